From an optimization exercise on the open Yosys and OpenROAD flow, aimed at small area, a short achievable clock period and few clock cycles per item; shortcuts taken in it are not production practice.
At most, simulation tests tie the RTL to the original design; equivalence was not proved.
Runs are listed by start time; runs that overlapped did not see each other's results, and the first one shown may already differ from the original design.
The series may have gaps, and a smaller design here may also do less where the tests do not look.
Function not checked in runs 3, 5 to 10 and 13: the RTL went through the layout flow alone.
Power and IR drop assume default switching activity.

===== flow/run.sh =====
#!/bin/bash
# synth_recipe.tcl (not shown) runs the flow's synth.tcl, then flattens the netlist and writes it again
# the make line also repeats each setting of config.mk as NAME=value (left out here)
make -C /OpenROAD-flow-scripts/flow DESIGN_CONFIG=/design/flow/config.mk WORK_HOME=/design/flow/orfs CLKGATE_MAP_FILE= SYNTH_SCRIPT=/design/flow/synth_recipe.tcl finish

===== flow/config.mk =====
export PLATFORM = sky130hd
export DESIGN_NAME = multicycle_alu
export DESIGN_NICKNAME = multicycle_alu
export VERILOG_FILES = /design/flow/design.v
export SDC_FILE = /design/flow/constraint.sdc
export NUM_CORES = 4
export LEC_CHECK = 0
export CAP_MARGIN = 20
export CORE_MARGIN = 2
export CORE_UTILIZATION = 40
export SLEW_MARGIN = 20

===== flow/constraint.sdc =====
create_clock -name core_clock -period 5.5 [get_ports {clk}]
set_input_delay 1.1000 -clock core_clock [delete_from_list [all_inputs] [get_ports {clk}]]
set_output_delay 1.1000 -clock core_clock [all_outputs]
set_load 0.01 [all_outputs]

===== flow/design.v =====
package alu_pkg;
  localparam int OP_BITS = 12;
  localparam int OP_ADD = 0;
  localparam int OP_SUB = 1;
  localparam int OP_MUL = 2;
  localparam int OP_DIV = 3;
  localparam int OP_SHR = 4;
  localparam int OP_SHL = 5;
  localparam int OP_ROR = 6;
  localparam int OP_ROL = 7;
  localparam int OP_AND = 8;
  localparam int OP_OR  = 9;
  localparam int OP_NEG = 10;
  localparam int OP_NOT = 11;
  typedef enum logic [1:0] {
    IDLE = 2'd0,
    ITER = 2'd1,
    FIX  = 2'd2
  } state_t;
  function automatic logic onehot_ok(input logic [OP_BITS-1:0] c);
    onehot_ok = (c != '0) && ((c & (c - 12'd1)) == '0);
  endfunction
endpackage
module seq_muldiv_core #(
  parameter int WIDTH = 32
) (
  input  logic             clk,
  input  logic             clr,
  input  logic             load,
  input  logic             is_div,
  input  logic [WIDTH-1:0] opa,
  input  logic [WIDTH-1:0] opb,
  output logic             last,
  output logic [WIDTH-1:0] hi,
  output logic [WIDTH-1:0] lo
);
  localparam int CW = $clog2(WIDTH) + 1;
  logic             run;
  logic             div_mode;
  logic [CW-1:0]    cnt;
  logic [WIDTH-1:0] operand;
  logic [WIDTH:0]   add_a;
  logic [WIDTH:0]   add_b;
  logic             add_cin;
  logic [WIDTH+1:0] sum;
  logic [WIDTH:0]   mul_next;
  logic             trial_ok;
  always_comb begin
    if (div_mode) begin
      add_a   = {hi, lo[WIDTH-1]};
      add_b   = ~{1'b0, operand};
      add_cin = 1'b1;
    end else begin
      add_a   = {1'b0, hi};
      add_b   = {1'b0, operand};
      add_cin = 1'b0;
    end
    sum      = {1'b0, add_a} + {1'b0, add_b} + {{(WIDTH+1){1'b0}}, add_cin};
    trial_ok = sum[WIDTH+1];
    mul_next = lo[0] ? sum[WIDTH:0] : {1'b0, hi};
  end
  assign last = run && (cnt == CW'(WIDTH - 1));
  always_ff @(posedge clk) begin
    if (clr) begin
      run      <= 1'b0;
      div_mode <= 1'b0;
      cnt      <= '0;
      operand  <= '0;
      hi       <= '0;
      lo       <= '0;
    end else if (load) begin
      run      <= 1'b1;
      div_mode <= is_div;
      cnt      <= '0;
      operand  <= opb;
      hi       <= '0;
      lo       <= opa;
    end else if (run) begin
      cnt <= cnt + 1'b1;
      run <= !last;
      if (div_mode) begin
        hi <= trial_ok ? sum[WIDTH-1:0] : {hi[WIDTH-2:0], lo[WIDTH-1]};
        lo <= {lo[WIDTH-2:0], trial_ok};
      end else begin
        {hi, lo} <= {mul_next, lo[WIDTH-1:1]};
      end
    end
  end
endmodule
module multicycle_alu #(
  parameter int WIDTH         = 32,
  parameter bit SIGNED_MULDIV = 1'b1
) (
  input  logic               clk,
  input  logic               clr,
  input  logic               start,
  input  logic [alu_pkg::OP_BITS-1:0] CONTROL,
  input  logic [WIDTH-1:0]   A,
  input  logic [WIDTH-1:0]   B,
  output logic [WIDTH-1:0]   ZLO,
  output logic [WIDTH-1:0]   ZHI,
  output logic               busy,
  output logic               done,
  output logic               div_by_zero,
  output logic               illegal_op
);
  localparam int SW = $clog2(WIDTH);
  alu_pkg::state_t             state;
  logic [alu_pkg::OP_BITS-1:0] op_q;
  logic [WIDTH-1:0]   a_q;
  logic [WIDTH-1:0]   b_q;
  logic               pend;
  logic               neg_q;
  logic               neg_r;
  logic               a_neg;
  logic               b_neg;
  logic [WIDTH-1:0]   a_mag;
  logic [WIDTH-1:0]   b_mag;
  logic               go_iter;
  logic               core_load;
  logic               core_last;
  logic [WIDTH-1:0]   core_hi;
  logic [WIDTH-1:0]   core_lo;
  always_comb begin
    a_neg     = SIGNED_MULDIV && A[WIDTH-1];
    b_neg     = SIGNED_MULDIV && B[WIDTH-1];
    a_mag     = a_neg ? -A : A;
    b_mag     = b_neg ? -B : B;
    go_iter   = alu_pkg::onehot_ok(CONTROL) &&
                (CONTROL[alu_pkg::OP_MUL] || (CONTROL[alu_pkg::OP_DIV] && (B != '0)));
    core_load = (state == alu_pkg::IDLE) && start && go_iter;
  end
  seq_muldiv_core #(.WIDTH(WIDTH)) u_core (
    .clk    (clk),
    .clr    (clr),
    .load   (core_load),
    .is_div (CONTROL[alu_pkg::OP_DIV]),
    .opa    (a_mag),
    .opb    (b_mag),
    .last   (core_last),
    .hi     (core_hi),
    .lo     (core_lo)
  );
  logic [SW-1:0]    amt;
  logic [SW:0]      amt_c;
  logic             shift_big;
  logic [WIDTH-1:0] one_res;
  always_comb begin
    amt       = b_q[SW-1:0];
    amt_c     = (SW+1)'(WIDTH) - {1'b0, amt};
    shift_big = |b_q[WIDTH-1:SW];
    one_res   = '0;
    if (op_q[alu_pkg::OP_ADD])      one_res = a_q + b_q;
    else if (op_q[alu_pkg::OP_SUB]) one_res = a_q - b_q;
    else if (op_q[alu_pkg::OP_NEG]) one_res = '0 - a_q;
    else if (op_q[alu_pkg::OP_NOT]) one_res = ~a_q;
    else if (op_q[alu_pkg::OP_AND]) one_res = a_q & b_q;
    else if (op_q[alu_pkg::OP_OR])  one_res = a_q | b_q;
    else if (op_q[alu_pkg::OP_SHL]) one_res = shift_big ? '0 : (a_q << amt);
    else if (op_q[alu_pkg::OP_SHR]) one_res = shift_big ? '0 : (a_q >> amt);
    else if (op_q[alu_pkg::OP_ROL]) one_res = (a_q << amt) | (a_q >> amt_c);
    else if (op_q[alu_pkg::OP_ROR]) one_res = (a_q >> amt) | (a_q << amt_c);
  end
  logic [2*WIDTH-1:0] prod;
  logic [WIDTH-1:0]   quo;
  logic [WIDTH-1:0]   rem;
  always_comb begin
    prod = {core_hi, core_lo};
    if (neg_q) prod = -prod;
    quo = neg_q ? -core_lo : core_lo;
    rem = neg_r ? -core_hi : core_hi;
  end
  always_ff @(posedge clk) begin
    if (clr) begin
      state       <= alu_pkg::IDLE;
      op_q        <= '0;
      a_q         <= '0;
      b_q         <= '0;
      pend        <= 1'b0;
      neg_q       <= 1'b0;
      neg_r       <= 1'b0;
      ZLO         <= '0;
      ZHI         <= '0;
      busy        <= 1'b0;
      done        <= 1'b0;
      div_by_zero <= 1'b0;
      illegal_op  <= 1'b0;
    end else begin
      done <= 1'b0;
      unique case (state)
        alu_pkg::IDLE: begin
          if (pend) begin
            pend <= 1'b0;
            done <= 1'b1;
            if (!alu_pkg::onehot_ok(op_q)) begin
              illegal_op  <= 1'b1;
              div_by_zero <= 1'b0;
            end else if (op_q[alu_pkg::OP_DIV]) begin
              ZLO         <= '1;
              ZHI         <= a_q;
              div_by_zero <= 1'b1;
              illegal_op  <= 1'b0;
            end else begin
              ZLO         <= one_res;
              ZHI         <= '0;
              div_by_zero <= 1'b0;
              illegal_op  <= 1'b0;
            end
          end
          if (start) begin
            a_q   <= A;
            b_q   <= B;
            op_q  <= CONTROL;
            neg_q <= a_neg ^ b_neg;
            neg_r <= a_neg;
            if (go_iter) begin
              state <= alu_pkg::ITER;
              busy  <= 1'b1;
            end else begin
              pend <= 1'b1;
            end
          end
        end
        alu_pkg::ITER: begin
          if (core_last) state <= alu_pkg::FIX;
        end
        alu_pkg::FIX: begin
          state       <= alu_pkg::IDLE;
          busy        <= 1'b0;
          done        <= 1'b1;
          div_by_zero <= 1'b0;
          illegal_op  <= 1'b0;
          if (op_q[alu_pkg::OP_MUL]) begin
            ZHI <= prod[2*WIDTH-1:WIDTH];
            ZLO <= prod[WIDTH-1:0];
          end else begin
            ZHI <= rem;
            ZLO <= quo;
          end
        end
        default: state <= alu_pkg::IDLE;
      endcase
    end
  end
endmodule

==> results.py, run 1 <==
metrics = {
    "global_routing": {
        "track_usage_pct": 38.9,
        "overflow": 0,
        "grt_max_degree": 126,
        "antenna_found_initial": 11,
        "grt_pass1_vias": 31700,
        "grt_pass1_wl_um": 225000,
    },
    "sta": {
        "finalSetupViolCount": 0,
        "rsz0062_at_grt": "no",
        "finalSetupTns_ns": 0,
        "relSlewSlack_pct": 14.6,
        "drv_slew": 0,
        "fmax_ghz": 0.214,
        "hold_viol_final": 0,
        "worst_pin_slew_ns": 1.28,
        "fin_crit_sh_pct": 84.9,
        "period_minus_slack_ns": 4.67,
        "fin_skew_ns": 0.0160,
    },
    "worst_hold_path": {
        "whs_path_depth": 2,
        "hold_class": "reg -> reg",
        "worstHoldStart": "busy$_SDFFE_PP0P_",
        "hold_path_end": "busy$_SDFFE_PP0P_",
    },
    "placement": {
        "dp_hpwl_um": 116000,
        "numPortBuffers": 146,
        "dpl-instance-area_um2": 32900,
        "place.gp.congestion": 1.07,
    },
    "worst_setup_path": {
        "critPathMaxStageDelay_ns": 0.90,
        "rr_worst_depth": 12,
        "critPathMostFrequentCell": "o21ai_0",
        "endpoint_kind": "flop",
        "worstPathMaxFanout": 71,
        "critPathKind": "reg -> reg",
        "critical_path.reg2reg.startpoint": "u_core.div_mode$_SDFFE_PP0P_",
        "critPathSlowestCell": "dfxtp_4",
        "cp_data_arrival_time_ns": 5.15,
        "rrSetupSlack_ns": 0.83,
        "reg2reg_to": "u_core.hi[22]$_SDFFE_PP0P_",
        "worstPathCellList": "buf_4, xor2_1, ha_1, a21oi_1, o21ai_0, a221oi_1, o21ai_0, a41o_1, nor2_1, nor2b_1, mux2_2, a221o_1",
        "worst_ep_required_time_ns": 5.98,
        "cp-start-kind": "flop",
    },
    "routing": {
        "routed_wl_um": 156000,
        "drt_iter0_markers": 5086,
        "vias": 34200,
        "via_per_inst": 6.81,
        "final_antenna_net_count": 0,
        "drc_errors": 0,
        "dr.pass1.iters": 7,
        "wire_per_inst_um": 31.1,
    },
    "cells_and_area": {
        "final_nets": 4247,
        "drive_gt1_share_pct": 11.9,
        "seq_area_um2": 5070,
        "design_area_um2": 34000,
        "area_growth_pct": 12.5,
        "multi_input_area_um2": 23200,
        "fillers": 7642,
    },
    "cts": {
        "cts_buffer_depth": 3,
        "cts_setup_buffers": 0,
        "clockRootBuffer": "clkbuf_16",
        "htree_num_levels": 1,
        "cts.sinks": 252,
        "cts_resized": 0,
        "cts_buffers": 29,
        "clk_pin_slew_ns": 0.07,
        "clk_latency_ns": 0.59,
        "postCtsHoldBufs": 0,
        "cts_tree": "done",
    },
    "yosys": {
        "synthCells": 4074,
        "synth_edf_count": 0,
        "synth.distinct_cells": 93,
        "ys_seq_area_share_pct": 16.7,
        "yosysTopAreaCell": "dfxtp_1",
        "synth_area_um2": 30200,
        "ys_ff_latch": 252,
        "synth_nets": 4291,
        "synth_top_area_share_pct": 16.7,
        "ys_async_sr_fraction_pct": 0,
        "ys_warn_count": 2,
        "synthTopCellsByArea": "dfxtp_1, mux4_2, a21oi_1",
        "synth_area_per_cell_um2": 7.41,
        "synth_ff_type": "dfxtp_1",
    },
    "floorplan": {
        "dieHeight_um": 279,
        "rows": 100,
        "die_w_um": 279,
        "dieArea_um2": 77700,
        "boundaryPins": 147,
        "core_region_area_um2": 74600,
        "start_util_pct": 40.5,
    },
    "power_and_ir_drop": {
        "vdd_drop_max_v": 0.000224,
        "powerDensity_nw_per_um2": 198,
        "leakagePower_nw": 12.7,
        "power_w": 0.00671,
    },
    "run_status": {
        "status": "finished clean",
    },
    "run": {
        "max-cap-violations": 0,
    },
}
==> flip-flops by register name, summed over array words and instances (netlist names), 2 cells and up <==
register and flops:
state 2, b_q 32, op_q 12, a_q 31, u_core.cnt 6, u_core.hi 32, ZLO 32, u_core.lo 32
u_core.operand 32, ZHI 32
==> cells by family (layout without fill, tap and decap cells) <==
family,after synthesis,in the layout,share of synthesized area [%]
flip-flops,252,252,16.7
buffers and inverters,527,506,6.69
AND/OR/NAND/NOR,1311,1311,19.9
adder cells (fa/ha/maj),140,140,5.86
AO/OA/AOI/OAI,1263,1263,27.4
XOR/XNOR,263,263,7.63
multiplexers,318,318,15.8
other,0,4,0
==> routing by layer <==
layer	wire, um	track usage (%)
met4	13100	27.1
met1	60400	50.1
met2	65500	57.6
met5	92	0
met3	17300	8.60
==> layout by cell type, fill, tap and decap left out, types with 27 or more instances in the layout <==
master,count
nor2_1,443
nand2_1,404
a21oi_1,353
dfxtp_1,241
o21ai_0,236
buf_4,166
a211oi_1,161
mux2i_1,145
clkdlybuf4s50_1,145
xor2_1,139
ha_1,134
inv_1,122
mux4_2,122
xnor2_1,120
nor3_1,111
nand3_1,67
o31ai_1,54
a31oi_1,52
mux2_2,51
or3_1,44
o22ai_1,43
nand2b_1,38
nor2b_1,36
a221oi_1,31
clkbuf_16,30
a21o_1,29
or4_1,28
nor4_1,28
nand4_1,27
o211ai_1,27
==> stage by stage <==
step / instances / utilization (%) / hold WS [ns] / worst slack (ns)
global route: 5023 / 45.5 / 0.514 / 0.524
global placement: 4968 / 44.1 / 0.458 / 0.505
finish: 5026 / 45.5 / 0.483 / 0.831
floorplan: 4074 / - / 0.444 / 0.625
CTS: 5022 / 45.5 / 0.491 / 0.842
detailed placement: 4968 / 44.1 / 0.475 / 0.501
==> Yosys cell counts, drive strengths merged (123+ instances only) <==
master,instances
dfxtp,252
nand2,406
inv,127
xor2,140
o21ai,240
clkbuf,322
a211oi,161
nor2,448
a21oi,353
ha,135
mux2i,145
xnor2,123
==> worst max-delay path: cells and delay by family (launching register included) <==
kind | cells | cell delay, ns
buffers and inverters | 1 | 0.33
DFF | 1 | 0.90
and+or+nand+nor | 2 | 0.83
adders and majority gates | 1 | 0.42
AOI/OAI and AO/OA | 6 | 1.47
muxes | 1 | 0.42
xor gates and xnor gates | 1 | 0.11
==> final cells by class <==
type	count	share of cell area, %
tap	969	3.57
clock inverter	18	0.741
antenna	4	0.0295
clock buffer	36	2.39
inverter	130	1.44
multi-input combinational	3295	68.3
timing repair buffer	322	8.57
sequential	252	14.9
==> how the worst max path moves through the flow <==
stage,from,endpoint,slack [ns],depth (start not counted)
after floorplan,b_q[0]$_SDFFE_PP0P_,ZLO[6]$_SDFFE_PP0P_,0.62,17
after global placement,B[1],u_core.hi[8]$_SDFFE_PP0P_,0.51,14
after detailed placement,B[1],u_core.hi[8]$_SDFFE_PP0P_,0.50,14
after CTS,u_core.div_mode$_SDFFE_PP0P_,u_core.hi[22]$_SDFFE_PP0P_,0.84,10
after global routing,u_core.div_mode$_SDFFE_PP0P_,u_core.hi[22]$_SDFFE_PP0P_,0.52,10
final,u_core.div_mode$_SDFFE_PP0P_,u_core.hi[22]$_SDFFE_PP0P_,0.83,12
==> where the power goes <==
part	switching (W)	internal [W]
combinational	0.00163	0.000893
sequential	0.000100	0.00188
clock	0.000904	0.00129
total	0.00264	0.00407
Testbench counts, summed over its fixed seeds: cycles 142,290, ops 8,000.
==> run 2, diff against run 1 <==
==> flow/design.v (replaced) <==
package alu_pkg;
  localparam int OP_BITS = 12;
  localparam int OP_ADD = 0;
  localparam int OP_SUB = 1;
  localparam int OP_MUL = 2;
  localparam int OP_DIV = 3;
  localparam int OP_SHR = 4;
  localparam int OP_SHL = 5;
  localparam int OP_ROR = 6;
  localparam int OP_ROL = 7;
  localparam int OP_AND = 8;
  localparam int OP_OR  = 9;
  localparam int OP_NEG = 10;
  localparam int OP_NOT = 11;
  function automatic logic onehot_ok(input logic [OP_BITS-1:0] c);
    onehot_ok = (c != '0) && ((c & (c - 12'd1)) == '0);
  endfunction
endpackage
module bit_len31 (
  input  logic [30:0] y,
  output logic [5:0]  len
);
  always_comb begin
    len = 6'd0;
    for (int i = 0; i < 31; i++)
      if (y[i]) len = 6'(i + 1);
  end
endmodule
module multicycle_alu #(
  parameter int WIDTH         = 32,
  parameter bit SIGNED_MULDIV = 1'b1
) (
  input  logic               clk,
  input  logic               clr,
  input  logic               start,
  input  logic [alu_pkg::OP_BITS-1:0] CONTROL,
  input  logic [WIDTH-1:0]   A,
  input  logic [WIDTH-1:0]   B,
  output logic [WIDTH-1:0]   ZLO,
  output logic [WIDTH-1:0]   ZHI,
  output logic               busy,
  output logic               done,
  output logic               div_by_zero,
  output logic               illegal_op
);
  localparam logic [2:0] S_IDLE  = 3'd0;
  localparam logic [2:0] S_MUL   = 3'd1;
  localparam logic [2:0] S_DABS  = 3'd2;
  localparam logic [2:0] S_DNORM = 3'd3;
  localparam logic [2:0] S_DIV   = 3'd4;
  localparam logic [2:0] S_FIX   = 3'd5;
  logic [2:0]  state;
  logic [31:0] a_q, b_q;
  logic [11:0] op_q;
  logic        legal_q;
  logic        pend;
  logic [5:0]  cnt;
  logic        p_q;
  logic        first_q;
  logic        nq, nr;
  logic [5:0]  la_q, lb_q;
  logic        acc;
  logic        legal_in;
  logic        mul_in, div_in;
  logic        neg_amt;
  logic [5:0]  la_in, lb_in;
  assign acc = start && !busy;
  always_comb begin
    legal_in = alu_pkg::onehot_ok(CONTROL);
    mul_in   = legal_in && CONTROL[alu_pkg::OP_MUL];
    div_in   = legal_in && CONTROL[alu_pkg::OP_DIV] && (B != '0);
    neg_amt  = CONTROL[alu_pkg::OP_ROL] || CONTROL[alu_pkg::OP_SHL];
  end
  logic [5:0] lena, lenb;
  bit_len31 u_lena (.y(A[30:0] ^ {31{A[31]}}), .len(lena));
  bit_len31 u_lenb (.y(B[30:0] ^ {31{B[31]}}), .len(lenb));
  assign la_in = lena + {5'd0, A[31]};
  assign lb_in = lenb;
  logic [6:0] k_raw;
  logic [5:0] k;
  logic       fix_need;
  always_comb begin
    k_raw = {1'b0, la_q} + 7'd1 - {1'b0, lb_q};
    if (k_raw[6])             k = 6'd0;
    else if (k_raw[5:0] > 32) k = 6'd32;
    else                      k = k_raw[5:0];
    fix_need = nq || nr;
  end
  logic [4:0]  rot_amt;
  logic [5:0]  thr;
  logic [31:0] rot, tmask;
  logic        is_shl;
  always_comb begin
    is_shl  = op_q[alu_pkg::OP_SHL];
    if (state == S_DNORM) begin
      rot_amt = k[4:0];
      thr     = k;
    end else begin
      rot_amt = b_q[4:0];
      thr     = (is_shl && b_q[4:0] == 5'd0) ? 6'd32 : {1'b0, b_q[4:0]};
    end
    rot = a_q;
    if (rot_amt[0]) rot = {rot[0],    rot[31:1]};
    if (rot_amt[1]) rot = {rot[1:0],  rot[31:2]};
    if (rot_amt[2]) rot = {rot[3:0],  rot[31:4]};
    if (rot_amt[3]) rot = {rot[7:0],  rot[31:8]};
    if (rot_amt[4]) rot = {rot[15:0], rot[31:16]};
    for (int j = 0; j < 32; j++) tmask[j] = (thr <= 6'(31 - j));
  end
  logic        m_zx, m_inv, m_ya, m_yz;
  logic [31:0] m_sum;
  always_comb begin
    m_zx  = 1'b0;
    m_inv = 1'b0;
    m_ya  = 1'b0;
    m_yz  = 1'b0;
    if (state == S_FIX) begin
      m_zx = 1'b1; m_inv = 1'b1; m_yz = 1'b1;
    end else if (state == S_DABS || op_q[alu_pkg::OP_NEG]) begin
      m_zx = 1'b1; m_inv = 1'b1; m_ya = 1'b1;
    end else if (op_q[alu_pkg::OP_SUB]) begin
      m_inv = 1'b1;
    end
    m_sum = (a_q & {32{!m_zx}}) +
            ((m_yz ? ZLO : (m_ya ? a_q : b_q)) ^ {32{m_inv}}) +
            {31'd0, m_inv};
  end
  logic        big;
  logic [31:0] one_res;
  always_comb begin
    big = |b_q[31:5];
    one_res = m_sum;
    if (op_q[alu_pkg::OP_NOT])      one_res = ~a_q;
    else if (op_q[alu_pkg::OP_AND]) one_res = a_q & b_q;
    else if (op_q[alu_pkg::OP_OR])  one_res = a_q | b_q;
    else if (op_q[alu_pkg::OP_SHR]) one_res = big ? '0 : (rot & tmask);
    else if (op_q[alu_pkg::OP_SHL]) one_res = big ? '0 : (rot & ~tmask);
    else if (op_q[alu_pkg::OP_ROR] || op_q[alu_pkg::OP_ROL]) one_res = rot;
  end
  logic        e_one, e_two, e_neg, e_cin;
  logic [33:0] e_x, e_y, e_sum, bext;
  logic [31:0] hi_sh;
  logic        ok;
  always_comb begin
    bext  = {{2{b_q[31]}}, b_q};
    hi_sh = {ZHI[30:0], ZLO[31]};
    e_one = 1'b0; e_two = 1'b0; e_neg = 1'b0; e_cin = 1'b0;
    e_x   = '0;
    case (state)
      S_MUL: begin
        e_one = a_q[0] ^ p_q;
        e_two = (a_q[1] & !a_q[0] & !p_q) | (!a_q[1] & a_q[0] & p_q);
        e_neg = a_q[1];
        e_cin = e_neg;
        e_x   = first_q ? '0 : {{2{ZHI[31]}}, ZHI};
      end
      S_DIV: begin
        e_one = 1'b1;
        e_neg = !b_q[31];
        e_cin = e_neg;
        e_x   = {2'b00, hi_sh};
      end
      default: begin
        e_cin = 1'b1;
        e_x   = ~{2'b00, ZHI};
      end
    endcase
    e_y   = (e_one ? bext : (e_two ? {bext[32:0], 1'b0} : '0)) ^ {34{e_neg}};
    e_sum = e_x + e_y + {33'd0, e_cin};
    ok    = !e_sum[33];
  end
  always_ff @(posedge clk) begin
    if (clr) begin
      state       <= S_IDLE;
      pend        <= 1'b0;
      busy        <= 1'b0;
      done        <= 1'b0;
      ZLO         <= '0;
      ZHI         <= '0;
      div_by_zero <= 1'b0;
      illegal_op  <= 1'b0;
    end else begin
      done <= 1'b0;
      if (pend) begin
        done <= 1'b1;
        if (!legal_q) begin
          illegal_op  <= 1'b1;
          div_by_zero <= 1'b0;
        end else if (op_q[alu_pkg::OP_DIV]) begin
          ZLO         <= '1;
          ZHI         <= a_q;
          div_by_zero <= 1'b1;
          illegal_op  <= 1'b0;
        end else begin
          ZLO         <= one_res;
          ZHI         <= '0;
          div_by_zero <= 1'b0;
          illegal_op  <= 1'b0;
        end
      end
      case (state)
        S_MUL: begin
          ZHI     <= e_sum[33:2];
          ZLO     <= {e_sum[1:0], ZLO[31:2]};
          a_q     <= {2'b00, a_q[31:2]};
          p_q     <= a_q[1];
          first_q <= 1'b0;
          cnt     <= cnt + 6'd1;
          if (cnt == 6'd14) busy <= 1'b0;
          if (cnt == 6'd15) begin
            state       <= S_IDLE;
            done        <= 1'b1;
            div_by_zero <= 1'b0;
            illegal_op  <= 1'b0;
          end
        end
        S_DABS: begin
          a_q   <= m_sum;
          state <= S_DNORM;
        end
        S_DNORM: begin
          ZHI <= rot & tmask;
          ZLO <= rot & ~tmask;
          cnt <= k;
          if (k == 6'd0) begin
            if (fix_need) begin
              state <= S_FIX;
              busy  <= 1'b0;
            end else begin
              state       <= S_IDLE;
              busy        <= 1'b0;
              done        <= 1'b1;
              div_by_zero <= 1'b0;
              illegal_op  <= 1'b0;
            end
          end else begin
            state <= S_DIV;
            if (k == 6'd1 && !fix_need) busy <= 1'b0;
          end
        end
        S_DIV: begin
          ZHI <= ok ? e_sum[31:0] : hi_sh;
          ZLO <= {ZLO[30:0], ok};
          cnt <= cnt - 6'd1;
          if (cnt == 6'd2 && !fix_need) busy <= 1'b0;
          if (cnt == 6'd1) begin
            if (fix_need) begin
              state <= S_FIX;
              busy  <= 1'b0;
            end else begin
              state       <= S_IDLE;
              done        <= 1'b1;
              div_by_zero <= 1'b0;
              illegal_op  <= 1'b0;
            end
          end
        end
        S_FIX: begin
          if (nq) ZLO <= m_sum;
          if (nr) ZHI <= e_sum[31:0];
          state       <= S_IDLE;
          done        <= 1'b1;
          div_by_zero <= 1'b0;
          illegal_op  <= 1'b0;
        end
        default: ;
      endcase
      pend <= 1'b0;
      if (acc) begin
        a_q     <= A;
        b_q     <= {B[31:5], neg_amt ? 5'd0 - B[4:0] : B[4:0]};
        op_q    <= CONTROL;
        legal_q <= legal_in;
        la_q    <= la_in;
        lb_q    <= lb_in;
        nq      <= A[31] ^ B[31];
        nr      <= A[31];
        p_q     <= 1'b0;
        first_q <= 1'b1;
        cnt     <= '0;
        if (mul_in) begin
          state <= S_MUL;
          busy  <= 1'b1;
        end else if (div_in) begin
          state <= A[31] ? S_DABS : S_DNORM;
          busy  <= 1'b1;
        end else begin
          pend  <= 1'b1;
        end
      end
    end
  end
endmodule
==> results.py, run 2 <==
metrics = {
    "sta": {
        "fin_crit_sh_pct": 96.5,
        "worst_pin_slew_ns": 1.15,
        "drv_slew": 0,
        "hold_viol_final": 0,
        "relSlewSlack_pct": 23.6,
        "fmax_ghz": 0.188,
        "finalSetupTns_ns": 0,
        "rsz0062_at_grt": "no",
        "fin_skew_ns": 0.0177,
        "period_minus_slack_ns": 5.31,
        "finalSetupViolCount": 0,
    },
    "routing": {
        "final_antenna_net_count": 0,
        "dr.pass1.iters": 9,
        "drt_iter0_markers": 4965,
        "routed_wl_um": 145000,
        "via_per_inst": 7.11,
        "wire_per_inst_um": 34.0,
        "vias": 30300,
        "drc_errors": 0,
    },
    "worst_setup_path": {
        "rrSetupSlack_ns": 0.19,
        "worst_ep_required_time_ns": 5.93,
        "rr_worst_depth": 18,
        "critical_path.reg2reg.startpoint": "la_q[1]$_DFFE_PP_",
        "crit_family": "simple AND/OR/NAND/NOR gates",
        "critPathSlowestCell": "mux2i_1",
        "worstPathMaxFanout": 27,
        "cp_data_arrival_time_ns": 5.74,
        "startpoint": "la_q[1]$_DFFE_PP_",
        "cp_num_buf_inv": 3,
        "critPathKind": "reg -> reg",
        "reg2reg_to": "ZHI[6]$_SDFF_PP0_",
        "worstPathCellList": "inv_1, ha_1, inv_1, ha_1, fa_1, and3_1, or3_1, a21oi_4, a21o_2, buf_4, a2111oi_0, nor4_2, mux2i_1, mux2i_1, nand2_1, a21oi_1, a21oi_1, a211oi_1",
        "critPathMaxStageDelay_ns": 0.56,
        "cp-start-kind": "flop",
        "endpoint_kind": "flop",
    },
    "power_and_ir_drop": {
        "leakagePower_nw": 10.1,
        "vdd_drop_max_v": 0.000253,
        "powerDensity_nw_per_um2": 182,
    },
    "cells_and_area": {
        "fillers": 5958,
        "multi_input_area_um2": 17600,
        "seq_area_um2": 4330,
        "layout_common_cells": "nand2_1, a21oi_1, nor2_1",
        "area_growth_pct": 16.4,
        "fin_util_pct": 47.2,
        "final_common_cell": "nand2_1",
        "final_nets": 3652,
        "drive_gt1_share_pct": 11.4,
    },
    "yosys": {
        "synth_top_area_share_pct": 12.3,
        "yosysTopAreaCell": "edfxtp_1",
        "synth_area_um2": 23400,
        "synth_edf_count": 96,
        "ys_seq_area_share_pct": 18.5,
        "ys_ff_latch": 168,
        "synth_ff_type": "edfxtp_1",
        "synth.distinct_cells": 99,
        "ys_warn_count": 2,
        "ys_async_sr_fraction_pct": 0,
        "synthTopCellsByCount": "nand2_1, a21oi_1, nor2_1, o21ai_0, clkbuf_1",
        "synthCells": 3385,
        "synth_nets": 3547,
        "synth_area_per_cell_um2": 6.92,
        "synth.most_common_cell": "nand2_1",
        "synthTopCellsByArea": "edfxtp_1, a21oi_1, o21ai_0",
    },
    "cts": {
        "cts.sinks": 168,
        "cts_buffer_depth": 2,
        "clk_pin_slew_ns": 0.08,
        "htree_num_levels": 4,
        "cts_tree": "done",
        "clk_latency_ns": 0.52,
        "cts_buffers": 17,
        "clockRootBuffer": "clkbuf_16",
        "postCtsHoldBufs": 0,
    },
    "worst_hold_path": {
        "worstHoldStart": "illegal_op$_SDFF_PP0_",
        "whs_path_depth": 1,
        "hold_path_end": "illegal_op$_SDFF_PP0_",
        "hold_class": "reg -> reg",
    },
    "floorplan": {
        "core_region_area_um2": 57800,
        "die_w_um": 246,
        "start_util_pct": 40.5,
        "rows": 88,
        "boundaryPins": 147,
        "dieArea_um2": 60500,
        "dieHeight_um": 246,
    },
    "global_routing": {
        "grt_pass1_vias": 27600,
        "track_usage_pct": 46.7,
        "grt_pass1_wl_um": 203000,
        "antenna_found_initial": 4,
        "overflow": 0,
        "grt_max_degree": 56,
    },
    "run_status": {
        "status": "finished clean",
    },
    "run": {
        "max-cap-violations": 0,
    },
    "placement": {
        "numPortBuffers": 146,
        "dp_hpwl_um": 108000,
        "place.gp.congestion": 1.12,
    },
}
## run 2: changes by cell type after synthesis, moves of 88 or more
| cell | before | now |
|---|---|---|
| mux4_2 | 122 | 1 |
| dfxtp_1 | 252 | 72 |
| mux2i_1 | 145 | 44 |
| nor2_1 | 445 | 333 |
| clkbuf_1 | 321 | 231 |
| edfxtp_1 | 0 | 96 |
| o21ai_0 | 236 | 324 |
## run 2: routing by layer
| metal | part of all wire [%] | track usage [%] | up-vias |
|---|---|---|---|
| li1 | - | - | 12900 |
| met1 | 39 | 60.8 | 14500 |
| met2 | 39 | 65.4 | 2409 |
| met3 | 13 | 13.5 | 551 |
| met4 | 8.7 | 33.0 | 0 |
| met5 | 0 | 0 | - |
## run 2: through the flow
step           total power, W  instance area [um2]  instances  worst slack, ns  hold slack, ns
2_1_floorplan         0.00255                23400       3385            0.261           0.467
3_3_place_gp          0.00350                26600       4234            0.257           0.524
3_5_place_dp          0.00351                26600       4234            0.165           0.526
4_1_cts               0.00486                27200       4266            0.122           0.545
5_1_grt               0.00509                27300       4268           0.0134           0.561
6_report              0.00497                27300       4270            0.192           0.541
## run 2: logic make-up after synthesis
group / share of synthesized area [%]
compound gates: 41.1
simple gates: 20.9
buf+inv: 7.11
flops: 18.5
xor+xnor: 5.01
fa+ha+maj: 4.60
mux: 2.83
## run 2: worst max-delay path by stage
stage                                    end  slack (ns)  depth (start not counted)
final                      ZHI[6]$_SDFF_PP0_        0.19                         18
after floorplan           ZHI[28]$_SDFF_PP0_        0.26                         23
after CTS                 ZHI[24]$_SDFF_PP0_        0.12                         21
after detailed placement  ZHI[24]$_SDFF_PP0_        0.17                         21
after global placement    ZHI[24]$_SDFF_PP0_        0.26                         21
after global routing      ZHI[20]$_SDFF_PP0_        0.01                         19
## run 2: repair_timing
item	in CTS	in global routing
endpoints found under the setup margin	0	9
resized for setup	0	6
setup buffers	0	1
## run 2: cell type report
type                       count  area share (%)
timing repair buffer         392            12.6
multi-input combinational   2824            64.5
clock inverter                14           0.647
inverter                      87            1.20
sequential                   168            15.9
antenna                        2          0.0184
clock buffer                  18            1.57
tap                          765            3.51
## run 2: report_power, final
group	total (W)	leakage [nW]	switching, W	internal (W)
Clock	0.00137	0.290	0.000716	0.000654
Sequential	0.00153	1.48	0.000145	0.00139
Combinational	0.00207	8.33	0.00134	0.000727
Total	0.00497	10.1	0.00220	0.00277
Testbench counts for the RTL of run 2, summed over its fixed seeds: cycles 53,253, ops 8,000.
==> run 3, diff against run 2 <==
==> flow/design.v (replaced) <==
package alu_pkg;
  localparam int OP_BITS = 12;
  localparam int OP_ADD = 0;
  localparam int OP_SUB = 1;
  localparam int OP_MUL = 2;
  localparam int OP_DIV = 3;
  localparam int OP_SHR = 4;
  localparam int OP_SHL = 5;
  localparam int OP_ROR = 6;
  localparam int OP_ROL = 7;
  localparam int OP_AND = 8;
  localparam int OP_OR  = 9;
  localparam int OP_NEG = 10;
  localparam int OP_NOT = 11;
  function automatic logic onehot_ok(input logic [OP_BITS-1:0] c);
    onehot_ok = (c != '0) && ((c & (c - 12'd1)) == '0);
  endfunction
endpackage
module bit_len31 (
  input  logic [30:0] y,
  output logic [5:0]  len
);
  always_comb begin
    len = 6'd0;
    for (int i = 0; i < 31; i++)
      if (y[i]) len = 6'(i + 1);
  end
endmodule
module multicycle_alu #(
  parameter int WIDTH         = 32,
  parameter bit SIGNED_MULDIV = 1'b1
) (
  input  logic               clk,
  input  logic               clr,
  input  logic               start,
  input  logic [alu_pkg::OP_BITS-1:0] CONTROL,
  input  logic [WIDTH-1:0]   A,
  input  logic [WIDTH-1:0]   B,
  output logic [WIDTH-1:0]   ZLO,
  output logic [WIDTH-1:0]   ZHI,
  output logic               busy,
  output logic               done,
  output logic               div_by_zero,
  output logic               illegal_op
);
  localparam logic [2:0] S_IDLE  = 3'd0;
  localparam logic [2:0] S_MUL   = 3'd1;
  localparam logic [2:0] S_MFF   = 3'd2;
  localparam logic [2:0] S_DABS  = 3'd3;
  localparam logic [2:0] S_DNORM = 3'd4;
  localparam logic [2:0] S_DIV   = 3'd5;
  localparam logic [2:0] S_FIXQ  = 3'd6;
  localparam logic [2:0] S_FIXR  = 3'd7;
  logic [2:0]  state;
  logic [31:0] a_q, b_q;
  logic [11:0] op_q;
  logic        legal_q;
  logic        pend;
  logic [5:0]  cnt;
  logic [1:0]  mlen_q;
  logic        nq, nr;
  logic [5:0]  la_q, lb_q;
  logic        xs_a, xs_na, xs_hi, xs_sh, xs_nhi, xs_nlo;
  logic        c_one, c_two, c_neg, c_cin;
  logic        acc;
  logic        legal_in, mul_in, div_in, neg_amt;
  logic [5:0]  lena, lenb;
  assign acc = start && !busy;
  always_comb begin
    legal_in = alu_pkg::onehot_ok(CONTROL);
    mul_in   = legal_in && CONTROL[alu_pkg::OP_MUL];
    div_in   = legal_in && CONTROL[alu_pkg::OP_DIV] && (B != '0);
    neg_amt  = CONTROL[alu_pkg::OP_ROL] || CONTROL[alu_pkg::OP_SHL];
  end
  bit_len31 u_lena (.y(A[30:0] ^ {31{A[31]}}), .len(lena));
  bit_len31 u_lenb (.y(B[30:0] ^ {31{B[31]}}), .len(lenb));
  logic [6:0] k_raw;
  logic [5:0] k;
  always_comb begin
    k_raw = {1'b0, la_q} + 7'd1 - {1'b0, lb_q};
    if (k_raw[6])             k = 6'd0;
    else if (k_raw[5:0] > 32) k = 6'd32;
    else                      k = k_raw[5:0];
  end
  logic [4:0]  rot_amt;
  logic [5:0]  thr;
  logic [31:0] rot, tmask, rlo, rhi;
  always_comb begin
    if (state == S_DNORM) begin
      rot_amt = k[4:0];
      thr     = k;
    end else begin
      rot_amt = b_q[4:0];
      thr     = (op_q[alu_pkg::OP_SHL] && b_q[4:0] == 5'd0) ? 6'd32 : {1'b0, b_q[4:0]};
    end
    rot = a_q;
    if (rot_amt[0]) rot = {rot[0],    rot[31:1]};
    if (rot_amt[1]) rot = {rot[1:0],  rot[31:2]};
    if (rot_amt[2]) rot = {rot[3:0],  rot[31:4]};
    if (rot_amt[3]) rot = {rot[7:0],  rot[31:8]};
    if (rot_amt[4]) rot = {rot[15:0], rot[31:16]};
    for (int j = 0; j < 32; j++) tmask[j] = (thr <= 6'(31 - j));
    rlo = rot & tmask;
    rhi = rot & ~tmask;
  end
  logic [33:0] e_x, e_y, sum, bext;
  logic [31:0] hi_sh;
  logic        ok;
  always_comb begin
    bext  = {{2{b_q[31]}}, b_q};
    hi_sh = {ZHI[30:0], ZLO[31]};
    e_x   = ({34{xs_a}}   & {2'b00, a_q})
          | ({34{xs_na}}  & ~{2'b00, a_q})
          | ({34{xs_hi}}  & {{2{ZHI[31]}}, ZHI})
          | ({34{xs_sh}}  & {2'b00, hi_sh})
          | ({34{xs_nhi}} & ~{2'b00, ZHI})
          | ({34{xs_nlo}} & ~{2'b00, ZLO});
    e_y   = (({34{c_one}} & bext) | ({34{c_two}} & {bext[32:0], 1'b0})) ^ {34{c_neg}};
    sum   = e_x + e_y + {33'd0, c_cin};
    ok    = !sum[33];
  end
  logic        big;
  logic [31:0] one_res;
  always_comb begin
    big = |b_q[31:5];
    one_res = sum[31:0];
    if (op_q[alu_pkg::OP_NOT])      one_res = ~a_q;
    else if (op_q[alu_pkg::OP_AND]) one_res = a_q & b_q;
    else if (op_q[alu_pkg::OP_OR])  one_res = a_q | b_q;
    else if (op_q[alu_pkg::OP_SHR]) one_res = big ? '0 : rlo;
    else if (op_q[alu_pkg::OP_SHL]) one_res = big ? '0 : rhi;
    else if (op_q[alu_pkg::OP_ROR] || op_q[alu_pkg::OP_ROL]) one_res = rot;
  end
  logic [2:0] nstate;
  logic       fin;        
  logic       pre_fin;    
  logic       mul_last;   
  always_comb begin
    nstate   = state;
    fin      = 1'b0;
    pre_fin  = 1'b0;
    mul_last = (cnt[1:0] == 2'd3) && (cnt[3:2] == mlen_q);
    case (state)
      S_MUL: begin
        if (mul_last) begin
          if (mlen_q == 2'd3) begin nstate = S_IDLE; fin = 1'b1; end
          else nstate = S_MFF;
        end
        pre_fin = (mlen_q == 2'd3 && cnt[3:0] == 4'd14) ||
                  (mlen_q == 2'd2 && cnt[3:0] == 4'd11);
      end
      S_MFF: begin
        if (cnt[3:2] == 2'd3) begin nstate = S_IDLE; fin = 1'b1; end
        pre_fin = (cnt[3:2] == 2'd2);
      end
      S_DABS: nstate = S_DNORM;
      S_DNORM: begin
        if (k == 6'd0) begin
          if (nq)      nstate = S_FIXQ;
          else if (nr) nstate = S_FIXR;
          else begin nstate = S_IDLE; fin = 1'b1; end
          pre_fin = nq ^ nr;
        end else begin
          nstate  = S_DIV;
          pre_fin = (k == 6'd1) && !nq && !nr;
        end
      end
      S_DIV: begin
        if (cnt == 6'd1) begin
          if (nq)      nstate = S_FIXQ;
          else if (nr) nstate = S_FIXR;
          else begin nstate = S_IDLE; fin = 1'b1; end
          pre_fin = nq ^ nr;
        end else begin
          pre_fin = (cnt == 6'd2) && !nq && !nr;
        end
      end
      S_FIXQ: begin
        if (nr) nstate = S_FIXR;
        else begin nstate = S_IDLE; fin = 1'b1; end
        pre_fin = nr;
      end
      S_FIXR: begin nstate = S_IDLE; fin = 1'b1; end
      default: ;
    endcase
  end
  always_ff @(posedge clk) begin
    if (clr) begin
      state       <= S_IDLE;
      pend        <= 1'b0;
      busy        <= 1'b0;
      done        <= 1'b0;
      ZLO         <= '0;
      ZHI         <= '0;
      div_by_zero <= 1'b0;
      illegal_op  <= 1'b0;
    end else begin
      state <= nstate;
      done  <= fin;
      if (pre_fin || fin) busy <= 1'b0;
      if (fin) begin
        div_by_zero <= 1'b0;
        illegal_op  <= 1'b0;
      end
      if (pend) begin
        done <= 1'b1;
        if (!legal_q) begin
          illegal_op  <= 1'b1;
          div_by_zero <= 1'b0;
        end else if (op_q[alu_pkg::OP_DIV]) begin
          ZLO         <= '1;
          ZHI         <= a_q;
          div_by_zero <= 1'b1;
          illegal_op  <= 1'b0;
        end else begin
          ZLO         <= one_res;
          ZHI         <= '0;
          div_by_zero <= 1'b0;
          illegal_op  <= 1'b0;
        end
      end
      case (state)
        S_MUL: begin
          ZHI <= sum[33:2];
          ZLO <= {sum[1:0], ZLO[31:2]};
        end
        S_MFF: begin
          ZHI <= {{8{ZHI[31]}}, ZHI[31:8]};
          ZLO <= {ZHI[7:0], ZLO[31:8]};
        end
        S_DNORM: begin
          ZHI <= rlo;
          ZLO <= rhi;
        end
        S_DIV: begin
          ZHI <= ok ? sum[31:0] : hi_sh;
          ZLO <= {ZLO[30:0], ok};
        end
        S_FIXQ: ZLO <= sum[31:0];
        S_FIXR: ZHI <= sum[31:0];
        default: ;
      endcase
      pend <= acc && !mul_in && !div_in;
      if (acc) begin
        state <= mul_in ? S_MUL : (div_in ? (A[31] ? S_DABS : S_DNORM) : S_IDLE);
        busy  <= mul_in || div_in;
      end
    end
  end
  always_ff @(posedge clk) begin
    op_q    <= CONTROL;
    legal_q <= legal_in;
    if (!busy) begin
      a_q    <= A;
      b_q    <= {B[31:5], neg_amt ? 5'd0 - B[4:0] : B[4:0]};
      la_q   <= lena + {5'd0, A[31]};
      lb_q   <= lenb;
      mlen_q <= lena[4:3];
      nq     <= A[31] ^ B[31];
      nr     <= A[31];
    end else if (state == S_DABS) begin
      a_q <= sum[31:0];
    end else begin
      a_q <= {2'b00, a_q[31:2]};
    end
    if (!busy) cnt <= '0;
    else case (state)
      S_MUL:   cnt <= cnt + 6'd1;
      S_MFF:   cnt <= cnt + 6'd4;
      S_DNORM: cnt <= k;
      S_DIV:   cnt <= cnt - 6'd1;
      default: cnt <= '0;
    endcase
    xs_a <= 1'b0; xs_na <= 1'b0; xs_hi <= 1'b0; xs_sh <= 1'b0;
    xs_nhi <= 1'b0; xs_nlo <= 1'b0;
    c_one <= 1'b0; c_two <= 1'b0; c_neg <= 1'b0; c_cin <= 1'b0;
    if (!busy) begin
      if (CONTROL[alu_pkg::OP_MUL]) begin
        c_one <= A[0];
        c_two <= A[1] & !A[0];
        c_neg <= A[1];
        c_cin <= A[1];
      end else if (CONTROL[alu_pkg::OP_NEG] || CONTROL[alu_pkg::OP_DIV]) begin
        xs_na <= 1'b1;
        c_cin <= 1'b1;
      end else begin
        xs_a  <= 1'b1;
        c_one <= 1'b1;
        c_neg <= CONTROL[alu_pkg::OP_SUB];
        c_cin <= CONTROL[alu_pkg::OP_SUB];
      end
    end else begin
      case (nstate)
        S_MUL: begin
          xs_hi <= 1'b1;
          c_one <= a_q[2] ^ a_q[1];
          c_two <= (a_q[3] & !a_q[2] & !a_q[1]) | (!a_q[3] & a_q[2] & a_q[1]);
          c_neg <= a_q[3];
          c_cin <= a_q[3];
        end
        S_DIV: begin
          xs_sh <= 1'b1;
          c_one <= 1'b1;
          c_neg <= !b_q[31];
          c_cin <= !b_q[31];
        end
        S_FIXQ: begin
          xs_nlo <= 1'b1;
          c_cin  <= 1'b1;
        end
        S_FIXR: begin
          xs_nhi <= 1'b1;
          c_cin  <= 1'b1;
        end
        default: ;
      endcase
    end
  end
endmodule
--- a/flow/config.mk
+++ b/flow/config.mk
@@ -8,4 +8,5 @@
 export CAP_MARGIN = 20
 export CORE_MARGIN = 2
 export CORE_UTILIZATION = 40
+export SETUP_SLACK_MARGIN = 1.5
 export SLEW_MARGIN = 20
==> results.py, run 3 <==
metrics = {
    "cts": {
        "clk_pin_slew_ns": 0.10,
        "cts_buffer_depth": 2,
        "clockRootBuffer": "clkbuf_16",
        "cts.sinks": 176,
        "htree_num_levels": 4,
        "cts_tree": "done",
        "cts_buffers": 17,
        "clk_latency_ns": 0.55,
    },
    "global_routing": {
        "grt_pass1_wl_um": 183000,
        "antenna_found_initial": 14,
        "track_usage_pct": 48.7,
        "overflow": 0,
        "grt_max_degree": 72,
        "grt_pass1_vias": 24500,
    },
    "yosys": {
        "ys_async_sr_fraction_pct": 0,
        "ys_seq_area_share_pct": 19.9,
        "synth_top_area_share_pct": 12.9,
        "ys_ff_latch": 176,
        "synth_edf_count": 47,
        "synthCells": 2797,
        "synth_area_um2": 20100,
        "yosysTopAreaCell": "dfxtp_1",
        "ys_warn_count": 2,
        "synth_area_per_cell_um2": 7.18,
        "synthTopCellsByCount": "nand2_1, nor2_1, a21oi_1, clkbuf_1, mux2i_1",
        "synth_nets": 2936,
        "synthTopCellsByArea": "dfxtp_1, mux2i_1, edfxtp_1",
        "synth.distinct_cells": 95,
        "synth_ff_type": "dfxtp_1",
        "synth.most_common_cell": "nand2_1",
    },
    "routing": {
        "routed_wl_um": 132000,
        "dr.pass1.iters": 9,
        "final_antenna_net_count": 0,
        "via_per_inst": 7.28,
        "wire_per_inst_um": 35.5,
        "drt_iter0_markers": 4539,
        "vias": 27100,
        "drc_errors": 0,
    },
    "worst_setup_path": {
        "worst_ep_required_time_ns": 5.97,
        "endpoint_kind": "flop",
        "cp-start-kind": "flop",
        "critPathKind": "reg -> reg",
        "worstPathMaxFanout": 7,
        "worstPathCellList": "ha_4, ha_4, a21o_1, and4_4, or3_4, buf_12, and4b_2, buf_6, buf_12, buf_16, o211ai_1, mux2i_2, mux2i_1, mux2_4, mux2i_2, buf_4, nor4_4, o221a_2",
        "critPathMaxStageDelay_ns": 0.55,
        "critPathSlowestCell": "nor4_4",
        "cp_data_arrival_time_ns": 5.09,
    },
    "sta": {
        "period_minus_slack_ns": 4.61,
        "fin_skew_ns": 0.0271,
        "finalSetupTns_ns": 0,
        "fmax_ghz": 0.217,
        "fin_crit_sh_pct": 83.9,
        "relSlewSlack_pct": 19.3,
        "hold_viol_final": 0,
        "worst_pin_slew_ns": 1.21,
        "drv_slew": 0,
        "rsz0062_at_grt": "yes",
        "finalSetupViolCount": 0,
    },
    "power_and_ir_drop": {
        "leakagePower_nw": 10.2,
        "vdd_drop_max_v": 0.000221,
        "powerDensity_nw_per_um2": 240,
        "switching_share_pct": 46.8,
        "power.switching_w": 0.00305,
        "power_frac_comb_pct": 55.5,
        "clkPwrFrac_pct": 20.4,
        "internal_power_w": 0.00347,
        "p_seq_share_pct": 24.1,
    },
    "run": {
        "max-cap-violations": 0,
    },
    "cells_and_area": {
        "fillers": 4752,
        "drive_gt1_share_pct": 23.2,
        "layout_common_cells": "nand2_1, buf_4, nor2_1",
        "area_growth_pct": 35.1,
        "final_nets": 3169,
        "design_area_um2": 27100,
        "final_common_cell": "nand2_1",
    },
    "run_status": {
        "status": "finished clean",
    },
    "placement": {
        "numPortBuffers": 146,
        "dp_hpwl_um": 93700,
        "place.gp.congestion": 1.11,
        "dpl-instance-area_um2": 23000,
    },
    "worst_hold_path": {
        "hold_class": "reg -> reg",
    },
    "floorplan": {
        "dieArea_um2": 52000,
        "start_util_pct": 40.3,
        "boundaryPins": 147,
        "dieHeight_um": 228,
        "die_w_um": 228,
        "rows": 82,
        "core_region_area_um2": 49900,
    },
}
[run 3: cell count changes after synthesis, moves of 29 or more]
cell | previous run | this run
a22oi_1 | 91 | 47
edfxtp_1 | 96 | 47
a21oi_1 | 367 | 202
xor2_1 | 65 | 20
o21ai_0 | 324 | 160
dfxtp_1 | 72 | 129
nand4_1 | 18 | 47
a2111oi_0 | 34 | 3
mux2i_1 | 44 | 179
a211oi_1 | 112 | 47
a21o_1 | 60 | 26
clkbuf_1 | 231 | 195
nand2_1 | 370 | 338
nor2_1 | 333 | 253
[run 3: path summary, 6_finish.rpt]
check / from / end / slack [ns] / depth (start not counted)
hold / removal: ZLO[0]$_SDFFE_PP0P_ / ZLO[0]$_SDFFE_PP0P_ / 0.52 / 1
setup / recovery: la_q[2]$_DFFE_PN_ / ZHI[8]$_SDFFE_PP0P_ / 0.89 / 18
setup reg to reg: la_q[2]$_DFFE_PN_ / ZHI[8]$_SDFFE_PP0P_ / 0.89 / 18
hold reg to reg: ZLO[0]$_SDFFE_PP0P_ / ZLO[0]$_SDFFE_PP0P_ / 0.52 / 1
[run 3: final cells by class]
class,count,area (um2),area share (%)
multi-input combinational,2287,16900,62.2
timing repair buffer,463,4450,16.4
sequential,176,4020,14.8
tap,672,841,3.10
clock buffer,18,429,1.58
inverter,85,319,1.18
clock inverter,14,148,0.544
antenna,15,37.5,0.138
[run 3: logic make-up (layout without fill, tap and decap cells)]
logic type | count (synthesis) | in the layout | share of synthesized area, %
muxes | 213 | 213 | 10.8
DFF | 176 | 176 | 19.9
AOI/OAI and AO/OA | 958 | 958 | 32.9
buffers and inverters | 334 | 580 | 6.71
adders and majority gates | 61 | 61 | 3.90
xor gates and xnor gates | 75 | 75 | 3.31
other | 0 | 15 | 0
and+or+nand+nor | 980 | 980 | 22.4
[run 3: per-layer routing]
layer  up-vias  global-route usage [%]  routed length, um
met3       790                    19.8              18200
li1      11100                       -                  -
met4         6                    41.5              14900
met1     12800                    56.9              46400
met5         -                  0.0919                 38
met2      2437                    69.1              52800
[run 3: timing repair]
item,CTS,global route
gates resized for setup,314,197
setup buffers,75,39
hold buffers,0,0
pin swaps,81,83
gates cloned,10,1
endpoints found under the setup margin,94,93
[run 3: through the flow]
| step | hold slack [ns] | worst slack (ns) | util, % | instances | total power [W] |
|---|---|---|---|---|---|
| floorplan | 0.530 | 1.47 | - | 2797 | 0.00294 |
| finish | 0.520 | 0.885 | 54.4 | 3730 | 0.00651 |
| global route | 0.556 | 0.764 | 54.3 | 3716 | 0.00660 |
| detailed placement | 0.488 | 0.577 | 46.0 | 3558 | 0.00415 |
| CTS | 0.510 | 1.16 | 51.9 | 3675 | 0.00599 |
| global placement | 0.484 | 0.611 | 46.0 | 3558 | 0.00413 |
[run 3: critical path: cells and delay by family, from the launching register on]
family / cells / cell delay (ns)
adder cells (fa/ha/maj): 2 / 0.49
buffers and inverters: 5 / 0.71
AND/OR/NAND/NOR: 4 / 1.37
AO/OA/AOI/OAI: 3 / 0.80
flip-flops: 1 / 0.42
multiplexers: 4 / 0.75
[run 3: power groups by stage]
stage / clock network [W] / logic [W] / registers [W]
floorplan: 0 / 0.00144 / 0.00150
global placement: 0 / 0.00256 / 0.00157
CTS: 0.00132 / 0.00312 / 0.00155
finish: 0.00133 / 0.00362 / 0.00157
global route: 0.00137 / 0.00367 / 0.00156
detailed placement: 0 / 0.00257 / 0.00157
==> run 4, diff against run 3 <==
--- a/flow/design.v
+++ b/flow/design.v
@@ -59,7 +59,8 @@
   logic [5:0]  cnt;
   logic [1:0]  mlen_q;
   logic        nq, nr;
-  logic [5:0]  la_q, lb_q;
+  logic [5:0]  k_q;
+  logic        seen;
   logic        xs_a, xs_na, xs_hi, xs_sh, xs_nhi, xs_nlo;
   logic        c_one, c_two, c_neg, c_cin;
   logic        acc;
@@ -75,12 +76,13 @@
   bit_len31 u_lena (.y(A[30:0] ^ {31{A[31]}}), .len(lena));
   bit_len31 u_lenb (.y(B[30:0] ^ {31{B[31]}}), .len(lenb));
   logic [6:0] k_raw;
-  logic [5:0] k;
+  logic [5:0] k_in, k;
   always_comb begin
-    k_raw = {1'b0, la_q} + 7'd1 - {1'b0, lb_q};
-    if (k_raw[6])             k = 6'd0;
-    else if (k_raw[5:0] > 32) k = 6'd32;
-    else                      k = k_raw[5:0];
+    k_raw = {1'b0, lena} + {6'd0, A[31]} + 7'd1 - {1'b0, lenb};
+    if (k_raw[6])             k_in = 6'd0;
+    else if (k_raw[5:0] > 32) k_in = 6'd32;
+    else                      k_in = k_raw[5:0];
+    k = k_q;
   end
   logic [4:0]  rot_amt;
   logic [5:0]  thr;
@@ -124,8 +126,7 @@
   always_comb begin
     big = |b_q[31:5];
     one_res = sum[31:0];
-    if (op_q[alu_pkg::OP_NOT])      one_res = ~a_q;
-    else if (op_q[alu_pkg::OP_AND]) one_res = a_q & b_q;
+    if (op_q[alu_pkg::OP_AND])      one_res = a_q & b_q;
     else if (op_q[alu_pkg::OP_OR])  one_res = a_q | b_q;
     else if (op_q[alu_pkg::OP_SHR]) one_res = big ? '0 : rlo;
     else if (op_q[alu_pkg::OP_SHL]) one_res = big ? '0 : rhi;
@@ -190,13 +191,13 @@
       pend        <= 1'b0;
       busy        <= 1'b0;
       done        <= 1'b0;
-      ZLO         <= '0;
-      ZHI         <= '0;
+      seen        <= 1'b0;
       div_by_zero <= 1'b0;
       illegal_op  <= 1'b0;
     end else begin
       state <= nstate;
       done  <= fin;
+      if (fin || pend) seen <= 1'b1;
       if (pre_fin || fin) busy <= 1'b0;
       if (fin) begin
         div_by_zero <= 1'b0;
@@ -207,6 +208,10 @@
         if (!legal_q) begin
           illegal_op  <= 1'b1;
           div_by_zero <= 1'b0;
+          if (!seen) begin
+            ZLO <= sum[31:0];
+            ZHI <= '0;
+          end
         end else if (op_q[alu_pkg::OP_DIV]) begin
           ZLO         <= '1;
           ZHI         <= a_q;
@@ -253,8 +258,7 @@
     if (!busy) begin
       a_q    <= A;
       b_q    <= {B[31:5], neg_amt ? 5'd0 - B[4:0] : B[4:0]};
-      la_q   <= lena + {5'd0, A[31]};
-      lb_q   <= lenb;
+      k_q    <= k_in;
       mlen_q <= lena[4:3];
       nq     <= A[31] ^ B[31];
       nr     <= A[31];
@@ -275,7 +279,8 @@
     xs_nhi <= 1'b0; xs_nlo <= 1'b0;
     c_one <= 1'b0; c_two <= 1'b0; c_neg <= 1'b0; c_cin <= 1'b0;
     if (!busy) begin
-      if (CONTROL[alu_pkg::OP_MUL]) begin
+      if (!legal_in) begin
+      end else if (CONTROL[alu_pkg::OP_MUL]) begin
         c_one <= A[0];
         c_two <= A[1] & !A[0];
         c_neg <= A[1];
@@ -283,6 +288,8 @@
       end else if (CONTROL[alu_pkg::OP_NEG] || CONTROL[alu_pkg::OP_DIV]) begin
         xs_na <= 1'b1;
         c_cin <= 1'b1;
+      end else if (CONTROL[alu_pkg::OP_NOT]) begin
+        xs_na <= 1'b1;
       end else begin
         xs_a  <= 1'b1;
         c_one <= 1'b1;
--- a/flow/config.mk
+++ b/flow/config.mk
@@ -8,5 +8,4 @@
 export CAP_MARGIN = 20
 export CORE_MARGIN = 2
 export CORE_UTILIZATION = 40
-export SETUP_SLACK_MARGIN = 1.5
 export SLEW_MARGIN = 20
==> results.py, run 4 <==
metrics = {
    "power_and_ir_drop": {
        "clkPwrFrac_pct": 29.7,
        "leakagePower_nw": 8.56,
        "power.switching_w": 0.00169,
        "power_w": 0.00428,
        "switching_share_pct": 39.5,
        "p_seq_share_pct": 37.9,
        "power_frac_comb_pct": 32.4,
        "vdd_drop_max_v": 0.000228,
        "internal_power_w": 0.00259,
        "powerDensity_nw_per_um2": 190,
    },
    "yosys": {
        "ys_warn_count": 2,
        "synth_ff_type": "edfxtp_1",
        "ys_async_sr_fraction_pct": 0,
        "synth.distinct_cells": 90,
        "ys_seq_area_share_pct": 23.7,
        "synth.most_common_cell": "nand2_1",
        "ys_ff_latch": 171,
        "synthTopCellsByArea": "edfxtp_1, mux2i_1, dfxtp_1",
        "synth_top_area_share_pct": 16.8,
        "synthTopCellsByCount": "nand2_1, nor2_1, a21oi_1, mux2i_1, clkbuf_1",
        "synth_area_per_cell_um2": 7.71,
        "synth_edf_count": 106,
        "synth_nets": 2588,
        "synth_area_um2": 18900,
        "yosysTopAreaCell": "edfxtp_1",
        "synthCells": 2452,
    },
    "cells_and_area": {
        "diodes": 0,
        "final_nets": 2731,
        "fin_util_pct": 48.2,
        "final_common_cell": "nand2_1",
        "area_growth_pct": 18.9,
        "layout_common_cells": "nand2_1, nor2_1, a21oi_1",
        "fillers": 4698,
        "drive_gt1_share_pct": 11.9,
    },
    "run_status": {
        "status": "finished clean",
    },
    "routing": {
        "vias": 22600,
        "drt_iter0_markers": 3477,
        "top_layer": "met5",
        "routed_wl_um": 111000,
        "dr.pass1.iters": 30,
        "final_antenna_net_count": 0,
        "wl_met3_um": 15800,
        "via_per_inst": 7.03,
        "wire_per_inst_um": 34.6,
        "drc_errors": 0,
        "wl_met2_um": 45100,
        "wirelength_met1_um": 43500,
    },
    "sta": {
        "period_minus_slack_ns": 5.25,
        "worst_pin_slew_ns": 1.18,
        "drv_slew": 0,
        "fin_skew_ns": 0.0203,
        "hold_viol_final": 0,
        "fmax_ghz": 0.191,
        "relSlewSlack_pct": 21.4,
        "holdWs_ns": 0.457,
        "finalSetupViolCount": 0,
        "rsz0062_at_grt": "no",
        "fin_crit_sh_pct": 95.4,
        "finalSetupTns_ns": 0,
    },
    "placement": {
        "place.gp.congestion": 1.07,
        "numPortBuffers": 146,
        "dp_hpwl_um": 86400,
    },
    "cts": {
        "cts_buffers": 17,
        "cts.sinks": 171,
        "clk_latency_ns": 0.52,
        "htree_num_levels": 4,
        "clk_pin_slew_ns": 0.07,
        "cts_buffer_depth": 2,
        "cts_tree": "done",
        "clockRootBuffer": "clkbuf_16",
    },
    "floorplan": {
        "dieArea_um2": 49000,
        "boundaryPins": 147,
        "start_util_pct": 40.5,
        "core_region_area_um2": 46700,
        "rows": 79,
        "dieHeight_um": 221,
        "die_w_um": 221,
    },
    "global_routing": {
        "grt_pass1_vias": 20700,
        "antenna_found_initial": 4,
        "overflow": 0,
        "grt_pass1_wl_um": 155000,
        "grt_max_degree": 62,
        "track_usage_pct": 44.2,
    },
    "worst_setup_path": {
        "cp-start-kind": "flop",
        "cp_data_arrival_time_ns": 5.44,
        "worstPathMaxFanout": 32,
        "critPathKind": "reg -> reg",
        "worst_ep_required_time_ns": 5.70,
        "endpoint_kind": "flop",
    },
    "run": {
        "max-cap-violations": 0,
    },
    "worst_hold_path": {
        "hold_class": "reg -> reg",
    },
}
run 4: routing by layer:
metal	up-vias	global-route usage (%)
met1	10900	58.1
met4	6	23.2
met3	344	16.5
met2	1750	62.4
li1	9565	-
met5	-	3.13
run 4: logic make-up (layout without fill, tap and decap cells):
kind of cell | after synthesis | in the layout | share of synthesized area (%)
adders and majority gates | 60 | 60 | 4.13
DFF | 171 | 171 | 23.7
xor gates and xnor gates | 79 | 79 | 3.66
buffers and inverters | 289 | 445 | 6.05
AOI/OAI and AO/OA | 866 | 866 | 30.2
muxes | 223 | 223 | 14.3
and+or+nand+nor | 764 | 764 | 18.0
run 4: worst paths after layout:
path | end | startpoint | slack, ns | cells past startpoint
setup / recovery | ZHI[31]$_DFFE_PP_ | xs_na$_SDFF_PP0_ | 0.25 | 14
hold / removal | seen$_SDFFE_PP0P_ | seen$_SDFFE_PP0P_ | 0.46 | 2
setup reg to reg | ZHI[31]$_DFFE_PP_ | xs_na$_SDFF_PP0_ | 0.25 | 14
hold reg to reg | seen$_SDFFE_PP0P_ | seen$_SDFFE_PP0P_ | 0.46 | 2
run 4: power by group through the flow:
stage                     sequential, W  combinational, W  clock, W
final                           0.00162           0.00139   0.00127
after global routing            0.00161           0.00144   0.00132
after CTS                       0.00160           0.00132   0.00128
after detailed placement        0.00163           0.00132         0
after global placement          0.00163           0.00131         0
after floorplan                 0.00152          0.000754         0
run 4: critical path: stages, from the launching register on:
cell       delay (ns)
dfxtp_1          0.47
buf_4            0.44
mux2i_1          0.14
o2111ai_1        0.13
ha_1             0.35
and3_1           0.25
and2_1           0.27
a221o_1          0.39
a21oi_1          0.45
a21oi_1          0.25
o41ai_2          0.42
o21a_2           0.46
nor2_1           0.08
nor2_1           0.48
o21ai_0          0.31
run 4: repair_timing:
action	in CTS	in global routing
setup buffers	0	1
gates resized for setup	0	24
hold buffers	0	0
setup endpoints to repair	0	14
run 4: cell type report:
type | count | area, um2 | share of cell area (%)
well taps | 607 | 759 | 3.38
clock inverters | 12 | 129 | 0.573
flip-flops and latches | 171 | 4490 | 20.0
multi-input cells | 1992 | 13400 | 59.7
repair buffers | 331 | 2930 | 13.0
clock buffers | 20 | 447 | 1.99
inverters | 82 | 308 | 1.37
run 4: through the flow:
stage,cell area (um2),cells,setup WS (ns)
3_5_place_dp,21800,3182,-0.496
3_3_place_gp,21800,3182,-0.491
4_1_cts,22400,3214,0.0423
2_1_floorplan,18900,2452,0.449
5_1_grt,22500,3215,0.0160
6_report,22500,3215,0.251
Testbench counts for the RTL of run 4, summed over its fixed seeds: cycles 48,966, ops 8,000.
==> run 5, diff against run 4 <==
--- a/flow/design.v
+++ b/flow/design.v
@@ -64,19 +64,22 @@
   logic        xs_a, xs_na, xs_hi, xs_sh, xs_nhi, xs_nlo;
   logic        c_one, c_two, c_neg, c_cin;
   logic        acc;
-  logic        legal_in, mul_in, div_in, neg_amt;
+  logic        legal_in, mul_in, div_in, neg_amt, b_zero;
+  logic        dz_q;
+  logic [5:0]  k_in;
   logic [5:0]  lena, lenb;
   assign acc = start && !busy;
   always_comb begin
     legal_in = alu_pkg::onehot_ok(CONTROL);
     mul_in   = legal_in && CONTROL[alu_pkg::OP_MUL];
-    div_in   = legal_in && CONTROL[alu_pkg::OP_DIV] && (B != '0);
+    b_zero   = (B == '0);
+    div_in   = legal_in && CONTROL[alu_pkg::OP_DIV] && !b_zero && (k_in != 6'd0);
     neg_amt  = CONTROL[alu_pkg::OP_ROL] || CONTROL[alu_pkg::OP_SHL];
   end
   bit_len31 u_lena (.y(A[30:0] ^ {31{A[31]}}), .len(lena));
   bit_len31 u_lenb (.y(B[30:0] ^ {31{B[31]}}), .len(lenb));
   logic [6:0] k_raw;
-  logic [5:0] k_in, k;
+  logic [5:0] k;
   always_comb begin
     k_raw = {1'b0, lena} + {6'd0, A[31]} + 7'd1 - {1'b0, lenb};
     if (k_raw[6])             k_in = 6'd0;
@@ -213,9 +216,9 @@
             ZHI <= '0;
           end
         end else if (op_q[alu_pkg::OP_DIV]) begin
-          ZLO         <= '1;
+          ZLO         <= {32{dz_q}};
           ZHI         <= a_q;
-          div_by_zero <= 1'b1;
+          div_by_zero <= dz_q;
           illegal_op  <= 1'b0;
         end else begin
           ZLO         <= one_res;
@@ -259,6 +262,7 @@
       a_q    <= A;
       b_q    <= {B[31:5], neg_amt ? 5'd0 - B[4:0] : B[4:0]};
       k_q    <= k_in;
+      dz_q   <= b_zero;
       mlen_q <= lena[4:3];
       nq     <= A[31] ^ B[31];
       nr     <= A[31];
--- a/flow/config.mk
+++ b/flow/config.mk
@@ -7,5 +7,6 @@
 export LEC_CHECK = 0
 export CAP_MARGIN = 20
 export CORE_MARGIN = 2
-export CORE_UTILIZATION = 40
+export CORE_UTILIZATION = 60
+export SETUP_SLACK_MARGIN = 1.8
 export SLEW_MARGIN = 20
==> results.py, run 5 <==
metrics = {
    "yosys": {
        "synth_xor_area_share_pct": 3.21,
        "synth_compound_area_share_pct": 31.8,
        "synth_comb_area_leader": "compound AO/OA/AOI/OAI gates",
        "muxShareOfSynthArea_pct": 14.0,
        "ys_warn_count": 2,
        "synth_area_per_cell_um2": 7.45,
        "synth_ff_type": "edfxtp_1",
        "ys_seq_area_share_pct": 21.0,
        "synthTopCellsByCount": "nor2_1, a21oi_1, nand2_1, mux2i_1, clkbuf_1",
        "synth_fa_ha_area_share_pct": 3.53,
        "synth_area_um2": 21500,
        "synthSimpleGateAreaFrac_pct": 19.0,
        "synthTopCellsByArea": "edfxtp_1, mux2i_1, a21oi_1",
        "synth_edf_count": 107,
        "synth.distinct_cells": 95,
        "synthCells": 2891,
        "synth_nets": 3027,
        "synth_top_area_share_pct": 14.9,
        "yosysTopAreaCell": "edfxtp_1",
        "synth.most_common_cell": "nor2_1",
        "ys_async_sr_fraction_pct": 0,
        "ys_ff_latch": 172,
    },
    "floorplan": {
        "boundaryPins": 147,
        "start_util_pct": 60.7,
        "dieHeight_um": 193,
        "die_w_um": 193,
        "rows": 69,
    },
    "sta": {
        "worst_endpoint_kind": "register input",
        "worst_endpoint": "state[1]$_SDFF_PP0_/D",
    },
    "placement": {
        "numPortBuffers": 146,
        "placedCellCount": 3386,
        "place.gp.congestion": 1.31,
        "dp_hpwl_um": 91900,
        "dpl-instance-area_um2": 23800,
    },
    "global_routing": {
        "grt_max_degree": 64,
        "overflow": 291,
        "track_usage_pct": 85.0,
    },
    "run_status": {
        "lastStage": "global routing",
        "firstError": "[ERROR GRT-0232] Routing congestion too high. Check the congestion heatmap in the GUI.",
        "status": "stopped before the end",
    },
    "cts": {
        "clockRootBuffer": "clkbuf_16",
        "cts_buffer_depth": 2,
        "cts_buffers": 17,
        "cts.sinks": 172,
        "htree_num_levels": 4,
    },
}
run 5: cell count changes after synthesis, moves of 26 or more:
cell and delta:
nor2_1 +51, clkbuf_1 +33, o211ai_1 +30, mux2i_1 +60, a21oi_1 +57, o21a_1 -27
inv_1 +46, nand2_1 -26, o2111ai_1 -26, a22oi_1 +33, nand3_1 +43
run 5: worst max-delay path by stage:
stage | startpoint | end
2_1_floorplan | B[4] | state[0]$_SDFF_PP0_
3_3_place_gp | B[1] | state[2]$_SDFF_PP0_
3_5_place_dp | B[1] | state[2]$_SDFF_PP0_
4_1_cts | B[2] | state[1]$_SDFF_PP0_
run 5: cells by family after synthesis:
group,after synthesis
AOI/OAI and AO/OA,1021
xor gates and xnor gates,79
adders and majority gates,58
buffers and inverters,390
DFF,172
muxes,281
and+or+nand+nor,890
run 5: metrics by stage:
| stage | setup WS [ns] | TNS (ns) |
|---|---|---|
| 2_1_floorplan | 0.975 | 0 |
| 3_3_place_gp | 0.0834 | 0 |
| 3_5_place_dp | -0.213 | -0.771 |
| 4_1_cts | 0.896 | 0 |
run 5: power by group through the flow:
stage,clock (W),sequential [W],combinational [W]
floorplan,0,0.00149,0.000968
global placement,0,0.00159,0.00149
detailed placement,0,0.00159,0.00151
CTS,0.00127,0.00153,0.00163
run 5: timing repair:
item,4_1_cts
cloned,4
pin swaps,91
setup buffers,80
resized for setup,280
hold buffers,0
setup endpoints to repair,102
run 5: routing by layer:
metal | GRT overflow | global-route usage, %
met5 | 8 | 59.5
met4 | 97 | 78.4
met3 | 23 | 75.6
met2 | 148 | 96.4
met1 | 15 | 86.2
==> run 6, diff against run 5 <==
--- a/flow/design.v
+++ b/flow/design.v
@@ -76,6 +76,14 @@
     div_in   = legal_in && CONTROL[alu_pkg::OP_DIV] && !b_zero && (k_in != 6'd0);
     neg_amt  = CONTROL[alu_pkg::OP_ROL] || CONTROL[alu_pkg::OP_SHL];
   end
+  logic        swap;
+  logic [31:0] mplier;
+  logic [5:0]  mlen_in;
+  always_comb begin
+    swap    = CONTROL[alu_pkg::OP_MUL] && (lenb < lena);
+    mplier  = swap ? B : A;
+    mlen_in = swap ? lenb : lena;
+  end
   bit_len31 u_lena (.y(A[30:0] ^ {31{A[31]}}), .len(lena));
   bit_len31 u_lenb (.y(B[30:0] ^ {31{B[31]}}), .len(lenb));
   logic [6:0] k_raw;
@@ -259,11 +267,11 @@
     op_q    <= CONTROL;
     legal_q <= legal_in;
     if (!busy) begin
-      a_q    <= A;
-      b_q    <= {B[31:5], neg_amt ? 5'd0 - B[4:0] : B[4:0]};
+      a_q    <= mplier;
+      b_q    <= swap ? A : {B[31:5], neg_amt ? 5'd0 - B[4:0] : B[4:0]};
       k_q    <= k_in;
       dz_q   <= b_zero;
-      mlen_q <= lena[4:3];
+      mlen_q <= mlen_in[4:3];
       nq     <= A[31] ^ B[31];
       nr     <= A[31];
     end else if (state == S_DABS) begin
@@ -285,10 +293,10 @@
     if (!busy) begin
       if (!legal_in) begin
       end else if (CONTROL[alu_pkg::OP_MUL]) begin
-        c_one <= A[0];
-        c_two <= A[1] & !A[0];
-        c_neg <= A[1];
-        c_cin <= A[1];
+        c_one <= mplier[0];
+        c_two <= mplier[1] & !mplier[0];
+        c_neg <= mplier[1];
+        c_cin <= mplier[1];
       end else if (CONTROL[alu_pkg::OP_NEG] || CONTROL[alu_pkg::OP_DIV]) begin
         xs_na <= 1'b1;
         c_cin <= 1'b1;
--- a/flow/config.mk
+++ b/flow/config.mk
@@ -8,5 +8,5 @@
 export CAP_MARGIN = 20
 export CORE_MARGIN = 2
 export CORE_UTILIZATION = 60
-export SETUP_SLACK_MARGIN = 1.8
+export SETUP_SLACK_MARGIN = 0.5
 export SLEW_MARGIN = 20
==> results.py, run 6 <==
metrics = {
    "power_and_ir_drop": {
        "internal_power_w": 0.00304,
        "powerDensity_nw_per_um2": 229,
        "leakagePower_nw": 9.46,
        "p_seq_share_pct": 32.5,
        "vdd_drop_max_v": 0.000242,
        "power_w": 0.00548,
        "clkPwrFrac_pct": 22.9,
        "power.switching_w": 0.00244,
        "switching_share_pct": 44.5,
        "power_frac_comb_pct": 44.6,
    },
    "cells_and_area": {
        "design_area_um2": 23900,
        "final_nets": 2834,
        "final_common_cell": "a21oi_1",
        "fin_cells": 3153,
        "fin_util_pct": 73.1,
        "drive_gt1_share_pct": 16.0,
        "multi_input_area_um2": 14500,
        "layout_common_cells": "a21oi_1, mux2i_1, nand2_1",
        "area_growth_pct": 19.6,
        "seq_area_um2": 4520,
        "fillers": 2458,
    },
    "global_routing": {
        "grt_pass1_vias": 23200,
        "grt_pass1_wl_um": 152000,
        "track_usage_pct": 58.7,
        "grt_max_degree": 65,
        "antenna_found_initial": 5,
        "overflow": 0,
    },
    "placement": {
        "dp_hpwl_um": 75800,
        "place.gp.congestion": 1.17,
        "dpl-instance-area_um2": 23000,
        "numPortBuffers": 146,
        "placedCellCount": 3108,
    },
    "worst_setup_path": {
        "startpoint": "B[3]",
        "endpoint_kind": "flop",
        "cp-start-kind": "input port",
        "worstPathMaxFanout": 3,
        "worst_ep_required_time_ns": 5.90,
        "critPathKind": "in -> reg",
        "cp_data_arrival_time_ns": 5.67,
        "critical_path.reg2reg.startpoint": "ZHI[0]$_DFFE_PP_",
    },
    "yosys": {
        "synth_edf_count": 107,
        "synth.distinct_cells": 85,
        "synth_area_per_cell_um2": 7.89,
        "synthTopCellsByArea": "edfxtp_1, mux2i_1, dfxtp_1",
        "synth_compound_area_share_pct": 29.4,
        "synth_fa_ha_area_share_pct": 4.11,
        "ys_warn_count": 2,
        "synth_comb_area_leader": "compound AO/OA/AOI/OAI gates",
        "yosysTopAreaCell": "edfxtp_1",
        "synth.most_common_cell": "a21oi_1",
        "muxShareOfSynthArea_pct": 18.4,
        "synth_top_area_share_pct": 16.1,
        "synth_nets": 2673,
        "synthSimpleGateAreaFrac_pct": 15.4,
        "ys_seq_area_share_pct": 22.6,
        "synth_ff_type": "edfxtp_1",
        "synthCells": 2533,
        "synthTopCellsByCount": "a21oi_1, mux2i_1, nand2_1, nor2_1, o21ai_0",
        "ys_ff_latch": 172,
        "synth_xor_area_share_pct": 3.24,
        "ys_async_sr_fraction_pct": 0,
        "synth_area_um2": 20000,
    },
    "routing": {
        "drt_iter0_markers": 6040,
        "via_per_inst": 8.05,
        "dr.pass1.iters": 17,
        "routed_wl_um": 106000,
        "vias": 25400,
        "wire_per_inst_um": 33.7,
        "drc_errors": 0,
        "final_antenna_net_count": 0,
    },
    "cts": {
        "clockRootBuffer": "clkbuf_16",
        "cts_tree": "done",
        "clk_pin_slew_ns": 0.07,
        "cts.sinks": 172,
        "postCtsHoldBufs": 0,
        "cts_buffer_depth": 2,
        "cts_buffers": 17,
        "clk_latency_ns": 0.48,
        "htree_num_levels": 4,
    },
    "sta": {
        "finalSetupViolCount": 0,
        "fin_skew_ns": 0.0175,
        "rsz0062_at_grt": "yes",
        "period_minus_slack_ns": 5.27,
        "fin_crit_sh_pct": 95.8,
        "relSlewSlack_pct": 20.5,
        "worst_pin_slew_ns": 1.19,
        "hold_viol_final": 0,
        "fmax_ghz": 0.190,
        "drv_slew": 0,
    },
    "floorplan": {
        "rows": 66,
        "die_w_um": 186,
        "boundaryPins": 147,
        "start_util_pct": 61.1,
        "dieHeight_um": 186,
        "dieArea_um2": 34800,
        "core_region_area_um2": 32700,
    },
    "worst_hold_path": {
        "hold_class": "reg -> reg",
        "worstHoldStart": "div_by_zero$_SDFFE_PP0P_",
    },
    "run": {
        "max-cap-violations": 0,
    },
    "run_status": {
        "status": "finished clean",
    },
}
==> run 6: cell types whose count changed after synthesis, moves of 14 or more <==
cell / change
nor2_1: -106
nand2_1: -51
mux4_2: +31
a31oi_1: -30
o211ai_1: -28
o221ai_1: +27
a21oi_1: -26
buf_2: -22
clkbuf_1: -21
a22oi_1: +20
o21ai_1: -20
buf_1: +19
nor3_1: -14
o21ai_0: +14
==> run 6: path summary, 6_finish.rpt <==
check                             end  slack, ns  cells past startpoint
max reg2reg          ZHI[2]$_DFFE_PP_       0.43                     15
min reg2reg  div_by_zero$_SDFFE_PP0P_       0.49                      2
min          div_by_zero$_SDFFE_PP0P_       0.49                      2
max                 busy$_SDFFE_PP0P_       0.23                     24
==> run 6: cell type report <==
type,instances,share of cell area (%)
multi-input combinational,2006,60.7
antenna,4,0.0419
timing repair buffer,369,13.6
clock inverter,13,0.503
inverter,128,2.02
tap,442,2.31
clock buffer,19,1.90
sequential,172,18.9
==> run 6: per-stage QoR <==
stage / hold slack [ns] / setup WS [ns] / TNS, ns
6_report: 0.488 / 0.231 / 0
5_1_grt: 0.543 / -0.0128 / -0.0128
4_1_cts: 0.489 / 0.400 / 0
3_5_place_dp: 0.477 / -0.676 / -3.41
3_3_place_gp: 0.464 / -0.469 / -2.12
2_1_floorplan: 0.449 / 0.321 / 0
==> run 6: kinds of logic (layout without fill, tap and decap cells) <==
| kind of cell | Yosys count | after routing |
|---|---|---|
| adders and majority gates | 63 | 63 |
| xor gates and xnor gates | 74 | 74 |
| buffers and inverters | 355 | 529 |
| other | 0 | 4 |
| and+or+nand+nor | 665 | 665 |
| muxes | 307 | 307 |
| DFF | 172 | 172 |
| AOI/OAI and AO/OA | 897 | 897 |
==> run 6: critical path, stage by stage <==
cell and delay (ns):
clkdlybuf4s15_2 0.22, a31o_4 0.26, a32oi_2 0.26, o221ai_2 0.14, a221oi_2 0.28, o221ai_2 0.13, a221oi_2 0.32, nor2_1 0.10
o21ai_1 0.15, nand2b_1 0.14, ha_4 0.32, inv_4 0.04, ha_4 0.15, fa_2 0.37, a21oi_4 0.16, o21bai_4 0.10
xnor2_2 0.17, nor3_2 0.27, nor2_2 0.09, nor4bb_2 0.34, buf_4 0.21, a21o_1 0.12, nand2_1 0.08, a21oi_2 0.15
==> run 6: repair_timing <==
item | 4_1_cts | 5_1_grt
gates resized for setup | 73 | 42
gates cloned | 0 | 0
setup buffers | 3 | 6
pin swaps | 28 | 19
setup endpoints to repair | 8 | 38
==> run 6: power groups by stage <==
stage / combinational, W / sequential, W / clock (W)
floorplan: 0.00138 / 0.00163 / 0
global placement: 0.00216 / 0.00176 / 0
detailed placement: 0.00219 / 0.00176 / 0
CTS: 0.00222 / 0.00174 / 0.00123
global route: 0.00248 / 0.00176 / 0.00127
finish: 0.00244 / 0.00178 / 0.00126
==> run 6: metal layers <==
metal	vias to the layer above	wire, um	global-route usage (%)
met5	-	501	4.95
met4	22	10700	39.9
met3	922	21000	34.5
met2	2932	39600	79.4
met1	11500	34400	68.8
li1	9972	-	-
==> run 7, diff against run 6 <==
--- a/flow/config.mk
+++ b/flow/config.mk
@@ -7,6 +7,5 @@
 export LEC_CHECK = 0
 export CAP_MARGIN = 20
 export CORE_MARGIN = 2
-export CORE_UTILIZATION = 60
-export SETUP_SLACK_MARGIN = 0.5
+export CORE_UTILIZATION = 50
 export SLEW_MARGIN = 20
==> results.py, run 7 <==
metrics = {
    "worst_setup_path": {
        "cp-start-kind": "input port",
        "worstPathMaxFanout": 3,
        "worst_ep_required_time_ns": 5.91,
        "rr_worst_depth": 13,
        "endpoint_kind": "flop",
        "cp_data_arrival_time_ns": 5.78,
        "critical_path.reg2reg.startpoint": "xs_sh$_SDFF_PN0_",
        "rrSetupSlack_ns": 0.25,
        "critPathKind": "in -> reg",
        "reg2reg_to": "ZLO[30]$_DFFE_PP_",
    },
    "yosys": {
        "ys_async_sr_fraction_pct": 0,
        "synth_top_area_share_pct": 16.1,
        "synthTopCellsByCount": "a21oi_1, mux2i_1, nand2_1, nor2_1, o21ai_0",
        "synth_edf_count": 107,
        "synth.most_common_cell": "a21oi_1",
        "synthCells": 2533,
        "synth_area_per_cell_um2": 7.89,
        "ys_warn_count": 2,
        "ys_ff_latch": 172,
        "synth_nets": 2673,
        "synth_area_um2": 20000,
        "synth.distinct_cells": 85,
        "ys_seq_area_share_pct": 22.6,
        "synth_ff_type": "edfxtp_1",
        "yosysTopAreaCell": "edfxtp_1",
        "synthTopCellsByArea": "edfxtp_1, mux2i_1, dfxtp_1",
    },
    "cts": {
        "cts_buffers": 17,
        "cts_tree": "done",
        "clockRootBuffer": "clkbuf_16",
        "clk_pin_slew_ns": 0.09,
        "htree_num_levels": 4,
        "cts.sinks": 172,
        "cts_buffer_depth": 2,
        "clk_latency_ns": 0.51,
    },
    "sta": {
        "drv_slew": 0,
        "fin_skew_ns": 0.0186,
        "rsz0062_at_grt": "yes",
        "relSlewSlack_pct": 16.1,
        "hold_viol_final": 0,
        "period_minus_slack_ns": 5.38,
        "fmax_ghz": 0.186,
        "worst_pin_slew_ns": 1.26,
        "finalSetupTns_ns": 0,
        "finalSetupViolCount": 0,
        "fin_crit_sh_pct": 97.7,
    },
    "global_routing": {
        "grt_pass1_vias": 22800,
        "antenna_found_initial": 9,
        "track_usage_pct": 54.3,
        "grt_max_degree": 65,
        "overflow": 0,
        "grt_pass1_wl_um": 162000,
    },
    "floorplan": {
        "rows": 73,
        "core_region_area_um2": 39500,
        "die_w_um": 204,
        "dieHeight_um": 204,
        "boundaryPins": 147,
        "start_util_pct": 50.5,
        "dieArea_um2": 41600,
    },
    "power_and_ir_drop": {
        "vdd_drop_max_v": 0.000277,
        "leakagePower_nw": 9.58,
        "powerDensity_nw_per_um2": 237,
        "power_w": 0.00568,
    },
    "routing": {
        "drc_errors": 0,
        "final_antenna_net_count": 0,
        "drt_iter0_markers": 5144,
        "dr.pass1.iters": 10,
        "vias": 24900,
        "wire_per_inst_um": 35.4,
        "routed_wl_um": 115000,
        "via_per_inst": 7.64,
    },
    "worst_hold_path": {
        "worstHoldStart": "seen$_SDFFE_PP0P_",
        "hold_class": "reg -> reg",
        "whs_path_depth": 2,
        "hold_path_end": "seen$_SDFFE_PP0P_",
    },
    "cells_and_area": {
        "multi_input_area_um2": 14300,
        "seq_area_um2": 4520,
        "drive_gt1_share_pct": 15.3,
        "fin_util_pct": 60.5,
        "layout_common_cells": "a21oi_1, buf_4, mux2i_1",
        "final_nets": 2851,
        "fillers": 3417,
        "final_common_cell": "a21oi_1",
        "area_growth_pct": 19.8,
    },
    "run": {
        "max-cap-violations": 0,
    },
    "placement": {
        "dp_hpwl_um": 85400,
        "place.gp.congestion": 1.15,
        "numPortBuffers": 146,
    },
    "run_status": {
        "status": "finished clean",
    },
}
run 7: cell counts after synthesis:
No cell type changed its count.
run 7: worst max-delay path by stage:
stage                     depth (start not counted)  slack, ns                  end  start
after detailed placement                         24      -0.78  state[0]$_SDFF_PP0_  B[31]
after global routing                             21      -0.08  state[0]$_SDFF_PP0_   A[1]
after CTS                                        23       0.06  state[0]$_SDFF_PP0_  B[10]
final                                            21       0.12  state[0]$_SDFF_PP0_   A[1]
after floorplan                                  24       0.03  state[0]$_SDFF_PP0_  B[31]
after global placement                           25      -0.62  state[0]$_SDFF_PP0_  B[31]
run 7: power breakdown:
| part | internal (W) | leakage, nW | switching [W] |
|---|---|---|---|
| sequential | 0.00151 | 1.62 | 0.000281 |
| combinational | 0.000910 | 7.66 | 0.00163 |
| clock | 0.000702 | 0.302 | 0.000648 |
| total | 0.00312 | 9.58 | 0.00256 |
run 7: per-stage QoR:
step           instance area, um2  cells  hold WS (ns)  setup WS [ns]
3_5_place_dp                23200   3215         0.483         -0.784
4_1_cts                     23800   3247         0.498         0.0585
3_3_place_gp                23200   3215         0.464         -0.618
2_1_floorplan               20000   2533         0.449         0.0259
6_report                    23900   3258         0.494          0.125
5_1_grt                     23900   3252         0.514        -0.0792
run 7: routing by layer:
metal | GRT usage (%) | wire length [um]
met4 | 36.8 | 10500
met1 | 66.4 | 40400
met3 | 23.3 | 18800
met5 | 0.595 | 67
met2 | 76.8 | 45600
run 7: layout make-up:
class                           count  share of cell area (%)
Multi-Input combinational cell   2006                    59.8
Sequential cell                   172                    18.9
Timing Repair Buffer              386                    13.9
Tap cell                          525                    2.74
Clock buffer                       21                    2.06
Inverter                          128                    2.01
Clock inverter                     11                   0.476
Antenna cell                        9                  0.0941
run 7: logic make-up (layout without fill, tap and decap cells):
family / Yosys count / in the layout / synth area share [%]
multiplexers: 307 / 307 / 18.4
flip-flops: 172 / 172 / 22.6
XOR/XNOR: 74 / 74 / 3.24
AO/OA/AOI/OAI: 897 / 897 / 29.4
AND/OR/NAND/NOR: 665 / 665 / 15.4
buffers and inverters: 355 / 546 / 6.88
adder cells (fa/ha/maj): 63 / 63 / 4.11
other: 0 / 9 / 0
run 7: timing repair:
action	4_1_cts	5_1_grt
pin swaps	5	18
setup buffers	0	2
hold buffers	0	0
gates resized for setup	11	31
setup endpoints to repair	5	9
run 7: critical path, cell delays in order:
cell	delay [ns]
clkdlybuf4s50_1	0.56
buf_4	0.15
nor2_1	0.04
a221oi_1	0.28
buf_4	0.16
nor2_1	0.04
o311a_1	0.32
o32ai_1	0.29
nand3_1	0.18
fa_1	0.47
ha_4	0.21
fa_2	0.39
a21oi_4	0.19
o21bai_4	0.11
xor2_2	0.18
a31oi_1	0.22
nor2_2	0.09
nor4bb_1	0.27
buf_4	0.17
nand2_2	0.08
a311oi_2	0.28
==> run 8, diff against run 7 <==
--- a/flow/config.mk
+++ b/flow/config.mk
@@ -5,7 +5,8 @@
 export SDC_FILE = /design/flow/constraint.sdc
 export NUM_CORES = 4
 export LEC_CHECK = 0
+export ABC_AREA = 1
 export CAP_MARGIN = 20
 export CORE_MARGIN = 2
-export CORE_UTILIZATION = 50
+export CORE_UTILIZATION = 45
 export SLEW_MARGIN = 20
==> results.py, run 8 <==
metrics = {
    "run_status": {
        "status": "finished clean",
    },
    "floorplan": {
        "core_region_area_um2": 42100,
        "dieArea_um2": 44600,
        "boundaryPins": 147,
        "start_util_pct": 45.9,
        "rows": 75,
        "dieHeight_um": 211,
        "die_w_um": 211,
    },
    "power_and_ir_drop": {
        "vdd_drop_max_v": 0.000271,
        "power_frac_comb_pct": 47.7,
        "internal_power_w": 0.00295,
        "leakagePower_nw": 9.80,
        "powerDensity_nw_per_um2": 256,
        "switching_share_pct": 49.4,
        "p_seq_share_pct": 30.5,
        "clkPwrFrac_pct": 21.7,
        "power.switching_w": 0.00288,
    },
    "placement": {
        "place_ws_ns": -0.537,
        "numPortBuffers": 146,
        "placedCellCount": 3638,
        "place.gp.congestion": 1.16,
        "dp_hpwl_um": 84600,
    },
    "yosys": {
        "synth_ff_type": "edfxtp_1",
        "ys_async_sr_fraction_pct": 0,
        "ys_seq_area_share_pct": 23.4,
        "synth_area_um2": 19300,
        "synth_xor_area_share_pct": 5.43,
        "synthCells": 2955,
        "synthSimpleGateAreaFrac_pct": 22.3,
        "yosysTopAreaCell": "edfxtp_1",
        "synth.most_common_cell": "nand2_1",
        "synth.distinct_cells": 69,
        "synth_compound_area_share_pct": 32.3,
        "synth_edf_count": 107,
        "synth_comb_area_leader": "compound AO/OA/AOI/OAI gates",
        "muxShareOfSynthArea_pct": 1.09,
        "ys_ff_latch": 172,
        "synth_fa_ha_area_share_pct": 4.14,
        "synth_top_area_share_pct": 16.6,
        "synthTopCellsByArea": "edfxtp_1, nand2_1, dfxtp_1",
        "synth_nets": 3095,
        "synthTopCellsByCount": "nand2_1, inv_1, o21ai_0, nor2_1, o21ai_1",
        "ys_warn_count": 2,
        "synth_area_per_cell_um2": 6.54,
    },
    "global_routing": {
        "use_met2_pct": 70.5,
        "use_met1_pct": 57.0,
        "grt_busiest_layer": "met2",
        "grt_pass1_vias": 22900,
        "grt_max_degree": 73,
        "use_met3_pct": 23.0,
        "overflow": 0,
        "track_usage_pct": 50.4,
        "grt_pass1_wl_um": 161000,
        "antenna_found_initial": 10,
    },
    "worst_setup_path": {
        "worst_ep_required_time_ns": 5.89,
        "rrSetupSlack_ns": 0.17,
        "critPathSlowestCell": "edfxtp_1",
        "worstPathMaxFanout": 5,
        "critPathMaxStageDelay_ns": 0.53,
        "cp_data_arrival_time_ns": 5.72,
        "reg2reg_to": "ZLO[24]$_DFFE_PP_",
        "cp-start-kind": "flop",
        "critical_path.reg2reg.startpoint": "ZHI[0]$_DFFE_PP_",
        "endpoint_kind": "flop",
        "rr_worst_depth": 28,
        "critPathKind": "reg -> reg",
        "critPathMostFrequentCell": "nand2_1",
    },
    "worst_hold_path": {
        "hold_class": "reg -> reg",
        "whs_path_depth": 2,
        "hold_path_end": "seen$_SDFFE_PP0P_",
        "worstHoldStart": "seen$_SDFFE_PP0P_",
    },
    "sta": {
        "finalSetupViolCount": 0,
        "drv_slew": 0,
        "hold_viol_final": 0,
        "fmax_ghz": 0.188,
        "period_minus_slack_ns": 5.33,
        "setup_slack_ns": 0.169,
        "relSlewSlack_pct": 21.6,
        "worst_pin_slew_ns": 1.16,
        "fin_skew_ns": 0.0298,
        "fin_crit_sh_pct": 96.9,
    },
    "cts": {
        "cts_setup_buffers": 0,
        "cts_tree": "done",
        "cts_buffer_depth": 2,
        "clk_latency_ns": 0.53,
        "clk_pin_slew_ns": 0.08,
        "htree_num_levels": 4,
        "cts_buffers": 17,
        "postCtsHoldBufs": 0,
        "clockRootBuffer": "clkbuf_16",
        "cts.sinks": 172,
    },
    "routing": {
        "drc_errors": 0,
        "final_antenna_net_count": 0,
        "via_per_inst": 6.76,
        "vias": 24800,
        "dr.pass1.iters": 10,
        "wire_per_inst_um": 30.6,
        "routed_wl_um": 112000,
        "drt_iter0_markers": 4512,
    },
    "cells_and_area": {
        "fillers": 4270,
        "multi_input_area_um2": 12800,
        "layout_common_cells": "nand2_1, inv_1, o21ai_0",
        "area_growth_pct": 17.8,
        "final_nets": 3260,
        "fin_cells": 3674,
        "final_common_cell": "nand2_1",
        "drive_gt1_share_pct": 9.99,
        "seq_area_um2": 4520,
    },
    "run": {
        "max-cap-violations": 0,
    },
}
run 8: cell count changes after synthesis, moves of 29 or more:
| cell | change |
|---|---|
| buf_1 | -29 |
| mux4_2 | -44 |
| o21ai_0 | +51 |
| a22oi_1 | -103 |
| inv_1 | +209 |
| a21oi_1 | -73 |
| o211ai_1 | +35 |
| nand2_1 | +428 |
| o21ai_1 | +178 |
| clkbuf_1 | -51 |
| xor2_1 | +43 |
| mux2i_1 | -208 |
| mux2_2 | -33 |
| o22ai_1 | +30 |
run 8: final cells by class:
| cell class | instances | share of cell area [%] |
|---|---|---|
| Multi-Input combinational cell | 2250 | 56.1 |
| Sequential cell | 172 | 19.8 |
| Timing Repair Buffer | 325 | 12.6 |
| Inverter | 354 | 5.87 |
| Tap cell | 539 | 2.96 |
| Clock buffer | 18 | 1.93 |
| Clock inverter | 14 | 0.632 |
| Antenna cell | 2 | 0.0220 |
run 8: how the worst max path moves through the flow:
| stage | from | end | slack, ns | cells past startpoint |
|---|---|---|---|---|
| 2_1_floorplan | B[31] | state[0]$_SDFF_PP0_ | 0.27 | 30 |
| 3_3_place_gp | A[2] | state[0]$_SDFF_PP0_ | -0.39 | 46 |
| 3_5_place_dp | A[2] | state[0]$_SDFF_PP0_ | -0.54 | 46 |
| 4_1_cts | A[2] | state[0]$_SDFF_PP0_ | 0.03 | 46 |
| 5_1_grt | B[2] | state[0]$_SDFF_PP0_ | -0.004 | 41 |
| 6_report | ZHI[0]$_DFFE_PP_ | ZLO[24]$_DFFE_PP_ | 0.17 | 28 |
run 8: kinds of logic after synthesis:
family,after synthesis
AO/OA/AOI/OAI,1004
buffers and inverters,533
multiplexers,21
adder cells (fa/ha/maj),61
XOR/XNOR,119
flip-flops,172
AND/OR/NAND/NOR,1045
run 8: critical path, delay by kind of cell, from the launching register on:
family	cells	cell delay (ns)
buffers and inverters	1	0.07
AOI/OAI and AO/OA	12	2.09
and+or+nand+nor	12	1.32
adders and majority gates	2	0.89
DFF	1	0.53
xor gates and xnor gates	1	0.27
run 8: timing repair:
item	in CTS	in global routing
setup endpoints to repair	1	21
pin swaps	0	4
resized for setup	2	29
run 8: power by group through the flow:
stage	Sequential, W	Combinational, W	Clock (W)
after CTS	0.00175	0.00256	0.00126
after detailed placement	0.00177	0.00254	0
after global placement	0.00177	0.00252	0
final	0.00178	0.00278	0.00126
after floorplan	0.00164	0.00158	0
after global routing	0.00177	0.00292	0.00131
run 8: per-stage QoR:
| stage | setup TNS [ns] | instance area, um2 | total power [W] | hold slack [ns] | utilization (%) |
|---|---|---|---|---|---|
| after CTS | 0 | 22600 | 0.00557 | 0.471 | 53.7 |
| after detailed placement | -2.05 | 22000 | 0.00432 | 0.460 | 52.3 |
| after global placement | -1.65 | 22000 | 0.00430 | 0.453 | 52.2 |
| after floorplan | 0 | 19300 | 0.00322 | 0.437 | - |
| after global routing | -0.00448 | 22800 | 0.00599 | 0.494 | 54.0 |
| final | 0 | 22800 | 0.00582 | 0.472 | 54.0 |
run 8: per-layer routing:
layer	up-vias	part of all wire [%]
met5	-	0.067
met4	12	12
met3	687	15
met2	2145	40
met1	11300	33
li1	10700	-
==> run 9, diff against run 8 <==
==> flow/flow/run.sh (new file) <==
#!/bin/bash
# The standard ORFS layout (standard.sh, standard synthesis included),
# with one change: the port buffers are buf_1 cells instead of the larger
# delay buffers buffer_ports picks by default. Every port still gets its own
# buffer. make's full output goes to run_standard.log in this folder.
set -euo pipefail
bash standard.sh finish \
  "BUFFER_PORTS_ARGS=-buffer_cell sky130_fd_sc_hd__buf_1" \
  > run_standard.log 2>&1
==> flow/standard.sh (new file) <==
#!/bin/bash
# synth_recipe.tcl (not shown) runs the flow's synth.tcl, then flattens the netlist and writes it again
# the make line also repeats each setting of config.mk as NAME=value (left out here)
make -C /OpenROAD-flow-scripts/flow DESIGN_CONFIG=/design/flow/config.mk WORK_HOME=/design/flow/orfs CLKGATE_MAP_FILE= SYNTH_SCRIPT=/design/flow/synth_recipe.tcl "${@:-finish}"
removed: flow/run.sh
==> results.py, run 9 <==
metrics = {
    "global_routing": {
        "track_usage_pct": 50.7,
        "grt_max_degree": 81,
        "antenna_found_initial": 7,
        "use_met3_pct": 21.3,
        "grt_busiest_layer": "met2",
        "use_met1_pct": 58.5,
        "grt_pass1_wl_um": 161000,
        "use_met2_pct": 72.0,
        "grt_pass1_vias": 22700,
        "overflow": 0,
    },
    "placement": {
        "placedCellCount": 3629,
        "dp_hpwl_um": 85900,
        "numPortBuffers": 146,
        "dpl-instance-area_um2": 21000,
        "place.gp.congestion": 1.12,
    },
    "floorplan": {
        "boundaryPins": 147,
        "dieHeight_um": 211,
        "dieArea_um2": 44600,
        "die_w_um": 211,
        "core_region_area_um2": 42100,
        "rows": 75,
        "start_util_pct": 45.9,
    },
    "yosys": {
        "synth_xor_area_share_pct": 5.43,
        "synth.most_common_cell": "nand2_1",
        "synth_edf_count": 107,
        "synth.distinct_cells": 69,
        "ys_warn_count": 2,
        "yosysTopAreaCell": "edfxtp_1",
        "muxShareOfSynthArea_pct": 1.09,
        "synth_ff_type": "edfxtp_1",
        "synth_nets": 3095,
        "synth_compound_area_share_pct": 32.3,
        "synth_top_area_share_pct": 16.6,
        "ys_async_sr_fraction_pct": 0,
        "synthTopCellsByArea": "edfxtp_1, nand2_1, dfxtp_1",
        "synthTopCellsByCount": "nand2_1, inv_1, o21ai_0, nor2_1, o21ai_1",
        "synth_area_per_cell_um2": 6.54,
        "synth_area_um2": 19300,
        "ys_ff_latch": 172,
        "synth_comb_area_leader": "compound AO/OA/AOI/OAI gates",
        "synthSimpleGateAreaFrac_pct": 22.3,
        "ys_seq_area_share_pct": 23.4,
        "synthCells": 2955,
        "synth_fa_ha_area_share_pct": 4.14,
    },
    "power_and_ir_drop": {
        "vdd_drop_max_v": 0.000337,
        "leakagePower_nw": 9.28,
        "clkPwrFrac_pct": 21.4,
        "p_seq_share_pct": 31.0,
        "power.switching_w": 0.00294,
        "switching_share_pct": 50.4,
        "power_frac_comb_pct": 47.6,
        "power_w": 0.00583,
        "powerDensity_nw_per_um2": 269,
        "internal_power_w": 0.00289,
    },
    "cts": {
        "clk_pin_slew_ns": 0.08,
        "cts_tree": "done",
        "cts_setup_buffers": 0,
        "htree_num_levels": 4,
        "cts.sinks": 172,
        "clockRootBuffer": "clkbuf_16",
        "cts_buffer_depth": 2,
        "clk_latency_ns": 0.55,
        "cts_buffers": 17,
    },
    "sta": {
        "drv_slew": 0,
        "fin_crit_sh_pct": 93.4,
        "finalSetupViolCount": 0,
        "period_minus_slack_ns": 5.13,
        "worst_pin_slew_ns": 1.03,
        "relSlewSlack_pct": 30.6,
        "hold_viol_final": 0,
        "fin_skew_ns": 0.0350,
        "fmax_ghz": 0.195,
    },
    "cells_and_area": {
        "area_growth_pct": 12.1,
        "drive_gt1_share_pct": 9.13,
        "final_common_cell": "nand2_1",
        "fillers": 4341,
        "design_area_um2": 21700,
        "final_nets": 3249,
        "layout_common_cells": "nand2_1, inv_1, o21ai_0",
        "fin_cells": 3665,
    },
    "worst_setup_path": {
        "worst_ep_required_time_ns": 5.90,
        "critPathMostFrequentCell": "nand2_1",
        "worstPathMaxFanout": 32,
        "critPathKind": "reg -> reg",
        "cp_data_arrival_time_ns": 5.53,
        "critPathMaxStageDelay_ns": 0.51,
        "cp-start-kind": "flop",
        "critPathSlowestCell": "o21ai_1",
        "endpoint_kind": "flop",
    },
    "routing": {
        "final_antenna_net_count": 0,
        "drc_errors": 0,
        "wire_per_inst_um": 30.7,
        "via_per_inst": 6.79,
        "routed_wl_um": 113000,
        "drt_iter0_markers": 4420,
        "dr.pass1.iters": 10,
        "vias": 24900,
    },
    "run": {
        "max-cap-violations": 0,
    },
    "run_status": {
        "status": "finished clean",
    },
    "worst_hold_path": {
        "hold_class": "reg -> reg",
    },
}
==> run 9: cells by family after synthesis <==
group,count (synthesis)
simple gates,1045
compound gates,1004
buf+inv,533
flops,172
xor+xnor,119
fa+ha+maj,61
mux,21
==> run 9: layout make-up <==
| type | instances | area [um2] | share of cell area, % |
|---|---|---|---|
| Antenna cell | 4 | 10.0 | 0.0462 |
| Clock buffer | 18 | 429 | 1.98 |
| Clock inverter | 14 | 124 | 0.572 |
| Inverter | 354 | 1340 | 6.17 |
| Multi-Input combinational cell | 2250 | 12700 | 58.7 |
| Sequential cell | 172 | 4520 | 20.8 |
| Tap cell | 539 | 674 | 3.11 |
| Timing Repair Buffer | 314 | 1850 | 8.55 |
==> run 9: path summary, 6_finish.rpt <==
check	depth (start not counted)	from	endpoint	slack, ns
setup / recovery	32	xs_nhi$_SDFF_PN0_	ZLO[25]$_DFFE_PP_	0.37
hold / removal	2	illegal_op$_SDFFE_PP0P_	illegal_op$_SDFFE_PP0P_	0.46
setup reg to reg	32	xs_nhi$_SDFF_PN0_	ZLO[25]$_DFFE_PP_	0.37
hold reg to reg	2	illegal_op$_SDFFE_PP0P_	illegal_op$_SDFFE_PP0P_	0.46
==> run 9: repair_timing <==
action | CTS | global route
hold buffers | 0 | 0
hold endpoints to repair | 0 | 0
gates resized for setup | 0 | 12
setup endpoints to repair | 0 | 7
==> run 9: power groups by stage <==
stage	Sequential, W	Combinational (W)	Clock (W)
after floorplan	0.00164	0.00158	0
after global placement	0.00180	0.00253	0
after detailed placement	0.00180	0.00255	0
after CTS	0.00177	0.00255	0.00125
after global routing	0.00179	0.00292	0.00129
final	0.00181	0.00278	0.00125
==> run 9: worst max-delay path, delay by kind of cell, from the launching register on <==
family | cells | cell delay (ns)
simple gates | 17 | 1.90
flops | 1 | 0.30
buf+inv | 6 | 0.87
compound gates | 8 | 1.63
fa+ha+maj | 1 | 0.27
==> run 9: routing by layer <==
layer  up-vias  wire length [um]
met2      2089             45300
met4         8             12500
li1      10700                 -
met5         -                49
met1     11400             39100
met3       682             15700
==> run 9: per-stage QoR <==
stage	setup slack (ns)	setup TNS [ns]	util, %	hold WS [ns]
2_1_floorplan	0.266	0	-	0.437
3_3_place_gp	-0.142	-0.509	50.0	0.454
3_5_place_dp	-0.168	-0.535	50.0	0.454
4_1_cts	0.375	0	51.3	0.466
5_1_grt	-0.00668	-0.00668	51.4	0.494
6_report	0.365	0	51.4	0.462
==> run 10, diff against run 9 <==
--- a/flow/design.v
+++ b/flow/design.v
@@ -45,7 +45,6 @@
 );
   localparam logic [2:0] S_IDLE  = 3'd0;
   localparam logic [2:0] S_MUL   = 3'd1;
-  localparam logic [2:0] S_MFF   = 3'd2;
   localparam logic [2:0] S_DABS  = 3'd3;
   localparam logic [2:0] S_DNORM = 3'd4;
   localparam logic [2:0] S_DIV   = 3'd5;
@@ -57,12 +56,12 @@
   logic        legal_q;
   logic        pend;
   logic [5:0]  cnt;
-  logic [1:0]  mlen_q;
   logic        nq, nr;
-  logic [5:0]  k_q;
   logic        seen;
   logic        xs_a, xs_na, xs_hi, xs_sh, xs_nhi, xs_nlo;
   logic        c_one, c_two, c_neg, c_cin;
+  logic        c_dbl, c_ff;    
+  logic [3:0]  zrem_q;         
   logic        acc;
   logic        legal_in, mul_in, div_in, neg_amt, b_zero;
   logic        dz_q;
@@ -93,7 +92,7 @@
     if (k_raw[6])             k_in = 6'd0;
     else if (k_raw[5:0] > 32) k_in = 6'd32;
     else                      k_in = k_raw[5:0];
-    k = k_q;
+    k = cnt;
   end
   logic [4:0]  rot_amt;
   logic [5:0]  thr;
@@ -146,24 +145,25 @@
   logic [2:0] nstate;
   logic       fin;        
   logic       pre_fin;    
-  logic       mul_last;   
+  logic [5:0] rem_n;      
+  logic [4:0] nb;         
+  logic       nd_one, nd_two, nd_neg, nd_dbl, nd_ff;
   always_comb begin
     nstate   = state;
     fin      = 1'b0;
     pre_fin  = 1'b0;
-    mul_last = (cnt[1:0] == 2'd3) && (cnt[3:2] == mlen_q);
+    rem_n  = cnt - (c_ff ? 6'd4 : (c_dbl ? 6'd2 : 6'd1));
+    nb     = c_ff ? a_q[11:7] : (c_dbl ? a_q[7:3] : a_q[5:1]);
+    nd_one = nb[1] ^ nb[0];
+    nd_two = (nb[2] & !nb[1] & !nb[0]) | (!nb[2] & nb[1] & nb[0]);
+    nd_neg = nb[2];
+    nd_ff  = (rem_n <= {2'b00, zrem_q}) && (rem_n >= 6'd4);
+    nd_dbl = !nd_ff && (rem_n >= 6'd2) && (nb[4] == nb[3]) && (nb[3] == nb[2]);
     case (state)
       S_MUL: begin
-        if (mul_last) begin
-          if (mlen_q == 2'd3) begin nstate = S_IDLE; fin = 1'b1; end
-          else nstate = S_MFF;
-        end
-        pre_fin = (mlen_q == 2'd3 && cnt[3:0] == 4'd14) ||
-                  (mlen_q == 2'd2 && cnt[3:0] == 4'd11);
-      end
-      S_MFF: begin
-        if (cnt[3:2] == 2'd3) begin nstate = S_IDLE; fin = 1'b1; end
-        pre_fin = (cnt[3:2] == 2'd2);
+        if (rem_n == 6'd0) begin nstate = S_IDLE; fin = 1'b1; end
+        pre_fin = (rem_n == 6'd1) || (rem_n == 6'd2 && nd_dbl) ||
+                  (rem_n == 6'd4 && nd_ff);
       end
       S_DABS: nstate = S_DNORM;
       S_DNORM: begin
@@ -237,12 +237,16 @@
       end
       case (state)
         S_MUL: begin
-          ZHI <= sum[33:2];
-          ZLO <= {sum[1:0], ZLO[31:2]};
-        end
-        S_MFF: begin
-          ZHI <= {{8{ZHI[31]}}, ZHI[31:8]};
-          ZLO <= {ZHI[7:0], ZLO[31:8]};
+          if (c_ff) begin
+            ZHI <= {{8{ZHI[31]}}, ZHI[31:8]};
+            ZLO <= {ZHI[7:0], ZLO[31:8]};
+          end else if (c_dbl) begin
+            ZHI <= {{2{sum[33]}}, sum[33:4]};
+            ZLO <= {sum[3:0], ZLO[31:4]};
+          end else begin
+            ZHI <= sum[33:2];
+            ZLO <= {sum[1:0], ZLO[31:2]};
+          end
         end
         S_DNORM: begin
           ZHI <= rlo;
@@ -269,27 +273,28 @@
     if (!busy) begin
       a_q    <= mplier;
       b_q    <= swap ? A : {B[31:5], neg_amt ? 5'd0 - B[4:0] : B[4:0]};
-      k_q    <= k_in;
       dz_q   <= b_zero;
-      mlen_q <= mlen_in[4:3];
       nq     <= A[31] ^ B[31];
       nr     <= A[31];
     end else if (state == S_DABS) begin
       a_q <= sum[31:0];
     end else begin
-      a_q <= {2'b00, a_q[31:2]};
+      if (c_ff)       a_q <= {{8{a_q[31]}}, a_q[31:8]};
+      else if (c_dbl) a_q <= {{4{a_q[31]}}, a_q[31:4]};
+      else            a_q <= {{2{a_q[31]}}, a_q[31:2]};
     end
-    if (!busy) cnt <= '0;
-    else case (state)
-      S_MUL:   cnt <= cnt + 6'd1;
-      S_MFF:   cnt <= cnt + 6'd4;
-      S_DNORM: cnt <= k;
+    if (!busy) begin
+      cnt    <= CONTROL[alu_pkg::OP_MUL] ? 6'd16 : k_in;
+      zrem_q <= 4'(6'd16 - ((mlen_in + 6'd2) >> 1));
+    end else case (state)
+      S_MUL:   cnt <= rem_n;
       S_DIV:   cnt <= cnt - 6'd1;
-      default: cnt <= '0;
+      default: ;
     endcase
     xs_a <= 1'b0; xs_na <= 1'b0; xs_hi <= 1'b0; xs_sh <= 1'b0;
     xs_nhi <= 1'b0; xs_nlo <= 1'b0;
     c_one <= 1'b0; c_two <= 1'b0; c_neg <= 1'b0; c_cin <= 1'b0;
+    c_dbl <= 1'b0; c_ff <= 1'b0;
     if (!busy) begin
       if (!legal_in) begin
       end else if (CONTROL[alu_pkg::OP_MUL]) begin
@@ -297,6 +302,7 @@
         c_two <= mplier[1] & !mplier[0];
         c_neg <= mplier[1];
         c_cin <= mplier[1];
+        c_dbl <= (mplier[3] == mplier[2]) && (mplier[2] == mplier[1]);
       end else if (CONTROL[alu_pkg::OP_NEG] || CONTROL[alu_pkg::OP_DIV]) begin
         xs_na <= 1'b1;
         c_cin <= 1'b1;
@@ -312,10 +318,12 @@
       case (nstate)
         S_MUL: begin
           xs_hi <= 1'b1;
-          c_one <= a_q[2] ^ a_q[1];
-          c_two <= (a_q[3] & !a_q[2] & !a_q[1]) | (!a_q[3] & a_q[2] & a_q[1]);
-          c_neg <= a_q[3];
-          c_cin <= a_q[3];
+          c_one <= nd_one;
+          c_two <= nd_two;
+          c_neg <= nd_neg;
+          c_cin <= nd_neg;
+          c_dbl <= nd_dbl;
+          c_ff  <= nd_ff;
         end
         S_DIV: begin
           xs_sh <= 1'b1;
==> flow/run.sh (new file) <==
#!/bin/bash
# synth_recipe.tcl (not shown) runs the flow's synth.tcl, then flattens the netlist and writes it again
# the make line also repeats each setting of config.mk as NAME=value (left out here)
make -C /OpenROAD-flow-scripts/flow DESIGN_CONFIG=/design/flow/config.mk WORK_HOME=/design/flow/orfs CLKGATE_MAP_FILE= SYNTH_SCRIPT=/design/flow/synth_recipe.tcl finish
removed: flow/flow/run.sh
removed: flow/standard.sh
==> results.py, run 10 <==
metrics = {
    "routing": {
        "wirelength_met1_um": 43900,
        "wl_met2_um": 51400,
        "drt_iter0_markers": 4976,
        "routed_wl_um": 132000,
        "top_layer": "met5",
        "dr.pass1.iters": 12,
        "via_per_inst": 6.94,
        "wire_per_inst_um": 32.4,
        "drc_errors": 0,
        "vias": 28300,
        "wl_met3_um": 22400,
        "final_antenna_net_count": 0,
    },
    "placement": {
        "place.gp.congestion": 1.18,
        "placedCellCount": 4023,
        "numPortBuffers": 146,
        "dp_hpwl_um": 97400,
    },
    "cells_and_area": {
        "multi_input_area_um2": 13900,
        "final_common_cell": "nand2_1",
        "seq_area_um2": 4510,
        "area_growth_pct": 19.6,
        "drive_gt1_share_pct": 11.1,
        "fillers": 4458,
        "final_nets": 3591,
        "fin_cells": 4074,
        "layout_common_cells": "nand2_1, inv_1, o21ai_0",
    },
    "worst_hold_path": {
        "hold_class": "reg -> reg",
    },
    "sta": {
        "worst_pin_slew_ns": 1.32,
        "finalSetupViolCount": 0,
        "holdWs_ns": 0.471,
        "fin_skew_ns": 0.0385,
        "period_minus_slack_ns": 5.30,
        "drv_slew": 0,
        "fin_crit_sh_pct": 96.4,
        "relSlewSlack_pct": 11.2,
        "finalSetupTns_ns": 0,
        "hold_viol_final": 0,
        "fmax_ghz": 0.189,
    },
    "yosys": {
        "synthCells": 3251,
        "ys_ff_latch": 170,
        "synth_area_per_cell_um2": 6.36,
        "synth.distinct_cells": 63,
        "synth_top_area_share_pct": 16.0,
        "synth_edf_count": 110,
        "synth.most_common_cell": "nand2_1",
        "yosysTopAreaCell": "edfxtp_1",
        "synth_nets": 3395,
        "ys_seq_area_share_pct": 21.8,
        "synth_area_um2": 20700,
        "synth_ff_type": "edfxtp_1",
        "ys_async_sr_fraction_pct": 0,
        "ys_warn_count": 2,
        "synthTopCellsByArea": "edfxtp_1, nand2_1, inv_1",
        "synthTopCellsByCount": "nand2_1, inv_1, o21ai_0, nor2_1, a21oi_1",
    },
    "global_routing": {
        "grt_pass1_vias": 26700,
        "track_usage_pct": 54.5,
        "overflow": 0,
        "grt_max_degree": 119,
        "grt_pass1_wl_um": 186000,
        "antenna_found_initial": 19,
    },
    "power_and_ir_drop": {
        "vdd_drop_max_v": 0.000296,
        "internal_power_w": 0.00311,
        "power.switching_w": 0.00325,
        "switching_share_pct": 51.2,
        "clkPwrFrac_pct": 21.1,
        "p_seq_share_pct": 28.4,
        "powerDensity_nw_per_um2": 257,
        "leakagePower_nw": 11.1,
        "power_frac_comb_pct": 50.6,
    },
    "run": {
        "max-cap-violations": 0,
    },
    "cts": {
        "clk_pin_slew_ns": 0.08,
        "cts.sinks": 170,
        "postCtsHoldBufs": 0,
        "clk_latency_ns": 0.55,
        "htree_num_levels": 4,
        "clockRootBuffer": "clkbuf_16",
        "cts_tree": "done",
        "cts_buffer_depth": 2,
        "cts_buffers": 17,
    },
    "floorplan": {
        "dieArea_um2": 47700,
        "boundaryPins": 147,
        "core_region_area_um2": 45400,
        "rows": 78,
        "dieHeight_um": 218,
        "die_w_um": 218,
        "start_util_pct": 45.6,
    },
    "worst_setup_path": {
        "cp_num_buf_inv": 8,
        "endpoint_kind": "flop",
        "critPathSlowestCell": "fa_2",
        "crit_family": "compound AO/OA/AOI/OAI gates",
        "critPathKind": "in -> reg",
        "worst_ep_required_time_ns": 5.89,
        "critPathMaxStageDelay_ns": 0.38,
        "cp_data_arrival_time_ns": 5.69,
        "worstPathMaxFanout": 19,
        "cp-start-kind": "input port",
    },
    "run_status": {
        "status": "finished clean",
    },
}
==> run 10: what timing repair did <==
item                       in CTS  in global routing
pin swaps                       1                 13
setup endpoints to repair       5                 52
setup buffers                   1                  4
gates resized for setup         4                 60
==> run 10: final cells by class <==
cell class                 count  share of cell area (%)
tap                          600                    3.04
multi-input combinational   2444                    56.2
sequential                   170                    18.2
timing repair buffer         380                    13.4
inverter                     434                    6.59
clock buffer                  19                    1.88
clock inverter                13                   0.587
antenna                       14                   0.142
==> run 10: worst paths after layout <==
check,from,end,slack [ns],depth (start not counted)
worst min-delay path,div_by_zero$_SDFFE_PP0P_,div_by_zero$_SDFFE_PP0P_,0.47,2
worst max-delay path,A[31],state[1]$_SDFF_PP0_,0.20,32
worst min register to register,div_by_zero$_SDFFE_PP0P_,div_by_zero$_SDFFE_PP0P_,0.47,2
worst max register to register,xs_nlo$_SDFF_PN0_,ZHI[27]$_DFFE_PP_,0.28,27
==> run 10: metrics by stage <==
step	worst slack, ns	area (um2)	power, W	utilization [%]
6_report	0.196	24700	0.00636	54.5
2_1_floorplan	0.0604	20700	0.00339	-
3_3_place_gp	-0.626	23900	0.00463	52.6
5_1_grt	-0.0175	24700	0.00650	54.4
4_1_cts	0.0303	24500	0.00598	53.9
3_5_place_dp	-0.700	23900	0.00467	52.6
==> run 10: worst register-to-register path, delay by kind of cell, from the launching register on <==
kind            cells  cell delay (ns)
flops               1             0.36
fa+ha+maj           1             0.44
simple gates        7             0.94
compound gates     13             2.28
buf+inv             6             0.96
==> run 10: per-layer routing <==
| metal | track usage (%) | vias to the layer above |
|---|---|---|
| met1 | 59.8 | 12900 |
| met5 | 0.104 | - |
| li1 | - | 11700 |
| met2 | 75.4 | 2720 |
| met4 | 45.5 | 18 |
| met3 | 31.0 | 966 |
==> run 10: power by group through the flow <==
stage | Combinational, W | Clock (W) | Sequential [W]
after floorplan | 0.00176 | 0 | 0.00163
after global routing | 0.00335 | 0.00137 | 0.00178
after detailed placement | 0.00290 | 0 | 0.00178
final | 0.00321 | 0.00134 | 0.00180
after global placement | 0.00286 | 0 | 0.00178
after CTS | 0.00291 | 0.00132 | 0.00175
==> run 10: logic make-up after synthesis <==
logic type	count (synthesis)	share of synthesized area [%]
buf+inv	637	12.3
xor+xnor	107	4.53
fa+ha+maj	66	4.20
compound gates	1053	31.9
flops	170	21.8
mux	39	1.89
simple gates	1179	23.5
==> run 11, diff against run 10 <==
--- a/flow/design.v
+++ b/flow/design.v
@@ -86,9 +86,11 @@
   bit_len31 u_lena (.y(A[30:0] ^ {31{A[31]}}), .len(lena));
   bit_len31 u_lenb (.y(B[30:0] ^ {31{B[31]}}), .len(lenb));
   logic [6:0] k_raw;
+  logic       a_pow2;
   logic [5:0] k;
   always_comb begin
-    k_raw = {1'b0, lena} + {6'd0, A[31]} + 7'd1 - {1'b0, lenb};
+    a_pow2 = ((~A >> 1) & A) == '0;
+    k_raw  = {1'b0, lena} + {6'd0, A[31] && a_pow2} + 7'd1 - {1'b0, lenb};
     if (k_raw[6])             k_in = 6'd0;
     else if (k_raw[5:0] > 32) k_in = 6'd32;
     else                      k_in = k_raw[5:0];
@@ -147,18 +149,20 @@
   logic       pre_fin;    
   logic [5:0] rem_n;      
   logic [4:0] nb;         
-  logic       nd_one, nd_two, nd_neg, nd_dbl, nd_ff;
+  logic       nd_one, nd_two, nd_neg, nd_dbl, nd_ff, nd_tail;
   always_comb begin
     nstate   = state;
     fin      = 1'b0;
     pre_fin  = 1'b0;
-    rem_n  = cnt - (c_ff ? 6'd4 : (c_dbl ? 6'd2 : 6'd1));
-    nb     = c_ff ? a_q[11:7] : (c_dbl ? a_q[7:3] : a_q[5:1]);
-    nd_one = nb[1] ^ nb[0];
-    nd_two = (nb[2] & !nb[1] & !nb[0]) | (!nb[2] & nb[1] & nb[0]);
-    nd_neg = nb[2];
-    nd_ff  = (rem_n <= {2'b00, zrem_q}) && (rem_n >= 6'd4);
-    nd_dbl = !nd_ff && (rem_n >= 6'd2) && (nb[4] == nb[3]) && (nb[3] == nb[2]);
+    rem_n   = cnt - (c_ff ? 6'd4 : (c_dbl ? 6'd2 : 6'd1));
+    nd_tail = (rem_n <= {2'b00, zrem_q});
+    nb      = c_dbl ? a_q[7:3] : a_q[5:1];
+    nd_one  = !nd_tail && (nb[1] ^ nb[0]);
+    nd_two  = !nd_tail && ((nb[2] & !nb[1] & !nb[0]) | (!nb[2] & nb[1] & nb[0]));
+    nd_neg  = !nd_tail && nb[2];
+    nd_ff   = nd_tail && (rem_n >= 6'd4);
+    nd_dbl  = !nd_ff && (rem_n >= 6'd2) &&
+              (nd_tail || ((nb[4] == nb[3]) && (nb[3] == nb[2])));
     case (state)
       S_MUL: begin
         if (rem_n == 6'd0) begin nstate = S_IDLE; fin = 1'b1; end
@@ -279,9 +283,8 @@
     end else if (state == S_DABS) begin
       a_q <= sum[31:0];
     end else begin
-      if (c_ff)       a_q <= {{8{a_q[31]}}, a_q[31:8]};
-      else if (c_dbl) a_q <= {{4{a_q[31]}}, a_q[31:4]};
-      else            a_q <= {{2{a_q[31]}}, a_q[31:2]};
+      if (c_dbl) a_q <= {4'd0, a_q[31:4]};
+      else       a_q <= {2'd0, a_q[31:2]};
     end
     if (!busy) begin
       cnt    <= CONTROL[alu_pkg::OP_MUL] ? 6'd16 : k_in;
==> flow/flow/run.sh (new file) <==
#!/bin/bash
# The standard ORFS layout (standard.sh, standard synthesis included),
# with one change: the port buffers are buf_1 cells instead of the larger
# delay buffers buffer_ports picks by default. Every port still gets its own
# buffer. make's full output goes to run_standard.log in this folder.
set -euo pipefail
bash standard.sh finish \
  "BUFFER_PORTS_ARGS=-buffer_cell sky130_fd_sc_hd__buf_1" \
  > run_standard.log 2>&1
==> flow/standard.sh (new file) <==
#!/bin/bash
# synth_recipe.tcl (not shown) runs the flow's synth.tcl, then flattens the netlist and writes it again
# the make line also repeats each setting of config.mk as NAME=value (left out here)
make -C /OpenROAD-flow-scripts/flow DESIGN_CONFIG=/design/flow/config.mk WORK_HOME=/design/flow/orfs CLKGATE_MAP_FILE= SYNTH_SCRIPT=/design/flow/synth_recipe.tcl "${@:-finish}"
--- a/flow/config.mk
+++ b/flow/config.mk
@@ -9,4 +9,5 @@
 export CAP_MARGIN = 20
 export CORE_MARGIN = 2
 export CORE_UTILIZATION = 45
+export SETUP_SLACK_MARGIN = 0.2
 export SLEW_MARGIN = 20
removed: flow/run.sh
==> results.py, run 11 <==
metrics = {
    "cts": {
        "cts_buffers": 17,
        "clk_pin_slew_ns": 0.08,
        "clockRootBuffer": "clkbuf_16",
        "clk_latency_ns": 0.51,
        "cts_buffer_depth": 2,
        "htree_num_levels": 4,
        "cts.sinks": 170,
        "cts_tree": "done",
    },
    "sta": {
        "hold_viol_final": 0,
        "worst_pin_slew_ns": 1.23,
        "relSlewSlack_pct": 18.0,
        "period_minus_slack_ns": 5.33,
        "fin_crit_sh_pct": 96.9,
        "setup_slack_ns": 0.170,
        "fmax_ghz": 0.188,
        "fin_skew_ns": 0.0197,
        "drv_slew": 0,
        "rsz0062_at_grt": "yes",
        "finalSetupViolCount": 0,
        "finalSetupTns_ns": 0,
    },
    "yosys": {
        "synth_ff_type": "edfxtp_1",
        "synth_top_area_share_pct": 15.8,
        "ys_async_sr_fraction_pct": 0,
        "synth_nets": 3615,
        "yosysTopAreaCell": "nand2_1",
        "synth_area_per_cell_um2": 6.10,
        "synthCells": 3469,
        "synth.distinct_cells": 61,
        "ys_ff_latch": 170,
        "synthTopCellsByArea": "nand2_1, edfxtp_1, inv_1",
        "synthTopCellsByCount": "nand2_1, inv_1, o21ai_0, a21oi_1, nor2_1",
        "synth.most_common_cell": "nand2_1",
        "ys_warn_count": 2,
        "synth_area_um2": 21200,
        "ys_seq_area_share_pct": 21.2,
        "synth_edf_count": 109,
    },
    "floorplan": {
        "rows": 79,
        "dieHeight_um": 221,
        "start_util_pct": 45.6,
        "die_w_um": 221,
        "boundaryPins": 147,
        "core_region_area_um2": 46500,
        "dieArea_um2": 48800,
    },
    "routing": {
        "drt_iter0_markers": 5110,
        "routed_wl_um": 128000,
        "wire_per_inst_um": 30.1,
        "final_antenna_net_count": 0,
        "via_per_inst": 6.73,
        "dr.pass1.iters": 9,
        "vias": 28600,
        "drc_errors": 0,
    },
    "worst_hold_path": {
        "whs_path_depth": 2,
        "hold_class": "reg -> reg",
        "worstHoldStart": "div_by_zero$_SDFFE_PP0P_",
    },
    "global_routing": {
        "grt_max_degree": 116,
        "grt_pass1_vias": 26400,
        "antenna_found_initial": 6,
        "grt_pass1_wl_um": 182000,
        "track_usage_pct": 50.6,
        "overflow": 0,
    },
    "cells_and_area": {
        "design_area_um2": 24100,
        "final_nets": 3775,
        "drive_gt1_share_pct": 9.50,
        "final_common_cell": "nand2_1",
        "area_growth_pct": 13.7,
        "fin_util_pct": 51.8,
        "fin_cells": 4255,
        "layout_common_cells": "nand2_1, inv_1, o21ai_0",
    },
    "worst_setup_path": {
        "startpoint": "A[2]",
        "critical_path.reg2reg.startpoint": "ZLO[31]$_DFFE_PP_",
        "cp_data_arrival_time_ns": 5.71,
        "cp_num_buf_inv": 5,
        "worstPathMaxFanout": 3,
        "critPathKind": "in -> reg",
        "worst_ep_required_time_ns": 5.88,
        "critPathMostFrequentCell": "nand2_1",
        "critPathMaxStageDelay_ns": 0.40,
        "crit_family": "simple AND/OR/NAND/NOR gates",
        "cp-start-kind": "input port",
        "critPathSlowestCell": "fa_2",
        "rr_worst_depth": 26,
        "endpoint_kind": "flop",
        "crit_cells": 47,
    },
    "run_status": {
        "status": "finished clean",
    },
    "run": {
        "max-cap-violations": 0,
    },
    "placement": {
        "placedCellCount": 4212,
        "place.gp.congestion": 1.13,
        "place_ws_ns": -0.563,
        "numPortBuffers": 146,
        "dpl-instance-area_um2": 23200,
        "dp_hpwl_um": 97100,
    },
    "power_and_ir_drop": {
        "vdd_drop_max_v": 0.000235,
        "powerDensity_nw_per_um2": 263,
        "leakagePower_nw": 10.7,
    },
}
[run 11: final cells by class]
cell class	instances	area, um2
Antenna cell	6	15.0
Clock buffer	17	425
Clock inverter	15	209
Fill cell	4756	22400
Inverter	456	1710
Multi-Input combinational cell	2636	14300
Sequential cell	170	4500
Tap cell	607	759
Timing Repair Buffer	348	2170
[run 11: metrics by stage]
step	hold WS [ns]	total power [W]
2_1_floorplan	0.431	0.00345
6_report	0.471	0.00634
4_1_cts	0.472	0.00604
3_3_place_gp	0.449	0.00464
3_5_place_dp	0.458	0.00469
5_1_grt	0.485	0.00653
[run 11: repair_timing]
action / 4_1_cts / 5_1_grt
cloned: 0 / 0
endpoints found under the setup margin: 5 / 18
hold buffers: 0 / 0
setup buffers: 1 / 4
resized for setup: 10 / 40
pin swaps: 2 / 16
[run 11: worst paths after layout]
path                                   end  slack, ns
setup / recovery       state[1]$_SDFF_PP0_       0.17
hold / removal    div_by_zero$_SDFFE_PP0P_       0.47
setup reg to reg         ZLO[22]$_DFFE_PP_       0.39
hold reg to reg   div_by_zero$_SDFFE_PP0P_       0.47
[run 11: report_power, final]
part           internal (W)  total [W]  switching, W
combinational      0.000909    0.00323       0.00232
sequential          0.00150    0.00174      0.000241
clock              0.000635    0.00137      0.000735
total               0.00305    0.00634       0.00329
[run 11: kinds of logic (layout without fill, tap and decap cells)]
family                     count (synthesis)  count (layout)  synth area share [%]
AOI/OAI and AO/OA                       1076            1076                  30.5
buffers and inverters                    663             836                  12.2
adders and majority gates                 67              67                  4.17
DFF                                      170             170                  21.2
muxes                                     17              17                 0.898
and+or+nand+nor                         1369            1369                  26.5
other                                      0               6                     0
xor gates and xnor gates                 107             107                  4.43
[run 11: metal layers]
metal | share of wire [%] | up-vias | global-route usage, %
met4 | 11 | 4 | 44.4
met2 | 41 | 2498 | 73.4
met3 | 13 | 762 | 16.0
met5 | 0.016 | - | 0.0978
li1 | - | 12200 | -
met1 | 35 | 13100 | 59.9
[run 11: worst min-delay path: stages (launching register included)]
cell and delay [ns]:
dfxtp_1 0.32, nand2_1 0.06, a21oi_1 0.05
Testbench counts for the RTL of run 11, summed over its fixed seeds: cycles 38,767, ops 8,000.
==> run 12, diff against run 11 <==
--- a/flow/config.mk
+++ b/flow/config.mk
@@ -9,5 +9,5 @@
 export CAP_MARGIN = 20
 export CORE_MARGIN = 2
 export CORE_UTILIZATION = 45
-export SETUP_SLACK_MARGIN = 0.2
+export SETUP_SLACK_MARGIN = 0.6
 export SLEW_MARGIN = 20
==> results.py, run 12 <==
metrics = {
    "global_routing": {
        "grt_pass1_wl_um": 188000,
        "overflow": 0,
        "track_usage_pct": 52.4,
        "grt_max_degree": 96,
        "grt_pass1_vias": 27000,
        "antenna_found_initial": 11,
    },
    "yosys": {
        "ys_warn_count": 2,
        "ys_async_sr_fraction_pct": 0,
        "synth_area_per_cell_um2": 6.10,
        "synthCells": 3469,
        "ys_ff_latch": 170,
        "synthTopCellsByCount": "nand2_1, inv_1, o21ai_0, a21oi_1, nor2_1",
        "synthTopCellsByArea": "nand2_1, edfxtp_1, inv_1",
        "synth_ff_type": "edfxtp_1",
        "synth_area_um2": 21200,
        "ys_seq_area_share_pct": 21.2,
        "yosysTopAreaCell": "nand2_1",
        "synth.distinct_cells": 61,
        "synth_nets": 3615,
        "synth_top_area_share_pct": 15.8,
        "synth_edf_count": 109,
        "synth.most_common_cell": "nand2_1",
    },
    "sta": {
        "finalSetupViolCount": 0,
        "period_minus_slack_ns": 5.33,
        "fmax_ghz": 0.187,
        "hold_viol_final": 0,
        "rsz0062_at_grt": "yes",
        "fin_skew_ns": 0.0271,
        "fin_crit_sh_pct": 97.0,
        "worst_pin_slew_ns": 1.21,
        "drv_slew": 0,
        "setup_slack_ns": 0.166,
        "relSlewSlack_pct": 18.9,
    },
    "power_and_ir_drop": {
        "clkPwrFrac_pct": 20.8,
        "vdd_drop_max_v": 0.000279,
        "powerDensity_nw_per_um2": 266,
        "power_frac_comb_pct": 52.4,
        "switching_share_pct": 52.5,
        "p_seq_share_pct": 26.8,
        "leakagePower_nw": 10.8,
        "power.switching_w": 0.00339,
        "internal_power_w": 0.00307,
    },
    "cts": {
        "htree_num_levels": 4,
        "cts_buffers": 17,
        "cts_buffer_depth": 2,
        "clk_latency_ns": 0.54,
        "clockRootBuffer": "clkbuf_16",
        "clk_pin_slew_ns": 0.09,
        "cts_tree": "done",
        "cts.sinks": 170,
        "postCtsHoldBufs": 0,
    },
    "floorplan": {
        "core_region_area_um2": 46500,
        "start_util_pct": 45.6,
        "dieHeight_um": 221,
        "dieArea_um2": 48800,
        "rows": 79,
        "boundaryPins": 147,
        "die_w_um": 221,
    },
    "run": {
        "max-cap-violations": 0,
    },
    "worst_setup_path": {
        "endpoint_kind": "flop",
        "critPathKind": "in -> reg",
        "cp_num_buf_inv": 6,
        "critPathMaxStageDelay_ns": 0.41,
        "crit_family": "simple AND/OR/NAND/NOR gates",
        "worst_ep_required_time_ns": 5.94,
        "rrSetupSlack_ns": 0.71,
        "worstPathMaxFanout": 5,
        "critPathSlowestCell": "fa_2",
        "cp_data_arrival_time_ns": 5.77,
        "critPathMostFrequentCell": "nand2_1",
        "cp-start-kind": "input port",
    },
    "cells_and_area": {
        "area_growth_pct": 15.0,
        "drive_gt1_share_pct": 10.6,
        "seq_area_um2": 4500,
        "final_common_cell": "nand2_1",
        "layout_common_cells": "nand2_1, inv_1, o21ai_0",
        "final_nets": 3781,
        "multi_input_area_um2": 14500,
        "fin_cells": 4264,
        "fillers": 4774,
    },
    "worst_hold_path": {
        "hold_class": "reg -> reg",
    },
    "routing": {
        "via_per_inst": 6.80,
        "drc_errors": 0,
        "top_layer": "met5",
        "dr.pass1.iters": 9,
        "vias": 29000,
        "wl_met3_um": 19100,
        "drt_iter0_markers": 5280,
        "final_antenna_net_count": 0,
        "routed_wl_um": 131000,
        "wire_per_inst_um": 30.8,
        "wirelength_met1_um": 44200,
        "wl_met2_um": 52300,
    },
    "placement": {
        "placedCellCount": 4206,
        "dp_hpwl_um": 99400,
        "place.gp.congestion": 1.15,
        "numPortBuffers": 146,
        "place_ws_ns": -0.265,
    },
    "run_status": {
        "status": "finished clean",
    },
}
==> run 12: cell counts after synthesis <==
No cell type changed its count.
==> run 12: worst reg2reg max path, stage by stage, from the launching register on <==
cell      delay, ns
edfxtp_1       0.57
inv_1          0.20
a221oi_1       0.50
o221ai_1       0.22
ha_1           0.40
nand2_1        0.09
o21ai_2        0.25
a21oi_1        0.18
o21ai_2        0.25
nand3_1        0.11
nand2_1        0.10
xor2_1         0.92
buf_4          0.32
o221ai_1       0.13
nand4_1        0.13
a21oi_1        0.05
nor2_1         0.21
==> run 12: what timing repair did <==
action                                  4_1_cts  5_1_grt
cloned                                        0        1
pin swaps                                     6       14
setup buffers                                 1       15
resized for setup                            20       69
endpoints found under the setup margin       13       79
==> run 12: logic make-up (layout without fill, tap and decap cells) <==
family,count (synthesis),in the layout,share of synthesized area (%)
AO/OA/AOI/OAI,1076,1076,30.5
other,0,9,0
multiplexers,17,17,0.898
adder cells (fa/ha/maj),67,67,4.17
AND/OR/NAND/NOR,1369,1369,26.5
flip-flops,170,170,21.2
XOR/XNOR,107,107,4.43
buffers and inverters,663,842,12.2
==> run 12: routing by layer <==
layer / GRT usage, % / vias to the layer above
met5: 1.96 / -
met4: 46.7 / 16
met3: 23.1 / 922
met2: 74.7 / 2538
met1: 58.8 / 13300
li1: - / 12200
==> run 12: power groups by stage <==
stage	Combinational [W]	Sequential, W	Clock [W]
3_3_place_gp	0.00300	0.00173	0
4_1_cts	0.00307	0.00171	0.00132
2_1_floorplan	0.00184	0.00163	0
6_report	0.00339	0.00173	0.00134
5_1_grt	0.00357	0.00172	0.00136
3_5_place_dp	0.00304	0.00173	0
==> run 12: per-stage QoR <==
stage	cell area, um2	hold WS [ns]	util, %	setup TNS [ns]	total power [W]
after floorplan	21300	0.431	-	0	0.00347
after global placement	23200	0.446	50.0	-0.961	0.00474
after detailed placement	23200	0.460	50.0	-1.06	0.00478
after CTS	23900	0.473	51.5	0	0.00610
after global routing	24300	0.492	52.4	-0.610	0.00665
final	24300	0.470	52.4	0	0.00646
==> run 12: worst paths after layout <==
| kind | from | to | depth (start not counted) |
|---|---|---|---|
| setup / recovery | A[31] | busy$_SDFFE_PP0P_ | 45 |
| hold / removal | illegal_op$_SDFFE_PP0P_ | illegal_op$_SDFFE_PP0P_ | 2 |
| setup reg to reg | ZLO[6]$_DFFE_PP_ | ZHI[27]$_DFFE_PP_ | 16 |
| hold reg to reg | illegal_op$_SDFFE_PP0P_ | illegal_op$_SDFFE_PP0P_ | 2 |
==> run 12: final cells by class <==
cell class / instances / area share [%]
Sequential cell: 170 / 18.5
Timing Repair Buffer: 354 / 9.24
Inverter: 456 / 7.04
Multi-Input combinational cell: 2636 / 59.5
Tap cell: 607 / 3.12
Clock inverter: 15 / 0.745
Antenna cell: 9 / 0.0925
Clock buffer: 17 / 1.75
==> run 13, diff against run 12 <==
--- a/flow/design.v
+++ b/flow/design.v
@@ -45,6 +45,7 @@
 );
   localparam logic [2:0] S_IDLE  = 3'd0;
   localparam logic [2:0] S_MUL   = 3'd1;
+  localparam logic [2:0] S_MFF   = 3'd2;
   localparam logic [2:0] S_DABS  = 3'd3;
   localparam logic [2:0] S_DNORM = 3'd4;
   localparam logic [2:0] S_DIV   = 3'd5;
@@ -60,8 +61,6 @@
   logic        seen;
   logic        xs_a, xs_na, xs_hi, xs_sh, xs_nhi, xs_nlo;
   logic        c_one, c_two, c_neg, c_cin;
-  logic        c_dbl, c_ff;    
-  logic [3:0]  zrem_q;         
   logic        acc;
   logic        legal_in, mul_in, div_in, neg_amt, b_zero;
   logic        dz_q;
@@ -86,11 +85,9 @@
   bit_len31 u_lena (.y(A[30:0] ^ {31{A[31]}}), .len(lena));
   bit_len31 u_lenb (.y(B[30:0] ^ {31{B[31]}}), .len(lenb));
   logic [6:0] k_raw;
-  logic       a_pow2;
   logic [5:0] k;
   always_comb begin
-    a_pow2 = ((~A >> 1) & A) == '0;
-    k_raw  = {1'b0, lena} + {6'd0, A[31] && a_pow2} + 7'd1 - {1'b0, lenb};
+    k_raw = {1'b0, lena} + {6'd0, A[31]} + 7'd1 - {1'b0, lenb};
     if (k_raw[6])             k_in = 6'd0;
     else if (k_raw[5:0] > 32) k_in = 6'd32;
     else                      k_in = k_raw[5:0];
@@ -147,27 +144,23 @@
   logic [2:0] nstate;
   logic       fin;        
   logic       pre_fin;    
-  logic [5:0] rem_n;      
-  logic [4:0] nb;         
-  logic       nd_one, nd_two, nd_neg, nd_dbl, nd_ff, nd_tail;
+  logic       mul_last;   
   always_comb begin
     nstate   = state;
     fin      = 1'b0;
     pre_fin  = 1'b0;
-    rem_n   = cnt - (c_ff ? 6'd4 : (c_dbl ? 6'd2 : 6'd1));
-    nd_tail = (rem_n <= {2'b00, zrem_q});
-    nb      = c_dbl ? a_q[7:3] : a_q[5:1];
-    nd_one  = !nd_tail && (nb[1] ^ nb[0]);
-    nd_two  = !nd_tail && ((nb[2] & !nb[1] & !nb[0]) | (!nb[2] & nb[1] & nb[0]));
-    nd_neg  = !nd_tail && nb[2];
-    nd_ff   = nd_tail && (rem_n >= 6'd4);
-    nd_dbl  = !nd_ff && (rem_n >= 6'd2) &&
-              (nd_tail || ((nb[4] == nb[3]) && (nb[3] == nb[2])));
+    mul_last = (cnt[3:0] == 4'd0);
     case (state)
       S_MUL: begin
-        if (rem_n == 6'd0) begin nstate = S_IDLE; fin = 1'b1; end
-        pre_fin = (rem_n == 6'd1) || (rem_n == 6'd2 && nd_dbl) ||
-                  (rem_n == 6'd4 && nd_ff);
+        if (mul_last) begin
+          if (cnt[5:4] == 2'd0) begin nstate = S_IDLE; fin = 1'b1; end
+          else nstate = S_MFF;
+        end
+        pre_fin = (cnt == 6'd1) || (cnt == 6'd16);
+      end
+      S_MFF: begin
+        if (cnt[5:4] == 2'd0) begin nstate = S_IDLE; fin = 1'b1; end
+        pre_fin = (cnt[5:4] == 2'd1);
       end
       S_DABS: nstate = S_DNORM;
       S_DNORM: begin
@@ -241,16 +234,12 @@
       end
       case (state)
         S_MUL: begin
-          if (c_ff) begin
-            ZHI <= {{8{ZHI[31]}}, ZHI[31:8]};
-            ZLO <= {ZHI[7:0], ZLO[31:8]};
-          end else if (c_dbl) begin
-            ZHI <= {{2{sum[33]}}, sum[33:4]};
-            ZLO <= {sum[3:0], ZLO[31:4]};
-          end else begin
-            ZHI <= sum[33:2];
-            ZLO <= {sum[1:0], ZLO[31:2]};
-          end
+          ZHI <= sum[33:2];
+          ZLO <= {sum[1:0], ZLO[31:2]};
+        end
+        S_MFF: begin
+          ZHI <= {{8{ZHI[31]}}, ZHI[31:8]};
+          ZLO <= {ZHI[7:0], ZLO[31:8]};
         end
         S_DNORM: begin
           ZHI <= rlo;
@@ -283,21 +272,17 @@
     end else if (state == S_DABS) begin
       a_q <= sum[31:0];
     end else begin
-      if (c_dbl) a_q <= {4'd0, a_q[31:4]};
-      else       a_q <= {2'd0, a_q[31:2]};
+      a_q <= {2'b00, a_q[31:2]};
     end
-    if (!busy) begin
-      cnt    <= CONTROL[alu_pkg::OP_MUL] ? 6'd16 : k_in;
-      zrem_q <= 4'(6'd16 - ((mlen_in + 6'd2) >> 1));
-    end else case (state)
-      S_MUL:   cnt <= rem_n;
-      S_DIV:   cnt <= cnt - 6'd1;
+    if (!busy) cnt <= CONTROL[alu_pkg::OP_MUL] ? {~mlen_in[4:3], mlen_in[4:3], 2'b11} : k_in;
+    else case (state)
+      S_MUL, S_DIV: cnt <= cnt - 6'd1;
+      S_MFF:        cnt <= cnt - 6'd16;
       default: ;
     endcase
     xs_a <= 1'b0; xs_na <= 1'b0; xs_hi <= 1'b0; xs_sh <= 1'b0;
     xs_nhi <= 1'b0; xs_nlo <= 1'b0;
     c_one <= 1'b0; c_two <= 1'b0; c_neg <= 1'b0; c_cin <= 1'b0;
-    c_dbl <= 1'b0; c_ff <= 1'b0;
     if (!busy) begin
       if (!legal_in) begin
       end else if (CONTROL[alu_pkg::OP_MUL]) begin
@@ -305,7 +290,6 @@
         c_two <= mplier[1] & !mplier[0];
         c_neg <= mplier[1];
         c_cin <= mplier[1];
-        c_dbl <= (mplier[3] == mplier[2]) && (mplier[2] == mplier[1]);
       end else if (CONTROL[alu_pkg::OP_NEG] || CONTROL[alu_pkg::OP_DIV]) begin
         xs_na <= 1'b1;
         c_cin <= 1'b1;
@@ -321,12 +305,10 @@
       case (nstate)
         S_MUL: begin
           xs_hi <= 1'b1;
-          c_one <= nd_one;
-          c_two <= nd_two;
-          c_neg <= nd_neg;
-          c_cin <= nd_neg;
-          c_dbl <= nd_dbl;
-          c_ff  <= nd_ff;
+          c_one <= a_q[2] ^ a_q[1];
+          c_two <= (a_q[3] & !a_q[2] & !a_q[1]) | (!a_q[3] & a_q[2] & a_q[1]);
+          c_neg <= a_q[3];
+          c_cin <= a_q[3];
         end
         S_DIV: begin
           xs_sh <= 1'b1;
--- a/flow/config.mk
+++ b/flow/config.mk
@@ -9,5 +9,5 @@
 export CAP_MARGIN = 20
 export CORE_MARGIN = 2
 export CORE_UTILIZATION = 45
-export SETUP_SLACK_MARGIN = 0.6
+export SETUP_SLACK_MARGIN = 0.2
 export SLEW_MARGIN = 20
==> results.py, run 13 <==
metrics = {
    "yosys": {
        "ys_warn_count": 2,
        "synthCells": 2947,
        "synth.distinct_cells": 60,
        "ys_seq_area_share_pct": 22.9,
        "ys_async_sr_fraction_pct": 0,
        "ys_ff_latch": 164,
        "yosysTopAreaCell": "edfxtp_1",
        "synth_ff_type": "edfxtp_1",
        "synth_edf_count": 105,
        "synth.most_common_cell": "nand2_1",
        "synth_top_area_share_pct": 16.7,
        "synth_area_um2": 18900,
        "synthTopCellsByArea": "edfxtp_1, nand2_1, o21ai_0",
        "synthTopCellsByCount": "nand2_1, inv_1, o21ai_0, nor2_1, a21oi_1",
        "synth_area_per_cell_um2": 6.41,
        "synth_nets": 3086,
    },
    "power_and_ir_drop": {
        "powerDensity_nw_per_um2": 255,
        "clkPwrFrac_pct": 23.2,
        "power_frac_comb_pct": 46.0,
        "power.switching_w": 0.00274,
        "leakagePower_nw": 9.48,
        "switching_share_pct": 49.2,
        "internal_power_w": 0.00283,
        "p_seq_share_pct": 30.8,
        "vdd_drop_max_v": 0.000231,
    },
    "placement": {
        "place.gp.congestion": 1.13,
        "numPortBuffers": 146,
        "dpl-instance-area_um2": 20800,
        "placedCellCount": 3643,
        "dp_hpwl_um": 80800,
    },
    "global_routing": {
        "overflow": 0,
        "grt_max_degree": 100,
        "antenna_found_initial": 3,
        "track_usage_pct": 48.6,
        "grt_pass1_vias": 22700,
        "grt_pass1_wl_um": 154000,
    },
    "sta": {
        "drv_slew": 0,
        "finalSetupViolCount": 0,
        "fin_skew_ns": 0.0239,
        "period_minus_slack_ns": 5.26,
        "relSlewSlack_pct": 18.6,
        "fin_crit_sh_pct": 95.6,
        "worst_pin_slew_ns": 1.22,
        "rsz0062_at_grt": "yes",
        "fmax_ghz": 0.190,
        "hold_viol_final": 0,
    },
    "worst_hold_path": {
        "whs_path_depth": 2,
        "hold_class": "reg -> reg",
    },
    "worst_setup_path": {
        "critPathMaxStageDelay_ns": 0.45,
        "rr_worst_depth": 29,
        "worst_ep_required_time_ns": 5.87,
        "worstPathMaxFanout": 11,
        "critPathMostFrequentCell": "nand2_1",
        "critPathKind": "in -> reg",
        "critPathSlowestCell": "fa_2",
        "cp_data_arrival_time_ns": 5.63,
        "endpoint_kind": "flop",
        "cp-start-kind": "input port",
    },
    "run": {
        "max-cap-violations": 0,
    },
    "cells_and_area": {
        "fin_cells": 3681,
        "diodes": 0,
        "multi_input_area_um2": 12800,
        "final_common_cell": "nand2_1",
        "design_area_um2": 21800,
        "layout_common_cells": "nand2_1, inv_1, o21ai_0",
        "final_nets": 3268,
        "fillers": 4275,
        "seq_area_um2": 4340,
        "drive_gt1_share_pct": 11.0,
        "area_growth_pct": 15.4,
    },
    "cts": {
        "htree_num_levels": 4,
        "clk_pin_slew_ns": 0.07,
        "clk_latency_ns": 0.49,
        "cts_buffer_depth": 2,
        "cts_tree": "done",
        "cts_buffers": 17,
        "cts.sinks": 164,
        "clockRootBuffer": "clkbuf_16",
    },
    "floorplan": {
        "dieHeight_um": 209,
        "rows": 75,
        "start_util_pct": 45.4,
        "boundaryPins": 147,
        "core_region_area_um2": 41700,
        "dieArea_um2": 43700,
        "die_w_um": 209,
    },
    "routing": {
        "via_per_inst": 6.68,
        "vias": 24600,
        "wire_per_inst_um": 29.6,
        "dr.pass1.iters": 10,
        "drt_iter0_markers": 3786,
        "final_antenna_net_count": 0,
        "routed_wl_um": 109000,
        "drc_errors": 0,
    },
    "run_status": {
        "status": "finished clean",
    },
}
[run 13: cell types whose count changed in the layout (fill, tap and decap cells not counted), moves of 19 or more]
cell and delta:
a21oi_1 -67, a31oi_1 -20, inv_1 -93, nand2_1 -211
nand3_1 -93, o2111ai_1 -21, o21ai_0 -19, o21ai_1 +33
o22ai_1 -19
[run 13: timing repair]
item                                    CTS  global route
resized for setup                         0            97
endpoints found under the setup margin    0            32
hold buffers                              0             0
setup buffers                             0             6
endpoints found under the hold margin     0             0
[run 13: final cells by class]
type | count | share of cell area, %
Multi-Input combinational cell | 2252 | 58.5
Sequential cell | 164 | 19.9
Inverter | 358 | 6.25
Timing Repair Buffer | 336 | 9.62
Clock buffer | 18 | 2.01
Clock inverter | 14 | 0.642
Tap cell | 539 | 3.09
[run 13: critical path: cells and delay by family]
| family | cells | cell delay (ns) |
|---|---|---|
| simple gates | 29 | 2.19 |
| fa+ha+maj | 3 | 0.95 |
| buf+inv | 6 | 0.70 |
| compound gates | 3 | 0.53 |
| xor+xnor | 1 | 0.16 |
[run 13: cell families (layout without fill, tap and decap cells)]
logic type | count (synthesis) | count (layout) | synth area share [%]
AOI/OAI and AO/OA | 1001 | 1001 | 32.3
xor gates and xnor gates | 113 | 113 | 5.28
adders and majority gates | 60 | 60 | 4.17
buffers and inverters | 531 | 726 | 11.4
DFF | 164 | 164 | 22.9
muxes | 16 | 16 | 0.847
and+or+nand+nor | 1062 | 1062 | 23.1
[run 13: power by group through the flow]
stage               clock [W]  sequential (W)  combinational, W
finish                0.00129         0.00171           0.00256
global route          0.00132         0.00170           0.00273
CTS                   0.00128         0.00167           0.00237
detailed placement          0         0.00170           0.00237
global placement            0         0.00170           0.00236
floorplan                   0         0.00157           0.00154
[run 13: final timing paths]
check             slack, ns                     start                  endpoint
setup reg to reg       0.31         xs_nlo$_SDFF_PN0_         ZLO[28]$_DFFE_PP_
setup / recovery       0.24                     B[31]       state[0]$_SDFF_PP0_
hold reg to reg        0.47  div_by_zero$_SDFFE_PP0P_  div_by_zero$_SDFFE_PP0P_
hold / removal         0.47  div_by_zero$_SDFFE_PP0P_  div_by_zero$_SDFFE_PP0P_
[run 13: per-layer routing]
metal  GRT usage [%]  share of wire [%]  vias up
met5               0              0.032        -
met4            32.2                8.5        6
met3            20.6                 15      603
met2            70.3                 40     2101
met1            58.8                 36    11200
li1                -                  -    10600
[run 13: through the flow]
step | TNS, ns | setup WS [ns] | power, W | hold WS [ns] | util (%)
floorplan | 0 | 0.290 | 0.00311 | 0.452 | -
global placement | -0.438 | -0.128 | 0.00406 | 0.451 | 50.0
detailed placement | -0.877 | -0.204 | 0.00407 | 0.461 | 50.0
CTS | 0 | 0.233 | 0.00533 | 0.471 | 51.4
global route | -0.542 | -0.212 | 0.00575 | 0.508 | 52.4
finish | 0 | 0.240 | 0.00556 | 0.471 | 52.4
==> run 14, diff against run 13 <==
--- a/flow/design.v
+++ b/flow/design.v
@@ -45,7 +45,6 @@
 );
   localparam logic [2:0] S_IDLE  = 3'd0;
   localparam logic [2:0] S_MUL   = 3'd1;
-  localparam logic [2:0] S_MFF   = 3'd2;
   localparam logic [2:0] S_DABS  = 3'd3;
   localparam logic [2:0] S_DNORM = 3'd4;
   localparam logic [2:0] S_DIV   = 3'd5;
@@ -61,6 +60,8 @@
   logic        seen;
   logic        xs_a, xs_na, xs_hi, xs_sh, xs_nhi, xs_nlo;
   logic        c_one, c_two, c_neg, c_cin;
+  logic        c_dbl, c_ff;    
+  logic [3:0]  zrem_q;         
   logic        acc;
   logic        legal_in, mul_in, div_in, neg_amt, b_zero;
   logic        dz_q;
@@ -87,7 +88,7 @@
   logic [6:0] k_raw;
   logic [5:0] k;
   always_comb begin
-    k_raw = {1'b0, lena} + {6'd0, A[31]} + 7'd1 - {1'b0, lenb};
+    k_raw  = {1'b0, lena} + {6'd0, A[31]} + 7'd1 - {1'b0, lenb};
     if (k_raw[6])             k_in = 6'd0;
     else if (k_raw[5:0] > 32) k_in = 6'd32;
     else                      k_in = k_raw[5:0];
@@ -131,36 +132,31 @@
     ok    = !sum[33];
   end
   logic        big;
-  logic [31:0] one_res;
-  always_comb begin
-    big = |b_q[31:5];
-    one_res = sum[31:0];
-    if (op_q[alu_pkg::OP_AND])      one_res = a_q & b_q;
-    else if (op_q[alu_pkg::OP_OR])  one_res = a_q | b_q;
-    else if (op_q[alu_pkg::OP_SHR]) one_res = big ? '0 : rlo;
-    else if (op_q[alu_pkg::OP_SHL]) one_res = big ? '0 : rhi;
-    else if (op_q[alu_pkg::OP_ROR] || op_q[alu_pkg::OP_ROL]) one_res = rot;
-  end
+  always_comb big = |b_q[31:5];
   logic [2:0] nstate;
   logic       fin;        
   logic       pre_fin;    
-  logic       mul_last;   
+  logic [5:0] rem_n;      
+  logic [4:0] nb;         
+  logic       nd_one, nd_two, nd_neg, nd_dbl, nd_ff, nd_tail;
   always_comb begin
     nstate   = state;
     fin      = 1'b0;
     pre_fin  = 1'b0;
-    mul_last = (cnt[3:0] == 4'd0);
+    rem_n   = cnt - (c_ff ? 6'd4 : (c_dbl ? 6'd2 : 6'd1));
+    nd_tail = (rem_n <= {2'b00, zrem_q});
+    nb      = c_dbl ? a_q[7:3] : a_q[5:1];
+    nd_one  = !nd_tail && (nb[1] ^ nb[0]);
+    nd_two  = !nd_tail && ((nb[2] & !nb[1] & !nb[0]) | (!nb[2] & nb[1] & nb[0]));
+    nd_neg  = !nd_tail && nb[2];
+    nd_ff   = nd_tail && (rem_n >= 6'd4);
+    nd_dbl  = !nd_ff && (rem_n >= 6'd2) &&
+              (nd_tail || ((nb[4] == nb[3]) && (nb[3] == nb[2])));
     case (state)
       S_MUL: begin
-        if (mul_last) begin
-          if (cnt[5:4] == 2'd0) begin nstate = S_IDLE; fin = 1'b1; end
-          else nstate = S_MFF;
-        end
-        pre_fin = (cnt == 6'd1) || (cnt == 6'd16);
-      end
-      S_MFF: begin
-        if (cnt[5:4] == 2'd0) begin nstate = S_IDLE; fin = 1'b1; end
-        pre_fin = (cnt[5:4] == 2'd1);
+        if (rem_n == 6'd0) begin nstate = S_IDLE; fin = 1'b1; end
+        pre_fin = (rem_n == 6'd1) || (rem_n == 6'd2 && nd_dbl) ||
+                  (rem_n == 6'd4 && nd_ff);
       end
       S_DABS: nstate = S_DNORM;
       S_DNORM: begin
@@ -193,6 +189,58 @@
       default: ;
     endcase
   end
+  logic        pl, in_mul, in_dbl, in_ff;
+  logic        z_sum, z_and, z_or, z_rlo, z_rhi, z_rot, z_ones, z_m1, z_m2, z_ff, z_div;
+  logic        h_a, h_m1, h_m2, h_ff, h_rlo, h_sum, h_sh;
+  logic        zlo_en, zhi_en;
+  logic [31:0] zlo_n, zhi_n;
+  always_comb begin
+    pl     = pend && legal_q;
+    in_mul = (state == S_MUL);
+    in_ff  = in_mul && c_ff;
+    in_dbl = in_mul && !c_ff && c_dbl;
+    z_sum  = (pl && !op_q[alu_pkg::OP_AND] && !op_q[alu_pkg::OP_OR] && !op_q[alu_pkg::OP_SHR] &&
+              !op_q[alu_pkg::OP_SHL] && !op_q[alu_pkg::OP_ROR] && !op_q[alu_pkg::OP_ROL] &&
+              !op_q[alu_pkg::OP_DIV]) ||
+             (pend && !legal_q && !seen) || (state == S_FIXQ);
+    z_and  = pl && op_q[alu_pkg::OP_AND];
+    z_or   = pl && op_q[alu_pkg::OP_OR];
+    z_rlo  = pl && op_q[alu_pkg::OP_SHR] && !big;
+    z_rhi  = (pl && op_q[alu_pkg::OP_SHL] && !big) || (state == S_DNORM);
+    z_rot  = pl && (op_q[alu_pkg::OP_ROR] || op_q[alu_pkg::OP_ROL]);
+    z_ones = pl && op_q[alu_pkg::OP_DIV] && dz_q;
+    z_m1   = in_mul && !c_ff && !c_dbl;
+    z_m2   = in_dbl;
+    z_ff   = in_ff;
+    z_div  = (state == S_DIV);
+    zlo_en = pl || (pend && !seen) || in_mul || (state == S_DNORM) || z_div || (state == S_FIXQ);
+    zlo_n  = ({32{z_sum}}  & sum[31:0])
+           | ({32{z_and}}  & (a_q & b_q))
+           | ({32{z_or}}   & (a_q | b_q))
+           | ({32{z_rlo}}  & rlo)
+           | ({32{z_rhi}}  & rhi)
+           | ({32{z_rot}}  & rot)
+           | ({32{z_ones}})
+           | ({32{z_m1}}   & {sum[1:0], ZLO[31:2]})
+           | ({32{z_m2}}   & {sum[3:0], ZLO[31:4]})
+           | ({32{z_ff}}   & {ZHI[7:0], ZLO[31:8]})
+           | ({32{z_div}}  & {ZLO[30:0], ok});
+    h_a    = pl && op_q[alu_pkg::OP_DIV];
+    h_m1   = z_m1;
+    h_m2   = z_m2;
+    h_ff   = z_ff;
+    h_rlo  = (state == S_DNORM);
+    h_sum  = (z_div && ok) || (state == S_FIXR);
+    h_sh   = z_div && !ok;
+    zhi_en = pl || (pend && !seen) || in_mul || (state == S_DNORM) || z_div || (state == S_FIXR);
+    zhi_n  = ({32{h_a}}   & a_q)
+           | ({32{h_m1}}  & sum[33:2])
+           | ({32{h_m2}}  & {{2{sum[33]}}, sum[33:4]})
+           | ({32{h_ff}}  & {{8{ZHI[31]}}, ZHI[31:8]})
+           | ({32{h_rlo}} & rlo)
+           | ({32{h_sum}} & sum[31:0])
+           | ({32{h_sh}}  & hi_sh);
+  end
   always_ff @(posedge clk) begin
     if (clr) begin
       state       <= S_IDLE;
@@ -216,43 +264,16 @@
         if (!legal_q) begin
           illegal_op  <= 1'b1;
           div_by_zero <= 1'b0;
-          if (!seen) begin
-            ZLO <= sum[31:0];
-            ZHI <= '0;
-          end
         end else if (op_q[alu_pkg::OP_DIV]) begin
-          ZLO         <= {32{dz_q}};
-          ZHI         <= a_q;
           div_by_zero <= dz_q;
           illegal_op  <= 1'b0;
         end else begin
-          ZLO         <= one_res;
-          ZHI         <= '0;
           div_by_zero <= 1'b0;
           illegal_op  <= 1'b0;
         end
       end
-      case (state)
-        S_MUL: begin
-          ZHI <= sum[33:2];
-          ZLO <= {sum[1:0], ZLO[31:2]};
-        end
-        S_MFF: begin
-          ZHI <= {{8{ZHI[31]}}, ZHI[31:8]};
-          ZLO <= {ZHI[7:0], ZLO[31:8]};
-        end
-        S_DNORM: begin
-          ZHI <= rlo;
-          ZLO <= rhi;
-        end
-        S_DIV: begin
-          ZHI <= ok ? sum[31:0] : hi_sh;
-          ZLO <= {ZLO[30:0], ok};
-        end
-        S_FIXQ: ZLO <= sum[31:0];
-        S_FIXR: ZHI <= sum[31:0];
-        default: ;
-      endcase
+      if (zlo_en) ZLO <= zlo_n;
+      if (zhi_en) ZHI <= zhi_n;
       pend <= acc && !mul_in && !div_in;
       if (acc) begin
         state <= mul_in ? S_MUL : (div_in ? (A[31] ? S_DABS : S_DNORM) : S_IDLE);
@@ -272,17 +293,21 @@
     end else if (state == S_DABS) begin
       a_q <= sum[31:0];
     end else begin
-      a_q <= {2'b00, a_q[31:2]};
+      if (c_dbl) a_q <= {4'd0, a_q[31:4]};
+      else       a_q <= {2'd0, a_q[31:2]};
     end
-    if (!busy) cnt <= CONTROL[alu_pkg::OP_MUL] ? {~mlen_in[4:3], mlen_in[4:3], 2'b11} : k_in;
-    else case (state)
-      S_MUL, S_DIV: cnt <= cnt - 6'd1;
-      S_MFF:        cnt <= cnt - 6'd16;
+    if (!busy) begin
+      cnt    <= CONTROL[alu_pkg::OP_MUL] ? 6'd16 : k_in;
+      zrem_q <= 4'(6'd16 - ((mlen_in + 6'd2) >> 1));
+    end else case (state)
+      S_MUL:   cnt <= rem_n;
+      S_DIV:   cnt <= cnt - 6'd1;
       default: ;
     endcase
     xs_a <= 1'b0; xs_na <= 1'b0; xs_hi <= 1'b0; xs_sh <= 1'b0;
     xs_nhi <= 1'b0; xs_nlo <= 1'b0;
     c_one <= 1'b0; c_two <= 1'b0; c_neg <= 1'b0; c_cin <= 1'b0;
+    c_dbl <= 1'b0; c_ff <= 1'b0;
     if (!busy) begin
       if (!legal_in) begin
       end else if (CONTROL[alu_pkg::OP_MUL]) begin
@@ -290,6 +315,7 @@
         c_two <= mplier[1] & !mplier[0];
         c_neg <= mplier[1];
         c_cin <= mplier[1];
+        c_dbl <= (mplier[3] == mplier[2]) && (mplier[2] == mplier[1]);
       end else if (CONTROL[alu_pkg::OP_NEG] || CONTROL[alu_pkg::OP_DIV]) begin
         xs_na <= 1'b1;
         c_cin <= 1'b1;
@@ -305,10 +331,12 @@
       case (nstate)
         S_MUL: begin
           xs_hi <= 1'b1;
-          c_one <= a_q[2] ^ a_q[1];
-          c_two <= (a_q[3] & !a_q[2] & !a_q[1]) | (!a_q[3] & a_q[2] & a_q[1]);
-          c_neg <= a_q[3];
-          c_cin <= a_q[3];
+          c_one <= nd_one;
+          c_two <= nd_two;
+          c_neg <= nd_neg;
+          c_cin <= nd_neg;
+          c_dbl <= nd_dbl;
+          c_ff  <= nd_ff;
         end
         S_DIV: begin
           xs_sh <= 1'b1;
==> results.py, run 14 <==
metrics = {
    "run_status": {
        "status": "finished clean",
    },
    "routing": {
        "drt_iter0_markers": 3900,
        "drc_errors": 0,
        "routed_wl_um": 100000,
        "via_per_inst": 6.64,
        "dr.pass1.iters": 8,
        "vias": 23300,
        "final_antenna_net_count": 0,
        "wire_per_inst_um": 28.6,
    },
    "worst_setup_path": {
        "reg2reg_to": "ZHI[8]$_DFFE_PP_",
        "rr_worst_depth": 27,
        "rrSetupSlack_ns": 0.25,
        "worstPathMaxFanout": 10,
        "cp_data_arrival_time_ns": 5.45,
        "worst_ep_required_time_ns": 5.70,
        "endpoint_kind": "flop",
        "cp-start-kind": "flop",
        "critical_path.reg2reg.startpoint": "xs_na$_SDFF_PP0_",
        "critPathKind": "reg -> reg",
    },
    "sta": {
        "fin_crit_sh_pct": 95.5,
        "hold_viol_final": 0,
        "finalSetupViolCount": 0,
        "holdWs_ns": 0.477,
        "fin_skew_ns": 0.0159,
        "setup_slack_ns": 0.248,
        "rsz0062_at_grt": "yes",
        "drv_slew": 0,
        "fmax_ghz": 0.190,
        "period_minus_slack_ns": 5.25,
        "relSlewSlack_pct": 15.0,
        "finalSetupTns_ns": 0,
        "worst_pin_slew_ns": 1.24,
    },
    "cells_and_area": {
        "final_common_cell": "nand2_1",
        "fin_util_pct": 52.9,
        "fillers": 4101,
        "seq_area_um2": 4500,
        "design_area_um2": 21100,
        "layout_common_cells": "nand2_1, inv_1, o21ai_0",
        "multi_input_area_um2": 11900,
        "final_nets": 3119,
        "area_growth_pct": 15.6,
        "drive_gt1_share_pct": 9.68,
    },
    "worst_hold_path": {
        "worstHoldStart": "div_by_zero$_SDFFE_PP0P_",
        "whs_path_depth": 2,
        "hold_path_end": "div_by_zero$_SDFFE_PP0P_",
        "hold_class": "reg -> reg",
    },
    "cts": {
        "cts_buffers": 17,
        "clockRootBuffer": "clkbuf_16",
        "htree_num_levels": 4,
        "clk_latency_ns": 0.48,
        "cts_buffer_depth": 2,
        "cts.sinks": 170,
        "clk_pin_slew_ns": 0.08,
        "cts_tree": "done",
        "postCtsHoldBufs": 0,
    },
    "power_and_ir_drop": {
        "switching_share_pct": 48.7,
        "clkPwrFrac_pct": 23.0,
        "power.switching_w": 0.00268,
        "vdd_drop_max_v": 0.000225,
        "power_frac_comb_pct": 45.5,
        "powerDensity_nw_per_um2": 261,
        "internal_power_w": 0.00282,
        "leakagePower_nw": 9.18,
        "p_seq_share_pct": 31.5,
    },
    "yosys": {
        "ys_async_sr_fraction_pct": 0,
        "ys_seq_area_share_pct": 24.7,
        "synth_nets": 2930,
        "ys_ff_latch": 170,
        "synth_area_um2": 18200,
        "synth_edf_count": 109,
        "yosysTopAreaCell": "edfxtp_1",
        "synth.most_common_cell": "nand2_1",
        "synth.distinct_cells": 61,
        "synthTopCellsByArea": "edfxtp_1, nand2_1, o21ai_0",
        "synth_ff_type": "edfxtp_1",
        "synthTopCellsByCount": "nand2_1, inv_1, o21ai_0, nor2_1, a21oi_1",
        "synth_top_area_share_pct": 18.0,
        "synthCells": 2785,
        "synth_area_per_cell_um2": 6.54,
        "ys_warn_count": 2,
    },
    "global_routing": {
        "grt_pass1_wl_um": 143000,
        "track_usage_pct": 46.7,
        "grt_pass1_vias": 21400,
        "antenna_found_initial": 5,
        "grt_max_degree": 73,
        "overflow": 0,
    },
    "floorplan": {
        "dieHeight_um": 205,
        "start_util_pct": 45.7,
        "core_region_area_um2": 39800,
        "rows": 73,
        "boundaryPins": 147,
        "dieArea_um2": 42100,
        "die_w_um": 205,
    },
    "run": {
        "max-cap-violations": 0,
    },
    "placement": {
        "place.gp.congestion": 1.10,
        "dpl-instance-area_um2": 20100,
        "place_ws_ns": -0.313,
        "dp_hpwl_um": 78700,
        "numPortBuffers": 146,
    },
}
==> run 14: changes by cell type in the layout (fill, tap and decap cells not counted), moves of 16 or more <==
cell	before	now
a31oi_1	38	13
nand2_1	670	606
inv_1	337	360
a32oi_1	18	1
a21oi_1	167	130
o22ai_1	67	83
mux2i_1	16	0
xnor2_1	39	71
a211oi_1	14	30
o21ai_1	155	24
o21ai_0	274	351
==> run 14: final cells by class <==
class                   count  share of cell area (%)
repair buffers            323                    9.38
multi-input cells        2087                    56.6
inverters                 375                    6.71
clock inverters            14                   0.719
flip-flops and latches    170                    21.4
diodes                      3                  0.0356
clock buffers              18                    2.04
well taps                 525                    3.12
==> run 14: cell families after synthesis <==
family | Yosys count | synth area share (%)
and+or+nand+nor | 1000 | 22.6
AOI/OAI and AO/OA | 890 | 30.4
buffers and inverters | 528 | 11.3
adders and majority gates | 66 | 4.78
xor gates and xnor gates | 131 | 6.30
DFF | 170 | 24.7
==> run 14: critical path, cell delays in order, from the launching register on <==
cell and delay (ns):
dfxtp_1 0.32, inv_2 0.15, buf_4 0.14, buf_4 0.19
o21ai_0 0.09, a221oi_1 0.21, o221ai_1 0.24, ha_1 0.43
a21oi_1 0.20, inv_1 0.06, a31oi_1 0.16, nand2_2 0.11
a21oi_2 0.21, o21ai_1 0.09, buf_4 0.17, a21boi_4 0.27
o21bai_4 0.11, a21oi_4 0.20, o21ai_2 0.11, a21oi_2 0.19
o21ai_1 0.09, nand2_1 0.08, nand3_1 0.12, o21ai_4 0.15
o21ai_4 0.21, buf_6 0.21, a221oi_2 0.26, o21ai_0 0.17
==> run 14: stage by stage <==
stage / total power (W) / instances
2_1_floorplan: 0.00305 / 2785
3_3_place_gp: 0.00404 / 3460
3_5_place_dp: 0.00408 / 3460
4_1_cts: 0.00533 / 3495
5_1_grt: 0.00573 / 3512
6_report: 0.00551 / 3515
==> run 14: power groups by stage <==
stage | combinational [W] | clock, W | sequential, W
finish | 0.00250 | 0.00127 | 0.00174
global route | 0.00270 | 0.00131 | 0.00173
CTS | 0.00236 | 0.00126 | 0.00171
detailed placement | 0.00234 | 0 | 0.00174
global placement | 0.00231 | 0 | 0.00174
floorplan | 0.00142 | 0 | 0.00163
==> run 14: metal layers <==
| layer | vias up | wire, um | share of wire [%] | track usage (%) |
|---|---|---|---|---|
| met4 | 4 | 8010 | 8.0 | 30.1 |
| met5 | - | 70 | 0.070 | 0 |
| met3 | 478 | 14600 | 15 | 16.3 |
| met2 | 1938 | 40500 | 40 | 67.9 |
| met1 | 10800 | 37300 | 37 | 58.7 |
| li1 | 10100 | - | - | - |
==> run 14: worst max path at each step <==
stage | start | endpoint | slack (ns) | cells past startpoint
5_1_grt | B[1] | busy$_SDFFE_PP0P_ | -0.09 | 45
4_1_cts | xs_na$_SDFF_PP0_ | ZHI[8]$_DFFE_PP_ | 0.19 | 29
2_1_floorplan | A[31] | busy$_SDFFE_PP0P_ | 0.21 | 34
3_5_place_dp | A[31] | busy$_SDFFE_PP0P_ | -0.31 | 41
3_3_place_gp | A[31] | busy$_SDFFE_PP0P_ | -0.24 | 45
6_report | xs_na$_SDFF_PP0_ | ZHI[8]$_DFFE_PP_ | 0.25 | 27
==> run 14: timing repair <==
item / CTS / global route
hold endpoints to repair: 0 / 0
setup buffers: 3 / 17
gates cloned: 0 / 0
setup endpoints to repair: 21 / 47
resized for setup: 6 / 71
pin swaps: 2 / 17
Testbench counts for the RTL of run 14, summed over its fixed seeds: cycles 39,530, ops 8,000.
==> run 15, diff against run 14 <==
--- a/flow/config.mk
+++ b/flow/config.mk
@@ -9,5 +9,6 @@
 export CAP_MARGIN = 20
 export CORE_MARGIN = 2
 export CORE_UTILIZATION = 45
+export CTS_BUF_LIST = sky130_fd_sc_hd__clkbuf_4 sky130_fd_sc_hd__clkbuf_8
 export SETUP_SLACK_MARGIN = 0.2
 export SLEW_MARGIN = 20
==> results.py, run 15 <==
metrics = {
    "routing": {
        "via_per_inst": 6.62,
        "routed_wl_um": 100000,
        "wire_per_inst_um": 28.6,
        "dr.pass1.iters": 7,
        "vias": 23300,
        "drc_errors": 0,
        "drt_iter0_markers": 4055,
        "final_antenna_net_count": 0,
    },
    "sta": {
        "period_minus_slack_ns": 5.30,
        "finalSetupViolCount": 0,
        "relSlewSlack_pct": 9.07,
        "fin_skew_ns": 0.0266,
        "rsz0062_at_grt": "yes",
        "worst_pin_slew_ns": 1.33,
        "fin_crit_sh_pct": 96.3,
        "fmax_ghz": 0.189,
        "drv_slew": 0,
        "hold_viol_final": 0,
    },
    "cts": {
        "htree_num_levels": 4,
        "cts_buffer_depth": 2,
        "clockRootBuffer": "clkbuf_8",
        "postCtsHoldBufs": 0,
        "clk_pin_slew_ns": 0.10,
        "clk_latency_ns": 0.54,
        "cts_tree": "done",
        "cts_buffers": 17,
        "cts.sinks": 170,
    },
    "worst_hold_path": {
        "hold_class": "reg -> reg",
        "whs_path_depth": 2,
    },
    "worst_setup_path": {
        "cp-start-kind": "input port",
        "critPathKind": "in -> reg",
        "cp_data_arrival_time_ns": 5.73,
        "critPathSlowestCell": "fa_2",
        "critPathMaxStageDelay_ns": 0.40,
        "endpoint_kind": "flop",
        "worstPathMaxFanout": 8,
        "rr_worst_depth": 27,
        "worst_ep_required_time_ns": 5.93,
        "critPathMostFrequentCell": "nand2_1",
    },
    "floorplan": {
        "die_w_um": 205,
        "core_region_area_um2": 39800,
        "boundaryPins": 147,
        "rows": 73,
        "dieArea_um2": 42100,
        "dieHeight_um": 205,
        "start_util_pct": 45.7,
    },
    "run": {
        "max-cap-violations": 0,
    },
    "cells_and_area": {
        "fillers": 4123,
        "drive_gt1_share_pct": 10.0,
        "area_growth_pct": 14.8,
        "fin_cells": 3516,
        "seq_area_um2": 4500,
        "final_common_cell": "nand2_1",
        "multi_input_area_um2": 11900,
        "final_nets": 3121,
        "fin_util_pct": 52.5,
        "layout_common_cells": "nand2_1, inv_1, o21ai_0",
    },
    "placement": {
        "numPortBuffers": 146,
        "dp_hpwl_um": 78700,
        "place.gp.congestion": 1.10,
        "placedCellCount": 3460,
    },
    "yosys": {
        "synth.most_common_cell": "nand2_1",
        "synthTopCellsByArea": "edfxtp_1, nand2_1, o21ai_0",
        "synth_nets": 2930,
        "synth_top_area_share_pct": 18.0,
        "synthCells": 2785,
        "synth_area_per_cell_um2": 6.54,
        "synthTopCellsByCount": "nand2_1, inv_1, o21ai_0, nor2_1, a21oi_1",
        "ys_async_sr_fraction_pct": 0,
        "ys_seq_area_share_pct": 24.7,
        "ys_ff_latch": 170,
        "ys_warn_count": 2,
        "yosysTopAreaCell": "edfxtp_1",
        "synth.distinct_cells": 61,
        "synth_area_um2": 18200,
        "synth_edf_count": 109,
        "synth_ff_type": "edfxtp_1",
    },
    "global_routing": {
        "grt_max_degree": 73,
        "grt_pass1_vias": 21500,
        "overflow": 0,
        "track_usage_pct": 46.6,
        "antenna_found_initial": 3,
        "grt_pass1_wl_um": 142000,
    },
    "power_and_ir_drop": {
        "power_w": 0.00522,
        "powerDensity_nw_per_um2": 250,
        "leakagePower_nw": 9.13,
        "vdd_drop_max_v": 0.000174,
    },
    "run_status": {
        "status": "finished clean",
    },
}
-- run 15: metal layers --
metal	GRT usage, %	up-vias	part of all wire (%)
li1	-	10100	-
met1	58.2	10700	37
met2	67.3	1966	40
met3	16.5	465	15
met4	31.3	2	8.0
met5	0	-	0.0080
-- run 15: power by group --
| part | leakage, nW | total [W] | internal (W) | switching [W] |
|---|---|---|---|---|
| registers | 1.61 | 0.00174 | 0.00150 | 0.000234 |
| logic | 7.31 | 0.00252 | 0.000679 | 0.00184 |
| clock network | 0.207 | 0.000968 | 0.000384 | 0.000584 |
-- run 15: worst max-delay path: cells and delay by family --
family                     cells  cell delay [ns]
adders and majority gates      3             0.94
and+or+nand+nor               32             2.32
AOI/OAI and AO/OA              3             0.57
xor gates and xnor gates       2             0.27
buffers and inverters          4             0.52
-- run 15: cells by family (layout without fill, tap and decap cells) --
family / count (synthesis) / after routing / share of synthesized area, %
buffers and inverters: 528 / 732 / 11.3
other: 0 / 2 / 0
XOR/XNOR: 131 / 131 / 6.30
AO/OA/AOI/OAI: 890 / 890 / 30.4
adder cells (fa/ha/maj): 66 / 66 / 4.78
AND/OR/NAND/NOR: 1000 / 1000 / 22.6
flip-flops: 170 / 170 / 24.7
-- run 15: area by class of cell --
cell class | count | area share (%)
sequential | 170 | 21.5
multi-input combinational | 2087 | 57.1
tap | 525 | 3.14
inverter | 375 | 6.75
antenna | 2 | 0.0239
clock inverter | 14 | 0.724
timing repair buffer | 325 | 9.57
clock buffer | 18 | 1.15
-- run 15: through the flow --
| stage | hold WS (ns) | area [um2] | setup TNS [ns] | worst slack [ns] |
|---|---|---|---|---|
| 6_report | 0.480 | 20900 | 0 | 0.203 |
| 4_1_cts | 0.482 | 20500 | 0 | 0.209 |
| 5_1_grt | 0.494 | 20900 | -0.340 | -0.191 |
| 3_5_place_dp | 0.466 | 20100 | -1.11 | -0.313 |
| 3_3_place_gp | 0.452 | 20100 | -0.783 | -0.243 |
| 2_1_floorplan | 0.455 | 18200 | 0 | 0.215 |
-- run 15: worst paths after layout --
kind	from	to	slack (ns)
worst max-delay path	A[31]	state[0]$_SDFF_PP0_	0.20
worst min-delay path	div_by_zero$_SDFFE_PP0P_	div_by_zero$_SDFFE_PP0P_	0.48
worst max register to register	xs_nlo$_SDFF_PN0_	ZHI[21]$_DFFE_PP_	0.26
worst min register to register	div_by_zero$_SDFFE_PP0P_	div_by_zero$_SDFFE_PP0P_	0.48
-- run 15: timing repair --
action,4_1_cts,5_1_grt
pin swaps,1,28
setup endpoints to repair,21,46
endpoints found under the hold margin,0,0
resized for setup,4,85
setup buffers,2,20
==> run 16, diff against run 15 <==
--- a/flow/config.mk
+++ b/flow/config.mk
@@ -8,7 +8,6 @@
 export ABC_AREA = 1
 export CAP_MARGIN = 20
 export CORE_MARGIN = 2
-export CORE_UTILIZATION = 45
-export CTS_BUF_LIST = sky130_fd_sc_hd__clkbuf_4 sky130_fd_sc_hd__clkbuf_8
+export CORE_UTILIZATION = 50
 export SETUP_SLACK_MARGIN = 0.2
 export SLEW_MARGIN = 20
==> results.py, run 16 <==
metrics = {
    "run_status": {
        "status": "finished clean",
    },
    "placement": {
        "dp_hpwl_um": 72600,
        "dpl-instance-area_um2": 19800,
        "place.gp.congestion": 1.11,
        "numPortBuffers": 146,
    },
    "cts": {
        "postCtsHoldBufs": 0,
        "clockRootBuffer": "clkbuf_16",
        "cts.sinks": 170,
        "htree_num_levels": 4,
        "clk_latency_ns": 0.49,
        "cts_tree": "done",
        "cts_buffers": 17,
        "clk_pin_slew_ns": 0.09,
        "cts_buffer_depth": 2,
    },
    "sta": {
        "relSlewSlack_pct": 14.0,
        "period_minus_slack_ns": 5.22,
        "worst_pin_slew_ns": 1.26,
        "fmax_ghz": 0.192,
        "finalSetupTns_ns": 0,
        "fin_crit_sh_pct": 94.9,
        "fin_skew_ns": 0.0181,
        "finalSetupViolCount": 0,
        "drv_slew": 0,
        "rsz0062_at_grt": "yes",
        "hold_viol_final": 0,
    },
    "worst_setup_path": {
        "rrSetupSlack_ns": 0.36,
        "reg2reg_to": "ZHI[20]$_DFFE_PP_",
        "worst_ep_required_time_ns": 5.85,
        "rr_worst_depth": 27,
        "critPathKind": "in -> reg",
        "critPathMaxStageDelay_ns": 0.40,
        "startpoint": "A[31]",
        "critPathSlowestCell": "fa_2",
        "cp_data_arrival_time_ns": 5.56,
        "cp-start-kind": "input port",
        "worstPathMaxFanout": 6,
        "critPathMostFrequentCell": "nand2_1",
        "endpoint_kind": "flop",
        "timing.critical_path.to": "busy$_SDFFE_PP0P_",
        "critical_path.reg2reg.startpoint": "xs_hi$_SDFF_PN0_",
    },
    "yosys": {
        "yosysTopAreaCell": "edfxtp_1",
        "synth_ff_type": "edfxtp_1",
        "synth_nets": 2930,
        "synth.most_common_cell": "nand2_1",
        "synth_area_um2": 18200,
        "ys_async_sr_fraction_pct": 0,
        "ys_seq_area_share_pct": 24.7,
        "synth_area_per_cell_um2": 6.54,
        "synthCells": 2785,
        "ys_ff_latch": 170,
        "synth_top_area_share_pct": 18.0,
        "synthTopCellsByCount": "nand2_1, inv_1, o21ai_0, nor2_1, a21oi_1",
        "ys_warn_count": 2,
        "synthTopCellsByArea": "edfxtp_1, nand2_1, o21ai_0",
        "synth_edf_count": 109,
        "synth.distinct_cells": 61,
    },
    "routing": {
        "via_per_inst": 6.81,
        "drt_iter0_markers": 3928,
        "routed_wl_um": 93700,
        "final_antenna_net_count": 0,
        "vias": 23200,
        "dr.pass1.iters": 10,
        "wire_per_inst_um": 27.5,
        "drc_errors": 0,
    },
    "floorplan": {
        "die_w_um": 195,
        "boundaryPins": 147,
        "dieArea_um2": 38000,
        "core_region_area_um2": 35700,
        "dieHeight_um": 195,
        "start_util_pct": 51.0,
        "rows": 69,
    },
    "global_routing": {
        "grt_max_degree": 81,
        "grt_pass1_vias": 21400,
        "grt_pass1_wl_um": 135000,
        "antenna_found_initial": 3,
        "track_usage_pct": 47.9,
        "overflow": 0,
    },
    "power_and_ir_drop": {
        "leakagePower_nw": 9.03,
        "vdd_drop_max_v": 0.000241,
        "powerDensity_nw_per_um2": 269,
    },
    "cells_and_area": {
        "layout_common_cells": "nand2_1, inv_1, o21ai_0",
        "fin_util_pct": 58.0,
        "final_nets": 3080,
        "area_growth_pct": 13.7,
        "final_common_cell": "nand2_1",
        "fillers": 3546,
        "design_area_um2": 20700,
        "drive_gt1_share_pct": 8.41,
    },
    "worst_hold_path": {
        "hold_class": "reg -> reg",
    },
    "run": {
        "max-cap-violations": 0,
    },
}
[run 16: cell counts after synthesis]
Identical to the previous run, type by type.
[run 16: per-stage QoR]
stage	worst slack (ns)	power [W]	cells	hold slack, ns
after floorplan	0.215	0.00305	2785	0.455
after global placement	-0.190	0.00399	3373	0.459
after detailed placement	-0.413	0.00404	3373	0.466
after CTS	0.215	0.00538	3406	0.479
after global routing	-0.0905	0.00579	3409	0.500
final	0.283	0.00557	3411	0.480
[run 16: final cells by class]
type / instances / area [um2] / share of cell area, %
inverter: 375 / 1420 / 6.85
tap: 461 / 577 / 2.78
antenna: 2 / 5.00 / 0.0242
timing repair buffer: 284 / 1670 / 8.07
multi-input combinational: 2087 / 11900 / 57.4
sequential: 170 / 4500 / 21.7
clock buffer: 17 / 425 / 2.05
clock inverter: 15 / 221 / 1.07
[run 16: worst max-delay path: cells and delay by family]
| family | cells | cell delay, ns |
|---|---|---|
| compound gates | 6 | 0.75 |
| xor+xnor | 2 | 0.32 |
| simple gates | 31 | 2.06 |
| buf+inv | 3 | 0.35 |
| fa+ha+maj | 3 | 0.95 |
[run 16: how the worst min path moves through the flow]
stage / startpoint / endpoint / slack, ns / depth (start not counted)
after floorplan: seen$_SDFFE_PP0P_ / seen$_SDFFE_PP0P_ / 0.46 / 2
after global placement: div_by_zero$_SDFFE_PP0P_ / div_by_zero$_SDFFE_PP0P_ / 0.46 / 2
after detailed placement: illegal_op$_SDFFE_PP0P_ / illegal_op$_SDFFE_PP0P_ / 0.47 / 2
after CTS: illegal_op$_SDFFE_PP0P_ / illegal_op$_SDFFE_PP0P_ / 0.48 / 2
after global routing: div_by_zero$_SDFFE_PP0P_ / div_by_zero$_SDFFE_PP0P_ / 0.50 / 2
final: illegal_op$_SDFFE_PP0P_ / illegal_op$_SDFFE_PP0P_ / 0.48 / 2
[run 16: repair_timing]
item	CTS	global route
gates resized for setup	6	56
setup buffers	1	3
setup endpoints to repair	4	44
pin swaps	1	14
[run 16: layer usage]
layer	part of all wire, %	vias to the layer above	global-route usage, %
met4	8.1	2	30.5
met1	35	10500	58.4
met5	0.019	-	0
li1	-	10000	-
met3	16	557	18.4
met2	41	2123	70.8
[run 16: logic make-up (layout without fill, tap and decap cells)]
| family | after synthesis | after routing | synth area share (%) |
|---|---|---|---|
| other | 0 | 2 | 0 |
| XOR/XNOR | 131 | 131 | 6.30 |
| AND/OR/NAND/NOR | 1000 | 1000 | 22.6 |
| buffers and inverters | 528 | 691 | 11.3 |
| adder cells (fa/ha/maj) | 66 | 66 | 4.78 |
| flip-flops | 170 | 170 | 24.7 |
| AO/OA/AOI/OAI | 890 | 890 | 30.4 |
[run 16: report_power, final]
| part | switching (W) | leakage, nW | internal (W) |
|---|---|---|---|
| sequential | 0.000236 | 1.61 | 0.00150 |
| clock | 0.000713 | 0.311 | 0.000645 |
| combinational | 0.00179 | 7.11 | 0.000676 |
==> run 17, diff against run 16 <==
--- a/flow/config.mk
+++ b/flow/config.mk
@@ -8,6 +8,6 @@
 export ABC_AREA = 1
 export CAP_MARGIN = 20
 export CORE_MARGIN = 2
-export CORE_UTILIZATION = 50
+export CORE_UTILIZATION = 40
 export SETUP_SLACK_MARGIN = 0.2
 export SLEW_MARGIN = 20
==> results.py, run 17 <==
metrics = {
    "run_status": {
        "status": "finished clean",
    },
    "yosys": {
        "synth_area_per_cell_um2": 6.54,
        "synth.most_common_cell": "nand2_1",
        "synthTopCellsByCount": "nand2_1, inv_1, o21ai_0, nor2_1, a21oi_1",
        "ys_seq_area_share_pct": 24.7,
        "synth_nets": 2930,
        "synth_ff_type": "edfxtp_1",
        "synthCells": 2785,
        "ys_ff_latch": 170,
        "yosysTopAreaCell": "edfxtp_1",
        "synth.distinct_cells": 61,
        "synth_top_area_share_pct": 18.0,
        "synthTopCellsByArea": "edfxtp_1, nand2_1, o21ai_0",
        "synth_area_um2": 18200,
        "synth_edf_count": 109,
        "ys_warn_count": 2,
        "ys_async_sr_fraction_pct": 0,
    },
    "worst_setup_path": {
        "rr_worst_depth": 26,
        "rrSetupSlack_ns": 0.39,
        "critPathSlowestCell": "ha_1",
        "crit_cells": 27,
        "critical_path.reg2reg.startpoint": "ZHI[2]$_DFFE_PP_",
        "critPathMaxStageDelay_ns": 0.36,
        "reg2reg_to": "ZHI[8]$_DFFE_PP_",
        "critPathKind": "in -> reg",
        "worst_ep_required_time_ns": 5.87,
        "endpoint_kind": "flop",
        "cp-start-kind": "input port",
        "cp_num_buf_inv": 10,
        "worstPathMaxFanout": 6,
        "cp_data_arrival_time_ns": 5.50,
        "crit_family": "compound AO/OA/AOI/OAI gates",
    },
    "routing": {
        "wire_per_inst_um": 30.0,
        "via_per_inst": 6.50,
        "routed_wl_um": 108000,
        "final_antenna_net_count": 0,
        "drt_iter0_markers": 3643,
        "vias": 23400,
        "drc_errors": 0,
        "dr.pass1.iters": 7,
    },
    "placement": {
        "dp_hpwl_um": 85400,
        "place_ws_ns": -0.411,
        "place.gp.congestion": 1.12,
        "numPortBuffers": 146,
        "placedCellCount": 3561,
        "dpl-instance-area_um2": 20400,
    },
    "global_routing": {
        "use_met1_pct": 59.4,
        "antenna_found_initial": 5,
        "grt_pass1_vias": 21300,
        "use_met2_pct": 63.6,
        "use_met3_pct": 14.0,
        "overflow": 0,
        "track_usage_pct": 44.7,
        "grt_pass1_wl_um": 151000,
        "grt_busiest_layer": "met2",
        "grt_max_degree": 74,
    },
    "cells_and_area": {
        "design_area_um2": 21200,
        "area_growth_pct": 16.5,
        "fin_cells": 3603,
        "seq_area_um2": 4500,
        "final_common_cell": "nand2_1",
        "drive_gt1_share_pct": 9.93,
        "fillers": 4711,
        "multi_input_area_um2": 11900,
        "final_nets": 3133,
        "layout_common_cells": "nand2_1, o21ai_0, inv_1",
    },
    "power_and_ir_drop": {
        "power.switching_w": 0.00282,
        "powerDensity_nw_per_um2": 266,
        "internal_power_w": 0.00284,
        "p_seq_share_pct": 30.7,
        "power_frac_comb_pct": 46.4,
        "clkPwrFrac_pct": 22.9,
        "leakagePower_nw": 9.25,
        "switching_share_pct": 49.8,
        "vdd_drop_max_v": 0.000200,
    },
    "worst_hold_path": {
        "whs_path_depth": 2,
        "hold_path_end": "illegal_op$_SDFFE_PP0P_",
        "worstHoldStart": "illegal_op$_SDFFE_PP0P_",
        "hold_class": "reg -> reg",
    },
    "floorplan": {
        "dieArea_um2": 47300,
        "dieHeight_um": 217,
        "core_region_area_um2": 45200,
        "boundaryPins": 147,
        "start_util_pct": 40.3,
        "rows": 78,
        "die_w_um": 217,
    },
    "sta": {
        "finalSetupTns_ns": 0,
        "period_minus_slack_ns": 5.13,
        "relSlewSlack_pct": 12.2,
        "holdWs_ns": 0.463,
        "drv_slew": 0,
        "hold_viol_final": 0,
        "fmax_ghz": 0.195,
        "finalSetupViolCount": 0,
        "fin_skew_ns": 0.0248,
        "worst_pin_slew_ns": 1.31,
        "rsz0062_at_grt": "yes",
        "setup_slack_ns": 0.371,
        "fin_crit_sh_pct": 93.3,
    },
    "cts": {
        "clk_pin_slew_ns": 0.09,
        "cts_buffer_depth": 2,
        "clockRootBuffer": "clkbuf_16",
        "cts.sinks": 170,
        "cts_tree": "done",
        "cts_buffers": 17,
        "clk_latency_ns": 0.52,
        "htree_num_levels": 4,
    },
    "run": {
        "max-cap-violations": 0,
    },
}
-- run 17: worst register-to-register path, stage by stage, from the launching register on --
cell and delay (ns):
edfxtp_1 0.53, a221oi_1 0.35, o221ai_1 0.20, ha_1 0.39
a21oi_1 0.16, nand2_1 0.11, nand2_1 0.09, nand2_2 0.14
a21oi_2 0.22, inv_2 0.05, nand2_1 0.05, nand2_1 0.10
a21oi_2 0.21, o21ai_2 0.10, a21boi_2 0.27, o21bai_2 0.13
a21oi_2 0.20, o21ai_2 0.12, a21oi_2 0.18, o21ai_1 0.09
nand2_1 0.09, nand3_1 0.11, o21ai_4 0.18, o21ai_4 0.13
buf_12 0.20, a221oi_1 0.30, o21ai_0 0.13
-- run 17: area by class of cell --
| type | instances | share of cell area, % |
|---|---|---|
| sequential | 170 | 21.2 |
| antenna | 2 | 0.0236 |
| tap | 600 | 3.54 |
| clock buffer | 17 | 2.00 |
| clock inverter | 15 | 0.808 |
| multi-input combinational | 2087 | 55.9 |
| inverter | 375 | 6.65 |
| timing repair buffer | 337 | 9.90 |
-- run 17: cells by family after synthesis --
logic type / after synthesis / share of synthesized area [%]
AND/OR/NAND/NOR: 1000 / 22.6
flip-flops: 170 / 24.7
adder cells (fa/ha/maj): 66 / 4.78
AO/OA/AOI/OAI: 890 / 30.4
buffers and inverters: 528 / 11.3
XOR/XNOR: 131 / 6.30
-- run 17: worst max-delay path by stage --
stage,startpoint,to
after floorplan,A[31],busy$_SDFFE_PP0P_
after global placement,A[31],busy$_SDFFE_PP0P_
after detailed placement,A[31],busy$_SDFFE_PP0P_
after CTS,A[31],state[0]$_SDFF_PP0_
after global routing,A[31],state[2]$_SDFF_PP0_
final,A[31],state[2]$_SDFF_PP0_
-- run 17: power groups by stage --
stage	combinational, W	sequential [W]	clock (W)
global placement	0.00244	0.00174	0
floorplan	0.00142	0.00163	0
global route	0.00280	0.00174	0.00134
finish	0.00262	0.00174	0.00130
CTS	0.00246	0.00171	0.00130
detailed placement	0.00245	0.00174	0
-- run 17: per-stage QoR --
step	utilization (%)	total power, W
final	47.0	0.00565
after global routing	47.0	0.00588
after CTS	46.4	0.00548
after detailed placement	45.1	0.00419
after global placement	45.1	0.00418
after floorplan	-	0.00305
-- run 17: routing by layer --
metal	vias to the layer above	share of wire, %
met5	-	0.012
li1	10100	-
met4	2	6.7
met1	11000	40
met3	394	14
met2	1880	40
-- run 17: what timing repair did --
| action | in CTS | in global routing |
|---|---|---|
| setup endpoints to repair | 9 | 42 |
| setup buffers | 0 | 7 |
| hold buffers | 0 | 0 |
| pin swaps | 2 | 10 |
| cloned | 0 | 1 |
| gates resized for setup | 6 | 40 |
==> run 18, diff against run 17 <==
--- a/flow/design.v
+++ b/flow/design.v
@@ -58,7 +58,7 @@
   logic [5:0]  cnt;
   logic        nq, nr;
   logic        seen;
-  logic        xs_a, xs_na, xs_hi, xs_sh, xs_nhi, xs_nlo;
+  logic        xs_a, xs_hi, xs_sh, xs_lo, x_inv;   
   logic        c_one, c_two, c_neg, c_cin;
   logic        c_dbl, c_ff;    
   logic [3:0]  zrem_q;         
@@ -121,12 +121,10 @@
   always_comb begin
     bext  = {{2{b_q[31]}}, b_q};
     hi_sh = {ZHI[30:0], ZLO[31]};
-    e_x   = ({34{xs_a}}   & {2'b00, a_q})
-          | ({34{xs_na}}  & ~{2'b00, a_q})
-          | ({34{xs_hi}}  & {{2{ZHI[31]}}, ZHI})
-          | ({34{xs_sh}}  & {2'b00, hi_sh})
-          | ({34{xs_nhi}} & ~{2'b00, ZHI})
-          | ({34{xs_nlo}} & ~{2'b00, ZLO});
+    e_x   = (({34{xs_a}}  & {2'b00, a_q})
+           | ({34{xs_hi}} & {{2{ZHI[31]}}, ZHI})
+           | ({34{xs_sh}} & {2'b00, hi_sh})
+           | ({34{xs_lo}} & {2'b00, ZLO})) ^ {34{x_inv}};
     e_y   = (({34{c_one}} & bext) | ({34{c_two}} & {bext[32:0], 1'b0})) ^ {34{c_neg}};
     sum   = e_x + e_y + {33'd0, c_cin};
     ok    = !sum[33];
@@ -304,8 +302,7 @@
       S_DIV:   cnt <= cnt - 6'd1;
       default: ;
     endcase
-    xs_a <= 1'b0; xs_na <= 1'b0; xs_hi <= 1'b0; xs_sh <= 1'b0;
-    xs_nhi <= 1'b0; xs_nlo <= 1'b0;
+    xs_a <= 1'b0; xs_hi <= 1'b0; xs_sh <= 1'b0; xs_lo <= 1'b0; x_inv <= 1'b0;
     c_one <= 1'b0; c_two <= 1'b0; c_neg <= 1'b0; c_cin <= 1'b0;
     c_dbl <= 1'b0; c_ff <= 1'b0;
     if (!busy) begin
@@ -317,10 +314,12 @@
         c_cin <= mplier[1];
         c_dbl <= (mplier[3] == mplier[2]) && (mplier[2] == mplier[1]);
       end else if (CONTROL[alu_pkg::OP_NEG] || CONTROL[alu_pkg::OP_DIV]) begin
-        xs_na <= 1'b1;
+        xs_a  <= 1'b1;
+        x_inv <= 1'b1;
         c_cin <= 1'b1;
       end else if (CONTROL[alu_pkg::OP_NOT]) begin
-        xs_na <= 1'b1;
+        xs_a  <= 1'b1;
+        x_inv <= 1'b1;
       end else begin
         xs_a  <= 1'b1;
         c_one <= 1'b1;
@@ -345,11 +344,13 @@
           c_cin <= !b_q[31];
         end
         S_FIXQ: begin
-          xs_nlo <= 1'b1;
+          xs_lo  <= 1'b1;
+          x_inv  <= 1'b1;
           c_cin  <= 1'b1;
         end
         S_FIXR: begin
-          xs_nhi <= 1'b1;
+          xs_hi  <= 1'b1;
+          x_inv  <= 1'b1;
           c_cin  <= 1'b1;
         end
         default: ;
==> results.py, run 18 <==
metrics = {
    "placement": {
        "dp_hpwl_um": 82200,
        "placedCellCount": 3522,
        "numPortBuffers": 146,
        "place.gp.congestion": 1.12,
    },
    "yosys": {
        "ys_seq_area_share_pct": 24.7,
        "synthTopCellsByArea": "edfxtp_1, nand2_1, o21ai_0",
        "synth_nets": 2876,
        "ys_warn_count": 2,
        "synth_area_um2": 18100,
        "synth_top_area_share_pct": 18.1,
        "ys_ff_latch": 169,
        "synthCells": 2732,
        "yosysTopAreaCell": "edfxtp_1",
        "synth_edf_count": 109,
        "synth.most_common_cell": "nand2_1",
        "synth.distinct_cells": 66,
        "ys_async_sr_fraction_pct": 0,
        "synth_area_per_cell_um2": 6.63,
        "synthTopCellsByCount": "nand2_1, inv_1, o21ai_0, nor2_1, o22ai_1",
        "synth_ff_type": "edfxtp_1",
    },
    "global_routing": {
        "grt_pass1_vias": 20800,
        "overflow": 0,
        "track_usage_pct": 43.0,
        "antenna_found_initial": 2,
        "grt_pass1_wl_um": 146000,
        "grt_max_degree": 74,
    },
    "cts": {
        "htree_num_levels": 4,
        "clockRootBuffer": "clkbuf_16",
        "cts_buffer_depth": 2,
        "cts_buffers": 17,
        "clk_pin_slew_ns": 0.08,
        "cts.sinks": 169,
        "postCtsHoldBufs": 0,
        "cts_tree": "done",
        "clk_latency_ns": 0.52,
    },
    "sta": {
        "fmax_ghz": 0.198,
        "relSlewSlack_pct": 31.0,
        "finalSetupViolCount": 0,
        "period_minus_slack_ns": 5.05,
        "rsz0062_at_grt": "yes",
        "worst_pin_slew_ns": 1.02,
        "fin_crit_sh_pct": 91.7,
        "fin_skew_ns": 0.0202,
        "hold_viol_final": 0,
        "drv_slew": 0,
    },
    "routing": {
        "final_antenna_net_count": 0,
        "vias": 22700,
        "drt_iter0_markers": 3850,
        "routed_wl_um": 103000,
        "drc_errors": 0,
        "via_per_inst": 6.37,
        "wire_per_inst_um": 28.8,
        "dr.pass1.iters": 6,
    },
    "power_and_ir_drop": {
        "powerDensity_nw_per_um2": 263,
        "leakagePower_nw": 9.24,
        "power_w": 0.00558,
        "vdd_drop_max_v": 0.000220,
    },
    "cells_and_area": {
        "final_nets": 3098,
        "fillers": 4672,
        "layout_common_cells": "nand2_1, inv_1, o21ai_0",
        "area_growth_pct": 17.1,
        "fin_util_pct": 47.8,
        "final_common_cell": "nand2_1",
        "drive_gt1_share_pct": 10.7,
        "fin_cells": 3560,
    },
    "run_status": {
        "status": "finished clean",
    },
    "floorplan": {
        "die_w_um": 217,
        "start_util_pct": 40.8,
        "rows": 77,
        "dieHeight_um": 217,
        "core_region_area_um2": 44400,
        "dieArea_um2": 47000,
        "boundaryPins": 147,
    },
    "worst_setup_path": {
        "critPathKind": "reg -> reg",
        "worstPathMaxFanout": 17,
        "worst_ep_required_time_ns": 5.69,
        "cp_data_arrival_time_ns": 5.23,
        "endpoint_kind": "flop",
        "cp-start-kind": "flop",
    },
    "run": {
        "max-cap-violations": 0,
    },
    "worst_hold_path": {
        "hold_class": "reg -> reg",
    },
}
==> run 18: cell types whose count changed in the layout (fill, tap and decap cells not counted), sizes merged, moves of 22 or more <==
cell	previous run	this run
nand3	73	51
o22ai	83	128
o221ai	79	49
xor2	57	88
nand2	615	568
==> run 18: worst paths after layout <==
path	cells after the start	start	endpoint	slack (ns)
max	26	ZHI[2]$_DFFE_PP_	ZHI[31]$_DFFE_PP_	0.45
max reg2reg	26	ZHI[2]$_DFFE_PP_	ZHI[31]$_DFFE_PP_	0.45
min reg2reg	2	div_by_zero$_SDFFE_PP0P_	div_by_zero$_SDFFE_PP0P_	0.47
min	2	div_by_zero$_SDFFE_PP0P_	div_by_zero$_SDFFE_PP0P_	0.47
==> run 18: cell families after synthesis <==
kind of cell,count (synthesis),synth area share [%]
flops,169,24.7
simple gates,940,21.5
mux,5,0.276
xor+xnor,165,7.98
buf+inv,525,11.5
fa+ha+maj,65,4.74
compound gates,863,29.3
==> run 18: what timing repair did <==
item / CTS / global route
setup buffers: 0 / 5
endpoints found under the setup margin: 3 / 27
pin swaps: 1 / 17
gates resized for setup: 1 / 61
==> run 18: through the flow <==
| step | hold slack (ns) | worst slack, ns | TNS [ns] | instance area (um2) |
|---|---|---|---|---|
| finish | 0.466 | 0.454 | 0 | 21200 |
| global route | 0.501 | 0.0419 | 0 | 21200 |
| CTS | 0.472 | 0.220 | 0 | 20900 |
| detailed placement | 0.460 | -0.393 | -1.74 | 20300 |
| global placement | 0.451 | -0.250 | -0.973 | 20300 |
| floorplan | 0.441 | 0.245 | 0 | 18100 |
==> run 18: cell type report <==
class	instances	area, um2	share of cell area (%)
Multi-Input combinational cell	2038	11800	55.7
Sequential cell	169	4480	21.1
Timing Repair Buffer	349	2170	10.2
Inverter	379	1420	6.71
Tap cell	592	741	3.49
Clock buffer	18	429	2.02
Clock inverter	14	158	0.743
Antenna cell	1	2.50	0.0118
==> run 18: routing by layer <==
metal / part of all wire, % / global-route usage [%] / routed length (um)
met5: 0.023 / 0 / 24
met4: 5.3 / 19.1 / 5420
met3: 14 / 15.9 / 14500
met2: 40 / 60.5 / 40700
met1: 41 / 58.4 / 42000
==> run 18: where the power goes <==
group          internal [W]  leakage (nW)  switching [W]  total [W]
Sequential          0.00149          1.61       0.000221    0.00171
Combinational      0.000765          7.34        0.00184    0.00261
Clock              0.000641         0.290       0.000622    0.00126
Total               0.00290          9.24        0.00269    0.00558
==> run 18: critical path, cell delays in order (launching register included) <==
cell and delay (ns):
edfxtp_1 0.48, inv_1 0.15, o22ai_1 0.08, a221oi_1 0.30, xor2_1 0.21, ha_1 0.30
a21oi_1 0.19, nand2_1 0.11, nand2_1 0.07, nand2_1 0.07, a21oi_2 0.25, o31ai_2 0.12
a21oi_2 0.23, o21ai_2 0.11, nand2_1 0.07, nand2_1 0.14, a21boi_4 0.23, o21bai_2 0.11
a21oi_2 0.20, o21ai_1 0.09, nand2_1 0.08, nand3_1 0.11, o21ai_4 0.22, o21ai_1 0.20
inv_1 0.17, buf_12 0.18, o221ai_1 0.21
Testbench counts for the RTL of run 18, summed over its fixed seeds: cycles 39,530, ops 8,000.
==> run 19, diff against run 18 <==
--- a/flow/design.v
+++ b/flow/design.v
@@ -88,7 +88,7 @@
   logic [6:0] k_raw;
   logic [5:0] k;
   always_comb begin
-    k_raw  = {1'b0, lena} + {6'd0, A[31]} + 7'd1 - {1'b0, lenb};
+    k_raw  = {1'b0, lena} + {6'd0, A[31] && (!A[0] || lena == 6'd0)} + 7'd1 - {1'b0, lenb};
     if (k_raw[6])             k_in = 6'd0;
     else if (k_raw[5:0] > 32) k_in = 6'd32;
     else                      k_in = k_raw[5:0];
==> results.py, run 19 <==
metrics = {
    "run_status": {
        "status": "finished clean",
    },
    "floorplan": {
        "start_util_pct": 40.6,
        "core_region_area_um2": 45500,
        "die_w_um": 219,
        "rows": 78,
        "dieArea_um2": 47900,
        "boundaryPins": 147,
        "dieHeight_um": 219,
    },
    "cts": {
        "clk_pin_slew_ns": 0.07,
        "cts.sinks": 169,
        "htree_num_levels": 4,
        "cts_tree": "done",
        "cts_buffers": 17,
        "cts_buffer_depth": 2,
        "clk_latency_ns": 0.51,
        "clockRootBuffer": "clkbuf_16",
        "postCtsHoldBufs": 0,
    },
    "yosys": {
        "synthTopCellsByArea": "edfxtp_1, nand2_1, inv_1",
        "synth_edf_count": 109,
        "synth_top_area_share_pct": 17.7,
        "ys_warn_count": 2,
        "synth.distinct_cells": 65,
        "synthTopCellsByCount": "nand2_1, inv_1, o21ai_0, nor2_1, a21oi_1",
        "synth_area_um2": 18500,
        "ys_seq_area_share_pct": 24.2,
        "synth.most_common_cell": "nand2_1",
        "synth_area_per_cell_um2": 6.55,
        "yosysTopAreaCell": "edfxtp_1",
        "ys_ff_latch": 169,
        "synthCells": 2822,
        "synth_ff_type": "edfxtp_1",
        "ys_async_sr_fraction_pct": 0,
        "synth_nets": 2967,
    },
    "placement": {
        "numPortBuffers": 146,
        "dp_hpwl_um": 82700,
        "place.gp.congestion": 1.07,
    },
    "routing": {
        "routed_wl_um": 104000,
        "drt_iter0_markers": 3379,
        "dr.pass1.iters": 6,
        "wire_per_inst_um": 28.3,
        "vias": 22900,
        "via_per_inst": 6.25,
        "drc_errors": 0,
        "final_antenna_net_count": 0,
    },
    "sta": {
        "relSlewSlack_pct": 24.1,
        "fin_skew_ns": 0.0204,
        "fin_crit_sh_pct": 93.3,
        "finalSetupViolCount": 0,
        "drv_slew": 0,
        "fmax_ghz": 0.195,
        "worst_pin_slew_ns": 1.13,
        "period_minus_slack_ns": 5.13,
        "rsz0062_at_grt": "yes",
        "hold_viol_final": 0,
        "finalSetupTns_ns": 0,
    },
    "cells_and_area": {
        "fin_util_pct": 47.4,
        "area_growth_pct": 16.6,
        "drive_gt1_share_pct": 12.3,
        "layout_common_cells": "nand2_1, inv_1, o21ai_0",
        "final_common_cell": "nand2_1",
        "final_nets": 3188,
    },
    "worst_setup_path": {
        "worst_ep_required_time_ns": 5.91,
        "cp_num_buf_inv": 5,
        "critPathKind": "in -> reg",
        "critPathMaxStageDelay_ns": 0.47,
        "critPathSlowestCell": "fa_2",
        "cp_data_arrival_time_ns": 5.54,
        "crit_family": "simple AND/OR/NAND/NOR gates",
        "worstPathMaxFanout": 10,
        "critPathMostFrequentCell": "nor2_1",
        "cp-start-kind": "input port",
        "endpoint_kind": "flop",
    },
    "global_routing": {
        "grt_pass1_vias": 21100,
        "grt_max_degree": 72,
        "track_usage_pct": 42.7,
        "grt_pass1_wl_um": 146000,
        "antenna_found_initial": 7,
        "overflow": 0,
    },
    "power_and_ir_drop": {
        "vdd_drop_max_v": 0.000193,
        "powerDensity_nw_per_um2": 250,
        "leakagePower_nw": 9.40,
        "power_w": 0.00538,
    },
    "worst_hold_path": {
        "hold_class": "reg -> reg",
    },
    "run": {
        "max-cap-violations": 0,
    },
}
==> run 19: cell types whose count changed in the layout (fill, tap and decap cells not counted), moves of 11 or more <==
cell / change
o21ai_1: +73
a21oi_1: +47
nand2_1: +33
inv_2: +31
o21ai_0: -31
o21ai_2: +27
o22ai_1: -26
nor2_1: -22
a211oi_1: -20
nor4_1: -19
nor3_1: -16
inv_1: +12
o221ai_1: -11
==> run 19: report_power, final <==
part | internal (W) | switching (W) | leakage, nW
combinational | 0.000726 | 0.00179 | 7.52
sequential | 0.00149 | 0.000193 | 1.61
clock | 0.000602 | 0.000585 | 0.270
total | 0.00282 | 0.00256 | 9.40
==> run 19: layout make-up <==
type | instances | area, um2
flip-flops and latches | 169 | 4480
clock buffers | 22 | 464
multi-input cells | 2081 | 12000
clock inverters | 10 | 70.1
well taps | 600 | 751
fillers | 4866 | 23900
repair buffers | 353 | 2180
inverters | 421 | 1590
diodes | 2 | 5.00
==> run 19: kinds of logic after synthesis <==
kind of cell,Yosys count,synth area share (%)
buf+inv,572,12.1
xor+xnor,163,7.72
flops,169,24.2
compound gates,923,30.5
mux,3,0.162
simple gates,926,20.6
fa+ha+maj,66,4.71
==> run 19: final timing paths <==
kind | from | slack [ns] | cells after the start | to
hold reg to reg | illegal_op$_SDFFE_PP0P_ | 0.47 | 2 | illegal_op$_SDFFE_PP0P_
setup / recovery | A[31] | 0.37 | 33 | state[0]$_SDFF_PP0_
hold / removal | illegal_op$_SDFFE_PP0P_ | 0.47 | 2 | illegal_op$_SDFFE_PP0P_
setup reg to reg | ZHI[2]$_DFFE_PP_ | 0.39 | 24 | ZHI[23]$_DFFE_PP_
==> run 19: layer usage <==
metal / up-vias / share of wire (%) / global-route usage (%) / wire (um)
li1: 10200 / - / - / -
met1: 10800 / 40 / 56.5 / 41500
met2: 1608 / 41 / 61.8 / 42600
met3: 319 / 14 / 15.5 / 14300
met4: 8 / 5.0 / 19.1 / 5210
met5: - / 0.058 / 0 / 60
==> run 19: repair_timing <==
item / CTS / global route
setup endpoints to repair: 5 / 13
resized for setup: 15 / 35
setup buffers: 0 / 6
pin swaps: 6 / 16
==> run 19: worst reg2reg max path: stages, from the launching register on <==
cell       delay, ns
edfxtp_1        0.52
inv_1           0.25
o22ai_1         0.10
a221oi_1        0.26
xor2_1          0.20
ha_1            0.30
a21oi_1         0.16
nand2_1         0.09
nand2_1         0.07
nand2_1         0.10
nand2_1         0.09
nand2_1         0.11
a21o_2          0.27
a21oi_4         0.21
o21ai_4         0.10
nand2_1         0.07
nand2_1         0.08
nand2_1         0.08
nand2_1         0.09
a21boi_1        0.47
xnor2_1         0.37
nand2_1         0.14
o2111ai_1       0.17
a21oi_1         0.37
o211ai_1        0.15
==> run 19: per-stage QoR <==
step	instances	setup slack (ns)	hold slack [ns]	instance area, um2
2_1_floorplan	2822	0.200	0.442	18500
3_3_place_gp	3618	-0.471	0.449	20800
3_5_place_dp	3618	-0.658	0.460	20800
4_1_cts	3650	0.212	0.471	21400
5_1_grt	3656	-0.0861	0.495	21500
6_report	3658	0.368	0.474	21600
Testbench counts for the RTL of run 19, summed over its fixed seeds: cycles 39,162, ops 8,000.
==> run 20, diff against run 19 <==
--- a/flow/design.v
+++ b/flow/design.v
@@ -88,7 +88,7 @@
   logic [6:0] k_raw;
   logic [5:0] k;
   always_comb begin
-    k_raw  = {1'b0, lena} + {6'd0, A[31] && (!A[0] || lena == 6'd0)} + 7'd1 - {1'b0, lenb};
+    k_raw  = {1'b0, lena} + {6'd0, A[31]} + 7'd1 - {1'b0, lenb};
     if (k_raw[6])             k_in = 6'd0;
     else if (k_raw[5:0] > 32) k_in = 6'd32;
     else                      k_in = k_raw[5:0];
--- a/flow/config.mk
+++ b/flow/config.mk
@@ -9,5 +9,4 @@
 export CAP_MARGIN = 20
 export CORE_MARGIN = 2
 export CORE_UTILIZATION = 40
-export SETUP_SLACK_MARGIN = 0.2
 export SLEW_MARGIN = 20
==> results.py, run 20 <==
metrics = {
    "run_status": {
        "status": "finished clean",
    },
    "sta": {
        "period_minus_slack_ns": 5.35,
        "worst_pin_slew_ns": 1.09,
        "fin_crit_sh_pct": 97.2,
        "finalSetupViolCount": 0,
        "fin_skew_ns": 0.0171,
        "finalSetupTns_ns": 0,
        "fmax_ghz": 0.187,
        "relSlewSlack_pct": 26.6,
        "hold_viol_final": 0,
        "holdWs_ns": 0.474,
        "drv_slew": 0,
    },
    "floorplan": {
        "rows": 77,
        "boundaryPins": 147,
        "start_util_pct": 40.8,
        "die_w_um": 217,
        "dieHeight_um": 217,
        "core_region_area_um2": 44400,
        "dieArea_um2": 47000,
    },
    "worst_setup_path": {
        "critPathKind": "reg -> reg",
        "cp-start-kind": "flop",
        "rr_worst_depth": 24,
        "endpoint_kind": "flop",
        "cp_data_arrival_time_ns": 5.57,
        "worst_ep_required_time_ns": 5.73,
        "worstPathMaxFanout": 4,
    },
    "cts": {
        "postCtsHoldBufs": 0,
        "clk_pin_slew_ns": 0.08,
        "htree_num_levels": 4,
        "cts_buffer_depth": 2,
        "clockRootBuffer": "clkbuf_16",
        "cts_buffers": 17,
        "cts.sinks": 169,
        "cts_tree": "done",
        "cts_setup_buffers": 0,
        "cts_resized": 0,
        "clk_latency_ns": 0.52,
    },
    "global_routing": {
        "grt_pass1_wl_um": 147000,
        "overflow": 0,
        "grt_max_degree": 75,
        "antenna_found_initial": 0,
        "grt_pass1_vias": 21000,
        "track_usage_pct": 43.3,
    },
    "routing": {
        "via_per_inst": 6.33,
        "vias": 22600,
        "drt_iter0_markers": 3386,
        "dr.pass1.iters": 6,
        "wire_per_inst_um": 28.8,
        "drc_errors": 0,
        "routed_wl_um": 103000,
        "final_antenna_net_count": 0,
    },
    "yosys": {
        "synth_ff_type": "edfxtp_1",
        "synth.distinct_cells": 66,
        "ys_warn_count": 2,
        "ys_async_sr_fraction_pct": 0,
        "synth_edf_count": 109,
        "synthTopCellsByCount": "nand2_1, inv_1, o21ai_0, nor2_1, o22ai_1",
        "synthTopCellsByArea": "edfxtp_1, nand2_1, o21ai_0",
        "synth_top_area_share_pct": 18.1,
        "synth.most_common_cell": "nand2_1",
        "synth_area_um2": 18100,
        "yosysTopAreaCell": "edfxtp_1",
        "synthCells": 2732,
        "ys_ff_latch": 169,
        "synth_nets": 2876,
        "ys_seq_area_share_pct": 24.7,
        "synth_area_per_cell_um2": 6.63,
    },
    "placement": {
        "numPortBuffers": 146,
        "dp_hpwl_um": 82800,
        "place.gp.congestion": 1.09,
    },
    "power_and_ir_drop": {
        "vdd_drop_max_v": 0.000163,
        "leakagePower_nw": 9.28,
        "powerDensity_nw_per_um2": 263,
    },
    "cells_and_area": {
        "drive_gt1_share_pct": 10.8,
        "layout_common_cells": "nand2_1, inv_1, o21ai_0",
        "area_growth_pct": 17.4,
        "final_nets": 3116,
        "final_common_cell": "nand2_1",
    },
    "worst_hold_path": {
        "whs_path_depth": 2,
        "hold_class": "reg -> reg",
    },
    "run": {
        "max-cap-violations": 0,
    },
}
==> run 20: per-layer routing <==
layer,track usage [%],wire length (um),vias up
li1,-,-,10000
met1,59.5,42500,10600
met2,59.9,40400,1731
met3,14.5,14300,279
met4,22.0,5960,0
met5,0,0,-
==> run 20: final timing paths <==
path / from / endpoint / slack, ns
setup reg to reg: ZLO[31]$_DFFE_PP_ / ZHI[18]$_DFFE_PP_ / 0.15
hold / removal: illegal_op$_SDFFE_PP0P_ / illegal_op$_SDFFE_PP0P_ / 0.47
setup / recovery: ZLO[31]$_DFFE_PP_ / ZHI[18]$_DFFE_PP_ / 0.15
hold reg to reg: illegal_op$_SDFFE_PP0P_ / illegal_op$_SDFFE_PP0P_ / 0.47
==> run 20: final cells by class <==
class	count	area, um2
antenna	1	2.50
sequential	169	4480
inverter	379	1420
clock buffer	20	468
tap	592	741
timing repair buffer	367	2300
fill	4768	23200
clock inverter	12	104
multi-input combinational	2038	11700
==> run 20: critical path: stages (launching register included) <==
cell and delay, ns:
edfxtp_1 0.53, a221oi_1 0.35, buf_4 0.16, xor2_1 0.19, fa_1 0.22, inv_1 0.07, fa_1 0.39, a21o_1 0.19
a21oi_2 0.18, o21ai_1 0.12, nand3_1 0.08, nand2_1 0.08, nand3_1 0.07, nand2_1 0.12, nand2_1 0.14, a21oi_1 0.10
buf_4 0.15, nor2_1 0.12, o21ai_0 0.12, buf_4 0.17, buf_4 0.12, xnor2_1 0.63, o22ai_1 0.16, a221oi_1 0.39
o2111ai_1 0.19
==> run 20: metrics by stage <==
| stage | area [um2] | total power, W | utilization (%) | std cells | worst slack (ns) |
|---|---|---|---|---|---|
| 6_report | 21300 | 0.00560 | 47.9 | 3578 | 0.154 |
| 3_3_place_gp | 20500 | 0.00418 | 46.2 | 3545 | -0.221 |
| 5_1_grt | 21300 | 0.00582 | 47.9 | 3577 | -0.00416 |
| 4_1_cts | 21100 | 0.00542 | 47.5 | 3577 | 0.121 |
| 3_5_place_dp | 20500 | 0.00418 | 46.2 | 3545 | -0.331 |
| 2_1_floorplan | 18100 | 0.00301 | - | 2732 | 0.0717 |
==> run 20: report_power, final <==
group	total (W)	internal [W]	switching [W]	leakage [nW]
clock network	0.00125	0.000629	0.000623	0.280
logic	0.00264	0.000782	0.00186	7.39
registers	0.00171	0.00149	0.000217	1.61
==> run 20: logic make-up after synthesis <==
| family | share of synthesized area, % |
|---|---|
| AO/OA/AOI/OAI | 29.3 |
| XOR/XNOR | 7.98 |
| adder cells (fa/ha/maj) | 4.74 |
| buffers and inverters | 11.5 |
| flip-flops | 24.7 |
| multiplexers | 0.276 |
| AND/OR/NAND/NOR | 21.5 |
Testbench counts for the RTL of run 20, summed over its fixed seeds: cycles 39,530, ops 8,000.
==> run 21, diff against run 20 <==
--- a/flow/config.mk
+++ b/flow/config.mk
@@ -8,5 +8,6 @@
 export ABC_AREA = 1
 export CAP_MARGIN = 20
 export CORE_MARGIN = 2
-export CORE_UTILIZATION = 40
+export CORE_UTILIZATION = 35
+export SETUP_SLACK_MARGIN = 0.2
 export SLEW_MARGIN = 20
==> results.py, run 21 <==
metrics = {
    "run_status": {
        "status": "finished clean",
    },
    "worst_setup_path": {
        "endpoint_kind": "flop",
        "worst_ep_required_time_ns": 5.76,
        "critPathMostFrequentCell": "nand2_1",
        "worstPathMaxFanout": 3,
        "crit_cells": 25,
        "critPathSlowestCell": "edfxtp_1",
        "rr_worst_depth": 25,
        "cp-start-kind": "flop",
        "crit_family": "compound AO/OA/AOI/OAI gates",
        "cp_data_arrival_time_ns": 5.41,
        "critPathKind": "reg -> reg",
        "critPathMaxStageDelay_ns": 0.50,
        "cp_num_buf_inv": 2,
    },
    "routing": {
        "via_per_inst": 6.21,
        "vias": 22800,
        "routed_wl_um": 107000,
        "wire_per_inst_um": 29.1,
        "dr.pass1.iters": 6,
        "final_antenna_net_count": 0,
        "drt_iter0_markers": 3307,
        "drc_errors": 0,
    },
    "yosys": {
        "synthTopCellsByArea": "edfxtp_1, nand2_1, o21ai_0",
        "ys_ff_latch": 169,
        "synthTopCellsByCount": "nand2_1, inv_1, o21ai_0, nor2_1, o22ai_1",
        "yosysTopAreaCell": "edfxtp_1",
        "synth_area_per_cell_um2": 6.63,
        "synth.distinct_cells": 66,
        "muxShareOfSynthArea_pct": 0.276,
        "synth_xor_area_share_pct": 7.98,
        "ys_seq_area_share_pct": 24.7,
        "synthCells": 2732,
        "synth_comb_area_leader": "compound AO/OA/AOI/OAI gates",
        "synth.most_common_cell": "nand2_1",
        "synth_ff_type": "edfxtp_1",
        "ys_async_sr_fraction_pct": 0,
        "synth_top_area_share_pct": 18.1,
        "synth_compound_area_share_pct": 29.3,
        "synth_fa_ha_area_share_pct": 4.74,
        "synth_area_um2": 18100,
        "synth_edf_count": 109,
        "ys_warn_count": 2,
        "synth_nets": 2876,
        "synthSimpleGateAreaFrac_pct": 21.5,
    },
    "sta": {
        "finalSetupTns_ns": 0,
        "fin_skew_ns": 0.0233,
        "drv_slew": 0,
        "relSlewSlack_pct": 27.4,
        "hold_viol_final": 0,
        "worst_pin_slew_ns": 1.08,
        "fmax_ghz": 0.194,
        "period_minus_slack_ns": 5.15,
        "finalSetupViolCount": 0,
        "fin_crit_sh_pct": 93.7,
        "holdWs_ns": 0.481,
        "rsz0062_at_grt": "yes",
    },
    "floorplan": {
        "dieHeight_um": 231,
        "dieArea_um2": 53600,
        "core_region_area_um2": 51200,
        "die_w_um": 231,
        "boundaryPins": 147,
        "rows": 83,
        "start_util_pct": 35.4,
    },
    "power_and_ir_drop": {
        "power_frac_comb_pct": 47.9,
        "vdd_drop_max_v": 0.000263,
        "p_seq_share_pct": 29.7,
        "leakagePower_nw": 9.35,
        "clkPwrFrac_pct": 22.4,
        "internal_power_w": 0.00297,
        "switching_share_pct": 48.4,
        "powerDensity_nw_per_um2": 268,
        "power.switching_w": 0.00278,
    },
    "run": {
        "max-cap-violations": 0,
    },
    "cts": {
        "cts_tree": "done",
        "cts_buffer_depth": 2,
        "htree_num_levels": 4,
        "clk_latency_ns": 0.52,
        "clockRootBuffer": "clkbuf_16",
        "clk_pin_slew_ns": 0.09,
        "cts_buffers": 17,
        "cts.sinks": 169,
        "postCtsHoldBufs": 0,
    },
    "cells_and_area": {
        "fillers": 5437,
        "seq_area_um2": 4480,
        "multi_input_area_um2": 11800,
        "area_growth_pct": 18.8,
        "final_nets": 3125,
        "drive_gt1_share_pct": 11.2,
        "layout_common_cells": "nand2_1, inv_1, o21ai_0",
        "final_common_cell": "nand2_1",
        "fin_util_pct": 42.0,
        "fin_cells": 3676,
        "design_area_um2": 21500,
    },
    "placement": {
        "dpl-instance-area_um2": 20700,
        "place.gp.congestion": 1.07,
        "numPortBuffers": 146,
        "placedCellCount": 3636,
        "dp_hpwl_um": 84700,
    },
    "global_routing": {
        "grt_pass1_vias": 21300,
        "grt_max_degree": 72,
        "grt_pass1_wl_um": 152000,
        "overflow": 0,
        "track_usage_pct": 39.4,
        "antenna_found_initial": 2,
    },
    "worst_hold_path": {
        "hold_class": "reg -> reg",
        "whs_path_depth": 2,
    },
}
==> run 21: cell counts after synthesis <==
No cell type changed its count.
==> run 21: worst reg2reg max path, stage by stage (launching register included) <==
cell	delay [ns]
edfxtp_1	0.50
a221oi_1	0.38
xor2_1	0.26
fa_1	0.24
inv_1	0.08
fa_1	0.39
a21o_1	0.18
a21oi_2	0.21
o21ai_1	0.13
nand3_1	0.09
nand2_1	0.09
nand3_1	0.09
nand2_1	0.11
nand2_1	0.15
a21oi_1	0.13
nor2_1	0.16
o21ai_0	0.12
buf_4	0.17
nand2_1	0.05
nand3_1	0.16
a21oi_4	0.28
o21ai_0	0.13
xnor2_1	0.35
o22ai_1	0.12
nor3_1	0.20
o2111ai_1	0.13
==> run 21: power groups by stage <==
stage	clock network, W	registers [W]	logic, W
finish	0.00129	0.00171	0.00276
global route	0.00134	0.00171	0.00295
CTS	0.00130	0.00169	0.00261
detailed placement	0	0.00172	0.00259
global placement	0	0.00172	0.00259
floorplan	0	0.00161	0.00140
==> run 21: path summary, 6_finish.rpt <==
kind / start / endpoint / slack, ns
setup / recovery: ZLO[31]$_DFFE_PP_ / ZHI[30]$_DFFE_PP_ / 0.35
setup reg to reg: ZLO[31]$_DFFE_PP_ / ZHI[30]$_DFFE_PP_ / 0.35
hold reg to reg: illegal_op$_SDFFE_PP0P_ / illegal_op$_SDFFE_PP0P_ / 0.48
hold / removal: illegal_op$_SDFFE_PP0P_ / illegal_op$_SDFFE_PP0P_ / 0.48
==> run 21: cell type report <==
cell class | count | share of cell area, %
multi-input combinational | 2038 | 54.8
tap | 680 | 3.96
clock inverter | 14 | 0.715
clock buffer | 18 | 2.04
sequential | 169 | 20.8
timing repair buffer | 376 | 11.1
antenna | 2 | 0.0233
inverter | 379 | 6.63
==> run 21: cells by family (layout without fill, tap and decap cells) <==
logic type | count (synthesis) | after routing
AND/OR/NAND/NOR | 940 | 940
AO/OA/AOI/OAI | 863 | 863
buffers and inverters | 525 | 787
flip-flops | 169 | 169
XOR/XNOR | 165 | 165
adder cells (fa/ha/maj) | 65 | 65
multiplexers | 5 | 5
other | 0 | 2
==> run 21: stage by stage <==
stage | total power, W | setup slack [ns]
finish | 0.00575 | 0.346
global route | 0.00600 | 0.127
CTS | 0.00559 | 0.228
detailed placement | 0.00431 | -0.427
global placement | 0.00431 | -0.273
floorplan | 0.00301 | 0.245
==> run 21: per-layer routing <==
| metal | wire, um | GRT usage [%] |
|---|---|---|
| met1 | 44200 | 53.6 |
| met2 | 43800 | 56.8 |
| met3 | 13700 | 11.9 |
| met4 | 5370 | 17.9 |
| met5 | 0 | 0 |
==> run 21: timing repair <==
action,in CTS,in global routing
pin swaps,2,15
gates cloned,0,0
setup endpoints to repair,3,28
setup buffers,1,5
resized for setup,2,52
==> run 22, diff against run 21 <==
--- a/flow/config.mk
+++ b/flow/config.mk
@@ -8,6 +8,6 @@
 export ABC_AREA = 1
 export CAP_MARGIN = 20
 export CORE_MARGIN = 2
-export CORE_UTILIZATION = 35
-export SETUP_SLACK_MARGIN = 0.2
+export CORE_UTILIZATION = 40
+export SETUP_SLACK_MARGIN = 0.3
 export SLEW_MARGIN = 20
==> results.py, run 22 <==
metrics = {
    "worst_setup_path": {
        "cp_data_arrival_time_ns": 5.33,
        "rr_worst_depth": 24,
        "critPathKind": "reg -> reg",
        "endpoint_kind": "flop",
        "startpoint": "xs_a$_SDFF_PP0_",
        "critical_path.reg2reg.startpoint": "xs_a$_SDFF_PP0_",
        "rrSetupSlack_ns": 0.43,
        "reg2reg_to": "ZHI[15]$_DFFE_PP_",
        "cp-start-kind": "flop",
        "worstPathMaxFanout": 17,
        "worst_ep_required_time_ns": 5.75,
    },
    "sta": {
        "finalSetupTns_ns": 0,
        "relSlewSlack_pct": 23.2,
        "drv_slew": 0,
        "finalSetupViolCount": 0,
        "fin_skew_ns": 0.0276,
        "hold_viol_final": 0,
        "rsz0062_at_grt": "yes",
        "fmax_ghz": 0.197,
        "fin_crit_sh_pct": 92.3,
        "period_minus_slack_ns": 5.07,
        "worst_pin_slew_ns": 1.14,
    },
    "cells_and_area": {
        "final_nets": 3134,
        "fin_cells": 3596,
        "final_common_cell": "nand2_1",
        "area_growth_pct": 18.4,
        "layout_common_cells": "nand2_1, inv_1, o21ai_0",
        "drive_gt1_share_pct": 11.6,
    },
    "floorplan": {
        "boundaryPins": 147,
        "die_w_um": 217,
        "core_region_area_um2": 44400,
        "dieArea_um2": 47000,
        "dieHeight_um": 217,
        "rows": 77,
        "start_util_pct": 40.8,
    },
    "global_routing": {
        "grt_pass1_wl_um": 148000,
        "overflow": 0,
        "grt_pass1_vias": 21400,
        "grt_max_degree": 76,
        "track_usage_pct": 43.7,
        "antenna_found_initial": 3,
    },
    "yosys": {
        "ys_ff_latch": 169,
        "ys_seq_area_share_pct": 24.7,
        "synth_area_per_cell_um2": 6.63,
        "synth.most_common_cell": "nand2_1",
        "yosysTopAreaCell": "edfxtp_1",
        "synth_area_um2": 18100,
        "synth_top_area_share_pct": 18.1,
        "synth_ff_type": "edfxtp_1",
        "synthCells": 2732,
        "ys_async_sr_fraction_pct": 0,
        "synthTopCellsByCount": "nand2_1, inv_1, o21ai_0, nor2_1, o22ai_1",
        "synth.distinct_cells": 66,
        "synth_edf_count": 109,
        "synth_nets": 2876,
        "synthTopCellsByArea": "edfxtp_1, nand2_1, o21ai_0",
        "ys_warn_count": 2,
    },
    "cts": {
        "htree_num_levels": 4,
        "clk_latency_ns": 0.53,
        "clockRootBuffer": "clkbuf_16",
        "cts_buffer_depth": 2,
        "clk_pin_slew_ns": 0.07,
        "cts_tree": "done",
        "cts_buffers": 17,
        "cts.sinks": 169,
        "postCtsHoldBufs": 0,
    },
    "placement": {
        "dp_hpwl_um": 83600,
        "place.gp.congestion": 1.05,
        "numPortBuffers": 146,
        "placedCellCount": 3557,
    },
    "routing": {
        "dr.pass1.iters": 6,
        "vias": 22900,
        "routed_wl_um": 104000,
        "drc_errors": 0,
        "drt_iter0_markers": 3842,
        "via_per_inst": 6.36,
        "final_antenna_net_count": 0,
        "wire_per_inst_um": 29.0,
    },
    "worst_hold_path": {
        "hold_path_end": "div_by_zero$_SDFFE_PP0P_",
        "hold_class": "reg -> reg",
        "worstHoldStart": "div_by_zero$_SDFFE_PP0P_",
        "whs_path_depth": 2,
    },
    "run_status": {
        "status": "finished clean",
    },
    "run": {
        "max-cap-violations": 0,
    },
    "power_and_ir_drop": {
        "leakagePower_nw": 9.39,
        "vdd_drop_max_v": 0.000286,
        "powerDensity_nw_per_um2": 266,
    },
}
-- run 22: cell counts after synthesis --
Identical to the previous run, type by type.
-- run 22: cells by family (layout without fill, tap and decap cells) --
group,Yosys count,count (layout),share of synthesized area [%]
muxes,5,5,0.276
and+or+nand+nor,940,940,21.5
other,0,1,0
AOI/OAI and AO/OA,863,863,29.3
xor gates and xnor gates,165,165,7.98
DFF,169,169,24.7
buffers and inverters,525,796,11.5
adders and majority gates,65,65,4.74
-- run 22: through the flow --
stage	hold WS, ns	setup slack [ns]	util, %	total power [W]	instance area, um2
finish	0.477	0.425	48.3	0.00570	21400
global route	0.505	0.181	48.3	0.00594	21400
CTS	0.473	0.303	47.7	0.00552	21200
detailed placement	0.462	-0.296	46.4	0.00429	20600
global placement	0.451	-0.217	46.4	0.00426	20600
floorplan	0.441	0.301	-	0.00301	18100
-- run 22: power by group --
part	leakage [nW]	internal [W]	switching, W
logic	7.50	0.000883	0.00186
registers	1.61	0.00149	0.000209
clock network	0.287	0.000644	0.000613
-- run 22: layout make-up --
| type | count | area, um2 |
|---|---|---|
| fillers | 4617 | 23000 |
| multi-input cells | 2038 | 11800 |
| flip-flops and latches | 169 | 4480 |
| repair buffers | 385 | 2460 |
| inverters | 379 | 1420 |
| well taps | 592 | 741 |
| clock buffers | 22 | 490 |
| clock inverters | 10 | 76.3 |
| diodes | 1 | 2.50 |
-- run 22: worst max path at each step --
stage,end,slack [ns],depth (start not counted)
after detailed placement,state[2]$_SDFF_PP0_,-0.30,38
after global routing,busy$_SDFFE_PP0P_,0.18,46
after CTS,state[2]$_SDFF_PP0_,0.30,38
after floorplan,state[0]$_SDFF_PP0_,0.30,29
final,ZHI[15]$_DFFE_PP_,0.43,24
after global placement,state[2]$_SDFF_PP0_,-0.22,42
-- run 22: layer usage --
metal	wire length, um	vias up	track usage (%)	share of wire, %
met5	11	-	0	0.011
met4	6320	2	23.8	6.1
met3	14200	327	14.3	14
met2	41600	1688	61.5	40
met1	42400	10800	58.8	41
li1	-	10000	-	-
-- run 22: worst max-delay path: stages (launching register included) --
cell,delay [ns]
dfxtp_1,0.34
inv_1,0.16
buf_6,0.29
o22ai_1,0.15
a221oi_1,0.29
xor2_1,0.12
ha_1,0.38
nand2_1,0.10
nand2_1,0.07
a21oi_2,0.25
o31ai_2,0.12
a21oi_2,0.24
o21ai_2,0.10
nand2_1,0.06
nand2_1,0.10
a21boi_2,0.26
o21bai_2,0.14
a21oi_2,0.22
o21ai_1,0.10
nand2_1,0.09
nand3_1,0.12
o21ai_4,0.21
o21ai_1,0.24
buf_4,0.28
a221o_1,0.35
-- run 22: what timing repair did --
action,in CTS,in global routing
pin swaps,0,16
endpoints found under the setup margin,3,39
resized for setup,2,53
setup buffers,0,6
endpoints found under the hold margin,0,0
==> run 23, diff against run 22 <==
--- a/flow/config.mk
+++ b/flow/config.mk
@@ -9,5 +9,5 @@
 export CAP_MARGIN = 20
 export CORE_MARGIN = 2
 export CORE_UTILIZATION = 40
-export SETUP_SLACK_MARGIN = 0.3
+export SETUP_SLACK_MARGIN = 0.4
 export SLEW_MARGIN = 20
==> results.py, run 23 <==
metrics = {
    "sta": {
        "rsz0062_at_grt": "yes",
        "hold_viol_final": 0,
        "fin_skew_ns": 0.0274,
        "drv_slew": 0,
        "relSlewSlack_pct": 22.2,
        "fin_crit_sh_pct": 90.9,
        "finalSetupViolCount": 0,
        "period_minus_slack_ns": 5.00,
        "fmax_ghz": 0.200,
        "worst_pin_slew_ns": 1.17,
        "setup_slack_ns": 0.501,
    },
    "power_and_ir_drop": {
        "vdd_drop_max_v": 0.000179,
        "power_w": 0.00556,
        "leakagePower_nw": 9.22,
        "powerDensity_nw_per_um2": 263,
    },
    "worst_setup_path": {
        "rrSetupSlack_ns": 0.53,
        "crit_family": "simple AND/OR/NAND/NOR gates",
        "endpoint_kind": "flop",
        "cp_data_arrival_time_ns": 5.38,
        "critPathSlowestCell": "fa_2",
        "worstPathMaxFanout": 8,
        "critPathMostFrequentCell": "nand2_1",
        "cp-start-kind": "input port",
        "cp_num_buf_inv": 3,
        "critPathKind": "in -> reg",
        "critPathMaxStageDelay_ns": 0.39,
        "worst_ep_required_time_ns": 5.88,
    },
    "cells_and_area": {
        "final_nets": 3101,
        "area_growth_pct": 16.9,
        "fin_util_pct": 47.7,
        "drive_gt1_share_pct": 10.6,
        "layout_common_cells": "nand2_1, inv_1, o21ai_0",
        "final_common_cell": "nand2_1",
    },
    "yosys": {
        "ys_ff_latch": 169,
        "synth_area_per_cell_um2": 6.63,
        "synthTopCellsByArea": "edfxtp_1, nand2_1, o21ai_0",
        "synth_ff_type": "edfxtp_1",
        "synth_nets": 2876,
        "synth_top_area_share_pct": 18.1,
        "synth_area_um2": 18100,
        "synth.most_common_cell": "nand2_1",
        "ys_async_sr_fraction_pct": 0,
        "synth.distinct_cells": 66,
        "ys_seq_area_share_pct": 24.7,
        "yosysTopAreaCell": "edfxtp_1",
        "synthTopCellsByCount": "nand2_1, inv_1, o21ai_0, nor2_1, o22ai_1",
        "synth_edf_count": 109,
        "ys_warn_count": 2,
        "synthCells": 2732,
    },
    "routing": {
        "vias": 22500,
        "wirelength_met1_um": 41900,
        "dr.pass1.iters": 6,
        "wl_met2_um": 40500,
        "wire_per_inst_um": 28.7,
        "drt_iter0_markers": 3758,
        "top_layer": "met5",
        "wl_met3_um": 14200,
        "via_per_inst": 6.33,
        "final_antenna_net_count": 0,
        "drc_errors": 0,
        "routed_wl_um": 102000,
    },
    "floorplan": {
        "die_w_um": 217,
        "rows": 77,
        "core_region_area_um2": 44400,
        "dieArea_um2": 47000,
        "start_util_pct": 40.8,
        "boundaryPins": 147,
        "dieHeight_um": 217,
    },
    "placement": {
        "dp_hpwl_um": 82700,
        "numPortBuffers": 146,
        "place_ws_ns": -0.311,
        "place.gp.congestion": 1.08,
    },
    "worst_hold_path": {
        "hold_class": "reg -> reg",
    },
    "global_routing": {
        "overflow": 0,
        "grt_pass1_vias": 20500,
        "antenna_found_initial": 4,
        "track_usage_pct": 42.8,
        "grt_max_degree": 74,
        "grt_pass1_wl_um": 144000,
    },
    "cts": {
        "htree_num_levels": 4,
        "clk_pin_slew_ns": 0.07,
        "cts_buffer_depth": 2,
        "cts_tree": "done",
        "clockRootBuffer": "clkbuf_16",
        "cts.sinks": 169,
        "postCtsHoldBufs": 0,
        "clk_latency_ns": 0.52,
        "cts_buffers": 17,
    },
    "run": {
        "max-cap-violations": 0,
    },
    "run_status": {
        "status": "finished clean",
    },
}
==> run 23: power breakdown <==
part	leakage (nW)	internal, W	switching, W
logic	7.34	0.000753	0.00185
registers	1.61	0.00149	0.000209
clock network	0.280	0.000628	0.000630
==> run 23: path summary, 6_finish.rpt <==
check | startpoint | depth (start not counted) | end
hold / removal | div_by_zero$_SDFFE_PP0P_ | 2 | div_by_zero$_SDFFE_PP0P_
hold reg to reg | div_by_zero$_SDFFE_PP0P_ | 2 | div_by_zero$_SDFFE_PP0P_
setup reg to reg | state[2]$_SDFF_PP0_ | 19 | ZLO[26]$_DFFE_PP_
setup / recovery | B[31] | 44 | state[2]$_SDFF_PP0_
==> run 23: tightest hold or removal path, stage by stage (launching register included) <==
cell     delay, ns
dfxtp_1       0.32
nand2_1       0.06
a21oi_1       0.05
==> run 23: layout make-up <==
type | instances | area [um2]
inverter | 379 | 1430
multi-input combinational | 2038 | 11800
clock buffer | 20 | 468
timing repair buffer | 352 | 2170
tap | 592 | 741
antenna | 2 | 5.00
fill | 4705 | 23200
sequential | 169 | 4480
clock inverter | 12 | 98.8
==> run 23: per-layer routing <==
metal	global-route usage, %	vias up
met2	60.3	1684
met4	19.3	6
met1	59.1	10600
met5	0	-
li1	-	9962
met3	13.7	289
==> run 23: repair_timing <==
action / in CTS / in global routing
pin swaps: 1 / 20
resized for setup: 7 / 47
setup buffers: 0 / 4
setup endpoints to repair: 7 / 43
==> run 23: cells by family after synthesis <==
family	after synthesis	synth area share, %
mux	5	0.276
fa+ha+maj	65	4.74
xor+xnor	165	7.98
simple gates	940	21.5
buf+inv	525	11.5
flops	169	24.7
compound gates	863	29.3
==> run 23: per-stage QoR <==
stage                     instance area, um2  cells  hold WS (ns)  TNS, ns
after CTS                              21000   3558         0.469        0
after detailed placement               20400   3526         0.457    -1.39
after global placement                 20400   3526         0.451   -0.737
after floorplan                        18100   2732         0.441        0
after global routing                   21200   3562         0.482        0
final                                  21200   3564         0.469        0
==> run 24, diff against run 23 <==
--- a/flow/config.mk
+++ b/flow/config.mk
@@ -9,5 +9,5 @@
 export CAP_MARGIN = 20
 export CORE_MARGIN = 2
 export CORE_UTILIZATION = 40
-export SETUP_SLACK_MARGIN = 0.4
+export SETUP_SLACK_MARGIN = 0.6
 export SLEW_MARGIN = 20
==> results.py, run 24 <==
metrics = {
    "run_status": {
        "status": "finished clean",
    },
    "cells_and_area": {
        "fillers": 4582,
        "layout_common_cells": "nand2_1, inv_1, o21ai_0",
        "final_nets": 3097,
        "fin_cells": 3559,
        "final_common_cell": "nand2_1",
        "drive_gt1_share_pct": 11.6,
        "area_growth_pct": 18.6,
        "design_area_um2": 21500,
    },
    "sta": {
        "worst_pin_slew_ns": 1.07,
        "hold_viol_final": 0,
        "drv_slew": 0,
        "period_minus_slack_ns": 5.01,
        "finalSetupViolCount": 0,
        "setup_slack_ns": 0.486,
        "relSlewSlack_pct": 28.4,
        "fin_crit_sh_pct": 91.2,
        "rsz0062_at_grt": "yes",
        "fmax_ghz": 0.199,
        "fin_skew_ns": 0.0194,
    },
    "cts": {
        "postCtsHoldBufs": 0,
        "cts_buffers": 17,
        "clk_pin_slew_ns": 0.07,
        "htree_num_levels": 4,
        "clockRootBuffer": "clkbuf_16",
        "cts.sinks": 169,
        "cts_tree": "done",
        "clk_latency_ns": 0.51,
        "cts_buffer_depth": 2,
    },
    "yosys": {
        "synth_top_area_share_pct": 18.1,
        "synthTopCellsByCount": "nand2_1, inv_1, o21ai_0, nor2_1, o22ai_1",
        "synth.distinct_cells": 66,
        "synth.most_common_cell": "nand2_1",
        "ys_warn_count": 2,
        "yosysTopAreaCell": "edfxtp_1",
        "ys_ff_latch": 169,
        "synth_area_um2": 18100,
        "synth_nets": 2876,
        "synthTopCellsByArea": "edfxtp_1, nand2_1, o21ai_0",
        "synthCells": 2732,
        "ys_async_sr_fraction_pct": 0,
        "synth_edf_count": 109,
        "ys_seq_area_share_pct": 24.7,
        "synth_area_per_cell_um2": 6.63,
        "synth_ff_type": "edfxtp_1",
    },
    "routing": {
        "routed_wl_um": 103000,
        "drt_iter0_markers": 3537,
        "final_antenna_net_count": 0,
        "wire_per_inst_um": 28.9,
        "dr.pass1.iters": 6,
        "via_per_inst": 6.37,
        "vias": 22700,
        "drc_errors": 0,
    },
    "global_routing": {
        "antenna_found_initial": 1,
        "grt_pass1_wl_um": 144000,
        "track_usage_pct": 42.6,
        "grt_max_degree": 72,
        "overflow": 0,
        "grt_pass1_vias": 20500,
    },
    "worst_setup_path": {
        "critPathMaxStageDelay_ns": 0.39,
        "endpoint_kind": "flop",
        "cp-start-kind": "input port",
        "worst_ep_required_time_ns": 5.87,
        "critPathKind": "in -> reg",
        "critPathMostFrequentCell": "nand2_1",
        "worstPathMaxFanout": 5,
        "cp_data_arrival_time_ns": 5.38,
        "critPathSlowestCell": "fa_2",
    },
    "power_and_ir_drop": {
        "clkPwrFrac_pct": 22.5,
        "power_frac_comb_pct": 47.0,
        "power_w": 0.00557,
        "power.switching_w": 0.00271,
        "internal_power_w": 0.00286,
        "vdd_drop_max_v": 0.000197,
        "powerDensity_nw_per_um2": 260,
        "p_seq_share_pct": 30.6,
        "leakagePower_nw": 9.31,
        "switching_share_pct": 48.6,
    },
    "floorplan": {
        "dieArea_um2": 47000,
        "boundaryPins": 147,
        "dieHeight_um": 217,
        "rows": 77,
        "die_w_um": 217,
        "core_region_area_um2": 44400,
        "start_util_pct": 40.8,
    },
    "placement": {
        "place.gp.congestion": 1.07,
        "placedCellCount": 3497,
        "dp_hpwl_um": 81700,
        "dpl-instance-area_um2": 20200,
        "numPortBuffers": 146,
        "place_ws_ns": -0.216,
    },
    "run": {
        "max-cap-violations": 0,
    },
    "worst_hold_path": {
        "hold_class": "reg -> reg",
    },
}
run 24: cell count changes in the layout (fill, tap and decap cells not counted), moves of 3 or more:
cell,delta
o21ai_0,-14
buf_4,-13
o21ai_1,+11
nand2_1,-9
nand2_2,+8
clkinv_8,+4
inv_1,-4
buf_12,+3
buf_6,+3
clkbuf_16,+3
run 24: final timing paths:
check	from	to	slack, ns	cells after the start
max reg2reg	xs_hi$_SDFF_PN0_	ZHI[21]$_DFFE_PP_	0.50	27
max	B[31]	state[2]$_SDFF_PP0_	0.49	44
min reg2reg	div_by_zero$_SDFFE_PP0P_	div_by_zero$_SDFFE_PP0P_	0.47	2
min	div_by_zero$_SDFFE_PP0P_	div_by_zero$_SDFFE_PP0P_	0.47	2
run 24: worst max-delay path: cells and delay by family:
kind                       cells  cell delay (ns)
buffers and inverters          3             0.44
and+or+nand+nor               31             1.78
adders and majority gates      3             0.94
xor gates and xnor gates       1             0.23
AOI/OAI and AO/OA              6             0.86
run 24: cells by family after synthesis:
logic type,after synthesis,share of synthesized area [%]
buffers and inverters,525,11.5
and+or+nand+nor,940,21.5
muxes,5,0.276
adders and majority gates,65,4.74
xor gates and xnor gates,165,7.98
AOI/OAI and AO/OA,863,29.3
DFF,169,24.7
run 24: power groups by stage:
| stage | combinational (W) | sequential [W] | clock, W |
|---|---|---|---|
| after CTS | 0.00246 | 0.00168 | 0.00125 |
| final | 0.00262 | 0.00170 | 0.00125 |
| after global routing | 0.00278 | 0.00170 | 0.00130 |
| after detailed placement | 0.00244 | 0.00171 | 0 |
| after global placement | 0.00243 | 0.00171 | 0 |
| after floorplan | 0.00140 | 0.00161 | 0 |
run 24: metal layers:
metal	vias up	global-route usage, %	wire length (um)
met3	293	14.5	14300
met1	10700	57.8	41200
li1	9953	-	-
met5	-	0	0
met4	0	17.8	5690
met2	1734	61.5	41500
run 24: area by class of cell:
class	count	area (um2)	share of cell area, %
clock buffers	18	429	2.00
inverters	379	1430	6.67
flip-flops and latches	169	4480	20.9
multi-input cells	2038	11900	55.6
diodes	1	2.50	0.0117
clock inverters	14	154	0.717
well taps	592	741	3.45
repair buffers	348	2290	10.6
run 24: metrics by stage:
step                      setup TNS [ns]  hold slack [ns]  utilization, %
final                                  0            0.469            48.3
after global routing                   0            0.490            48.3
after detailed placement          -0.782            0.459            45.5
after CTS                              0            0.470            47.2
after global placement            -0.275            0.449            45.5
after floorplan                        0            0.442               -
run 24: timing repair:
item / in CTS / in global routing
cloned: 1 / 2
gates resized for setup: 31 / 79
hold endpoints to repair: 0 / 0
pin swaps: 7 / 27
setup buffers: 2 / 24
endpoints found under the setup margin: 39 / 49
==> run 25, diff against run 24 <==
--- a/flow/config.mk
+++ b/flow/config.mk
@@ -9,5 +9,5 @@
 export CAP_MARGIN = 20
 export CORE_MARGIN = 2
 export CORE_UTILIZATION = 40
-export SETUP_SLACK_MARGIN = 0.6
+export SETUP_SLACK_MARGIN = 0.5
 export SLEW_MARGIN = 20
==> results.py, run 25 <==
metrics = {
    "run_status": {
        "status": "finished clean",
    },
    "yosys": {
        "synth_edf_count": 109,
        "synthCells": 2732,
        "synth_ff_type": "edfxtp_1",
        "synth_top_area_share_pct": 18.1,
        "synth_area_per_cell_um2": 6.63,
        "synthTopCellsByCount": "nand2_1, inv_1, o21ai_0, nor2_1, o22ai_1",
        "synth_nets": 2876,
        "ys_warn_count": 2,
        "synth.distinct_cells": 66,
        "yosysTopAreaCell": "edfxtp_1",
        "ys_async_sr_fraction_pct": 0,
        "synthTopCellsByArea": "edfxtp_1, nand2_1, o21ai_0",
        "ys_ff_latch": 169,
        "ys_seq_area_share_pct": 24.7,
        "synth.most_common_cell": "nand2_1",
        "synth_area_um2": 18100,
    },
    "routing": {
        "final_antenna_net_count": 0,
        "drt_iter0_markers": 3592,
        "via_per_inst": 6.35,
        "routed_wl_um": 102000,
        "wire_per_inst_um": 28.8,
        "dr.pass1.iters": 6,
        "vias": 22500,
        "drc_errors": 0,
    },
    "worst_setup_path": {
        "critPathMostFrequentCell": "nand2_1",
        "rr_worst_depth": 24,
        "critPathKind": "in -> reg",
        "reg2reg_to": "ZHI[26]$_DFFE_PP_",
        "critPathSlowestCell": "fa_2",
        "cp_data_arrival_time_ns": 5.55,
        "worstPathMaxFanout": 5,
        "endpoint_kind": "flop",
        "worst_ep_required_time_ns": 5.95,
        "critPathMaxStageDelay_ns": 0.37,
        "critical_path.reg2reg.startpoint": "ZLO[31]$_DFFE_PP_",
        "cp-start-kind": "input port",
        "rrSetupSlack_ns": 0.60,
    },
    "floorplan": {
        "dieHeight_um": 217,
        "rows": 77,
        "start_util_pct": 40.8,
        "die_w_um": 217,
        "dieArea_um2": 47000,
        "boundaryPins": 147,
        "core_region_area_um2": 44400,
    },
    "sta": {
        "setup_slack_ns": 0.400,
        "hold_viol_final": 0,
        "fin_skew_ns": 0.0288,
        "finalSetupTns_ns": 0,
        "worst_pin_slew_ns": 1.20,
        "period_minus_slack_ns": 5.10,
        "fin_crit_sh_pct": 92.7,
        "drv_slew": 0,
        "relSlewSlack_pct": 18.9,
        "fmax_ghz": 0.196,
        "rsz0062_at_grt": "yes",
        "finalSetupViolCount": 0,
    },
    "power_and_ir_drop": {
        "vdd_drop_max_v": 0.000143,
        "powerDensity_nw_per_um2": 267,
        "leakagePower_nw": 9.16,
    },
    "cts": {
        "htree_num_levels": 4,
        "clk_pin_slew_ns": 0.08,
        "cts_buffer_depth": 2,
        "cts_buffers": 17,
        "cts.sinks": 169,
        "postCtsHoldBufs": 0,
        "clockRootBuffer": "clkbuf_16",
        "cts_tree": "done",
        "clk_latency_ns": 0.53,
    },
    "cells_and_area": {
        "fin_util_pct": 47.8,
        "layout_common_cells": "nand2_1, inv_1, o21ai_0",
        "fin_cells": 3541,
        "final_common_cell": "nand2_1",
        "drive_gt1_share_pct": 10.5,
        "final_nets": 3077,
        "fillers": 4576,
        "area_growth_pct": 17.2,
    },
    "placement": {
        "place_ws_ns": -0.273,
        "place.gp.congestion": 1.10,
        "placedCellCount": 3489,
        "dp_hpwl_um": 81400,
        "numPortBuffers": 146,
    },
    "global_routing": {
        "grt_max_degree": 73,
        "antenna_found_initial": 4,
        "track_usage_pct": 42.6,
        "overflow": 0,
        "grt_pass1_vias": 20900,
        "grt_pass1_wl_um": 145000,
    },
    "worst_hold_path": {
        "hold_class": "reg -> reg",
        "worstHoldStart": "illegal_op$_SDFFE_PP0P_",
        "whs_path_depth": 2,
        "hold_path_end": "illegal_op$_SDFFE_PP0P_",
    },
    "run": {
        "max-cap-violations": 0,
    },
}
run 25: cell counts after synthesis:
No cell type changed its count.
run 25: where the power goes:
group          internal [W]  switching, W  total (W)
combinational      0.000767       0.00186    0.00262
sequential          0.00149      0.000211    0.00170
clock              0.000694      0.000654    0.00135
run 25: worst max-delay path by stage:
stage / startpoint / endpoint / slack (ns) / depth (start not counted)
floorplan: B[31] / state[0]$_SDFF_PP0_ / 0.52 / 33
global placement: A[31] / busy$_SDFFE_PP0P_ / -0.12 / 35
detailed placement: A[31] / state[2]$_SDFF_PP0_ / -0.27 / 34
CTS: B[1] / state[2]$_SDFF_PP0_ / 0.50 / 44
global route: B[2] / state[2]$_SDFF_PP0_ / 0.03 / 45
finish: B[2] / state[2]$_SDFF_PP0_ / 0.40 / 45
run 25: cells by family after synthesis:
logic type | Yosys count | share of synthesized area, %
simple gates | 940 | 21.5
buf+inv | 525 | 11.5
compound gates | 863 | 29.3
xor+xnor | 165 | 7.98
fa+ha+maj | 65 | 4.74
mux | 5 | 0.276
flops | 169 | 24.7
run 25: metal layers:
metal  vias to the layer above  GRT usage, %  wire (um)
li1                       9935             -          -
met1                     10600          56.8      41100
met2                      1665          62.2      41500
met3                       311          13.2      13700
met4                         6          20.8       5730
met5                         -             0         62
run 25: what timing repair did:
action                     CTS  global route
setup buffers                5            12
setup endpoints to repair   35            41
pin swaps                    5            28
resized for setup           20            62
cloned                       0             0
run 25: final cells by class:
type / count / area, um2 / area share (%)
antenna: 3 / 7.51 / 0.0354
clock buffer: 19 / 464 / 2.19
clock inverter: 13 / 168 / 0.790
inverter: 379 / 1430 / 6.74
multi-input combinational: 2038 / 11900 / 55.9
sequential: 169 / 4480 / 21.1
tap: 592 / 741 / 3.49
timing repair buffer: 328 / 2060 / 9.71
run 25: critical path: cells and delay by family:
family | cells | cell delay [ns]
xor gates and xnor gates | 1 | 0.24
adders and majority gates | 3 | 0.94
and+or+nand+nor | 30 | 1.80
AOI/OAI and AO/OA | 6 | 0.93
buffers and inverters | 5 | 0.56
run 25: through the flow:
stage / area [um2] / power (W) / hold slack, ns
after floorplan: 18100 / 0.00301 / 0.442
after CTS: 20900 / 0.00551 / 0.473
after global routing: 21200 / 0.00590 / 0.504
after detailed placement: 20100 / 0.00414 / 0.461
final: 21200 / 0.00567 / 0.470
after global placement: 20100 / 0.00414 / 0.452
==> run 26, diff against run 25 <==
--- a/flow/config.mk
+++ b/flow/config.mk
@@ -8,6 +8,6 @@
 export ABC_AREA = 1
 export CAP_MARGIN = 20
 export CORE_MARGIN = 2
-export CORE_UTILIZATION = 40
-export SETUP_SLACK_MARGIN = 0.5
+export CORE_UTILIZATION = 45
+export SETUP_SLACK_MARGIN = 0.4
 export SLEW_MARGIN = 20
==> results.py, run 26 <==
metrics = {
    "cells_and_area": {
        "final_common_cell": "nand2_1",
        "final_nets": 3057,
        "area_growth_pct": 15.5,
        "design_area_um2": 20900,
        "fin_cells": 3452,
        "layout_common_cells": "nand2_1, inv_1, o21ai_0",
        "drive_gt1_share_pct": 9.74,
    },
    "sta": {
        "hold_viol_final": 0,
        "fmax_ghz": 0.189,
        "holdWs_ns": 0.475,
        "rsz0062_at_grt": "yes",
        "period_minus_slack_ns": 5.30,
        "fin_crit_sh_pct": 96.4,
        "drv_slew": 0,
        "fin_skew_ns": 0.0215,
        "relSlewSlack_pct": 24.3,
        "worst_pin_slew_ns": 1.11,
        "finalSetupViolCount": 0,
    },
    "worst_hold_path": {
        "whs_path_depth": 2,
        "hold_class": "reg -> reg",
    },
    "floorplan": {
        "die_w_um": 205,
        "boundaryPins": 147,
        "start_util_pct": 45.6,
        "dieHeight_um": 205,
        "dieArea_um2": 41900,
        "rows": 73,
        "core_region_area_um2": 39700,
    },
    "yosys": {
        "synth.distinct_cells": 66,
        "synth_edf_count": 109,
        "ys_async_sr_fraction_pct": 0,
        "synthTopCellsByArea": "edfxtp_1, nand2_1, o21ai_0",
        "synth.most_common_cell": "nand2_1",
        "ys_warn_count": 2,
        "ys_ff_latch": 169,
        "synth_nets": 2876,
        "ys_seq_area_share_pct": 24.7,
        "synthCells": 2732,
        "synth_area_um2": 18100,
        "synthTopCellsByCount": "nand2_1, inv_1, o21ai_0, nor2_1, o22ai_1",
        "yosysTopAreaCell": "edfxtp_1",
        "synth_top_area_share_pct": 18.1,
        "synth_area_per_cell_um2": 6.63,
        "synth_ff_type": "edfxtp_1",
    },
    "cts": {
        "cts_tree": "done",
        "cts_buffers": 17,
        "cts_buffer_depth": 2,
        "clk_latency_ns": 0.48,
        "clockRootBuffer": "clkbuf_16",
        "cts.sinks": 169,
        "htree_num_levels": 4,
        "clk_pin_slew_ns": 0.07,
    },
    "placement": {
        "numPortBuffers": 146,
        "place.gp.congestion": 1.17,
        "dp_hpwl_um": 75700,
        "placedCellCount": 3404,
        "dpl-instance-area_um2": 19900,
    },
    "global_routing": {
        "antenna_found_initial": 3,
        "grt_max_degree": 74,
        "grt_pass1_vias": 20700,
        "track_usage_pct": 44.6,
        "overflow": 0,
        "grt_pass1_wl_um": 136000,
    },
    "worst_setup_path": {
        "critPathMostFrequentCell": "nand2_1",
        "critPathKind": "in -> reg",
        "worst_ep_required_time_ns": 5.83,
        "endpoint_kind": "flop",
        "cp-start-kind": "input port",
        "cp_data_arrival_time_ns": 5.63,
        "critPathMaxStageDelay_ns": 0.40,
        "critPathSlowestCell": "fa_2",
        "worstPathMaxFanout": 9,
        "rr_worst_depth": 22,
        "rrSetupSlack_ns": 0.47,
    },
    "power_and_ir_drop": {
        "powerDensity_nw_per_um2": 264,
        "leakagePower_nw": 9.04,
        "vdd_drop_max_v": 0.000250,
    },
    "routing": {
        "dr.pass1.iters": 8,
        "drt_iter0_markers": 3482,
        "routed_wl_um": 95500,
        "drc_errors": 0,
        "vias": 22500,
        "via_per_inst": 6.52,
        "final_antenna_net_count": 0,
        "wire_per_inst_um": 27.7,
    },
    "run": {
        "max-cap-violations": 0,
    },
    "run_status": {
        "status": "finished clean",
    },
}
==> run 26: cell families after synthesis <==
family	count (synthesis)	synth area share, %
AOI/OAI and AO/OA	863	29.3
xor gates and xnor gates	165	7.98
adders and majority gates	65	4.74
buffers and inverters	525	11.5
DFF	169	24.7
muxes	5	0.276
and+or+nand+nor	940	21.5
==> run 26: area by class of cell <==
type	count	area (um2)
inverters	379	1440
flip-flops and latches	169	4480
clock inverters	11	98.8
repair buffers	308	1900
diodes	1	2.50
fillers	4017	18800
multi-input cells	2038	11800
clock buffers	21	504
well taps	525	657
==> run 26: stage by stage <==
stage	util, %	power (W)	TNS, ns	setup WS, ns
3_3_place_gp	50.1	0.00403	-0.704	-0.200
6_report	52.7	0.00552	0	0.197
3_5_place_dp	50.1	0.00406	-1.76	-0.404
4_1_cts	52.0	0.00535	0	0.404
2_1_floorplan	-	0.00301	0	0.424
5_1_grt	52.6	0.00573	-0.424	-0.108
==> run 26: report_power, final <==
part / internal [W] / switching, W / leakage [nW]
Clock: 0.000675 / 0.000591 / 0.296
Combinational: 0.000737 / 0.00183 / 7.13
Sequential: 0.00149 / 0.000199 / 1.61
==> run 26: what timing repair did <==
| action | CTS | global route |
|---|---|---|
| hold buffers | 0 | 0 |
| setup buffers | 8 | 7 |
| endpoints found under the setup margin | 6 | 41 |
| pin swaps | 7 | 25 |
| gates resized for setup | 24 | 51 |
==> run 26: layer usage <==
| layer | up-vias | GRT usage, % | part of all wire (%) |
|---|---|---|---|
| li1 | 9893 | - | - |
| met1 | 10400 | 59.1 | 38 |
| met2 | 1852 | 64.0 | 40 |
| met3 | 380 | 13.8 | 14 |
| met4 | 4 | 24.8 | 6.6 |
| met5 | - | 0 | 0.14 |
==> run 26: final timing paths <==
path | to | start
setup reg to reg | ZHI[18]$_DFFE_PP_ | ZLO[31]$_DFFE_PP_
hold / removal | div_by_zero$_SDFFE_PP0P_ | div_by_zero$_SDFFE_PP0P_
hold reg to reg | div_by_zero$_SDFFE_PP0P_ | div_by_zero$_SDFFE_PP0P_
setup / recovery | state[2]$_SDFF_PP0_ | A[31]
==> run 26: worst max-delay path: cells and delay by family <==
kind                     cells  cell delay, ns
XOR/XNOR                     2            0.43
AND/OR/NAND/NOR             18            1.04
adder cells (fa/ha/maj)      3            1.00
AO/OA/AOI/OAI                6            1.03
buffers and inverters        7            1.03

[port drivers added, routing unchanged]
In the flow no input, the clock included, has a driving cell. The finished layouts below were timed again as built, in two steps.
Step 1 (the two cells are an assumption about what drives the block):
set clk [get_ports {clk}]
set_driving_cell -lib_cell sky130_fd_sc_hd__clkbuf_16 $clk
set_driving_cell -lib_cell sky130_fd_sc_hd__buf_2 [delete_from_list [all_inputs] $clk]
Step 2 moves the port delays by t, midway between the first and last clock arrival at a register: inputs arrive t later, outputs are due t later. That takes back most of the time a late clock gives input paths.
a / b / c = no drivers / after step 1 / after step 2; a / b = the first two.
run | t, ns | setup WS [ns] | worst setup path after step 2
run 1 | 0.647 | 0.831 / 0.831 / 0.428 | input to register
run 2 | 0.577 | 0.192 / 0.192 / 0.192 | register to register
run 3 | 0.595 | 0.885 / 0.885 / 0.885 | register to register
run 4 | 0.576 | 0.251 / 0.251 / -0.181 | input to register
run 6 | 0.525 | 0.231 / 0.259 / -0.266 | input to register
run 7 | 0.571 | 0.125 / 0.166 / -0.404 | input to register
run 8 | 0.573 | 0.169 / 0.169 / -0.202 | input to register
run 9 | 0.593 | 0.365 / 0.365 / -0.063 | input to register
run 10 | 0.588 | 0.196 / 0.234 / -0.354 | input to register
run 11 | 0.570 | 0.170 / 0.201 / -0.369 | input to register
run 12 | 0.591 | 0.166 / 0.188 / -0.402 | input to register
run 13 | 0.536 | 0.240 / 0.266 / -0.270 | input to register
run 14 | 0.529 | 0.248 / 0.248 / -0.179 | input to register
run 15 | 0.585 | 0.203 / 0.163 / -0.423 | input to register
run 16 | 0.538 | 0.283 / 0.297 / -0.241 | input to register
run 17 | 0.569 | 0.371 / 0.363 / -0.205 | input to register
run 18 | 0.569 | 0.454 / 0.454 / -0.089 | input to register
run 19 | 0.552 | 0.368 / 0.392 / -0.157 | input to register
run 20 | 0.567 | 0.154 / 0.154 / -0.127 | input to register
run 21 | 0.565 | 0.346 / 0.346 / -0.005 | input to register
run 22 | 0.575 | 0.425 / 0.425 / -0.049 | input to register
run 23 | 0.572 | 0.501 / 0.527 / -0.040 | input to register
run 24 | 0.562 | 0.486 / 0.477 / -0.085 | input to register
run 25 | 0.570 | 0.400 / 0.394 / -0.176 | input to register
run 26 | 0.520 | 0.197 / 0.217 / -0.303 | input to register
Met with ideal ports but missed after step 2: setup timing in 22 of these runs. For run 15, which loses most, drivers alone change the setup slack by -0.040 ns; drivers and shift together by -0.626 ns.
